This is an optimization exercise on Yosys and OpenROAD, whose aim is small area, not a production implementation.
RTL that was checked went through simulation tests only; none was proved equivalent to the original.
The runs stand in the order in which they began. Some may have run side by side, so a run need not build on the results above it, and the first need not be the original design.
Not every run is shown, and edits may drop behaviour that the tests do not exercise.
For runs 3 to 5, only the layout was checked, not whether the RTL still works.
Power is estimated from default activity; no workload was simulated.

===== flow/design.v =====
package tpft_pkg;
  localparam int FINGER_SLOTS = 5;             
  localparam int SLOT_W       = 3;             
  localparam logic [SLOT_W-1:0] LAST_SLOT = SLOT_W'(FINGER_SLOTS - 1);
  localparam int Q_DEPTH = 2;
  localparam int Q_PTR_W = 1;
  localparam int Q_CNT_W = 2;
  localparam int IN_TDATA_W  = 48;
  localparam int OUT_TDATA_W = 40;
  localparam int OUT_PAD_W   = 3;
  localparam int APB_ADDR_W = 4;
  localparam int APB_DATA_W = 32;
  localparam logic [7:0] SIZE_LARGE = 8'hff;
  localparam logic [3:0]  TOUCH_CODE_RST = 4'd3;
  localparam logic [3:0]  ABS_CODE_RST   = 4'd6;
  localparam logic [3:0]  REL_CODE_RST   = 4'd9;
  localparam logic [15:0] Y_LIMIT_RST    = 16'd32640;
  typedef enum logic [1:0] {
    FAULT_NONE   = 2'd0,
    FAULT_TYPE   = 2'd1,
    FAULT_FINGER = 2'd2
  } fault_e;
  typedef enum logic [1:0] {
    REG_TOUCH_CODE = 2'd0,
    REG_ABS_CODE   = 2'd1,
    REG_REL_CODE   = 2'd2,
    REG_Y_LIMIT    = 2'd3
  } reg_idx_e;
  typedef enum logic [2:0] {
    OP_NONE,       
    OP_TOUCH,      
    OP_ABS_SET,    
    OP_ABS_DROP,   
    OP_REL         
  } op_e;
  typedef struct packed {
    logic [3:0] touch_code;
    logic [3:0] abs_code;
    logic [3:0] rel_code;
  } type_codes_t;
  typedef struct packed {
    op_e                     op;
    fault_e                  fault;
    logic                    button;
    logic [FINGER_SLOTS-1:0] bitmap;
    logic                    slot_a_ok;
    logic [SLOT_W-1:0]       slot_a;
    logic                    slot_b_ok;
    logic [SLOT_W-1:0]       slot_b;
    logic [15:0]             pos_x;
    logic [15:0]             pos_y;
    logic [7:0]              dx_a;
    logic [7:0]              dy_a;
    logic [7:0]              dx_b;
    logic [7:0]              dy_b;
  } cmd_t;
endpackage
module tpft_front (
  input  logic [tpft_pkg::IN_TDATA_W-1:0] pkt_i,
  input  tpft_pkg::type_codes_t           codes_i,
  output tpft_pkg::cmd_t                  cmd_o
);
  logic [7:0] b0, b1, b2, b3, b4, b5;
  logic [3:0] kind;
  logic [3:0] abs_num;
  logic [2:0] rel_num_a;
  logic [2:0] rel_num_b;
  logic       abs_ok;
  logic       rel_a_ok;
  logic       rel_b_ok;
  assign {b5, b4, b3, b2, b1, b0} = pkt_i;
  assign kind      = b0[3:0];
  assign abs_num   = b1[7:4];
  assign rel_num_a = b0[6:4];
  assign rel_num_b = b3[6:4];
  assign abs_ok   = (abs_num != 4'd0) && (abs_num <= 4'(tpft_pkg::FINGER_SLOTS));
  assign rel_a_ok = (rel_num_a != 3'd0) && (rel_num_a <= 3'(tpft_pkg::FINGER_SLOTS));
  assign rel_b_ok = (rel_num_b != 3'd0) && (rel_num_b <= 3'(tpft_pkg::FINGER_SLOTS));
  always_comb begin
    cmd_o           = '0;
    cmd_o.op        = tpft_pkg::OP_NONE;
    cmd_o.fault     = tpft_pkg::FAULT_NONE;
    cmd_o.bitmap    = b1[tpft_pkg::FINGER_SLOTS-1:0];
    cmd_o.pos_x     = {4'd0, b1[3:0], b2};
    cmd_o.pos_y     = {b3, b4};
    cmd_o.dx_a      = b1;
    cmd_o.dy_a      = b2;
    cmd_o.dx_b      = b4;
    cmd_o.dy_b      = b5;
    cmd_o.slot_b    = tpft_pkg::SLOT_W'(rel_num_b - 3'd1);
    cmd_o.slot_b_ok = rel_b_ok;
    if (kind == codes_i.touch_code) begin
      cmd_o.op     = tpft_pkg::OP_TOUCH;
      cmd_o.button = b0[4];
    end else if (kind == codes_i.abs_code) begin
      cmd_o.button = b0[4];
      cmd_o.slot_a = tpft_pkg::SLOT_W'(abs_num - 4'd1);
      if (!abs_ok) begin
        cmd_o.fault = tpft_pkg::FAULT_FINGER;
      end else if (b5 == tpft_pkg::SIZE_LARGE) begin
        cmd_o.op = tpft_pkg::OP_ABS_DROP;
      end else begin
        cmd_o.op = tpft_pkg::OP_ABS_SET;
      end
    end else if (kind == codes_i.rel_code) begin
      cmd_o.op        = tpft_pkg::OP_REL;
      cmd_o.button    = b0[7];
      cmd_o.slot_a    = tpft_pkg::SLOT_W'(rel_num_a - 3'd1);
      cmd_o.slot_a_ok = rel_a_ok;
      if (!rel_a_ok) begin
        cmd_o.fault = tpft_pkg::FAULT_FINGER;
      end
    end else begin
      cmd_o.fault = tpft_pkg::FAULT_TYPE;
    end
  end
endmodule
module tpft_queue (
  input  logic           clk_i,
  input  logic           rst_ni,
  input  logic           push_i,
  input  tpft_pkg::cmd_t push_data_i,
  output logic           full_o,
  input  logic           pop_i,
  output logic           valid_o,
  output tpft_pkg::cmd_t pop_data_o
);
  tpft_pkg::cmd_t                  mem0_q;
  tpft_pkg::cmd_t                  mem1_q;
  logic [tpft_pkg::Q_PTR_W-1:0]    wr_ptr_q, wr_ptr_d;
  logic [tpft_pkg::Q_PTR_W-1:0]    rd_ptr_q, rd_ptr_d;
  logic [tpft_pkg::Q_CNT_W-1:0]    cnt_q, cnt_d;
  logic                            do_push;
  logic                            do_pop;
  assign full_o     = (cnt_q == tpft_pkg::Q_CNT_W'(tpft_pkg::Q_DEPTH));
  assign valid_o    = (cnt_q != '0);
  assign do_push    = push_i && !full_o;
  assign do_pop     = pop_i && valid_o;
  assign pop_data_o = rd_ptr_q[0] ? mem1_q : mem0_q;
  always_comb begin
    wr_ptr_d = wr_ptr_q;
    rd_ptr_d = rd_ptr_q;
    cnt_d    = cnt_q;
    if (do_push) begin
      wr_ptr_d = (wr_ptr_q == tpft_pkg::Q_PTR_W'(tpft_pkg::Q_DEPTH - 1)) ? '0
                 : wr_ptr_q + 1'b1;
    end
    if (do_pop) begin
      rd_ptr_d = (rd_ptr_q == tpft_pkg::Q_PTR_W'(tpft_pkg::Q_DEPTH - 1)) ? '0
                 : rd_ptr_q + 1'b1;
    end
    case ({do_push, do_pop})
      2'b10:   cnt_d = cnt_q + 1'b1;
      2'b01:   cnt_d = cnt_q - 1'b1;
      default: cnt_d = cnt_q;
    endcase
  end
  always_ff @(posedge clk_i or negedge rst_ni) begin
    if (!rst_ni) begin
      wr_ptr_q <= '0;
      rd_ptr_q <= '0;
      cnt_q    <= '0;
    end else begin
      wr_ptr_q <= wr_ptr_d;
      rd_ptr_q <= rd_ptr_d;
      cnt_q    <= cnt_d;
    end
  end
  always_ff @(posedge clk_i) begin
    if (do_push && !wr_ptr_q[0]) begin
      mem0_q <= push_data_i;
    end
    if (do_push && wr_ptr_q[0]) begin
      mem1_q <= push_data_i;
    end
  end
endmodule
module tpft_back (
  input  logic                             clk_i,
  input  logic                             rst_ni,
  input  logic [15:0]                      y_limit_i,
  input  logic                             cmd_valid_i,
  input  tpft_pkg::cmd_t                   cmd_i,
  output logic                             cmd_pop_o,
  output logic                             m_axis_tvalid_o,
  input  logic                             m_axis_tready_i,
  output logic [tpft_pkg::OUT_TDATA_W-1:0] m_axis_tdata_o,
  output logic [1:0]                       m_axis_tuser_o,
  output logic                             m_axis_tlast_o
);
  localparam int N = tpft_pkg::FINGER_SLOTS;
  logic [N-1:0][15:0]          x_q;
  logic [N-1:0][15:0]          x_d;
  logic [N-1:0][15:0]          y_q;
  logic [N-1:0][15:0]          y_d;
  logic [N-1:0]                active_q, active_d;
  logic [N-1:0]                valid_q, valid_d;
  logic                        button_q, button_d;
  logic                        busy_q, busy_d;
  logic [tpft_pkg::SLOT_W-1:0] cnt_q, cnt_d;
  tpft_pkg::fault_e            fault_q, fault_d;
  logic                        out_valid_q, out_valid_d;
  logic [tpft_pkg::SLOT_W-1:0] out_slot_q;
  logic                        out_touch_q;
  logic [15:0]                 out_x_q;
  logic [15:0]                 out_y_q;
  logic                        out_button_q;
  tpft_pkg::fault_e            out_fault_q;
  logic                        out_last_q;
  logic                        load_en;
  logic                        pop;
  logic                        rep_touch;
  logic [15:0]                 rep_x;
  logic [15:0]                 rep_y;
  logic [15:0]                 rep_yi;
  assign load_en   = !out_valid_q || m_axis_tready_i;
  assign pop       = cmd_valid_i &&
                     (!busy_q || (load_en && cnt_q == tpft_pkg::LAST_SLOT));
  assign cmd_pop_o = pop;
  always_comb begin
    x_d      = x_q;
    y_d      = y_q;
    active_d = active_q;
    valid_d  = valid_q;
    button_d = button_q;
    if (pop) begin
      if (cmd_i.op != tpft_pkg::OP_NONE) begin
        button_d = cmd_i.button;
      end
      for (int i = 0; i < N; i++) begin
        case (cmd_i.op)
          tpft_pkg::OP_TOUCH: begin
            active_d[i] = cmd_i.bitmap[i];
            if (!cmd_i.bitmap[i]) begin
              valid_d[i] = 1'b0;
            end
          end
          tpft_pkg::OP_ABS_SET: begin
            if (cmd_i.slot_a == tpft_pkg::SLOT_W'(i)) begin
              x_d[i]     = cmd_i.pos_x;
              y_d[i]     = cmd_i.pos_y;
              valid_d[i] = 1'b1;
            end
          end
          tpft_pkg::OP_ABS_DROP: begin
            if (cmd_i.slot_a == tpft_pkg::SLOT_W'(i)) begin
              valid_d[i] = 1'b0;
            end
          end
          tpft_pkg::OP_REL: begin
            x_d[i] = x_q[i]
              + ((cmd_i.slot_a_ok && cmd_i.slot_a == tpft_pkg::SLOT_W'(i))
                 ? {{8{cmd_i.dx_a[7]}}, cmd_i.dx_a} : 16'd0)
              + ((cmd_i.slot_b_ok && cmd_i.slot_b == tpft_pkg::SLOT_W'(i))
                 ? {{8{cmd_i.dx_b[7]}}, cmd_i.dx_b} : 16'd0);
            y_d[i] = y_q[i]
              + ((cmd_i.slot_a_ok && cmd_i.slot_a == tpft_pkg::SLOT_W'(i))
                 ? {{8{cmd_i.dy_a[7]}}, cmd_i.dy_a} : 16'd0)
              + ((cmd_i.slot_b_ok && cmd_i.slot_b == tpft_pkg::SLOT_W'(i))
                 ? {{8{cmd_i.dy_b[7]}}, cmd_i.dy_b} : 16'd0);
          end
          default: ;
        endcase
      end
    end
  end
  always_comb begin
    rep_touch = active_q[cnt_q] && valid_q[cnt_q];
    rep_x     = x_q[cnt_q];
    rep_y     = y_q[cnt_q];
    rep_yi    = (rep_touch && (y_limit_i > rep_y)) ? y_limit_i - rep_y : 16'd0;
  end
  always_comb begin
    busy_d      = busy_q;
    cnt_d       = cnt_q;
    fault_d     = fault_q;
    out_valid_d = out_valid_q;
    if (load_en) begin
      out_valid_d = busy_q;
      if (busy_q) begin
        if (cnt_q == tpft_pkg::LAST_SLOT) begin
          busy_d = 1'b0;
        end else begin
          cnt_d = cnt_q + 1'b1;
        end
      end
    end
    if (pop) begin
      busy_d  = 1'b1;
      cnt_d   = '0;
      fault_d = cmd_i.fault;
    end
  end
  always_ff @(posedge clk_i or negedge rst_ni) begin
    if (!rst_ni) begin
      for (int i = 0; i < N; i++) begin
        x_q[i] <= '0;
        y_q[i] <= '0;
      end
      active_q    <= '0;
      valid_q     <= '0;
      button_q    <= 1'b0;
      busy_q      <= 1'b0;
      cnt_q       <= '0;
      fault_q     <= tpft_pkg::FAULT_NONE;
      out_valid_q <= 1'b0;
    end else begin
      x_q         <= x_d;
      y_q         <= y_d;
      active_q    <= active_d;
      valid_q     <= valid_d;
      button_q    <= button_d;
      busy_q      <= busy_d;
      cnt_q       <= cnt_d;
      fault_q     <= fault_d;
      out_valid_q <= out_valid_d;
    end
  end
  always_ff @(posedge clk_i) begin
    if (load_en && busy_q) begin
      out_slot_q   <= cnt_q;
      out_touch_q  <= rep_touch;
      out_x_q      <= rep_touch ? rep_x : 16'd0;
      out_y_q      <= rep_yi;
      out_button_q <= button_q;
      out_fault_q  <= fault_q;
      out_last_q   <= (cnt_q == tpft_pkg::LAST_SLOT);
    end
  end
  assign m_axis_tvalid_o = out_valid_q;
  assign m_axis_tdata_o  = {{tpft_pkg::OUT_PAD_W{1'b0}}, out_button_q, out_y_q,
                            out_x_q, out_touch_q, out_slot_q};
  assign m_axis_tuser_o  = out_fault_q;
  assign m_axis_tlast_o  = out_last_q;
endmodule
module touchpad_packet_finger_tracker (
  input  logic                               clk_i,
  input  logic                               rst_ni,
  input  logic                               s_axis_tvalid_i,
  output logic                               s_axis_tready_o,
  input  logic [tpft_pkg::IN_TDATA_W-1:0]    s_axis_tdata_i,
  output logic                               m_axis_tvalid_o,
  input  logic                               m_axis_tready_i,
  output logic [tpft_pkg::OUT_TDATA_W-1:0]   m_axis_tdata_o,
  output logic [1:0]                         m_axis_tuser_o,
  output logic                               m_axis_tlast_o,
  input  logic                               psel,
  input  logic                               penable,
  input  logic                               pwrite,
  input  logic [tpft_pkg::APB_ADDR_W-1:0]    paddr,
  input  logic [tpft_pkg::APB_DATA_W-1:0]    pwdata,
  output logic [tpft_pkg::APB_DATA_W-1:0]    prdata,
  output logic                               pready
);
  tpft_pkg::type_codes_t codes_q, codes_d;
  logic [15:0]           y_limit_q, y_limit_d;
  tpft_pkg::reg_idx_e    reg_idx;
  logic                  reg_wr;
  tpft_pkg::cmd_t        front_cmd;
  tpft_pkg::cmd_t        q_cmd;
  logic                  q_full;
  logic                  q_valid;
  logic                  q_pop;
  assign pready  = 1'b1;
  assign reg_idx = tpft_pkg::reg_idx_e'(paddr[3:2]);
  assign reg_wr  = psel && penable && pwrite;
  always_comb begin
    codes_d   = codes_q;
    y_limit_d = y_limit_q;
    if (reg_wr) begin
      case (reg_idx)
        tpft_pkg::REG_TOUCH_CODE: codes_d.touch_code = pwdata[3:0];
        tpft_pkg::REG_ABS_CODE:   codes_d.abs_code   = pwdata[3:0];
        tpft_pkg::REG_REL_CODE:   codes_d.rel_code   = pwdata[3:0];
        tpft_pkg::REG_Y_LIMIT:    y_limit_d          = pwdata[15:0];
        default: ;
      endcase
    end
  end
  always_comb begin
    case (reg_idx)
      tpft_pkg::REG_TOUCH_CODE: prdata = {28'd0, codes_q.touch_code};
      tpft_pkg::REG_ABS_CODE:   prdata = {28'd0, codes_q.abs_code};
      tpft_pkg::REG_REL_CODE:   prdata = {28'd0, codes_q.rel_code};
      tpft_pkg::REG_Y_LIMIT:    prdata = {16'd0, y_limit_q};
      default:                  prdata = '0;
    endcase
  end
  always_ff @(posedge clk_i or negedge rst_ni) begin
    if (!rst_ni) begin
      codes_q.touch_code <= tpft_pkg::TOUCH_CODE_RST;
      codes_q.abs_code   <= tpft_pkg::ABS_CODE_RST;
      codes_q.rel_code   <= tpft_pkg::REL_CODE_RST;
      y_limit_q          <= tpft_pkg::Y_LIMIT_RST;
    end else begin
      codes_q   <= codes_d;
      y_limit_q <= y_limit_d;
    end
  end
  tpft_front u_front (
    .pkt_i   (s_axis_tdata_i),
    .codes_i (codes_q),
    .cmd_o   (front_cmd)
  );
  assign s_axis_tready_o = !q_full;
  tpft_queue u_queue (
    .clk_i       (clk_i),
    .rst_ni      (rst_ni),
    .push_i      (s_axis_tvalid_i),
    .push_data_i (front_cmd),
    .full_o      (q_full),
    .pop_i       (q_pop),
    .valid_o     (q_valid),
    .pop_data_o  (q_cmd)
  );
  tpft_back u_back (
    .clk_i           (clk_i),
    .rst_ni          (rst_ni),
    .y_limit_i       (y_limit_q),
    .cmd_valid_i     (q_valid),
    .cmd_i           (q_cmd),
    .cmd_pop_o       (q_pop),
    .m_axis_tvalid_o (m_axis_tvalid_o),
    .m_axis_tready_i (m_axis_tready_i),
    .m_axis_tdata_o  (m_axis_tdata_o),
    .m_axis_tuser_o  (m_axis_tuser_o),
    .m_axis_tlast_o  (m_axis_tlast_o)
  );
endmodule

===== flow/run.sh =====
#!/bin/bash
# synth_recipe.tcl (not shown) runs the flow's synth.tcl, then flattens the netlist and writes it again
# the make line also repeats each setting of config.mk as NAME=value (left out here)
make -C /OpenROAD-flow-scripts/flow DESIGN_CONFIG=/design/flow/config.mk WORK_HOME=/design/flow/orfs CLKGATE_MAP_FILE= SYNTH_SCRIPT=/design/flow/synth_recipe.tcl finish

===== flow/config.mk =====
export PLATFORM = sky130hd
export DESIGN_NAME = touchpad_packet_finger_tracker
export DESIGN_NICKNAME = touchpad_packet_finger_tracker
export VERILOG_FILES = /design/flow/design.v
export SDC_FILE = /design/flow/constraint.sdc
export NUM_CORES = 4
export LEC_CHECK = 0
export CAP_MARGIN = 20
export CORE_MARGIN = 2
export CORE_UTILIZATION = 40
export SLEW_MARGIN = 20

===== flow/constraint.sdc =====
create_clock -name core_clock -period 8.0 [get_ports {clk_i}]
set_input_delay 1.6000 -clock core_clock [delete_from_list [all_inputs] [get_ports {clk_i}]]
set_output_delay 1.6000 -clock core_clock [all_outputs]
set_load 0.01 [all_outputs]

==> notes.md, run 1 <==
The flow ran to the end and the layout has no timing, DRC or antenna violations. From synthesis to final layout, the design area changed by 14.8%. In this run, synthesis produced a sequential element count of 358. The type of the most critical hold path was reg2reg. The count of buffers added on input and output ports is 130. The library cell contributing the largest single delay on the critical path is sky130_fd_sc_hd__dfrtp_2. Once placement finished, the instance area stood at 30500 um^2. The number of hold-slack violations in the final timing report is 0, and the number of antenna violations at the first check in global routing is 4.

The die is 269 um wide. The worst slew margin relative to its limit was 21.6%. For the highest attainable clock frequency, the log shows 175 MHz. The logs give 2280 ps for the flop-to-flop setup slack and 0 for the number of gates given a new drive strength after cts. The number of nets in the layout is 3474. The worst register-to-register path begins at u_queue.rd_ptr_q. The H-tree generated during clock tree synthesis spans 2 levels. The via count of the first global-routing pass came out at 23600. In this run the deepest clock path goes through 3 buffers. The Yosys step of the flow raised 4 warnings. STA classifies the critical path startpoint as a register. The run gives 25.2% as the total global-route track usage. The number of cells on the worst hold path is 0, and the final weighted congestion in routability-driven placement is 0.935. The commonest cells after synthesis are sky130_fd_sc_hd__nand2_1, sky130_fd_sc_hd__inv_1, sky130_fd_sc_hd__a21oi_1. Endpoint of the worst hold-timing path: u_back.out_fault_q[0].

STA classifies the critical path endpoint as a register. The worst hold path begins at u_back.fault_q[0]. TritonCTS built the clock tree. The detail route stage leaves a number of antenna-violating nets equal to 0. For the static leakage power, the log shows 14.3 nW. The clock reaches the later pin of the worst-skew pair after 620 ps. The maximum ir drop on the vdd rail is 0.167 mV, and the standard-cell row count is 97.

OpenSTA, run right after detailed placement, puts the worst setup slack at 2260 ps. Setup repair after global routing left no endpoint under its margin. The post-synthesis cell area was 28000 um^2; the I/O pin count was 169. In this run the mean area of a mapped cell was 9.59 um^2.

After synthesis, the largest area contributor takes up 17.5% of total cell area. Traced cell by cell, the critical path runs through mux2i_1 > nand2_1 > nor2_1 > buf_4 > nand2_1 > fa_1 > inv_1 > ha_1 > inv_1 > fa_1 > nand2b_1 > a21oi_1 > a2111oi_0 > o21ai_0 > a31oi_1 > xor2_1 > o21ai_0. The initial utilization of the core area, before any placement, comes to 40.2%. The largest fanout of any net on the critical path is 35, and the number of standard cells after synthesis is 2925. Clock-pin transition on the worst setup and hold timing paths: 60 ps. Most frequent cell after synthesis: sky130_fd_sc_hd__nand2_1. The number of max-capacitance violations reported is 0. At the pin with the least slew margin, the transition time is 1170 ps. In this run the post-CTS setup repair buffer count came out at 0. The aggregate global routing overflow is 0, and the signal arrival time at the worst endpoint is 6220 ps.

The share of synthesized flip-flops with an asynchronous set or reset was 58.7%; the final HPWL from detailed placement was 66.3 mm. In the routed layout, each cell is associated on average with a via count of 5.70. The run gives 75 as the distinct cell type count after synthesis. The post-route setup TNS was 0 ps; the height of the die was 269 um. The tools report the core area as 69700 um^2. The floorplan step defined a die boundary enclosing 72200 um^2. The tools report the final wirelength as 89.7 mm. Startpoint-to-endpoint class of the critical path: reg2reg. Counting I/O delays and the setup requirement, the final critical path takes 5720 ps. Setup violations remaining at the end of the flow were counted as 0. After detailed routing, the number of remaining DRC violations is 0.

The max-slew violation total from the final report was 0; the global-route wire length before repair was 139 mm. The most used flip-flop cell after synthesis is sky130_fd_sc_hd__dfrtp_1. Entering global routing, the biggest net connects 88 pins. The count of hold buffers inserted by post-cts repair is 0, and the count of clock tree sinks is 358. Depth of the worst register-to-register path: 17. The biggest area contributor in the post-synthesis netlist is sky130_fd_sc_hd__dfrtp_1.

Clock skew on the completed layout was measured at 47.6 ps. The proportion of layout cells with a drive suffix above 1 was 8.70%; the finished layout cell area was 32200 um^2. The power density relative to cell area came out at 373 nW/um^2. The tools report the via count as 22900. The critical path contains buffers and inverters numbering 3 combined. The share of the clock period used by the worst path is 71.4%, and the highest cell delay on the worst timing path is 880 ps. The required arrival time at the worst endpoint was 8510 ps; the number of enable-type register cells in the synthesized netlist was 148. TritonCTS created 46 clock buffers. The routed length per placed instance works out to 22.3 um.

The number of DRC markers after the initial detailed-route iteration was 1944. The cell class contributing the biggest share of worst-path delay was compound AO/OA/AOI/OAI gates. The cell chosen for the clock root is sky130_fd_sc_hd__clkbuf_16.

By area the synthesized netlist is led by sky130_fd_sc_hd__dfrtp_1, sky130_fd_sc_hd__edfxtp_1, sky130_fd_sc_hd__fa_1. Across all setup checks in the final design, the least slack found is 2280 ps. The share of the yosys chip area belonging to registers was 34.7%. The capture point of the worst reg-to-reg path is u_back.x_q[13]. The iteration count of the initial detailed-routing pass came out at 6.
-- layout make-up --
cell class | count | area, um^2
tap | 940 | 1180
clock buffer | 57 | 1320
timing repair buffer | 179 | 1670
sequential | 358 | 9720
fill | 6639 | 37500
clock inverter | 27 | 365
antenna | 4 | 10.0
inverter | 257 | 965
multi-input combinational | 2202 | 17000
-- logic make-up (layout without fill, tap and decap cells) --
group / after synthesis / after routing / synth area share (%)
flops: 358 / 358 / 34.7
compound gates: 717 / 717 / 16.1
fa+ha+maj: 339 / 339 / 19.4
buf+inv: 383 / 520 / 5.55
xor+xnor: 133 / 133 / 4.15
simple gates: 833 / 833 / 13.5
other cells: 2 / 24 / 0.0268
mux: 160 / 160 / 6.51
-- registers in the layout, summed over array words and instances (netlist names), 3 cells and up --
signal,count
codes_q,12
u_back.active_q,5
u_back.cnt_q,3
u_back.out_slot_q,3
u_back.out_x_q,16
u_back.out_y_q,16
u_back.valid_q,5
u_back.x_q,80
u_back.y_q,80
u_queue.mem0_q,54
u_queue.mem1_q,54
y_limit_q,16
-- layout by cell type (no fill, tap or decap), types with 15 or more instances in the layout --
| cell | synthesis | routed |
|---|---|---|
| sky130_fd_sc_hd__nand3_1 | 49 | 49 |
| sky130_fd_sc_hd__o21bai_1 | 16 | 16 |
| sky130_fd_sc_hd__a221o_1 | 17 | 17 |
| sky130_fd_sc_hd__inv_1 | 256 | 256 |
| sky130_fd_sc_hd__nor2_1 | 201 | 190 |
| sky130_fd_sc_hd__nor3b_1 | 15 | 15 |
| sky130_fd_sc_hd__a31oi_1 | 26 | 26 |
| sky130_fd_sc_hd__mux2_2 | 69 | 69 |
| sky130_fd_sc_hd__mux2i_1 | 80 | 80 |
| sky130_fd_sc_hd__xor2_1 | 51 | 51 |
| sky130_fd_sc_hd__o211ai_1 | 20 | 20 |
| sky130_fd_sc_hd__dfrtp_1 | 196 | 193 |
| sky130_fd_sc_hd__a21oi_1 | 237 | 236 |
| sky130_fd_sc_hd__nor3_1 | 52 | 52 |
| sky130_fd_sc_hd__xnor2_1 | 82 | 82 |
| sky130_fd_sc_hd__clkdlybuf4s50_1 | 0 | 129 |
| sky130_fd_sc_hd__fa_1 | 161 | 161 |
| sky130_fd_sc_hd__a21o_1 | 51 | 51 |
| sky130_fd_sc_hd__nand2b_1 | 40 | 40 |
| sky130_fd_sc_hd__and3_1 | 34 | 33 |
| sky130_fd_sc_hd__a211oi_1 | 50 | 50 |
| sky130_fd_sc_hd__nand2_1 | 333 | 332 |
| sky130_fd_sc_hd__o21ai_0 | 161 | 159 |
| sky130_fd_sc_hd__clkbuf_16 | 0 | 49 |
| sky130_fd_sc_hd__o21a_1 | 18 | 18 |
| sky130_fd_sc_hd__nor2b_1 | 18 | 18 |
| sky130_fd_sc_hd__edfxtp_1 | 148 | 148 |
| sky130_fd_sc_hd__o221ai_1 | 35 | 35 |
| sky130_fd_sc_hd__ha_1 | 178 | 178 |
| sky130_fd_sc_hd__or3_1 | 24 | 24 |
| sky130_fd_sc_hd__conb_1 | 2 | 20 |
| sky130_fd_sc_hd__buf_4 | 23 | 49 |
| sky130_fd_sc_hd__and2_1 | 17 | 17 |
-- report_power, final --
group / internal (mW) / total, mW / switching, mW
combinational: 2.46 / 6.57 / 4.12
sequential: 2.60 / 3.14 / 0.534
clock: 1.40 / 2.29 / 0.893
-- stage by stage --
step           utilization [%]  power, mW  cells  hold slack, ps
2_1_floorplan                -       7.45   2943             425
3_3_place_gp              43.7       9.43   3936             434
3_5_place_dp              43.7       9.60   3936             441
4_1_cts                   46.2       12.0   4020             455
5_1_grt                   46.2       12.9   4020             463
6_report                  46.2       12.0   4024             455
-- worst max path at each step --
stage	start	endpoint	slack (ps)	depth (start not counted)
2_1_floorplan	u_queue.rd_ptr_q	u_back.x_q[63]	3270	15
3_3_place_gp	u_queue.rd_ptr_q	u_back.x_q[31]	2300	12
3_5_place_dp	u_queue.rd_ptr_q	u_back.x_q[31]	2260	12
4_1_cts	u_queue.rd_ptr_q	u_back.x_q[31]	2220	12
5_1_grt	u_queue.rd_ptr_q	u_back.x_q[47]	1780	12
6_report	u_queue.rd_ptr_q	u_back.x_q[13]	2280	17
-- metal layers --
layer / routed length [um] / track usage [%] / up-vias
li1: - / - / 10500
met1: 37300 / 32.6 / 11400
met2: 42000 / 41.6 / 822
met3: 6960 / 5.31 / 200
met4: 3370 / 9.49 / 0
met5: 0 / 0 / -
==> inputs of run 2 (changes only) <==
==> flow/design.v (replaced) <==
package tpft_pkg;
  localparam int FINGER_SLOTS = 5;
  localparam int SLOT_W       = 3;
  localparam logic [SLOT_W-1:0] LAST_SLOT = SLOT_W'(FINGER_SLOTS - 1);
  localparam int IN_TDATA_W  = 48;
  localparam int OUT_TDATA_W = 40;
  localparam int APB_ADDR_W = 4;
  localparam int APB_DATA_W = 32;
  localparam logic [3:0]  TOUCH_CODE_RST = 4'd3;
  localparam logic [3:0]  ABS_CODE_RST   = 4'd6;
  localparam logic [3:0]  REL_CODE_RST   = 4'd9;
  localparam logic [15:0] Y_LIMIT_RST    = 16'd32640;
  localparam logic [1:0] K_NONE  = 2'd0;    
  localparam logic [1:0] K_TOUCH = 2'd1;
  localparam logic [1:0] K_ABS   = 2'd2;
  localparam logic [1:0] K_REL   = 2'd3;
  localparam int CMD_W = 41;
endpackage
module tpft_front (
  input  logic [47:0]                pkt_i,
  input  logic [3:0]                 touch_code_i,
  input  logic [3:0]                 abs_code_i,
  input  logic [3:0]                 rel_code_i,
  output logic [tpft_pkg::CMD_W-1:0] cmd_o
);
  logic [7:0] b0, b1, b2, b3, b4, b5;
  logic       is_touch, is_abs, is_rel;
  logic [1:0] kind;
  logic [2:0] sa, sb;
  assign {b5, b4, b3, b2, b1, b0} = pkt_i;
  assign is_touch = (b0[3:0] == touch_code_i);
  assign is_abs   = !is_touch && (b0[3:0] == abs_code_i);
  assign is_rel   = !is_touch && !is_abs && (b0[3:0] == rel_code_i);
  assign kind = is_touch ? tpft_pkg::K_TOUCH :
                is_abs   ? tpft_pkg::K_ABS   :
                is_rel   ? tpft_pkg::K_REL   : tpft_pkg::K_NONE;
  assign sa = is_abs ? (b1[7] ? 3'd7 : b1[6:4] - 3'd1) : b0[6:4] - 3'd1;
  assign sb = b3[6:4] - 3'd1;
  assign cmd_o = {is_abs ? b3 : b5, b4, b2, b1,
                  sb[2:1], is_abs ? (b5 == 8'hff) : sb[0],
                  sa, is_rel ? b0[7] : b0[4], kind};
endmodule
module tpft_queue (
  input  logic                       clk_i,
  input  logic                       rst_ni,
  input  logic                       push_i,
  input  logic [tpft_pkg::CMD_W-1:0] push_data_i,
  output logic                       full_o,
  input  logic                       pop_i,
  output logic                       valid_o,
  output logic [tpft_pkg::CMD_W-1:0] pop_data_o
);
  logic [tpft_pkg::CMD_W-1:0] mem0_q, mem1_q;
  logic [1:0]                 cnt_q;
  logic                       do_push, do_pop;
  assign full_o     = cnt_q[1];
  assign valid_o    = cnt_q[1] || cnt_q[0];
  assign do_push    = push_i && !cnt_q[1];
  assign do_pop     = pop_i;
  assign pop_data_o = mem0_q;
  always_ff @(posedge clk_i or negedge rst_ni) begin
    if (!rst_ni) begin
      cnt_q <= '0;
    end else if (do_push != do_pop) begin
      cnt_q <= do_push ? cnt_q + 2'd1 : cnt_q - 2'd1;
    end
  end
  always_ff @(posedge clk_i) begin
    if (do_pop && cnt_q[1]) begin
      mem0_q <= mem1_q;
    end else if (do_push && (!cnt_q[0] || do_pop)) begin
      mem0_q <= push_data_i;
    end
    if (do_push) begin
      mem1_q <= push_data_i;
    end
  end
endmodule
module tpft_back (
  input  logic                             clk_i,
  input  logic                             rst_ni,
  input  logic [15:0]                      y_limit_i,
  input  logic                             cmd_valid_i,
  input  logic [tpft_pkg::CMD_W-1:0]       cmd_i,
  output logic                             cmd_pop_o,
  output logic                             m_axis_tvalid_o,
  input  logic                             m_axis_tready_i,
  output logic [tpft_pkg::OUT_TDATA_W-1:0] m_axis_tdata_o,
  output logic [1:0]                       m_axis_tuser_o,
  output logic                             m_axis_tlast_o
);
  localparam int N = tpft_pkg::FINGER_SLOTS;
  logic [N-1:0][15:0]          x_q, y_q;
  logic [N-1:0]                active_q, valid_q;
  logic                        button_q;
  logic [1:0]                  fault_q;
  logic                        busy_q;
  logic                        out_valid_q;
  logic [tpft_pkg::SLOT_W-1:0] slot_q;       
  logic [15:0]                 out_y_q;
  logic [tpft_pkg::CMD_W-1:0]  cur_q;
  logic                        load_en, step, last, pop;
  logic [tpft_pkg::SLOT_W-1:0] slot_n;
  logic [1:0]  c_kind;
  logic        c_button;
  logic [2:0]  c_sa, c_sb;
  logic [7:0]  c_p1, c_p2, c_p4, c_p5;
  logic        c_bad;
  assign {c_p5, c_p4, c_p2, c_p1, c_sb, c_sa, c_button, c_kind} = cur_q;
  assign c_bad = c_sa[2] && (c_sa[1] || c_sa[0]);
  assign load_en   = !out_valid_q || m_axis_tready_i;
  assign step      = load_en && busy_q;
  assign slot_n    = (slot_q == tpft_pkg::LAST_SLOT) ? '0 : slot_q + 1'b1;
  assign last      = (slot_q == tpft_pkg::LAST_SLOT - 1'b1);
  assign pop       = cmd_valid_i && (!busy_q || (step && last));
  assign cmd_pop_o = pop;
  logic        ma, mb, set_abs;
  logic        h_active, h_valid, h_touch;
  logic [15:0] h_x, h_y;
  logic [8:0]  dx, dy;
  logic [16:0] yi;
  assign ma      = (c_sa == slot_n);
  assign mb      = (c_sb == slot_n);
  assign set_abs = (c_kind == tpft_pkg::K_ABS) && ma && !c_sb[0];
  always_comb begin
    dx = '0;
    dy = '0;
    if (c_kind == tpft_pkg::K_REL) begin
      dx = (ma ? {c_p1[7], c_p1} : 9'd0) + (mb ? {c_p4[7], c_p4} : 9'd0);
      dy = (ma ? {c_p2[7], c_p2} : 9'd0) + (mb ? {c_p5[7], c_p5} : 9'd0);
    end
  end
  always_comb begin
    h_active = active_q[0];
    h_valid  = valid_q[0];
    case (c_kind)
      tpft_pkg::K_TOUCH: begin
        h_active = c_p1[slot_n];
        h_valid  = valid_q[0] && c_p1[slot_n];
      end
      tpft_pkg::K_ABS: if (ma) h_valid = !c_sb[0];
      default: ;
    endcase
  end
  assign h_x     = set_abs ? {4'd0, c_p1[3:0], c_p2} : x_q[0] + {{7{dx[8]}}, dx};
  assign h_y     = set_abs ? {c_p5, c_p4}            : y_q[0] + {{7{dy[8]}}, dy};
  assign h_touch = h_active && h_valid;
  assign yi      = {1'b0, y_limit_i} - {1'b0, h_y};
  always_ff @(posedge clk_i or negedge rst_ni) begin
    if (!rst_ni) begin
      active_q    <= '0;
      valid_q     <= '0;
      button_q    <= 1'b0;
      busy_q      <= 1'b0;
      out_valid_q <= 1'b0;
      slot_q      <= tpft_pkg::LAST_SLOT;
    end else begin
      if (load_en) begin
        out_valid_q <= busy_q;
      end
      if (step) begin
        active_q <= {h_active, active_q[N-1:1]};
        valid_q  <= {h_valid, valid_q[N-1:1]};
        slot_q   <= slot_n;
        if (last) begin
          busy_q <= 1'b0;
        end
        if (slot_n == '0 && c_kind != tpft_pkg::K_NONE &&
            !(c_kind == tpft_pkg::K_ABS && c_bad)) begin
          button_q <= c_button;
        end
      end
      if (pop) begin
        busy_q <= 1'b1;
      end
    end
  end
  always_ff @(posedge clk_i) begin
    if (pop) begin
      cur_q <= cmd_i;
    end
    if (step) begin
      x_q     <= {h_x, x_q[N-1:1]};
      y_q     <= {h_y, y_q[N-1:1]};
      out_y_q <= (h_touch && !yi[16]) ? yi[15:0] : 16'd0;
      if (slot_n == '0) begin
        fault_q <= (c_kind == tpft_pkg::K_NONE) ? 2'd1 : (c_kind[1] && c_bad) ? 2'd2 : 2'd0;
      end
    end
  end
  logic tail_touch;
  assign tail_touch = active_q[N-1] && valid_q[N-1];
  assign m_axis_tvalid_o = out_valid_q;
  assign m_axis_tdata_o  = {3'd0, button_q, out_y_q,
                            tail_touch ? x_q[N-1] : 16'd0, tail_touch, slot_q};
  assign m_axis_tuser_o  = fault_q;
  assign m_axis_tlast_o  = (slot_q == tpft_pkg::LAST_SLOT);
endmodule
module touchpad_packet_finger_tracker (
  input  logic                               clk_i,
  input  logic                               rst_ni,
  input  logic                               s_axis_tvalid_i,
  output logic                               s_axis_tready_o,
  input  logic [tpft_pkg::IN_TDATA_W-1:0]    s_axis_tdata_i,
  output logic                               m_axis_tvalid_o,
  input  logic                               m_axis_tready_i,
  output logic [tpft_pkg::OUT_TDATA_W-1:0]   m_axis_tdata_o,
  output logic [1:0]                         m_axis_tuser_o,
  output logic                               m_axis_tlast_o,
  input  logic                               psel,
  input  logic                               penable,
  input  logic                               pwrite,
  input  logic [tpft_pkg::APB_ADDR_W-1:0]    paddr,
  input  logic [tpft_pkg::APB_DATA_W-1:0]    pwdata,
  output logic [tpft_pkg::APB_DATA_W-1:0]    prdata,
  output logic                               pready
);
  logic [3:0]                 touch_code_q, abs_code_q, rel_code_q;
  logic [15:0]                y_limit_q;
  logic                       reg_wr;
  logic [tpft_pkg::CMD_W-1:0] front_cmd, q_cmd;
  logic                       q_full, q_valid, q_pop;
  assign pready = 1'b1;
  assign reg_wr = psel && penable && pwrite;
  always_ff @(posedge clk_i or negedge rst_ni) begin
    if (!rst_ni) begin
      touch_code_q <= tpft_pkg::TOUCH_CODE_RST;
      abs_code_q   <= tpft_pkg::ABS_CODE_RST;
      rel_code_q   <= tpft_pkg::REL_CODE_RST;
      y_limit_q    <= tpft_pkg::Y_LIMIT_RST;
    end else if (reg_wr) begin
      case (paddr[3:2])
        2'd0: touch_code_q <= pwdata[3:0];
        2'd1: abs_code_q   <= pwdata[3:0];
        2'd2: rel_code_q   <= pwdata[3:0];
        2'd3: y_limit_q    <= pwdata[15:0];
      endcase
    end
  end
  always_comb begin
    case (paddr[3:2])
      2'd0:    prdata = {28'd0, touch_code_q};
      2'd1:    prdata = {28'd0, abs_code_q};
      2'd2:    prdata = {28'd0, rel_code_q};
      default: prdata = {16'd0, y_limit_q};
    endcase
  end
  tpft_front u_front (
    .pkt_i        (s_axis_tdata_i),
    .touch_code_i (touch_code_q),
    .abs_code_i   (abs_code_q),
    .rel_code_i   (rel_code_q),
    .cmd_o        (front_cmd)
  );
  assign s_axis_tready_o = !q_full;
  tpft_queue u_queue (
    .clk_i       (clk_i),
    .rst_ni      (rst_ni),
    .push_i      (s_axis_tvalid_i),
    .push_data_i (front_cmd),
    .full_o      (q_full),
    .pop_i       (q_pop),
    .valid_o     (q_valid),
    .pop_data_o  (q_cmd)
  );
  tpft_back u_back (
    .clk_i           (clk_i),
    .rst_ni          (rst_ni),
    .y_limit_i       (y_limit_q),
    .cmd_valid_i     (q_valid),
    .cmd_i           (q_cmd),
    .cmd_pop_o       (q_pop),
    .m_axis_tvalid_o (m_axis_tvalid_o),
    .m_axis_tready_i (m_axis_tready_i),
    .m_axis_tdata_o  (m_axis_tdata_o),
    .m_axis_tuser_o  (m_axis_tuser_o),
    .m_axis_tlast_o  (m_axis_tlast_o)
  );
endmodule
==> run 2 against run 1 <==
Routed wire length shrank 63%; still clean on timing, DRC and antenna; clock-buffer cell count shrank 12; critical path depth grew 21; critical path type unchanged; largest cell class is now registers; highest routed layer unchanged; via count shrank 59%.
==> notes.md, run 2 <==
The uppermost metal layer occupied by signal nets was met4. Setup repair after global routing left no endpoint under its margin. Across the whole layout, storage elements account for 10200 um^2.

The library cell contributing the largest single delay on the critical path is sky130_fd_sc_hd__dfstp_2. Headroom to the max-slew limit came out at 30.0%. The required arrival time at the worst endpoint was 8370 ps. For the number of instances in the placed design, the log shows 1784. Clock-pin slew was measured on the worst setup and hold paths at 60 ps. Length of routed met2 wiring: 15.3 mm. After routing, the total negative slack on setup checks comes to 0 ps. The number of antenna violations at the first check in global routing came out at 1. sky130_fd_sc_hd__edfxtp_1 takes more of the synthesized area than any other cell. In the final routing, the length of wire on met1 measures 15.3 mm. The final weighted congestion in routability-driven placement was 0.835; the standard-cell row count was 73. The routed design has 33.0 mm of wire.

Counting flops with a built-in enable in the synthesized netlist gives 301. After global routing the overflow that remains totals 0. Clock tree synthesis inserted a total of 39 buffers. The number of warnings printed during yosys synthesis was 3; the DRC violations left was 0.

The worst register-to-register path has a depth of 38. The growth of design area from synthesis to finish was 20.9%; the post-route minimum period was 7450 ps. After detailed routing, the average wire length per cell comes to 17.7 um.

Share of synthesized flip-flops with an asynchronous set or reset: 13.3%. The setup path with the least slack is of type reg2reg. The cell area after placement was 17900 um^2. The first global-routing pass estimated 51.7 mm of wire.

In this run the remaining antenna-violating nets after routing total 0. At the worst endpoint, the arrival time is 7830 ps. The slew of the pin with the lowest slew margin is 1050 ps, and the power density relative to cell area is 295 nW/um^2. In the layout the commonest cells are sky130_fd_sc_hd__edfxtp_1, sky130_fd_sc_hd__clkdlybuf4s50_1, sky130_fd_sc_hd__mux2_2. The static leakage power is 7.50 nW, and the average instance area after synthesis is 14.0 um^2.

The logs give 0 for the max-slew violation total from the final report and 546 ps for the final worst-path setup slack. In this run the vertical extent of the chip is 204 um. IR analysis of the VDD net gives a maximum drop of 0.157 mV. The tool flagged a number of max-cap violations equal to 0. The worst hold margin was 411 ps; the number of hold-slack violations in the final timing report was 0. In this run the number of H-tree levels came out at 2.

For the worst-skew pair, the clock arrives at the later sink with an insertion delay of 560 ps. I/O pin count: 169. For this run, the post-layout net count is 1464. After filler insertion, the fill cell instance count of the layout stands at 3442. In the final layout, the share of cells above drive strength 1 is 17.0%. Startpoint of the lowest-slack hold path: u_queue.mem0_q[11]. sky130_fd_sc_hd__edfxtp_1 is the most common cell in the netlist. With fillers left out, the area of the finished cells amounts to 19300 um^2.

Timing analysis after detailed placement gives a worst setup slack of 59.6 ps. The count of state elements after synthesis was 347. For the met3 routed wirelength, the log shows 1.35 mm. In the final layout, the registers with the most flip-flops are u_back.x_q x80, u_back.y_q x80. Along the worst path, the maximum fanout reaches 10. The commonest cells after synthesis are sky130_fd_sc_hd__edfxtp_1, sky130_fd_sc_hd__mux2_2, sky130_fd_sc_hd__nor2_1.

For the multi-input gate area in the final layout, the log shows 5410 um^2. The distinct cell type count after synthesis was 76; the final count of negative-setup-slack endpoints was 0. Among all flip-flop cells after synthesis, the most frequent one is sky130_fd_sc_hd__edfxtp_1. The number of hold buffers added after CTS was 0.

The clock drives 347 sinks. The initial cell density of the core is 40.4%. The kind of start point of the critical path is a register. The path class of the tightest hold or removal check is reg2reg. By area the synthesized netlist is led by sky130_fd_sc_hd__edfxtp_1, sky130_fd_sc_hd__mux2_2, sky130_fd_sc_hd__ha_1. The relative contribution of the clock network to total power is 33.9%, and the fraction of synthesized cell area taken by the top area cell type is 56.6%. On the final layout, the worst clock skew is 16.8 ps. The share of the yosys chip area belonging to registers was 63.9%.

The startpoint identified for the worst register-to-register timing path is u_back.slot_q[2]. Combinational logic is responsible for 23.6% of the overall power. Of the total power, registers draw 42.5%.

The logs give 9317 for the via count and 9440 for the via count of the first global-routing pass. The highest cell delay on the worst timing path is 610 ps. Most common library cell in the layout ignoring fill and taps: sky130_fd_sc_hd__edfxtp_1.

The run gives 5.69 mW as the total design power. In the synthesized netlist, the number of instances is 1145. The cell chosen for the clock root was sky130_fd_sc_hd__clkbuf_16. The core area is 39500 um^2. For the cell-internal power, the log shows 4.09 mW. TritonCTS built the clock tree. Port buffering added 130 buffers. The run finished with no timing, DRC or antenna violations. The run gives 522 as the number of DRC markers after the initial detailed-route iteration.

After synthesis the cells add up to 16000 um^2. The clock passes through at most 3 buffers. The via count normalized by instance count is 5.01, and the number of cells on the worst hold path is 0.

The tools report the total global-route track usage as 16.1%. The pin count of the biggest net entering global routing is 101, and the highest attainable clock frequency is 134 MHz. For this design the total switching power over the nets is 1.60 mW. The horizontal die dimension works out to 204 um. In the finished design, the share of the clock period the worst path needs comes to 93.2%. For the share of the core filled with cells in the final layout, the log shows 48.9%. The critical path starts at u_back.slot_q[2]. Detailed placement ended at an HPWL of 22.9 mm.

In this run switching power makes up 28.1% of total power. The floorplan step defined a die boundary enclosing 41600 um^2. The pre-antenna-repair detailed-routing pass consisted of 5 iterations. Final instance count without filler cells: 1858.

The tools report the sort of element at the end of the critical path as a register.
[run 2: metal layers]
layer | vias to the layer above | global-route usage (%)
met5 | - | 0
met4 | 0 | 6.93
met3 | 58 | 2.85
met2 | 203 | 25.1
met1 | 4541 | 22.3
li1 | 4515 | -
[run 2: worst paths after layout]
kind,end,slack [ps]
worst max-delay path,u_back.out_y_q[11],550
worst min-delay path,u_back.cur_q[11],410
worst max register to register,u_back.out_y_q[11],550
worst min register to register,u_back.cur_q[11],410
max in group asynchronous,u_back.slot_q[0],6370
min in group asynchronous,rel_code_q[1],1150
[run 2: power groups by stage]
stage	logic (mW)	clock network [mW]	registers, mW
floorplan	0.975	0	2.39
global placement	1.29	0	2.45
detailed placement	1.32	0	2.45
CTS	1.33	1.99	2.42
global route	1.50	2.06	2.44
finish	1.34	1.93	2.42
[run 2: what timing repair did]
item	CTS	global route
gates resized for setup	0	13
setup endpoints to repair	0	16
hold endpoints to repair	0	0
setup buffers	0	1
[run 2: worst max-delay path, delay by kind of cell (launching register included)]
kind                     cells  cell delay, ps
AO/OA/AOI/OAI               14            2170
AND/OR/NAND/NOR             13            2050
adder cells (fa/ha/maj)      6            1890
flip-flops                   1             610
buffers and inverters        3             300
XOR/XNOR                     1             150
multiplexers                 1             100
[run 2: final cells by class]
class	count	share of cell area (%)
diodes	1	0.0130
clock buffers	45	5.39
clock inverters	27	1.87
inverters	55	1.09
multi-input cells	713	28.0
flip-flops and latches	347	52.8
well taps	525	3.40
repair buffers	145	7.38
[run 2: logic make-up (layout without fill, tap and decap cells)]
kind of cell             Yosys count  after routing  synth area share (%)
XOR/XNOR                          64             64                  3.56
other                              2             21                0.0470
AO/OA/AOI/OAI                    168            168                  7.14
AND/OR/NAND/NOR                  295            295                  9.51
flip-flops                       347            347                  63.9
multiplexers                      91             91                  6.73
adder cells (fa/ha/maj)           75             75                  6.08
buffers and inverters            103            272                  3.03
==> inputs of run 3 (changes only) <==
--- a/flow/design.v
+++ b/flow/design.v
@@ -115,4 +115,14 @@
   assign pop       = cmd_valid_i && (!busy_q || (step && last));
   assign cmd_pop_o = pop;
+  function automatic logic [16:0] rca(input logic [15:0] a, input logic [15:0] b,
+                                      input logic ci);
+    logic c;
+    c = ci;
+    for (int i = 0; i < 16; i++) begin
+      rca[i] = a[i] ^ b[i] ^ c;
+      c      = (a[i] & b[i]) | (a[i] & c) | (b[i] & c);
+    end
+    rca[16] = c;
+  endfunction
   logic        ma, mb, set_abs;
   logic        h_active, h_valid, h_touch;
@@ -123,12 +133,12 @@
   assign mb      = (c_sb == slot_n);
   assign set_abs = (c_kind == tpft_pkg::K_ABS) && ma && !c_sb[0];
-  always_comb begin
-    dx = '0;
-    dy = '0;
-    if (c_kind == tpft_pkg::K_REL) begin
-      dx = (ma ? {c_p1[7], c_p1} : 9'd0) + (mb ? {c_p4[7], c_p4} : 9'd0);
-      dy = (ma ? {c_p2[7], c_p2} : 9'd0) + (mb ? {c_p5[7], c_p5} : 9'd0);
-    end
-  end
+  logic        rel_a, rel_b;
+  logic [16:0] sdx, sdy;
+  assign rel_a = (c_kind == tpft_pkg::K_REL) && ma;
+  assign rel_b = (c_kind == tpft_pkg::K_REL) && mb;
+  assign sdx   = rca({7'd0, rel_a ? {c_p1[7], c_p1} : 9'd0}, {7'd0, rel_b ? {c_p4[7], c_p4} : 9'd0}, 1'b0);
+  assign sdy   = rca({7'd0, rel_a ? {c_p2[7], c_p2} : 9'd0}, {7'd0, rel_b ? {c_p5[7], c_p5} : 9'd0}, 1'b0);
+  assign dx    = sdx[8:0];
+  assign dy    = sdy[8:0];
   always_comb begin
     h_active = active_q[0];
@@ -143,8 +153,13 @@
     endcase
   end
-  assign h_x     = set_abs ? {4'd0, c_p1[3:0], c_p2} : x_q[0] + {{7{dx[8]}}, dx};
-  assign h_y     = set_abs ? {c_p5, c_p4}            : y_q[0] + {{7{dy[8]}}, dy};
+  logic [16:0] sx, sy;
+  assign sx      = rca(x_q[0], {{7{dx[8]}}, dx}, 1'b0);
+  assign sy      = rca(y_q[0], {{7{dy[8]}}, dy}, 1'b0);
+  assign h_x     = set_abs ? {4'd0, c_p1[3:0], c_p2} : sx[15:0];
+  assign h_y     = set_abs ? {c_p5, c_p4}            : sy[15:0];
   assign h_touch = h_active && h_valid;
-  assign yi      = {1'b0, y_limit_i} - {1'b0, h_y};
+  logic [16:0] yd;
+  assign yd      = rca(y_limit_i, ~h_y, 1'b1);
+  assign yi      = {~yd[16], yd[15:0]};
   always_ff @(posedge clk_i or negedge rst_ni) begin
     if (!rst_ni) begin
==> run 3 against run 2 <==
Now fails the layout checks on negative setup slack; first-iteration DRC count unchanged; clock-buffer cell count decreased by 5; critical path type unchanged; worst setup slack got worse by 1600 ps; synthesized cell count fell by 18%; global-route usage decreased by 1.1 points.
==> notes.md, run 3 <==
The top cell type by area accounts for 61.3% of the synthesized area. The tools report the final wirelength as 28.6 mm. On the worst path, the slowest cell contributes a delay of 540 ps. After detailed routing, the average wire length per cell comes to 17.6 um. The average instance area after synthesis is 15.7 um^2.

STA puts the critical path data arrival time at 9400 ps. The number of hold-slack violations in the final timing report is 0. In the synthesized netlist the dominant register cell turns out to be sky130_fd_sc_hd__edfxtp_1.

The number of standard cells after synthesis was 939. For the flop-to-flop setup slack, the log shows -1050 ps. The clock drives 347 sinks. Sequential cells were found to cover 69.2% of the synthesized design area. The uppermost metal layer occupied by signal nets was met4.

The depth of the worst register-to-register path was 30; the total global-route track usage was 15.0%. Routability-driven placement finished with a final weighted congestion of 0.780. Buffers placed on the I/O ports in this run total 130.

Summed over all cells, the static leakage comes to 6.76 nW. In the post-synthesis netlist, the cell with the most instances is sky130_fd_sc_hd__edfxtp_1. Number of instances in the placed design: 1559.

By count the netlist is led by sky130_fd_sc_hd__edfxtp_1, sky130_fd_sc_hd__inv_1, sky130_fd_sc_hd__mux2_2. At the end of the flow, the number of nets in the layout was 1287. The max-slew violation total from the final report was 0; the horizontal die dimension was 196 um.

The number of antenna violations at the first check in global routing was 0; the aggregate global routing overflow was 0. The I/O pin count was 169; the via count was 7752. The largest registers in the layout are u_back.x_q x80, u_back.y_q x80. The tools report the post-synthesis cell area as 14700 um^2. The startpoint of the lowest-slack hold path was u_queue.mem0_q[6].

The checks that failed: negative setup slack. CTS placed an instance of sky130_fd_sc_hd__clkbuf_16 at the clock tree root. Dividing total power by cell area gives a power density of 304 nW/um^2. Of all cell types, the one taking the most synthesized area is sky130_fd_sc_hd__edfxtp_1. Cell type with the highest occurrence count on the critical path: sky130_fd_sc_hd__fa_2. Static timing analysis puts the maximum clock frequency at 111 MHz. The most common library cell in the layout ignoring fill and taps was sky130_fd_sc_hd__edfxtp_1. Compared with the post-synthesis result, the final layout area differs by 25.5%. The worst setup path is launched from a register.

Along the worst path, the maximum fanout reaches 9. Counting instances, the worst hold path has a depth of 0. The tools report the pin count of the biggest net entering global routing as 77. In the finished design, the share of the clock period the worst path needs comes to 113%.

The run gives -1050 ps as the final worst-path setup slack. The standard-cell row count is 70. Detailed routing placed a total of 1.02 mm of wire on met3. For the final count of negative-setup-slack endpoints, the log shows 19.

The endpoint of the worst hold-timing path was u_back.cur_q[6]. The diode insertion count for antenna repair was 0; the length of routed met2 wiring was 13.0 mm. The distinct cell type count after synthesis was 54; the slew of the pin with the lowest slew margin was 984 ps.

Leaving out fill and tap cells, the most frequent cells in the layout are sky130_fd_sc_hd__edfxtp_1, sky130_fd_sc_hd__clkdlybuf4s50_1, sky130_fd_sc_hd__mux2_2. The total routed wire length on the met1 layer is 14.0 mm, and the finished layout cell area is 18500 um^2. TritonCTS built the clock tree. The die covers 38400 um^2. The worst setup path is of the reg2reg kind.

Height of the die: 196 um. At the later pin of the worst-skew pair, clock insertion delay measures 520 ps. The iteration count of the initial detailed-routing pass was 4; the H-tree level count was 2. Across the run, the number of max-cap violations was 0.

Setup repair after global routing could not meet its margin everywhere. Measured against its own limit, the worst slew margin works out to 34.4%. Yosys printed 3 warnings. For the core area, the log shows 36400 um^2.

The library cell contributing the largest single delay on the critical path was sky130_fd_sc_hd__fa_2. The residual antenna-violating net count after detailed routing is 0. In the final timing run, aggregate negative setup slack is -16390 ps. The first global-routing pass estimated 44.2 mm of wire.

The number of buffers created by CTS came out at 37. After synthesis, the cell types taking the most area are sky130_fd_sc_hd__edfxtp_1, sky130_fd_sc_hd__fa_1, sky130_fd_sc_hd__mux2_2. Using the TritonRoute via totals, the vias-per-cell ratio works out to 4.76.

After the flow finishes, the layout carries non-filler instances totaling 1627. The tools report the sort of element at the end of the critical path as a register. DRC violations left: 0. The filler cells instantiated in the layout total 3058. The worst register-to-register path begins at u_back.slot_q[0]. The run gives 0.150 mV as the maximum ir drop on the vdd rail.

Of the cells placed in the final design, the portion with a size suffix greater than 1 is 25.5%. For this block, the initial DRC count from the detailed router was 522. Summed over all nets, the half-perimeter wirelength after detailed placement is 20.1 mm. The clock-pin transition on the worst setup and hold timing paths works out to 60 ps. After synthesis the netlist holds a flip-flop and latch count of 347. The largest buffer count on any clock path is 3.

The cell area after placement was 17100 um^2. The number of hold buffers added after CTS was 0. The flow ran to the end, but the layout failed its checks. The post-route minimum period is 9050 ps, and the required arrival time at the worst endpoint is 8360 ps. Maximum clock skew at final layout: 23.9 ps. In this run the worst hold path is classified as reg2reg. Of all flip-flops after synthesis, the portion carrying an async set or reset was 13.3%. Yosys mapped a number of flops with a built-in enable equal to 301. The tools report the capture point of the worst reg-to-reg path as u_back.out_y_q[8]. The tools report the via count of the first global-routing pass as 7851. For this configuration, the core starts out at a cell density of 40.5%.
run 3: cell count changes after synthesis, sizes merged, moves of 16 or more:
| cell | change |
|---|---|
| fa | +44 |
| ha | -52 |
| a21o | -16 |
| and2 | -40 |
| inv | +25 |
| nor2 | -18 |
| xor2 | -23 |
run 3: final cells by class:
type | instances | area, um^2 | area share [%]
Timing Repair Buffer | 184 | 1710 | 9.24
Inverter | 80 | 305 | 1.65
Sequential cell | 347 | 10200 | 55.2
Clock buffer | 40 | 937 | 5.07
Multi-Input combinational cell | 482 | 4330 | 23.4
Tap cell | 468 | 586 | 3.17
Clock inverter | 26 | 422 | 2.28
run 3: repair_timing:
action	4_1_cts	5_1_grt
cloned	1	0
pin swaps	6	4
setup buffers	1	0
gates resized for setup	7	9
endpoints found under the setup margin	19	20
run 3: per-layer routing:
metal / GRT usage, % / vias to the layer above
met5: 0 / -
met4: 4.29 / 0
met3: 2.66 / 36
met2: 23.0 / 163
met1: 22.1 / 3862
li1: - / 3691
run 3: worst max path at each step:
| stage | to | start | cells past startpoint | slack [ps] |
|---|---|---|---|---|
| finish | u_back.out_y_q[8] | u_back.slot_q[0] | 30 | -1050 |
| global route | u_back.out_y_q[8] | u_back.slot_q[0] | 30 | -1260 |
| CTS | u_back.out_y_q[8] | u_back.slot_q[0] | 30 | -1020 |
| detailed placement | u_back.out_y_q[13] | u_back.slot_q[1] | 31 | -1100 |
| global placement | u_back.out_y_q[13] | u_back.slot_q[1] | 31 | -1040 |
| floorplan | u_back.out_y_q[15] | u_back.slot_q[0] | 34 | -1140 |
run 3: critical path, delay by kind of cell (launching register included):
kind            cells  cell delay (ps)
compound gates      3              510
fa+ha+maj          20             6870
buf+inv             4              310
flops               1              440
simple gates        3              740
run 3: where the power goes:
| group | total, mW | leakage [nW] | switching [mW] | internal (mW) |
|---|---|---|---|---|
| sequential | 2.46 | 3.39 | 0.145 | 2.31 |
| clock | 1.89 | 0.663 | 0.683 | 1.21 |
| combinational | 1.28 | 2.70 | 0.645 | 0.633 |
| total | 5.63 | 6.76 | 1.47 | 4.16 |
run 3: cells by family (layout without fill, tap and decap cells):
logic type / count (synthesis) / after routing / synth area share [%]
flops: 347 / 347 / 69.2
simple gates: 192 / 192 / 6.10
buf+inv: 128 / 330 / 3.84
other cells: 2 / 20 / 0.0509
compound gates: 77 / 77 / 3.30
xor+xnor: 37 / 37 / 2.20
mux: 87 / 87 / 6.98
fa+ha+maj: 69 / 69 / 8.30
run 3: stage by stage:
step	worst slack [ps]	hold slack (ps)	utilization [%]	power, mW
4_1_cts	-1020	409	50.7	5.68
5_1_grt	-1260	412	50.8	5.92
2_1_floorplan	-1140	400	-	3.26
6_report	-1050	411	50.8	5.63
3_3_place_gp	-1040	400	46.8	3.72
3_5_place_dp	-1100	405	46.8	3.75
==> inputs of run 4 (changes only) <==
--- a/flow/design.v
+++ b/flow/design.v
@@ -97,9 +97,9 @@
   logic                        busy_q;
   logic                        out_valid_q;
-  logic [tpft_pkg::SLOT_W-1:0] slot_q;       
-  logic [15:0]                 out_y_q;
+  logic [tpft_pkg::SLOT_W-1:0] next_q;       
+  logic [15:0]                 y_limit_q;    
   logic [tpft_pkg::CMD_W-1:0]  cur_q;
   logic                        load_en, step, last, pop;
-  logic [tpft_pkg::SLOT_W-1:0] slot_n;
+  logic [tpft_pkg::SLOT_W-1:0] slot_n, out_slot;
   logic [1:0]  c_kind;
   logic        c_button;
@@ -111,6 +111,7 @@
   assign load_en   = !out_valid_q || m_axis_tready_i;
   assign step      = load_en && busy_q;
-  assign slot_n    = (slot_q == tpft_pkg::LAST_SLOT) ? '0 : slot_q + 1'b1;
-  assign last      = (slot_q == tpft_pkg::LAST_SLOT - 1'b1);
+  assign slot_n    = next_q;
+  assign last      = (next_q == tpft_pkg::LAST_SLOT);
+  assign out_slot  = (next_q == '0) ? tpft_pkg::LAST_SLOT : next_q - 1'b1;
   assign pop       = cmd_valid_i && (!busy_q || (step && last));
   assign cmd_pop_o = pop;
@@ -125,9 +126,48 @@
     rca[16] = c;
   endfunction
+  function automatic logic [15:0] add_s9(input logic [15:0] y, input logic [8:0] d);
+    logic [16:0] lo;
+    logic        up, dn, ones, zeros;
+    lo    = rca({7'd0, y[8:0]}, {7'd0, d}, 1'b0);
+    up    = lo[9] && !d[8];
+    dn    = !lo[9] && d[8];
+    ones  = 1'b1;
+    zeros = 1'b1;
+    add_s9[8:0] = lo[8:0];
+    for (int i = 9; i < 16; i++) begin
+      add_s9[i] = y[i] ^ ((up && ones) || (dn && zeros));
+      ones      = ones && y[i];
+      zeros     = zeros && !y[i];
+    end
+  endfunction
+  function automatic logic [16:0] sub_ge(input logic [15:0] a, input logic [15:0] b);
+    logic [15:0] p, g;
+    logic [4:0]  cb;
+    logic        c, bg, bp;
+    p     = a ^ ~b;
+    g     = a & ~b;
+    cb[0] = 1'b1;
+    for (int k = 0; k < 4; k++) begin
+      bg = 1'b0;
+      bp = 1'b1;
+      for (int i = 4 * k; i < 4 * k + 4; i++) begin
+        bg = g[i] || (p[i] && bg);
+        bp = bp && p[i];
+      end
+      cb[k+1] = bg || (bp && cb[k]);
+    end
+    for (int k = 0; k < 4; k++) begin
+      c = cb[k];
+      for (int i = 4 * k; i < 4 * k + 4; i++) begin
+        sub_ge[i] = p[i] ^ c;
+        c         = g[i] || (p[i] && c);
+      end
+    end
+    sub_ge[16] = cb[4];
+  endfunction
   logic        ma, mb, set_abs;
-  logic        h_active, h_valid, h_touch;
+  logic        h_active, h_valid;
   logic [15:0] h_x, h_y;
   logic [8:0]  dx, dy;
-  logic [16:0] yi;
   assign ma      = (c_sa == slot_n);
   assign mb      = (c_sb == slot_n);
@@ -153,13 +193,6 @@
     endcase
   end
-  logic [16:0] sx, sy;
-  assign sx      = rca(x_q[0], {{7{dx[8]}}, dx}, 1'b0);
-  assign sy      = rca(y_q[0], {{7{dy[8]}}, dy}, 1'b0);
-  assign h_x     = set_abs ? {4'd0, c_p1[3:0], c_p2} : sx[15:0];
-  assign h_y     = set_abs ? {c_p5, c_p4}            : sy[15:0];
-  assign h_touch = h_active && h_valid;
-  logic [16:0] yd;
-  assign yd      = rca(y_limit_i, ~h_y, 1'b1);
-  assign yi      = {~yd[16], yd[15:0]};
+  assign h_x     = set_abs ? {4'd0, c_p1[3:0], c_p2} : add_s9(x_q[0], dx);
+  assign h_y     = set_abs ? {c_p5, c_p4}            : add_s9(y_q[0], dy);
   always_ff @(posedge clk_i or negedge rst_ni) begin
     if (!rst_ni) begin
@@ -169,5 +202,5 @@
       busy_q      <= 1'b0;
       out_valid_q <= 1'b0;
-      slot_q      <= tpft_pkg::LAST_SLOT;
+      next_q      <= '0;
     end else begin
       if (load_en) begin
@@ -177,5 +210,5 @@
         active_q <= {h_active, active_q[N-1:1]};
         valid_q  <= {h_valid, valid_q[N-1:1]};
-        slot_q   <= slot_n;
+        next_q   <= last ? '0 : next_q + 1'b1;
         if (last) begin
           busy_q <= 1'b0;
@@ -198,5 +231,5 @@
       x_q     <= {h_x, x_q[N-1:1]};
       y_q     <= {h_y, y_q[N-1:1]};
-      out_y_q <= (h_touch && !yi[16]) ? yi[15:0] : 16'd0;
+      y_limit_q <= y_limit_i;
       if (slot_n == '0) begin
         fault_q <= (c_kind == tpft_pkg::K_NONE) ? 2'd1 : (c_kind[1] && c_bad) ? 2'd2 : 2'd0;
@@ -204,11 +237,13 @@
     end
   end
-  logic tail_touch;
+  logic        tail_touch;
+  logic [16:0] yd;
   assign tail_touch = active_q[N-1] && valid_q[N-1];
+  assign yd = sub_ge(y_limit_q, y_q[N-1]);
   assign m_axis_tvalid_o = out_valid_q;
-  assign m_axis_tdata_o  = {3'd0, button_q, out_y_q,
-                            tail_touch ? x_q[N-1] : 16'd0, tail_touch, slot_q};
+  assign m_axis_tdata_o  = {3'd0, button_q, (tail_touch && yd[16]) ? yd[15:0] : 16'd0,
+                            tail_touch ? x_q[N-1] : 16'd0, tail_touch, out_slot};
   assign m_axis_tuser_o  = fault_q;
-  assign m_axis_tlast_o  = (slot_q == tpft_pkg::LAST_SLOT);
+  assign m_axis_tlast_o  = (next_q == '0);
 endmodule
 module touchpad_packet_finger_tracker (
==> run 4 against run 3 <==
The run now finishes clean; non-clock buffer count decreased by 44; hold slack improved by 3.2 ps; sequential cell count stayed put; sequential power up 4%; routed wire length up 0.25%; power down 6.5%; worst setup slack gained 1900 ps; synthesized cell count rose by 5.1%; clock power down 9%.
==> notes.md, run 4 <==
The flow ran to the end and the layout has no timing, DRC or antenna violations. In this run the remaining antenna-violating nets after routing total 0. The post-route netlist has 14.5% of its cells at a drive strength greater than 1. Once routing completed, OpenROAD measured the worst setup slack at 883 ps. Among all flip-flop cells after synthesis, the most frequent one is sky130_fd_sc_hd__edfxtp_1. The logs give 53 for the distinct cell type count after synthesis and 850 ps for the placement-stage worst setup slack.

The worst register-to-register path ends at u_back.y_q[79]. The floorplan step defined a core boundary enclosing 37400 um^2. Of the total power, registers draw 48.9%. The tools report the number of buffers created by CTS as 37. The final count of negative-setup-slack endpoints was 0; the complex-gate fraction of the synthesized area was 1.98%.

The largest fanout of any net on the critical path works out to 9. The switching power share of the total is 26.0%. The highest attainable clock frequency was 141 MHz; the via count of the first global-routing pass was 8010. STA classifies the critical path startpoint as a register. Yosys mapped a number of flops with a built-in enable equal to 301. The Yosys step of the flow raised 3 warnings.

The maximum ir drop on the vdd rail is 0.167 mV, and the share of the core filled with cells in the final layout is 48.5%. After routing the design area is 18100 um^2. The initial cell density of the core was 40.3%.

The number of hold-slack violations in the final timing report was 0. The root buffer cell chosen for the clock tree is sky130_fd_sc_hd__clkbuf_16. In this run, post-CTS repair resized a total of 0 instances. The logs give 169 for the I/O pin count and 1.37 mW for the net switching component of the power. The growth of design area from synthesis to finish is 20.3%, and the aggregate global routing overflow is 0.

Sequential cells were found to cover 67.7% of the synthesized design area. Per report_power, the clock group accounts for 32.8% of the total. Leaving out fill and tap cells, the most frequent cells in the layout are sky130_fd_sc_hd__edfxtp_1, sky130_fd_sc_hd__clkdlybuf4s50_1, sky130_fd_sc_hd__nand2_1.

The tools report the die area as 39300 um^2. Once the clock tree was built, the setup fixing pass inserted 0 buffers. The tools report the number of max-capacitance violations reported as 0. The type of the most critical hold path is reg2reg. After detailed routing, the number of vias per cell comes to 4.73. The largest registers in the layout are u_back.x_q x80, u_back.y_q x80. Global routing used 14.9% of the available tracks. After detailed routing, the number of remaining DRC violations is 0. By count the netlist is led by sky130_fd_sc_hd__edfxtp_1, sky130_fd_sc_hd__nand2_1, sky130_fd_sc_hd__mux2_2.

Of the total synthesized cell area, the portion taken by full adders, half adders and majority gates is 8.86%. For this design the ratio of total power to cell area is 290 nW/um^2. In this run the tool buffered the top-level ports with 130 buffer cells. Largest family of logic cells by synthesized area: adder cells. Static leakage power: 6.97 nW. By instance count, the leading cell after synthesis is sky130_fd_sc_hd__edfxtp_1. For this run, asynchronously set or reset flops after synthesis account for 13.3%. The max-slew violation total from the final report was 0; the number of DRC markers after the initial detailed-route iteration was 486.

Averaged over all synthesized cells, the footprint is 15.3 um^2. Summed over all layers, the routed wires come to 28.6 mm. For the final routed database, the setup TNS stands at 0 ps. After clock tree synthesis, the clock-pin slew on the worst setup and hold paths is 60 ps. In the post-synthesis netlist, the biggest area contributors are sky130_fd_sc_hd__edfxtp_1, sky130_fd_sc_hd__fa_1, sky130_fd_sc_hd__dfrtp_1. The post-route minimum period works out to 7120 ps.

Most common library cell in the layout ignoring fill and taps: sky130_fd_sc_hd__edfxtp_1. The pin count of the biggest net entering global routing was 72. The cell type with the largest total area after synthesis is sky130_fd_sc_hd__edfxtp_1.

The routed length per placed instance was 17.2 um; the multiplexer share of the synthesized area was 7.36%. The die is 198 um tall. The logs give 18.6 ps for the maximum clock skew at final layout and 8250 ps for the required arrival time at the worst endpoint. The fraction of synthesized cell area taken by the top area cell type works out to 60.0%. The slew of the pin with the lowest slew margin is 1030 ps, and the number of fill cells in the layout is 3215. The largest buffer count on any clock path is 3, and the standard-cell row count is 71. The number of antenna violations at the first check in global routing came out at 0. Setup repair after global routing left no endpoint under its margin.

The depth of the worst register-to-register path works out to 21. The run gives 530 ps as the insertion delay of the later-clocked pin in the worst-skew pair. The logs give 987 for the number of standard cells after synthesis and 0 for the count of hold buffers inserted by post-cts repair.

The final route contains 7901 vias. The combinational share of power is 18.3%, and the H-tree level count is 2. The number of antenna diodes in the final layout is 0.

The count of state elements after synthesis was 347. For this design, the sink count on the clock tree is 347. TritonCTS built the clock tree. The iteration count of the initial detailed-routing pass came out at 5. The critical path is of the reg2reg type.

Summing the areas of all xor and xnor instances in the mapped netlist gives 2.32% of the synthesized area. The die is 198 um wide. Across all register-to-register paths, the minimum setup slack is 880 ps. The destination of the critical timing path was u_back.y_q[79]. The first global-routing pass estimated 44.7 mm of wire. Headroom to the max-slew limit came out at 31.4%.

For this run, the post-layout net count is 1306. Data on the critical path arrives at its endpoint at 7370 ps. Internal power comes to 3.89 mW. Area fraction in and, or, nand and nor cells after synthesis: 8.19%.

The share of the clock period used by the worst path works out to 89.0%. Sort of element at the end of the critical path: a register. Routability-driven placement finished with a final weighted congestion of 0.777.

Detailed placement finished with a half-perimeter wire length of 19.5 mm. Once placement finished, the instance area stood at 16900 um^2. Final hold analysis gives a worst-case slack of 415 ps. The launch instance of the worst register-to-register path is u_back.next_q[2]. For the post-synthesis cell area, the log shows 15100 um^2. Worst setup path startpoint: u_back.next_q[2].
[run 4: layout make-up]
cell class                      instances  area (um^2)  area share, %
Sequential cell                       347        10200           56.3
Multi-Input combinational cell        543         4430           24.4
Timing Repair Buffer                  140         1380           7.63
Clock buffer                           42          966           5.33
Tap cell                              511          639           3.53
Clock inverter                         21          258           1.42
Inverter                               65          249           1.37
[run 4: how the worst min path moves through the flow]
stage                             from          endpoint  slack [ps]  cells past startpoint
floorplan            u_queue.mem0_q[0]   u_back.cur_q[0]         400                      0
global placement        u_back.y_q[57]    u_back.y_q[41]         400                      0
detailed placement  u_queue.mem0_q[13]  u_back.cur_q[13]         400                      0
CTS                 u_queue.mem0_q[13]  u_back.cur_q[13]         420                      0
global route        u_queue.mem0_q[13]  u_back.cur_q[13]         420                      0
finish              u_queue.mem0_q[13]  u_back.cur_q[13]         410                      0
[run 4: critical path: stages (launching register included)]
cell                      delay (ps)
sky130_fd_sc_hd__dfrtp_1         500
sky130_fd_sc_hd__xnor2_1         240
sky130_fd_sc_hd__and3_1          340
sky130_fd_sc_hd__and2_1          360
sky130_fd_sc_hd__nand2_1         130
sky130_fd_sc_hd__fa_1            550
sky130_fd_sc_hd__inv_1            60
sky130_fd_sc_hd__fa_1            440
sky130_fd_sc_hd__fa_1            420
sky130_fd_sc_hd__fa_1            450
sky130_fd_sc_hd__fa_1            440
sky130_fd_sc_hd__fa_1            420
sky130_fd_sc_hd__fa_1            440
sky130_fd_sc_hd__fa_1            400
sky130_fd_sc_hd__inv_1            80
sky130_fd_sc_hd__fa_1            190
sky130_fd_sc_hd__ha_1            180
sky130_fd_sc_hd__or4b_1          470
sky130_fd_sc_hd__or3_1           340
sky130_fd_sc_hd__mux2i_1         170
sky130_fd_sc_hd__xnor2_1         140
sky130_fd_sc_hd__o21ai_1          70
[run 4: layer usage]
| metal | GRT usage (%) | vias up | wire length [um] |
|---|---|---|---|
| met5 | 0 | - | 0 |
| met4 | 4.54 | 0 | 545 |
| met3 | 2.66 | 35 | 1200 |
| met2 | 23.4 | 145 | 13400 |
| met1 | 21.3 | 3967 | 13500 |
| li1 | - | 3754 | - |
[run 4: cells by family after synthesis]
family	after synthesis
AOI/OAI and AO/OA	50
muxes	92
and+or+nand+nor	260
buffers and inverters	115
other	2
xor gates and xnor gates	40
DFF	347
adders and majority gates	81
[run 4: power by group through the flow]
stage,combinational (mW),clock [mW],sequential (mW)
after CTS,0.986,1.78,2.58
after global routing,1.09,1.84,2.61
final,0.963,1.72,2.57
after global placement,0.964,0,2.61
after floorplan,0.671,0,2.52
after detailed placement,0.977,0,2.61
[run 4: stage by stage]
step | cells | power [mW]
after global routing | 1669 | 5.54
after detailed placement | 1606 | 3.59
after global placement | 1605 | 3.57
final | 1669 | 5.26
after floorplan | 1005 | 3.19
after CTS | 1669 | 5.34
==> inputs of run 5 (changes only) <==
--- a/flow/config.mk
+++ b/flow/config.mk
@@ -8,4 +8,5 @@
 export CAP_MARGIN = 20
 export CORE_MARGIN = 2
-export CORE_UTILIZATION = 40
+export CORE_UTILIZATION = 60
+export CTS_BUF_LIST = sky130_fd_sc_hd__clkbuf_4 sky130_fd_sc_hd__clkbuf_8
 export SLEW_MARGIN = 20
==> run 5 against run 4 <==
Die area down 33%; maximum frequency shrank 2.9%; hold slack worse by 3.4 ps; first-iteration DRC count up 7.0%; clock skew grew 5.0 ps; global-route usage rose by 6.7 points; synthesized cell count did not move; via count is 1.8% higher; clock-buffer cell count increased by 42; power down 5.5%; sequential cell count unchanged; worst setup slack got worse by 210 ps; critical path type unchanged; largest cell class unchanged.
==> notes.md, run 5 <==
The total of buffers placed on input and output ports is 130, and the highest attainable clock frequency is 136 MHz. The highest cell delay on the worst timing path came out at 540 ps. The fraction of synthesized cell area taken by the top area cell type is 60.0%, and the H-tree level count is 2. Using the TritonRoute via totals, the vias-per-cell ratio works out to 5.27. The first global-routing pass estimated 43.6 mm of wire. In this run the remaining antenna-violating nets after routing total 0.

The die covers 26400 um^2. The largest individual stage delay along the critical path comes from the cell sky130_fd_sc_hd__fa_1. Buffers inserted to repair hold after CTS numbered 0.

The combinational share of power came out at 19.3%. The flow ran to the end and the layout has no timing, DRC or antenna violations. The kind of start point of the critical path was a register. The tools report the distinct cell type count after synthesis as 53.

The insertion delay of the later-clocked pin in the worst-skew pair came out at 570 ps. The largest fanout of any net on the critical path works out to 9. For this design the ratio of total power to cell area is 280 nW/um^2. For this design the static power due to leakage is 6.96 nW. The logs give 1.35 mW for the net switching component of the power and 347 for the count of clock tree sinks.

For this run, the number of standard cells in the final layout without fillers is 1525. Entering global routing, the biggest net connects 74 pins. Flip-flop cell with the highest count after synthesis: sky130_fd_sc_hd__edfxtp_1. For the maximum ir drop on the vdd rail, the log shows 0.183 mV.

sky130_fd_sc_hd__edfxtp_1 takes more of the synthesized area than any other cell. The run gives 0 ps as the post-route setup TNS. The logs give 0 for the DRC violations left and 0 for the final count of negative-setup-slack endpoints. The via count of the first global-routing pass was 8152; the relative contribution of the clock network to total power was 28.9%. During synthesis, Yosys emitted a total of 3 warnings.

The routed length per placed instance works out to 18.1 um. Before antenna repair, the detailed router went through 5 iterations. The most frequent cell after synthesis was sky130_fd_sc_hd__edfxtp_1. The die is 163 um tall. The tool flagged a number of max-cap violations equal to 0.

Counting flops with a built-in enable in the synthesized netlist gives 301. The post-route minimum period came out at 7330 ps. For the via count, the log shows 8040. For this configuration, the core starts out at a cell density of 60.6%. Total global-route track usage: 21.7%. The tools report the number of hold-slack violations in the final timing report as 0. Once layout is done, the placed cells without fillers occupy 17700 um^2. The largest registers in the layout are u_back.x_q x80, u_back.y_q x80. In this run, flip-flops and latches consume 51.7% of the power. The logs give 1322 for the number of nets in the layout and 15100 um^2 for the post-synthesis cell area. Row generation in the floorplan step produced 58 rows. The run gives 741 ps as the placement-stage worst setup slack. After detailed placement, the total cell area comes to 16700 um^2. In the layout the commonest cells are sky130_fd_sc_hd__edfxtp_1, sky130_fd_sc_hd__clkdlybuf4s50_1, sky130_fd_sc_hd__nand2_1. The switching power share of the total came out at 27.1%. For this block, the routed nets add up to 27.6 mm of wire. The run gives 0 as the count of buffers added by post-CTS timing repair for setup. The cell sitting at the root of the clock tree is a sky130_fd_sc_hd__clkbuf_8.

In the synthesized netlist, the cells that appear most often are sky130_fd_sc_hd__edfxtp_1, sky130_fd_sc_hd__nand2_1, sky130_fd_sc_hd__mux2_2. By instance count, the cell type seen most on the critical path is sky130_fd_sc_hd__fa_1. Compared with the post-synthesis result, the final layout area differs by 17.7%.

The run gives 24900 um^2 as the core area. Synthesis produced a netlist whose cell count is 987. By area the synthesized netlist is led by sky130_fd_sc_hd__edfxtp_1, sky130_fd_sc_hd__fa_1, sky130_fd_sc_hd__dfrtp_1. The diode insertion count for antenna repair was 0. By startpoint and endpoint, the worst setup path is classified as reg2reg. The number of DRC markers after the initial detailed-route iteration is 520. Setup repair after global routing left no endpoint under its margin. The worst hold path belongs to the class reg2reg.

The tools report the aggregate global routing overflow as 0. Data on the critical path arrives at its endpoint at 7610 ps. The critical path contains buffers and inverters numbering 2 combined. The internal portion of the total power is 3.62 mW. The count of state elements after synthesis is 347.

For the final worst-path setup slack, the log shows 672 ps. In this run the count of I/O pins placed on the die edge is 169. Number of antenna violations at the first check in global routing: 0. Leaving out fill and tap cells, the most frequent cell in the layout is sky130_fd_sc_hd__edfxtp_1. The average instance area after synthesis was 15.3 um^2. The signal on the critical path passes through xnor2_1 > and3_1 > and2_1 > nand2_1 > fa_1 > inv_1 > fa_1 > fa_1 > fa_1 > fa_1 > fa_1 > fa_1 > fa_1 > inv_1 > fa_1 > ha_1 > or4b_1 > or3_1 > mux2i_1 > xnor2_1 > o21ai_1. Number of buffers created by CTS: 55.

Final hold analysis gives a worst-case slack of 411 ps. The final weighted congestion in routability-driven placement was 0.815. TritonCTS built the clock tree.

Share of the core filled with cells in the final layout: 71.3%. For the pin with the worst max-slew slack, the measured transition is 986 ps. On the final layout, the worst clock skew is 23.7 ps.

Cell class contributing the biggest share of worst-path delay: adder cells. The clock passes through at most 3 buffers. The tools report the max-slew violation total from the final report as 0. In this run, post-CTS repair resized a total of 0 instances. The clock-pin transition on the worst setup and hold timing paths is 60 ps. The worst pin sits at a relative slew slack of 34.2%. The completed layout was analyzed and its total power is 4.97 mW.

Final HPWL from detailed placement: 18.5 mm. Once placement completed, the tool counted placed cells totaling 1423. The die is 163 um wide. Of the cells placed in the final design, the portion with a size suffix greater than 1 is 17.6%. Dividing the final minimum period by the clock period gives 91.6%. The share of synthesized flip-flops with an asynchronous set or reset came out at 13.3%. STA classifies the critical path endpoint as a register. Summing the sequential cell areas from Yosys gives 67.7% of the chip area. Required arrival time at the worst endpoint: 8290 ps.
[run 5: cell types whose count changed in the layout (fill, tap and decap cells not counted), sizes merged]
cell    delta
clkbuf    +42
clkinv     +3
bufinv     -6
buf        -2
[run 5: power by group through the flow]
stage / combinational [mW] / clock, mW / sequential (mW)
floorplan: 0.671 / 0 / 2.52
global placement: 0.949 / 0 / 2.59
detailed placement: 0.964 / 0 / 2.61
CTS: 0.974 / 1.47 / 2.57
global route: 1.07 / 1.56 / 2.61
finish: 0.960 / 1.44 / 2.57
[run 5: per-layer routing]
metal / share of wire (%) / routed length [um] / global-route usage [%]
met5: 0 / 0 / 0
met4: 1.5 / 421 / 5.63
met3: 4.2 / 1160 / 3.82
met2: 48 / 13200 / 34.5
met1: 46 / 12800 / 31.5
[run 5: cell type report]
cell class	count	area [um^2]
Clock buffer	84	993
Inverter	65	249
Multi-Input combinational cell	543	4440
Sequential cell	347	10200
Timing Repair Buffer	138	1360
Tap cell	330	413
Fill cell	1703	7150
Clock inverter	18	80.1
[run 5: kinds of logic (layout without fill, tap and decap cells)]
kind of cell	after synthesis	count (layout)	synth area share (%)
adder cells (fa/ha/maj)	81	81	8.86
other	2	20	0.0498
AO/OA/AOI/OAI	50	50	1.98
XOR/XNOR	40	40	2.32
buffers and inverters	115	305	3.53
AND/OR/NAND/NOR	260	260	8.19
flip-flops	347	347	67.7
multiplexers	92	92	7.36
[run 5: worst reg2reg max path, delay by kind of cell (launching register included)]
kind / cells / cell delay, ps
buffers and inverters: 2 / 140
DFF: 1 / 510
adders and majority gates: 10 / 4020
muxes: 1 / 200
AOI/OAI and AO/OA: 1 / 80
xor gates and xnor gates: 2 / 420
and+or+nand+nor: 5 / 1680
[run 5: worst paths after layout]
kind	start	end	slack, ps	depth (start not counted)
setup / recovery	u_back.next_q[2]	u_back.y_q[79]	670	21
hold / removal	u_back.y_q[26]	u_back.y_q[10]	410	0
setup reg to reg	u_back.next_q[2]	u_back.y_q[79]	670	21
hold reg to reg	u_back.y_q[26]	u_back.y_q[10]	410	0
max in group asynchronous	rst_ni	rel_code_q[1]	6390	2
min in group asynchronous	rst_ni	u_queue.cnt_q[0]	1120	2
==> inputs of run 6 (changes only) <==
--- a/flow/design.v
+++ b/flow/design.v
@@ -35,6 +35,6 @@
                 is_abs   ? tpft_pkg::K_ABS   :
                 is_rel   ? tpft_pkg::K_REL   : tpft_pkg::K_NONE;
-  assign sa = is_abs ? (b1[7] ? 3'd7 : b1[6:4] - 3'd1) : b0[6:4] - 3'd1;
-  assign sb = b3[6:4] - 3'd1;
+  assign sa = is_abs ? (b1[7] ? 3'd0 : b1[6:4]) : b0[6:4];
+  assign sb = b3[6:4];
   assign cmd_o = {is_abs ? b3 : b5, b4, b2, b1,
                   sb[2:1], is_abs ? (b5 == 8'hff) : sb[0],
@@ -101,5 +101,6 @@
   logic [tpft_pkg::CMD_W-1:0]  cur_q;
   logic                        load_en, step, last, pop;
-  logic [tpft_pkg::SLOT_W-1:0] slot_n, out_slot;
+  logic                        first;
+  logic [tpft_pkg::SLOT_W-1:0] out_slot;
   logic [1:0]  c_kind;
   logic        c_button;
@@ -108,10 +109,10 @@
   logic        c_bad;
   assign {c_p5, c_p4, c_p2, c_p1, c_sb, c_sa, c_button, c_kind} = cur_q;
-  assign c_bad = c_sa[2] && (c_sa[1] || c_sa[0]);
+  assign c_bad = (c_sa == 3'd0) || (c_sa[2] && c_sa[1]);
   assign load_en   = !out_valid_q || m_axis_tready_i;
   assign step      = load_en && busy_q;
-  assign slot_n    = next_q;
-  assign last      = (next_q == tpft_pkg::LAST_SLOT);
-  assign out_slot  = (next_q == '0) ? tpft_pkg::LAST_SLOT : next_q - 1'b1;
+  assign last      = (next_q == 3'd5);
+  assign first     = (next_q == 3'd1);
+  assign out_slot  = first ? tpft_pkg::LAST_SLOT : next_q - 3'd2;
   assign pop       = cmd_valid_i && (!busy_q || (step && last));
   assign cmd_pop_o = pop;
@@ -170,6 +171,6 @@
   logic [15:0] h_x, h_y;
   logic [8:0]  dx, dy;
-  assign ma      = (c_sa == slot_n);
-  assign mb      = (c_sb == slot_n);
+  assign ma      = (c_sa == next_q);
+  assign mb      = (c_sb == next_q);
   assign set_abs = (c_kind == tpft_pkg::K_ABS) && ma && !c_sb[0];
   logic        rel_a, rel_b;
@@ -181,4 +182,6 @@
   assign dx    = sdx[8:0];
   assign dy    = sdy[8:0];
+  logic [7:0] bitmap;
+  assign bitmap = {2'b00, c_p1[4:0], 1'b0};
   always_comb begin
     h_active = active_q[0];
@@ -186,6 +189,6 @@
     case (c_kind)
       tpft_pkg::K_TOUCH: begin
-        h_active = c_p1[slot_n];
-        h_valid  = valid_q[0] && c_p1[slot_n];
+        h_active = bitmap[next_q];
+        h_valid  = valid_q[0] && bitmap[next_q];
       end
       tpft_pkg::K_ABS: if (ma) h_valid = !c_sb[0];
@@ -202,5 +205,5 @@
       busy_q      <= 1'b0;
       out_valid_q <= 1'b0;
-      next_q      <= '0;
+      next_q      <= 3'd1;
     end else begin
       if (load_en) begin
@@ -210,9 +213,9 @@
         active_q <= {h_active, active_q[N-1:1]};
         valid_q  <= {h_valid, valid_q[N-1:1]};
-        next_q   <= last ? '0 : next_q + 1'b1;
+        next_q   <= last ? 3'd1 : next_q + 3'd1;
         if (last) begin
           busy_q <= 1'b0;
         end
-        if (slot_n == '0 && c_kind != tpft_pkg::K_NONE &&
+        if (first && c_kind != tpft_pkg::K_NONE &&
             !(c_kind == tpft_pkg::K_ABS && c_bad)) begin
           button_q <= c_button;
@@ -232,5 +235,5 @@
       y_q     <= {h_y, y_q[N-1:1]};
       y_limit_q <= y_limit_i;
-      if (slot_n == '0) begin
+      if (first) begin
         fault_q <= (c_kind == tpft_pkg::K_NONE) ? 2'd1 : (c_kind[1] && c_bad) ? 2'd2 : 2'd0;
       end
@@ -245,5 +248,5 @@
                             tail_touch ? x_q[N-1] : 16'd0, tail_touch, out_slot};
   assign m_axis_tuser_o  = fault_q;
-  assign m_axis_tlast_o  = (next_q == '0);
+  assign m_axis_tlast_o  = first;
 endmodule
 module touchpad_packet_finger_tracker (
--- a/flow/config.mk
+++ b/flow/config.mk
@@ -8,5 +8,7 @@
 export CAP_MARGIN = 20
 export CORE_MARGIN = 2
-export CORE_UTILIZATION = 60
-export CTS_BUF_LIST = sky130_fd_sc_hd__clkbuf_4 sky130_fd_sc_hd__clkbuf_8
+export CORE_UTILIZATION = 65
+export CTS_BUF_LIST = sky130_fd_sc_hd__clkbuf_16
+export CTS_CLUSTER_DIAMETER = 80
+export CTS_CLUSTER_SIZE = 30
 export SLEW_MARGIN = 20
==> run 6 against run 5 <==
Still clean on timing, DRC and antenna; via count is 3.9% lower; non-clock buffer count is 2 higher; sequential power decreased by 7%; critical path depth unchanged; utilization is 4.2 points higher; power decreased by 18%; routed wire length is 3.5% lower; sequential share of layout area increased by 2.2 points; design area decreased by 3.7%; die area is 8.0% lower; worst setup slack better by 140 ps; cell count shrank 9.6%; highest routed layer unchanged.
==> notes.md, run 6 <==
The run finished with no timing, DRC or antenna violations. Share of synthesized flip-flops with an asynchronous set or reset: 13.3%. After synthesis, the most frequently instantiated cells are sky130_fd_sc_hd__edfxtp_1, sky130_fd_sc_hd__nand2_1, sky130_fd_sc_hd__mux2_2. STA classifies the critical path startpoint as a register. Entering global routing, the biggest net connects 75 pins. Highest attainable clock frequency: 139 MHz. The path class of the tightest hold or removal check is reg2reg. Leaving out fill and tap cells, the most frequent cells in the layout are sky130_fd_sc_hd__edfxtp_1, sky130_fd_sc_hd__clkdlybuf4s50_1, sky130_fd_sc_hd__nand2_1. At the pin with the least slew margin, the transition time is 1030 ps.

The global-route wire length before repair was 41.5 mm. The synthesized design spends more area on one cell type than any other, namely sky130_fd_sc_hd__edfxtp_1. TritonCTS built the clock tree. The number of setup buffers added after CTS is 0.

Counting every sink on the clock net gives 347. The number of buffers created by CTS came out at 16. The most common library cell in the layout ignoring fill and taps was sky130_fd_sc_hd__edfxtp_1. The cell class contributing the biggest share of worst-path delay was adder cells. The setup path with the least slack is of type reg2reg.

After layout, the worst setup slack is 813 ps. In the final layout, the share of cells above drive strength 1 is 13.5%. For the H-tree level count, the log shows 1. The routed design has 26.6 mm of wire. Measured in cells, the most critical reg-to-reg path has a length of 21. The critical path ends at u_back.y_q[79].

The number of hold-slack violations in the final timing report is 0, and the number of DRC markers after the initial detailed-route iteration is 681. The tools report the number of antenna violations at the first check in global routing as 0. The cell area after placement is 16500 um^2. The startpoint identified for the worst register-to-register timing path is u_back.next_q[0]. The critical path crosses 21 cells after its start point. Flip-flop cell with the highest count after synthesis: sky130_fd_sc_hd__edfxtp_1. After detailed routing, the average wire length per cell comes to 19.3 um. The critical path goes through xor2_1 > nor3_1 > buf_4 > and2_1 > nand2_1 > fa_1 > inv_1 > fa_1 > fa_1 > fa_1 > fa_1 > fa_1 > fa_1 > fa_1 > inv_1 > fa_1 > ha_1 > or4b_1 > o41ai_1 > xnor2_1 > o21ai_1. The pre-antenna-repair detailed-routing pass consisted of 5 iterations. Before CTS, the worst setup slack after placement is 803 ps.

The most frequent cell after synthesis was sky130_fd_sc_hd__edfxtp_1. The number of gates given a new drive strength after cts was 0. The horizontal die dimension is 156 um. On the critical path, the stage with the largest delay is an instance of sky130_fd_sc_hd__dfstp_2. Setup repair after global routing left no endpoint under its margin. During synthesis, Yosys emitted a total of 3 warnings. In this run the count of I/O pins placed on the die edge is 169. The largest single stage delay on the critical path is 670 ps. The synthesized design devotes to its leading area cell type 60.3% of total area.

The core area is 22600 um^2. The cell area that synthesis handed to floorplanning was 15000 um^2. In this design, the critical path's most frequently occurring cell is sky130_fd_sc_hd__fa_1. The routed layout has 7726 vias. The die is 156 um tall.

VDD sags by at most 0.281 mV. Buffers placed on the I/O ports in this run total 130. The clock reaches the later pin of the worst-skew pair after 510 ps. The share of the clock period used by the worst path works out to 89.8%. Once detail routing completed, the nets flagged for antenna violations numbered 0.

In the final timing run, aggregate negative setup slack is 0 ps. Global routing consumed, over all layers together, 22.2% of the routing resources. In the post-synthesis netlist, the biggest area contributors are sky130_fd_sc_hd__edfxtp_1, sky130_fd_sc_hd__fa_1, sky130_fd_sc_hd__dfrtp_1. The worst pin sits at a relative slew slack of 31.2%. The flop-to-flop setup slack is 810 ps. The largest registers in the layout are u_back.x_q x80, u_back.y_q x80. The total design power is 4.07 mW. A synthesized cell averages 15.6 um^2.

The final HPWL from detailed placement was 18.2 mm; the required arrival time at the worst endpoint was 8260 ps. The die area is 24300 um^2. The endpoint identified for the worst register-to-register timing path is u_back.y_q[79]. The aggregate global routing overflow is 0. STA classifies the critical path endpoint as a register. The post-route minimum period is 7190 ps. Final hold analysis gives a worst-case slack of 423 ps. The logs give 17100 um^2 for the finished layout cell area and 6.60 nW for the static leakage power.

The tools report the worst setup path startpoint as u_back.next_q[0]. Maximum clock skew at final layout: 16.1 ps. The number of enable-type register cells in the synthesized netlist is 301, and the max-slew violation total from the final report is 0.

Counting flops and latches in the post-synthesis netlist gives 347. For the worst setup path, the data arrival time is 7440 ps. The run gives 0 as the number of max-capacitance violations reported. Clock-pin slew was measured on the worst setup and hold paths at 110 ps.

The logs give 0 for the diode insertion count for antenna repair and 1248 for the number of nets in the layout. The initial utilization of the core area, before any placement, comes to 66.2%. The growth of design area from synthesis to finish is 14.0%.

The final weighted congestion in routability-driven placement was 0.807. Of all nets on the critical path, the largest fanout is 12. The number of buffer and inverter stages on the critical path was 3; the via count normalized by instance count was 5.61.

The cell count after synthesis came out at 960. The run gives 0 as the final count of negative-setup-slack endpoints. Largest buffer count on any clock path: 3.

The logs give 7641 for the via count of the first global-routing pass and 68.1% for the share of the yosys chip area belonging to registers. The floorplan has 55 rows. After synthesis, the netlist uses 51 different library cells. Power density relative to cell area: 238 nW/um^2.

The cell sitting at the root of the clock tree is a sky130_fd_sc_hd__clkbuf_16. For the DRC violations left, the log shows 0. The tools report the count of hold buffers inserted by post-cts repair as 0.
-- run 6: cells by family after synthesis --
kind of cell    count (synthesis)  share of synthesized area [%]
mux                            89                           7.41
simple gates                  244                           8.06
flops                         347                           68.1
xor+xnor                       36                           2.10
other cells                     2                         0.0501
compound gates                 58                           2.43
buf+inv                       110                           3.49
fa+ha+maj                      74                           8.33
-- run 6: final cells by class --
class | instances | area [um^2]
Sequential cell | 347 | 10200
Multi-Input combinational cell | 521 | 4360
Inverter | 57 | 219
Tap cell | 285 | 357
Clock buffer | 17 | 425
Clock inverter | 11 | 101
Fill cell | 1382 | 5560
Timing Repair Buffer | 140 | 1410
-- run 6: report_power, final --
group | switching, mW | internal, mW | total, mW
Clock | 0.540 | 0.433 | 0.973
Combinational | 0.359 | 0.357 | 0.716
Sequential | 0.145 | 2.24 | 2.38
Total | 1.04 | 3.03 | 4.07
-- run 6: routing by layer --
| metal | vias up | GRT usage, % | share of wire (%) |
|---|---|---|---|
| li1 | 3631 | - | - |
| met1 | 3873 | 33.9 | 46 |
| met3 | 34 | 2.28 | 3.7 |
| met5 | - | 0 | 0 |
| met4 | 0 | 4.19 | 1.9 |
| met2 | 188 | 35.9 | 48 |
-- run 6: how the worst min path moves through the flow --
stage	start	to	slack, ps	depth (start not counted)
4_1_cts	u_back.x_q[35]	u_back.x_q[19]	420	0
6_report	u_back.y_q[51]	u_back.y_q[35]	420	0
2_1_floorplan	u_queue.mem0_q[0]	u_back.cur_q[0]	400	0
3_5_place_dp	u_queue.mem0_q[20]	u_back.cur_q[20]	400	0
5_1_grt	u_back.x_q[35]	u_back.x_q[19]	430	0
3_3_place_gp	u_back.y_q[42]	u_back.y_q[26]	400	0
-- run 6: through the flow --
stage               util, %  cells
detailed placement     73.0   1349
finish                 75.4   1378
CTS                    75.3   1377
global route           75.4   1378
floorplan                 -    978
global placement       72.8   1347
-- run 6: worst reg2reg max path: cells and delay by family (launching register included) --
family	cells	cell delay [ps]
AOI/OAI and AO/OA	2	440
DFF	1	670
xor gates and xnor gates	2	320
buffers and inverters	3	360
and+or+nand+nor	4	1160
adders and majority gates	10	3990
==> inputs of run 7 (changes only) <==
--- a/flow/config.mk
+++ b/flow/config.mk
@@ -9,6 +9,6 @@
 export CORE_MARGIN = 2
 export CORE_UTILIZATION = 65
-export CTS_BUF_LIST = sky130_fd_sc_hd__clkbuf_16
-export CTS_CLUSTER_DIAMETER = 80
-export CTS_CLUSTER_SIZE = 30
+export CTS_BUF_LIST = sky130_fd_sc_hd__clkbuf_8
+export CTS_CLUSTER_DIAMETER = 60
+export CTS_CLUSTER_SIZE = 16
 export SLEW_MARGIN = 20
==> run 7 against run 6 <==
First-iteration DRC count increased by 5.6%; non-clock buffer count is the same; hold slack improved by 2.4 ps; sequential share of layout area about the same; sequential cell count stayed put; critical path type unchanged; largest power group unchanged; highest routed layer unchanged.
==> notes.md, run 7 <==
The flow ran to the end and the layout has no timing, DRC or antenna violations. The cell sitting at the root of the clock tree is a sky130_fd_sc_hd__clkbuf_8. The startpoint identified for the worst register-to-register timing path is u_back.next_q[0].

The pin count of the biggest net entering global routing was 75. In the synthesized netlist, mux cells make up 7.41% of the area. Flip-flop cell with the highest count after synthesis: sky130_fd_sc_hd__edfxtp_1. The number of antenna diodes in the final layout is 0. Routability-driven placement finished with a final weighted congestion of 0.807. The number of gates given a new drive strength after cts came out at 0. The initial utilization of the core area, before any placement, comes to 66.2%. The number of DRC markers after the initial detailed-route iteration is 719, and the complex-gate fraction of the synthesized area is 2.43%. Counting flops with a built-in enable in the synthesized netlist gives 301.

The Yosys step of the flow raised 3 warnings. The area fraction in and, or, nand and nor cells after synthesis is 8.06%, and the post-synthesis share of cell area spent on full adders, half adders and majority gates is 8.33%. On the final layout, the worst hold slack is 425 ps. For the final routed database, the setup TNS stands at 0 ps. Relative to the synthesized area, the layout overhead comes to 13.9%. Cells with a size suffix above 1 make up 14.7% of the layout.

Sorting the synthesized cells by area gives the leading types as sky130_fd_sc_hd__edfxtp_1, sky130_fd_sc_hd__fa_1, sky130_fd_sc_hd__dfrtp_1. Cell type with the largest total area after synthesis: sky130_fd_sc_hd__edfxtp_1. The endpoint identified for the worst register-to-register timing path is u_back.y_q[79].

The run gives 0 as the aggregate global routing overflow. By count the netlist is led by sky130_fd_sc_hd__edfxtp_1, sky130_fd_sc_hd__nand2_1, sky130_fd_sc_hd__mux2_2. The kind of start point of the critical path is a register. The signal arrival time at the worst endpoint was 7490 ps; the highest cell delay on the worst timing path was 670 ps. Counting every sink on the clock net gives 347. The flop-to-flop setup slack is 840 ps. The count of hold buffers inserted by post-cts repair was 0. The number of max-capacitance violations reported is 0, and the via count of the first global-routing pass is 7721. Once layout is complete, the utilization of the core stands at 75.4%. Summed over all nets, the half-perimeter wirelength after detailed placement is 18.2 mm. The tools report the max-slew violation total from the final report as 0. The share of the clock period used by the worst path works out to 89.6%.

The tightest min-delay check is of the reg2reg type. The largest registers in the layout are u_back.x_q x80, u_back.y_q x80. The run gives 68.1% as the share of the yosys chip area belonging to registers. The startpoint identified for the worst hold timing path is u_back.y_q[22]. The endpoint of the worst hold-timing path is u_back.y_q[6]. The horizontal die dimension is 156 um, and the H-tree level count is 1. Clock-pin slew was measured on the worst setup and hold paths at 100 ps.

After synthesis, the largest family of logic cells by area is adder cells. The worst setup path is of the reg2reg kind. Static leakage power: 6.61 nW.

In the layout the commonest cells are sky130_fd_sc_hd__edfxtp_1, sky130_fd_sc_hd__clkdlybuf4s50_1, sky130_fd_sc_hd__nand2_1. Cell type with the highest occurrence count on the critical path: sky130_fd_sc_hd__fa_1. Counting the fill cells in the layout gives 1400.

For the number of nets in the layout, the log shows 1261. The number of buffers created by CTS was 29; the number of cells on the worst hold path was 0. The signal on the critical path passes through xor2_1 > nor3_1 > buf_4 > and2_1 > nand2_1 > fa_1 > inv_1 > fa_1 > fa_1 > fa_1 > fa_1 > fa_1 > fa_1 > fa_1 > inv_1 > fa_1 > ha_1 > or4b_1 > o41ai_1 > xnor2_1 > o21ai_1.

Among all cell types in the netlist, the one instantiated most often is sky130_fd_sc_hd__edfxtp_1. The highest attainable clock frequency is 140 MHz, and the power density relative to cell area is 236 nW/um^2. Dividing the detail-routed wire length by the instance count gives 19.1 um.

The die covers 24300 um^2. Setup repair after global routing left no endpoint under its margin. The run gives 3 as the largest buffer count on any clock path. Summing over every cut layer, the via total after detailed routing is 7849. Input and output buffers added on the ports amount to 130.

In this run the vertical extent of the chip is 156 um. In this run the remaining antenna-violating nets after routing total 0. The logs give 0 for the count of buffers added by post-CTS timing repair for setup and 0 for the final count of negative-setup-slack endpoints. STA classifies the critical path endpoint as a register.

The depth of the worst register-to-register path is 21, and the count of state elements after synthesis is 347. The run gives 580 ps as the insertion delay of the later-clocked pin in the worst-skew pair. The largest individual stage delay along the critical path comes from the cell sky130_fd_sc_hd__dfstp_2.

The distinct cell type count after synthesis is 51, and the post-synthesis share of cell area spent on xor and xnor gates is 2.10%. The iteration count of the initial detailed-routing pass is 4, and the share of synthesized flip-flops with an asynchronous set or reset is 13.3%. The worst path needs 7160 ps of the cycle, external delays included. The average instance area after synthesis works out to 15.6 um^2. Number of hold-slack violations in the final timing report: 0.

TritonCTS built the clock tree. The final layout contains routed wiring with a total length of 26.7 mm. For the pin with the worst max-slew slack, the measured transition is 1040 ps. After layout, the design draws a total of 4.02 mW. For the final database, setup skew stands at 28.9 ps. The most common library cell in the layout ignoring fill and taps was sky130_fd_sc_hd__edfxtp_1.

The via count normalized by instance count came out at 5.61. The run gives 960 as the number of standard cells after synthesis. Total global-route track usage: 22.3%. The worst pin sits at a relative slew slack of 30.3%.

The standard-cell row count was 55; the DRC violations left was 0. 169 I/O pins were placed. The largest fanout of any net on the critical path came out at 12. The post-synthesis cell area is 15000 um^2. The required arrival time at the worst endpoint was 8330 ps. The first global-routing pass estimated 41.5 mm of wire.

The number of antenna violations at the first check in global routing was 0; the core area was 22600 um^2. Of the post-synthesis cell area, the dominant cell type holds 60.3%. The maximum ir drop on the vdd rail is 0.156 mV.
[run 7: critical path: cells and delay by family, from the launching register on]
kind / cells / cell delay (ps)
adders and majority gates: 10 / 3970
DFF: 1 / 670
buffers and inverters: 3 / 360
AOI/OAI and AO/OA: 2 / 430
xor gates and xnor gates: 2 / 310
and+or+nand+nor: 4 / 1160
[run 7: routing by layer]
metal  GRT usage, %  vias to the layer above  wire [um]
li1               -                     3655          -
met4           5.07                        0        536
met1           34.0                     3937      12200
met2           35.4                      218      12600
met3           2.86                       39       1330
met5              0                        -          0
[run 7: metrics by stage]
step / area, um^2 / std cells / setup slack, ps
after floorplan: 15100 / 978 / 486
after global routing: 17100 / 1399 / 389
after CTS: 17100 / 1398 / 807
final: 17100 / 1399 / 835
after global placement: 16500 / 1347 / 871
after detailed placement: 16500 / 1349 / 803
[run 7: logic make-up after synthesis]
| group | Yosys count |
|---|---|
| flops | 347 |
| simple gates | 244 |
| buf+inv | 110 |
| mux | 89 |
| fa+ha+maj | 74 |
| compound gates | 58 |
| xor+xnor | 36 |
| other cells | 2 |
[run 7: final cells by class]
class                   instances  area (um^2)  area share (%)
clock buffers                  29          399            2.34
inverters                      57          219            1.28
flip-flops and latches        347        10200            59.8
multi-input cells             521         4360            25.6
clock inverters                20          124           0.726
well taps                     285          357            2.09
repair buffers                140         1400            8.22
[run 7: worst max path at each step]
stage,startpoint,endpoint,slack (ps),cells past startpoint
global placement,u_back.next_q[0],u_back.y_q[79],870,21
CTS,u_back.next_q[0],u_back.y_q[79],810,21
finish,u_back.next_q[0],u_back.y_q[79],840,21
global route,u_back.next_q[0],u_back.y_q[79],390,21
detailed placement,u_back.next_q[0],u_back.y_q[79],800,21
floorplan,m_axis_tready_i,u_back.x_q[0],490,4
[run 7: power breakdown]
part           leakage (nW)  internal (mW)  switching (mW)
clock network         0.289          0.353           0.574
registers              3.39           2.24           0.146
logic                  2.93          0.356           0.358
==> inputs of run 8 (changes only) <==
==> flow/flow/run.sh (new file) <==
#!/bin/bash
# Standard layout, with the port buffers made from the smallest buffer cell,
# the synthesis buffers removed and non-critical cells sized down after routing.
set -euo pipefail
export BUFFER_PORTS_ARGS="-buffer_cell sky130_fd_sc_hd__buf_1"
export REMOVE_ABC_BUFFERS=1
export RECOVER_POWER=100
bash standard.sh > standard.log 2>&1
==> flow/standard.sh (new file) <==
#!/bin/bash
# synth_recipe.tcl (not shown) runs the flow's synth.tcl, then flattens the netlist and writes it again
# the make line also repeats each setting of config.mk as NAME=value (left out here)
make -C /OpenROAD-flow-scripts/flow DESIGN_CONFIG=/design/flow/config.mk WORK_HOME=/design/flow/orfs CLKGATE_MAP_FILE= SYNTH_SCRIPT=/design/flow/synth_recipe.tcl "${@:-finish}"
removed: flow/run.sh
==> run 8 against run 7 <==
Now fails the layout checks on max-capacitance violations, max-slew violations; design area is 5.8% lower; non-clock buffer count is 1 higher; critical path depth is 1 lower; maximum frequency is 2.2% lower; utilization is 4.4 points lower; first-iteration DRC count is 30% lower; sequential cell count stayed put; via count is 2.5% lower.
==> notes.md, run 8 <==
The number of buffers created by CTS was 27. The count of nets left with antenna violations once routing finished came out at 0. The die is 156 um wide. For this configuration, the core starts out at a cell density of 66.2%. Clock tree synthesis selected as its root buffer the cell sky130_fd_sc_hd__clkbuf_8.

The power density relative to cell area is 243 nW/um^2, and the largest buffer count on any clock path is 3. Max-slew violation total from the final report: 259. The library cells used most frequently in the layout, excluding fill and tap cells, are sky130_fd_sc_hd__edfxtp_1, sky130_fd_sc_hd__buf_1, sky130_fd_sc_hd__nand2_1. The proportion of layout cells with a drive suffix above 1 came out at 10.4%. Clock-pin transition on the worst setup and hold timing paths: 100 ps. Standard-cell row count: 55. For the via count of the first global-routing pass, the log shows 7530.

The worst register-to-register path begins at u_back.next_q[0]. The number of antenna violations at the first check in global routing was 0. Measured against its own limit, the worst slew margin works out to -177%. The violated checks flagged are max-capacitance violations, max-slew violations. In the final layout, the registers with the most flip-flops are u_back.x_q x80, u_back.y_q x80. The synthesized design spends more area on one cell type than any other, namely sky130_fd_sc_hd__edfxtp_1. Setup violations remaining at the end of the flow were counted as 0. Of the available clock period, the critical path in the final layout requires 91.6%. In this run the count of I/O pins placed on the die edge is 169.

In the synthesized netlist, the cells that appear most often are sky130_fd_sc_hd__edfxtp_1, sky130_fd_sc_hd__nand2_1, sky130_fd_sc_hd__mux2_2. For this run, the total global-route usage over all layers was measured as 22.1%. Routability-driven placement finished with a final weighted congestion of 0.838. Diode insertion count for antenna repair: 0.

For this run, design rule violations remaining after detail routing come to 0. After synthesis, the cell types taking the most area are sky130_fd_sc_hd__edfxtp_1, sky130_fd_sc_hd__fa_1, sky130_fd_sc_hd__dfrtp_1. STA puts the critical path data arrival time at 7630 ps. The static leakage power is 6.15 nW.

Via count normalized by instance count: 5.49. The via count came out at 7655. Summed over its instances, the top area cell type makes up 60.3% of the synthesized netlist area. Across all register-to-register paths, the minimum setup slack is 670 ps. The number of max-capacitance violations reported was 6; the iteration count of the initial detailed-routing pass was 4.

STA classifies the critical path startpoint as a register. Entering global routing, the biggest net connects 107 pins. Summed over all nets, the half-perimeter wirelength after detailed placement is 17.4 mm.

In this run, synthesis produced a sequential element count of 347. The library cell used most frequently in the layout, excluding fill and tap cells, is sky130_fd_sc_hd__edfxtp_1. Hold repair after CTS inserted 0 buffers. Setup repair after global routing left no endpoint under its margin.

The later pin in the worst-skew pair is clocked with a latency of 570 ps. The net count of the finished layout is 1260. The first global-routing pass estimated 40.8 mm of wire. Of all nets on the critical path, the largest fanout is 11. The post-route setup TNS is 0 ps, and the growth of design area from synthesis to finish is 7.33%. The run gives 68.1% as the share of the yosys chip area belonging to registers. The flow ran to the end, but the layout failed its checks. The die area came out at 24300 um^2. The height of the die came out at 156 um.

For the final database, setup skew stands at 16.6 ps. The run gives 136 MHz as the highest attainable clock frequency. For this block, the initial DRC count from the detailed router was 501. The aggregate global routing overflow is 0.

The required arrival time at the worst endpoint came out at 8300 ps. Yosys printed 3 warnings. Sort of element at the end of the critical path: a register. The slew of the pin with the lowest slew margin was 4160 ps; the total of buffers placed on input and output ports was 130. The mapped netlist covers 15000 um^2.

The number of hold-slack violations in the final timing report is 0. The count of clock tree sinks was 347; the average instance area after synthesis was 15.6 um^2. Dividing the detail-routed wire length by the instance count gives 18.8 um. Post-route minimum period: 7330 ps. For this run, the leading register cell type out of synthesis is sky130_fd_sc_hd__edfxtp_1.

In this run the standard cell core region covers 22600 um^2. The final wirelength was 26.2 mm. The H-tree level count came out at 1. The run gives 51 as the distinct cell type count after synthesis.

In this run the worst setup path begins at u_back.next_q[0]. Counting flops with a built-in enable in the synthesized netlist gives 301. The path class of the tightest hold or removal check is reg2reg. Among all cell types in the netlist, the one instantiated most often is sky130_fd_sc_hd__edfxtp_1. The tools report the maximum ir drop on the vdd rail as 0.163 mV. The run gives 1349 as the number of instances in the placed design. Counting flops with an async set or reset pin after synthesis yields a share of 13.3%.

Final instance count without filler cells: 1395. The number of gates given a new drive strength after cts was 0; the count of buffers added by post-CTS timing repair for setup was 0. Fill cells in the final layout number 1535.

After technology mapping, the gate count stands at 960. TritonCTS built the clock tree. The worst setup path is of the reg2reg kind. Startpoint of the lowest-slack hold path: u_queue.mem0_q[32].
run 8: cell counts after synthesis:
Identical to the previous run, type by type.
run 8: logic make-up after synthesis:
group                      share of synthesized area (%)
AOI/OAI and AO/OA                                   2.43
xor gates and xnor gates                            2.10
adders and majority gates                           8.33
buffers and inverters                               3.49
DFF                                                 68.1
muxes                                               7.41
other                                             0.0501
and+or+nand+nor                                     8.06
run 8: path summary, 6_finish.rpt:
kind | end | cells after the start
worst max-delay path | u_back.y_q[79] | 20
worst min register to register | u_back.cur_q[32] | 0
worst min-delay path | u_back.cur_q[32] | 0
worst max register to register | u_back.y_q[79] | 20
min in group asynchronous | y_limit_q[15] | 2
max in group asynchronous | u_back.valid_q[2] | 2
run 8: critical path, stage by stage (launching register included):
cell	delay, ps
sky130_fd_sc_hd__dfstp_2	660
sky130_fd_sc_hd__xor2_1	90
sky130_fd_sc_hd__nor3_1	570
sky130_fd_sc_hd__and2_1	400
sky130_fd_sc_hd__nand2_1	150
sky130_fd_sc_hd__fa_1	550
sky130_fd_sc_hd__inv_1	50
sky130_fd_sc_hd__fa_1	440
sky130_fd_sc_hd__fa_1	430
sky130_fd_sc_hd__fa_1	430
sky130_fd_sc_hd__fa_1	430
sky130_fd_sc_hd__fa_1	450
sky130_fd_sc_hd__fa_1	440
sky130_fd_sc_hd__fa_1	390
sky130_fd_sc_hd__inv_1	80
sky130_fd_sc_hd__fa_1	200
sky130_fd_sc_hd__ha_1	180
sky130_fd_sc_hd__or4b_1	530
sky130_fd_sc_hd__o41ai_1	340
sky130_fd_sc_hd__xnor2_1	160
sky130_fd_sc_hd__o21ai_0	90
run 8: cell type report:
cell class / count / area, um^2 / area share [%]
Sequential cell: 347 / 10200 / 63.5
Multi-Input combinational cell: 521 / 4270 / 26.5
Inverter: 57 / 219 / 1.36
Tap cell: 285 / 357 / 2.22
Clock inverter: 16 / 106 / 0.661
Timing Repair Buffer: 141 / 542 / 3.37
Clock buffer: 28 / 385 / 2.40
run 8: where the power goes:
part           switching (mW)  internal (mW)  leakage, nW  total [mW]
clock                   0.548          0.363        0.290       0.910
combinational           0.348          0.266         2.47       0.614
sequential              0.140           2.24         3.39        2.38
total                    1.04           2.87         6.15        3.90
run 8: metal layers:
metal,track usage (%),share of wire (%)
met1,34.4,48
met5,0,0
met4,5.07,2.0
met2,33.6,45
met3,3.47,5.3
run 8: per-stage QoR:
stage                     total power, mW  hold WS (ps)  setup WS, ps  area (um^2)  util, %
after floorplan                      2.82           400          1030        14700        -
after global placement               3.03           400           721        15700     69.3
after detailed placement             3.06           405           687        15700     69.4
after CTS                            3.96           418           658        16200     71.6
after global routing                 4.10           432           186        16100     71.0
final                                3.90           414           674        16100     71.0
==> inputs of run 9 (changes only) <==
==> flow/flow/run.sh (replaced) <==
#!/bin/bash
# Standard layout, with the port buffers made from the smallest buffer cell.
set -euo pipefail
export BUFFER_PORTS_ARGS="-buffer_cell sky130_fd_sc_hd__buf_1"
bash standard.sh > standard.log 2>&1
==> run 9 against run 8 <==
Now clean on timing, DRC and antenna; maximum frequency is 2.0% higher; routed wire length down 1.2%; synthesized cell count stayed put; register-to-register slack improved by 140 ps.
==> notes.md, run 9 <==
The top cell type by area accounts for 60.3% of the synthesized area. The most frequent cell after synthesis is sky130_fd_sc_hd__edfxtp_1. The tools report the number of hold-slack violations in the final timing report as 0. Compared with the post-synthesis result, the final layout area differs by 9.16%. The die area is 24300 um^2. For the max-slew violation total from the final report, the log shows 0. The post-synthesis cell area came out at 15000 um^2.

The cell type with the largest total area after synthesis was sky130_fd_sc_hd__edfxtp_1. The H-tree level count is 1. Setup repair after global routing left no endpoint under its margin. At the end of the flow, the number of nets in the layout was 1260.

The tools report the met3 routed wirelength as 1.20 mm. In this run the static leakage power is 6.34 nW. After global routing the overflow that remains totals 0.

Share of the yosys chip area belonging to registers: 68.1%. After detailed routing, no signal wire sits above met4. After routing the design area is 16400 um^2. After filler insertion, the fill cell instance count of the layout stands at 1513.

The tools report the number of instances in the placed design as 1349. The run gives 0 as the DRC violations left. STA classifies the critical path startpoint as a register.

The net switching component of the power is 1.08 mW, and the average instance area after synthesis is 15.6 um^2. The repair_antennas step left the layout with diodes totalling 0. In this run the post-CTS setup repair buffer count came out at 0. The floorplan step set the die height to 156 um.

The final worst-path setup slack is 816 ps. Type of the most critical hold path: reg2reg. The number of standard cells after synthesis is 960. For this run, the detailed router's first-pass iteration total came to 4. Total of buffers placed on input and output ports: 130. TritonCTS built the clock tree.

Once the floorplan was initialized, standard cells occupied 66.2% of the core. In the post-synthesis netlist, the biggest area contributors are sky130_fd_sc_hd__edfxtp_1, sky130_fd_sc_hd__fa_1, sky130_fd_sc_hd__dfrtp_1. The insertion delay of the later-clocked pin in the worst-skew pair is 590 ps. The initialized floorplan defines 55 standard-cell rows. The global-route wire length before repair is 40.5 mm, and the final HPWL from detailed placement is 17.6 mm.

The flow ran to the end and the layout has no timing, DRC or antenna violations. Combinational logic burns 15.8% of the power. The startpoint-to-endpoint class of the critical path was reg2reg. The length of routed met2 wiring came out at 11.9 mm. OpenSTA, run right after detailed placement, puts the worst setup slack at 827 ps. Global routing used 21.8% of the available tracks across all layers. Counting flops and latches in the post-synthesis netlist gives 347. The I/O pin count came out at 169. The share of synthesized flip-flops with an asynchronous set or reset works out to 13.3%. The residual antenna-violating net count after detailed routing was 0.

For this run, the leading register cell type out of synthesis is sky130_fd_sc_hd__edfxtp_1. Of the total power, registers draw 58.8%. Of all nets on the critical path, the largest fanout is 12.

At the pin with the least slew margin, the transition time is 1080 ps. The relative contribution of the clock network to total power was 25.4%. Post-CTS repair changed the size of 0 cells. On the final layout, the worst clock skew is 17.6 ps.

Once layout is complete, the cells apart from fillers number 1403. The post-route netlist has 15.0% of its cells at a drive strength greater than 1. Entering global routing, the biggest net connects 125 pins.

After clock tree synthesis, the clock-pin slew on the worst setup and hold paths is 100 ps. Post-route setup TNS: 0 ps. The internal power of the cells totals 2.97 mW.

Yosys printed 3 warnings. Dividing the detail-routed wire length by the instance count gives 18.4 um. Hold is met by 412 ps. The number of buffers created by CTS was 29. The routed design could run at a clock period as short as 7180 ps. The worst pin sits at a relative slew slack of 27.6%. The largest registers in the layout are u_back.x_q x80, u_back.y_q x80.

Measured along the x axis, the die boundary spans 156 um. The most common library cell in the layout ignoring fill and taps is sky130_fd_sc_hd__edfxtp_1. The switching power share of the total was 26.6%.

Final weighted congestion in routability-driven placement: 0.826. The tree built by TritonCTS fans out to 347 sinks. The power density relative to cell area was 247 nW/um^2. Required arrival time at the worst endpoint: 8340 ps. The sort of element at the end of the critical path is a register. The cell chosen for the clock root was sky130_fd_sc_hd__clkbuf_8. Data on the critical path arrives at its endpoint at 7520 ps.

After detailed routing, the total wire length is 25.9 mm. The detailed router put a total of 12.4 mm of wire on met1. In the layout the commonest cells are sky130_fd_sc_hd__edfxtp_1, sky130_fd_sc_hd__buf_1, sky130_fd_sc_hd__nand2_1. Setup violations remaining at the end of the flow were counted as 0. The core area came out at 22600 um^2.

The number of enable-type register cells in the synthesized netlist is 301, and the via count is 7646. The logs give 0 for the number of antenna violations at the first check in global routing and 139 MHz for the highest attainable clock frequency. The number of different library cells used by synthesis comes to 51. Counting along the longest clock path gives a buffer depth of 3. The via count of the first global-routing pass is 7360, and the via count normalized by instance count is 5.45.

The tools report the number of DRC markers after the initial detailed-route iteration as 577. After synthesis, the most frequently instantiated cells are sky130_fd_sc_hd__edfxtp_1, sky130_fd_sc_hd__nand2_1, sky130_fd_sc_hd__mux2_2. The count of hold buffers inserted by post-cts repair is 0. Of the available clock period, the critical path in the final layout requires 89.8%.

The number of max-capacitance violations reported was 0; the cell area after placement was 15700 um^2. The maximum ir drop on the vdd rail came out at 0.169 mV.
## run 9: critical path: stages (launching register included)
cell	delay, ps
sky130_fd_sc_hd__dfstp_2	660
sky130_fd_sc_hd__xor2_1	90
sky130_fd_sc_hd__nor3_1	220
sky130_fd_sc_hd__buf_4	220
sky130_fd_sc_hd__and2_1	320
sky130_fd_sc_hd__nand2_1	160
sky130_fd_sc_hd__fa_1	550
sky130_fd_sc_hd__inv_1	50
sky130_fd_sc_hd__fa_1	440
sky130_fd_sc_hd__fa_1	430
sky130_fd_sc_hd__fa_1	430
sky130_fd_sc_hd__fa_1	440
sky130_fd_sc_hd__fa_1	450
sky130_fd_sc_hd__fa_1	430
sky130_fd_sc_hd__fa_1	450
sky130_fd_sc_hd__inv_1	100
sky130_fd_sc_hd__fa_1	200
sky130_fd_sc_hd__ha_1	180
sky130_fd_sc_hd__or4b_1	500
sky130_fd_sc_hd__o41ai_1	330
sky130_fd_sc_hd__xnor2_1	210
sky130_fd_sc_hd__o21ai_1	90
## run 9: metal layers
metal | vias to the layer above | track usage, %
li1 | 3670 | -
met1 | 3768 | 34.4
met2 | 176 | 33.2
met3 | 32 | 3.28
met4 | 0 | 4.37
met5 | - | 0
## run 9: kinds of logic (layout without fill, tap and decap cells)
group           Yosys count  after routing  synth area share [%]
compound gates           58             58                  2.43
fa+ha+maj                74             74                  8.33
buf+inv                 110            250                  3.49
flops                   347            347                  68.1
other cells               2             20                0.0501
xor+xnor                 36             36                  2.10
simple gates            244            244                  8.06
mux                      89             89                  7.41
## run 9: power groups by stage
stage | clock network [mW] | registers (mW) | logic (mW)
CTS | 1.05 | 2.38 | 0.646
global route | 1.11 | 2.40 | 0.721
floorplan | 0 | 2.35 | 0.506
finish | 1.03 | 2.38 | 0.637
global placement | 0 | 2.41 | 0.621
detailed placement | 0 | 2.42 | 0.641
## run 9: layout make-up
class | count | area [um^2] | share of cell area [%]
Timing Repair Buffer | 139 | 589 | 3.60
Tap cell | 285 | 357 | 2.18
Clock inverter | 22 | 180 | 1.10
Clock buffer | 32 | 440 | 2.69
Sequential cell | 347 | 10200 | 62.4
Multi-Input combinational cell | 521 | 4360 | 26.7
Inverter | 57 | 221 | 1.35
## run 9: stage by stage
stage	utilization, %	power (mW)
after floorplan	-	2.85
after global placement	69.3	3.03
after detailed placement	69.5	3.06
after CTS	72.2	4.08
after global routing	72.3	4.24
final	72.3	4.04
## run 9: worst paths after layout
check / startpoint / to / slack (ps) / depth (start not counted)
hold reg to reg: u_queue.mem0_q[23] / u_back.cur_q[23] / 410 / 0
min in group asynchronous: rst_ni / y_limit_q[5] / 1100 / 2
setup / recovery: u_back.next_q[0] / u_back.y_q[79] / 820 / 21
max in group asynchronous: rst_ni / u_back.next_q[1] / 6480 / 2
hold / removal: u_queue.mem0_q[23] / u_back.cur_q[23] / 410 / 0
setup reg to reg: u_back.next_q[0] / u_back.y_q[79] / 820 / 21
==> inputs of run 10 (changes only) <==
==> flow/flow/run.sh (replaced) <==
#!/bin/bash
# Standard layout, with the port buffers made from the smallest buffer cell,
# and the synthesis buffers removed.
set -euo pipefail
export BUFFER_PORTS_ARGS="-buffer_cell sky130_fd_sc_hd__buf_1"
export REMOVE_ABC_BUFFERS=1
bash standard.sh > standard.log 2>&1
==> run 10 against run 9 <==
Still clean; routed wire length up 1.0%; synthesized area did not move; sequential cell count unchanged; combinational power about the same; sequential share of layout area grew 0.47 points; die area is the same; critical path depth fell by 1; register-to-register slack lost 120 ps; hold slack improved by 3.1 ps; synthesized cell count did not move; utilization fell by 0.54 points; largest power group unchanged; highest routed layer unchanged.
==> notes.md, run 10 <==
After synthesis, the most frequently instantiated cells are sky130_fd_sc_hd__edfxtp_1, sky130_fd_sc_hd__nand2_1, sky130_fd_sc_hd__mux2_2. For the worst flop-to-flop path, the logic depth is 20. Combinational logic is responsible for 16.3% of the overall power. In the synthesized netlist the dominant register cell turns out to be sky130_fd_sc_hd__edfxtp_1. Leaving out fill and tap cells, the most frequent cell in the layout is sky130_fd_sc_hd__edfxtp_1. The number of different library cells used by synthesis comes to 51. For this configuration, the core starts out at a cell density of 66.2%. Hold is met by 415 ps.

STA puts the critical path data arrival time at 7610 ps. The clock-pin transition on the worst setup and hold timing paths came out at 100 ps. The cell chosen for the clock root is sky130_fd_sc_hd__clkbuf_8. The number of standard cells after synthesis is 960, and the proportion of layout cells with a drive suffix above 1 is 14.3%. The number of setup buffers added after CTS is 0.

Cell type with the highest occurrence count on the critical path: sky130_fd_sc_hd__fa_1. In this run, the number of DRC markers left after iteration 0 of detailed routing was 478. The core area was 22600 um^2. In the global route stage, overall resource usage came out at 22.1%. The run gives 24300 um^2 as the die area.

The share of total power dissipated in sequential elements is 60.6%. The number of hold buffers added after CTS was 0. After detailed routing, the number of vias per cell comes to 5.50.

The required arrival time at the worst endpoint was 8300 ps; the highest attainable clock frequency was 137 MHz. The flow ran to the end and the layout has no timing, DRC or antenna violations. In the final layout, the registers with the most flip-flops are u_back.x_q x80, u_back.y_q x80.

Summing over every cut layer, the via total after detailed routing is 7676. Setup repair after global routing left no endpoint under its margin. Summed over all instances, the cell type with the most area after synthesis is sky130_fd_sc_hd__edfxtp_1. In this run the tool buffered the top-level ports with 130 buffer cells. The run gives 3 as the number of warnings printed during yosys synthesis.

For the insertion delay of the later-clocked pin in the worst-skew pair, the log shows 570 ps. The run gives 0 ps as the post-route setup TNS. For the final database, setup skew stands at 16.0 ps. The run gives 1349 as the number of instances in the placed design. The worst setup path is captured at a register. The slew of the pin with the lowest slew margin works out to 970 ps. Entering global routing, the biggest net connects 107 pins. The library cells used most frequently in the layout, excluding fill and tap cells, are sky130_fd_sc_hd__edfxtp_1, sky130_fd_sc_hd__buf_1, sky130_fd_sc_hd__nand2_1. The synthesized design contains 301 enable-type register cells. The multi-input gate area in the final layout is 4360 um^2, and the standard-cell row count is 55. The worst register-to-register path has a setup slack of 690 ps. Number of hold-slack violations in the final timing report: 0.

The sequential cells in the finished layout cover a total of 10200 um^2. On the worst path, the slowest cell contributes a delay of 660 ps. For this design, the sink count on the clock tree is 347.

The internal portion of the total power is 2.88 mW. The run gives 23.1% as the relative contribution of the clock network to total power. For the final wirelength, the log shows 26.1 mm.

Number of gates given a new drive strength after cts: 0. The share of synthesized flip-flops with an asynchronous set or reset is 13.3%, and the count of state elements after synthesis is 347. Number of nets in the layout: 1260. The path with the worst hold slack has its endpoint at u_back.cur_q[32]. Startpoint-to-endpoint class of the critical path: reg2reg.

Fraction of synthesized cell area taken by the top area cell type: 60.3%. The tool flagged a number of max-cap violations equal to 0. The startpoint of the lowest-slack hold path was u_queue.mem0_q[32]. Library cell contributing the largest single delay on the critical path: sky130_fd_sc_hd__dfstp_2. The aggregate global routing overflow came out at 0.

The analysis attributes to cell leakage a power of 6.29 nW. In this run the power spent charging and discharging nets is 1.04 mW. At the end of routability-driven placement, the weighted congestion stood at 0.838. Dividing the detail-routed wire length by the instance count gives 18.7 um. The worst slew margin relative to its limit came out at 35.3%.

Clock tree synthesis inserted a total of 27 buffers. The logs give 7530 for the via count of the first global-routing pass and 71.7% for the share of the core filled with cells in the final layout. IR analysis of the VDD net gives a maximum drop of 0.162 mV.

The final count of negative-setup-slack endpoints came out at 0. The run gives 0 as the diode insertion count for antenna repair. 169 I/O pins were placed. Once layout is complete, the cells apart from fillers number 1395. The critical path goes through xor2_1 > nor3_1 > and2_1 > nand2_1 > fa_1 > inv_1 > fa_1 > fa_1 > fa_1 > fa_1 > fa_1 > fa_1 > fa_1 > inv_1 > fa_1 > ha_1 > or4b_1 > o41ai_1 > xnor2_1 > o21ai_1. Grouping stages by cell kind, the critical path spends the most delay in adder cells. Along the worst path, the maximum fanout reaches 11. In the post-synthesis netlist, the biggest area contributors are sky130_fd_sc_hd__edfxtp_1, sky130_fd_sc_hd__fa_1, sky130_fd_sc_hd__dfrtp_1.

The global-route wire length before repair is 40.8 mm, and the DRC violations left is 0. In this run the critical register-to-register path is launched from u_back.next_q[0]. Once detail routing completed, the nets flagged for antenna violations numbered 0. The number of antenna violations at the first check in global routing is 0.

Relative to the synthesized area, the layout overhead comes to 8.35%. After filler insertion, the fill cell instance count of the layout stands at 1498. The post-synthesis cell area was 15000 um^2. The tools report the iteration count of the initial detailed-routing pass as 5. In this run the worst hold path is classified as reg2reg. For the H-tree level count, the log shows 1.

The worst setup path is launched from a register. After layout, the design draws a total of 3.92 mW. From left edge to right edge, the die measures 156 um. Share of the clock period used by the worst path: 91.3%. In this run the power density over the cells is 242 nW/um^2. The most frequent cell after synthesis was sky130_fd_sc_hd__edfxtp_1. The average instance area after synthesis was 15.6 um^2. Number of buffer and inverter stages on the critical path: 2.

The share of the Yosys chip area taken by registers is 68.1%. Number of cells on the worst hold path: 0. The max-slew violation total from the final report was 0; the final HPWL from detailed placement was 17.4 mm.

Counting along the longest clock path gives a buffer depth of 3. Capture point of the worst reg-to-reg path: u_back.y_q[79]. Of the total power, the share spent switching nets is 26.5%. In this run the vertical extent of the chip is 156 um. The smallest clock period supported by the final layout is computed as 7310 ps. TritonCTS built the clock tree.
-- run 10: changes by cell type in the layout (fill, tap and decap cells not counted), sizes merged --
cell,change
clkinvlp,-2
clkbuf,-4
bufinv,-1
clkinv,-5
inv,+2
buf,+2
-- run 10: worst max-delay path by stage --
stage | from | end | cells after the start
global route | u_back.next_q[0] | u_back.x_q[79] | 20
floorplan | u_back.next_q[0] | u_back.y_q[79] | 21
global placement | u_back.next_q[0] | u_back.y_q[79] | 20
detailed placement | u_back.next_q[0] | u_back.x_q[79] | 20
finish | u_back.next_q[0] | u_back.y_q[79] | 20
CTS | u_back.next_q[0] | u_back.x_q[79] | 20
-- run 10: layout make-up --
type / count / area share [%]
Clock inverter: 16 / 0.655
Inverter: 57 / 1.35
Clock buffer: 28 / 2.37
Multi-Input combinational cell: 521 / 26.9
Tap cell: 285 / 2.20
Sequential cell: 347 / 62.9
Timing Repair Buffer: 141 / 3.69
-- run 10: power by group through the flow --
stage | Clock, mW | Sequential, mW | Combinational (mW)
2_1_floorplan | 0 | 2.37 | 0.456
3_3_place_gp | 0 | 2.41 | 0.624
3_5_place_dp | 0 | 2.42 | 0.643
4_1_cts | 0.936 | 2.38 | 0.648
5_1_grt | 0.995 | 2.40 | 0.722
6_report | 0.907 | 2.38 | 0.639
-- run 10: layer usage --
metal | track usage [%] | wire [um] | up-vias
li1 | - | - | 3646
met1 | 34.4 | 12200 | 3758
met2 | 33.6 | 11900 | 230
met3 | 3.47 | 1470 | 42
met4 | 5.07 | 555 | 0
met5 | 0 | 0 | -
-- run 10: through the flow --
stage	setup slack, ps	instance area [um^2]
2_1_floorplan	1030	14700
6_report	693	16200
4_1_cts	658	16200
5_1_grt	186	16200
3_3_place_gp	721	15700
3_5_place_dp	687	15700
-- run 10: cells by family (layout without fill, tap and decap cells) --
| kind of cell | Yosys count | after routing | share of synthesized area (%) |
|---|---|---|---|
| fa+ha+maj | 74 | 74 | 8.33 |
| flops | 347 | 347 | 68.1 |
| other cells | 2 | 20 | 0.0501 |
| simple gates | 244 | 244 | 8.06 |
| xor+xnor | 36 | 36 | 2.10 |
| mux | 89 | 89 | 7.41 |
| compound gates | 58 | 58 | 2.43 |
| buf+inv | 110 | 242 | 3.49 |
==> inputs of run 11 (changes only) <==
--- a/flow/design.v
+++ b/flow/design.v
@@ -11,9 +11,5 @@
   localparam logic [3:0]  REL_CODE_RST   = 4'd9;
   localparam logic [15:0] Y_LIMIT_RST    = 16'd32640;
-  localparam logic [1:0] K_NONE  = 2'd0;    
-  localparam logic [1:0] K_TOUCH = 2'd1;
-  localparam logic [1:0] K_ABS   = 2'd2;
-  localparam logic [1:0] K_REL   = 2'd3;
-  localparam int CMD_W = 41;
+  localparam int CMD_W = 39;
 endpackage
 module tpft_front (
@@ -26,18 +22,15 @@
   logic [7:0] b0, b1, b2, b3, b4, b5;
   logic       is_touch, is_abs, is_rel;
-  logic [1:0] kind;
-  logic [2:0] sa, sb;
+  logic [2:0] fa, fb, abs_n;
   assign {b5, b4, b3, b2, b1, b0} = pkt_i;
   assign is_touch = (b0[3:0] == touch_code_i);
   assign is_abs   = !is_touch && (b0[3:0] == abs_code_i);
   assign is_rel   = !is_touch && !is_abs && (b0[3:0] == rel_code_i);
-  assign kind = is_touch ? tpft_pkg::K_TOUCH :
-                is_abs   ? tpft_pkg::K_ABS   :
-                is_rel   ? tpft_pkg::K_REL   : tpft_pkg::K_NONE;
-  assign sa = is_abs ? (b1[7] ? 3'd0 : b1[6:4]) : b0[6:4];
-  assign sb = b3[6:4];
-  assign cmd_o = {is_abs ? b3 : b5, b4, b2, b1,
-                  sb[2:1], is_abs ? (b5 == 8'hff) : sb[0],
-                  sa, is_rel ? b0[7] : b0[4], kind};
+  assign abs_n = (b1[7] || (b1[6] && b1[5])) ? 3'd0 : b1[6:4];
+  assign fa = is_rel ? ((b0[6] && b0[5]) ? 3'd0 : b0[6:4]) : {2'b11, !is_abs};
+  assign fb = is_rel ? b3[6:4] : is_abs ? abs_n : {2'b00, is_touch};
+  assign cmd_o = {is_abs ? b3 : b5, b4, b2,
+                  is_abs ? (b5 == 8'hff) : b1[7], b1[6:0],
+                  fb, fa, is_rel ? b0[7] : b0[4]};
 endmodule
 module tpft_queue (
@@ -103,11 +96,15 @@
   logic                        first;
   logic [tpft_pkg::SLOT_W-1:0] out_slot;
-  logic [1:0]  c_kind;
   logic        c_button;
-  logic [2:0]  c_sa, c_sb;
+  logic [2:0]  c_fa, c_fb;
   logic [7:0]  c_p1, c_p2, c_p4, c_p5;
-  logic        c_bad;
-  assign {c_p5, c_p4, c_p2, c_p1, c_sb, c_sa, c_button, c_kind} = cur_q;
-  assign c_bad = (c_sa == 3'd0) || (c_sa[2] && c_sa[1]);
+  logic        c_rel, c_abs, c_touch, c_none, c_drop, c_fault;
+  assign {c_p5, c_p4, c_p2, c_p1, c_fb, c_fa, c_button} = cur_q;
+  assign c_rel   = !(c_fa[2] && c_fa[1]);
+  assign c_abs   = (c_fa == 3'd6);
+  assign c_touch = (c_fa == 3'd7) && c_fb[0];
+  assign c_none  = (c_fa == 3'd7) && !c_fb[0];
+  assign c_drop  = c_p1[7];
+  assign c_fault = (c_rel && c_fa == 3'd0) || (c_abs && c_fb == 3'd0);
   assign load_en   = !out_valid_q || m_axis_tready_i;
   assign step      = load_en && busy_q;
@@ -171,11 +168,11 @@
   logic [15:0] h_x, h_y;
   logic [8:0]  dx, dy;
-  assign ma      = (c_sa == next_q);
-  assign mb      = (c_sb == next_q);
-  assign set_abs = (c_kind == tpft_pkg::K_ABS) && ma && !c_sb[0];
+  assign ma      = (c_fa == next_q);
+  assign mb      = (c_fb == next_q);
+  assign set_abs = c_abs && mb && !c_drop;
   logic        rel_a, rel_b;
   logic [16:0] sdx, sdy;
-  assign rel_a = (c_kind == tpft_pkg::K_REL) && ma;
-  assign rel_b = (c_kind == tpft_pkg::K_REL) && mb;
+  assign rel_a = ma;
+  assign rel_b = c_rel && mb;
   assign sdx   = rca({7'd0, rel_a ? {c_p1[7], c_p1} : 9'd0}, {7'd0, rel_b ? {c_p4[7], c_p4} : 9'd0}, 1'b0);
   assign sdy   = rca({7'd0, rel_a ? {c_p2[7], c_p2} : 9'd0}, {7'd0, rel_b ? {c_p5[7], c_p5} : 9'd0}, 1'b0);
@@ -187,12 +184,11 @@
     h_active = active_q[0];
     h_valid  = valid_q[0];
-    case (c_kind)
-      tpft_pkg::K_TOUCH: begin
-        h_active = bitmap[next_q];
-        h_valid  = valid_q[0] && bitmap[next_q];
-      end
-      tpft_pkg::K_ABS: if (ma) h_valid = !c_sb[0];
-      default: ;
-    endcase
+    if (c_touch) begin
+      h_active = bitmap[next_q];
+      h_valid  = valid_q[0] && bitmap[next_q];
+    end
+    if (c_abs && mb) begin
+      h_valid = !c_drop;
+    end
   end
   assign h_x     = set_abs ? {4'd0, c_p1[3:0], c_p2} : add_s9(x_q[0], dx);
@@ -217,6 +213,5 @@
           busy_q <= 1'b0;
         end
-        if (first && c_kind != tpft_pkg::K_NONE &&
-            !(c_kind == tpft_pkg::K_ABS && c_bad)) begin
+        if (first && !c_none && !(c_abs && c_fault)) begin
           button_q <= c_button;
         end
@@ -236,5 +231,5 @@
       y_limit_q <= y_limit_i;
       if (first) begin
-        fault_q <= (c_kind == tpft_pkg::K_NONE) ? 2'd1 : (c_kind[1] && c_bad) ? 2'd2 : 2'd0;
+        fault_q <= {c_fault, c_none};
       end
     end
==> flow/flow/run.sh (replaced) <==
#!/bin/bash
# Standard layout, with the port buffers made from the smallest buffer cell,
# the synthesis buffers removed, and cells off the critical paths sized down
# before global routing (flow/shrink.tcl), whose repair then fixes slew and
# capacitance with routing parasitics.
set -euo pipefail
export BUFFER_PORTS_ARGS="-buffer_cell sky130_fd_sc_hd__buf_1"
export REMOVE_ABC_BUFFERS=1
export PRE_GLOBAL_ROUTE_TCL="$PWD/flow/shrink.tcl"
bash standard.sh > standard.log 2>&1
==> flow/flow/shrink.tcl (new file) <==
# Sourced by ORFS's global_route step before routing: size down cells with
# timing slack, then repair slew and capacitance and legalise the placement.
set_propagated_clock [all_clocks]
estimate_parasitics -placement
log_cmd repair_timing -recover_power 100 -verbose
log_cmd repair_design -cap_margin 20 -slew_margin 20 -verbose
log_cmd detailed_placement
check_placement -verbose
==> run 11 against run 10 <==
Still clean on timing, DRC and antenna; cell count shrank 1.4%; critical path type unchanged; utilization is 1.1 points higher; largest power group unchanged; clock-buffer cell count unchanged.
==> notes.md, run 11 <==
Setup repair after global routing left no endpoint under its margin. The tools report the share of the yosys chip area belonging to registers as 68.4%. The horizontal die dimension was 154 um. The floorplan has 54 rows. Total power for the finished layout comes to 4.19 mW. The logs give 0 for the DRC violations left and 76 for the pin count of the biggest net entering global routing. In this run, the number of DRC markers left after iteration 0 of detailed routing was 571.

No sink is reached through more buffers than the 3 on the longest clock path. The flow ran to the end and the layout has no timing, DRC or antenna violations. The number of antenna violations at the first check in global routing was 0; the routed length per placed instance was 18.6 um. During synthesis, Yosys emitted a total of 3 warnings. Counting flops with an async set or reset pin after synthesis yields a share of 13.5%. Clock-pin slew was measured on the worst setup and hold paths at 100 ps.

The largest registers in the layout are u_back.x_q x80, u_back.y_q x80. The largest fanout of any net on the critical path is 14, and the count of hold buffers inserted by post-cts repair is 0. CTS saw 341 sinks. For the maximum ir drop on the vdd rail, the log shows 0.162 mV.

The run gives 49 as the distinct cell type count after synthesis. The first global-routing pass estimated 40.1 mm of wire. The kind of start point of the critical path was a register. The worst slew margin relative to its limit was 38.4%. Max-cap violations in this run came to 0.

The count of state elements after synthesis was 341; the via count normalized by instance count was 5.53. The share of the clock period used by the worst path came out at 92.2%. The final layout contains routed wiring with a total length of 25.5 mm. The largest total area in the synthesized netlist belongs to sky130_fd_sc_hd__edfxtp_1. STA classifies the critical path endpoint as a register. By startpoint and endpoint, the worst setup path is classified as reg2reg.

The flip-flop cell with the highest count after synthesis was sky130_fd_sc_hd__edfxtp_1. Summed over all nets, the half-perimeter wirelength after detailed placement is 17.1 mm. The top cell type by area accounts for 60.4% of the synthesized area. At the pin with the least slew margin, the transition time is 924 ps. Summed over all failing endpoints, the final setup total negative slack is 0 ps. The insertion delay of the later-clocked pin in the worst-skew pair is 580 ps, and the multi-input gate area in the final layout is 4200 um^2. Once layout is complete, the utilization of the core stands at 72.8%. The type of the most critical hold path was reg2reg. The logs give 1427 for the number of fill cells in the layout and 0 for the final count of negative-setup-slack endpoints. The signal arrival time at the worst endpoint is 7690 ps, and the initial cell density of the core is 66.8%. The most frequent cell after synthesis is sky130_fd_sc_hd__edfxtp_1. Summed over all cells, the static leakage comes to 6.04 nW. In this run the tool buffered the top-level ports with 130 buffer cells.

TritonCTS built the clock tree. After synthesis, the cell types taking the most area are sky130_fd_sc_hd__edfxtp_1, sky130_fd_sc_hd__mux2_2, sky130_fd_sc_hd__fa_1. The total global-route track usage is 21.8%. In the final design database the tool counted 1235 nets. For the register cell area after layout, the log shows 10000 um^2. The top cell types in the final layout, fill and taps aside, are sky130_fd_sc_hd__edfxtp_1, sky130_fd_sc_hd__buf_1, sky130_fd_sc_hd__mux2_2. Cell chosen for the clock root: sky130_fd_sc_hd__clkbuf_8. The power density relative to cell area was 262 nW/um^2. STA puts the critical path data required time at 8320 ps. The depth of the worst register-to-register path was 22; the diode insertion count for antenna repair was 0. The logs give 5 for the iteration count of the initial detailed-routing pass and 169 for the I/O pin count. In the synthesized netlist, the number of instances is 928. The final weighted congestion in routability-driven placement is 0.820, and the post-synthesis cell area is 14700 um^2. The most common library cell in the layout ignoring fill and taps was sky130_fd_sc_hd__edfxtp_1. After global routing the overflow that remains totals 0. The tools report the count of buffers added by post-CTS timing repair for setup as 0.

Sorting the synthesized cells by how often they occur yields sky130_fd_sc_hd__edfxtp_1, sky130_fd_sc_hd__mux2_2, sky130_fd_sc_hd__nand2_1. The max-slew violation total from the final report came out at 0. The total area inside the core boundary comes to 22000 um^2.

From bottom edge to top edge, the die measures 154 um. The number of cells on the worst hold path came out at 0. The run gives 7477 as the via count of the first global-routing pass. The tools report the H-tree level count as 1. The placed instances occupy a cell area of 15400 um^2. The residual antenna-violating net count after detailed routing is 0, and the proportion of layout cells with a drive suffix above 1 is 14.2%. The tools report the via count as 7600. The finished cells cover 16000 um^2. Highest attainable clock frequency: 136 MHz.

The growth of design area from synthesis to finish is 9.06%. The die covers 23800 um^2. For the number of hold-slack violations in the final timing report, the log shows 0. The average instance area after synthesis was 15.8 um^2; the number of gates given a new drive strength after cts was 0.

The number of enable-type register cells in the synthesized netlist works out to 295. The tools report the worst hold margin as 413 ps. Between clock sinks in the finished design, the worst skew comes to 26.5 ps. The post-route minimum period came out at 7370 ps. The run gives 27 as the number of buffers created by CTS.
[run 11: cell types whose count changed after synthesis, sizes merged, moves of 6 or more]
cell	delta
o21ai	+10
nand2	-33
and2	+9
nor2	+12
mux2	+12
nor3b	-10
edfxtp	-6
and3	-8
[run 11: kinds of logic after synthesis]
family	Yosys count	synth area share, %
AO/OA/AOI/OAI	60	2.51
XOR/XNOR	33	1.97
adder cells (fa/ha/maj)	70	8.18
buffers and inverters	106	3.37
flip-flops	341	68.4
multiplexers	105	8.31
other	2	0.0512
AND/OR/NAND/NOR	211	7.19
[run 11: power breakdown]
part | internal, mW | switching, mW | total [mW] | leakage, nW
Sequential | 2.27 | 0.156 | 2.43 | 3.33
Clock | 0.337 | 0.552 | 0.889 | 0.304
Combinational | 0.394 | 0.483 | 0.878 | 2.41
Total | 3.00 | 1.19 | 4.19 | 6.04
[run 11: routing by layer]
| metal | global-route usage, % | up-vias | wire length [um] |
|---|---|---|---|
| li1 | - | 3583 | - |
| met1 | 32.8 | 3793 | 11800 |
| met2 | 35.4 | 188 | 12300 |
| met3 | 2.49 | 36 | 1020 |
| met4 | 4.45 | 0 | 435 |
| met5 | 0 | - | 0 |
[run 11: path summary, 6_finish.rpt]
| check | to | from | slack [ps] |
|---|---|---|---|
| max in group asynchronous | u_back.button_q | rst_ni | 6350 |
| worst min-delay path | u_back.cur_q[23] | u_queue.mem0_q[23] | 410 |
| worst min register to register | u_back.cur_q[23] | u_queue.mem0_q[23] | 410 |
| worst max-delay path | u_back.y_q[79] | u_back.next_q[0] | 630 |
| worst max register to register | u_back.y_q[79] | u_back.next_q[0] | 630 |
| min in group asynchronous | rel_code_q[1] | rst_ni | 1150 |
[run 11: area by class of cell]
| class | instances | area share, % |
|---|---|---|
| Timing Repair Buffer | 147 | 4.30 |
| Multi-Input combinational cell | 499 | 26.3 |
| Inverter | 58 | 1.39 |
| Clock inverter | 22 | 0.720 |
| Clock buffer | 28 | 2.41 |
| Tap cell | 280 | 2.19 |
| Sequential cell | 341 | 62.7 |
[run 11: metrics by stage]
stage,instances,setup slack (ps)
floorplan,898,886
global placement,1317,820
detailed placement,1318,773
CTS,1368,736
global route,1375,256
finish,1375,626
[run 11: worst max-delay path, stage by stage (launching register included)]
cell	delay (ps)
sky130_fd_sc_hd__dfstp_1	790
sky130_fd_sc_hd__xnor2_1	170
sky130_fd_sc_hd__nand3_1	180
sky130_fd_sc_hd__a21oi_1	320
sky130_fd_sc_hd__buf_4	270
sky130_fd_sc_hd__nand2_1	100
sky130_fd_sc_hd__fa_1	500
sky130_fd_sc_hd__inv_1	50
sky130_fd_sc_hd__fa_1	440
sky130_fd_sc_hd__fa_1	440
sky130_fd_sc_hd__fa_1	460
sky130_fd_sc_hd__fa_1	440
sky130_fd_sc_hd__fa_1	430
sky130_fd_sc_hd__fa_1	430
sky130_fd_sc_hd__fa_1	390
sky130_fd_sc_hd__inv_1	80
sky130_fd_sc_hd__fa_1	200
sky130_fd_sc_hd__ha_1	180
sky130_fd_sc_hd__or4b_1	480
sky130_fd_sc_hd__or3_1	370
sky130_fd_sc_hd__mux2i_1	170
sky130_fd_sc_hd__xnor2_1	130
sky130_fd_sc_hd__o21ai_0	90
==> inputs of run 12 (changes only) <==
==> flow/flow/run.sh (replaced) <==
#!/bin/bash
# Standard layout, with the port buffers made from the smallest buffer cell,
# and the synthesis buffers removed.
set -euo pipefail
export BUFFER_PORTS_ARGS="-buffer_cell sky130_fd_sc_hd__buf_1"
export REMOVE_ABC_BUFFERS=1
bash standard.sh > standard.log 2>&1
removed: flow/flow/shrink.tcl
==> run 12 against run 11 <==
Maximum frequency is 2.3% higher; global-route usage is 0.17 points lower; still clean; utilization is 0.32 points lower; hold slack worse by 1.9 ps; critical path type unchanged.
==> notes.md, run 12 <==
The worst setup path is captured at a register. The synthesized design contains 295 enable-type register cells. For this run, the total global-route usage over all layers was measured as 21.6%. The run gives 0 as the residual antenna-violating net count after detailed routing. The die is 154 um tall. The worst pin sits at a relative slew slack of 33.5%. The routed layout has 7483 vias. The pin count of the biggest net entering global routing came out at 115. Along the worst path, the maximum fanout reaches 14.

The number of hold buffers added after CTS was 0. The I/O pin count was 169; the number of hold-slack violations in the final timing report was 0. Yosys printed 3 warnings. Cells with a size suffix above 1 make up 15.3% of the layout.

The tool flagged a number of max-cap violations equal to 0. By instance count, the cell type seen most on the critical path is sky130_fd_sc_hd__fa_1. CTS saw 341 sinks.

The critical path goes through xnor2_1 > nand3_1 > a21oi_1 > buf_4 > nand2_1 > fa_1 > inv_1 > fa_1 > fa_1 > fa_1 > fa_1 > fa_1 > fa_1 > fa_1 > inv_1 > fa_1 > ha_1 > or4b_1 > or3_1 > mux2i_1 > xnor2_1 > o21ai_1. The post-synthesis cell area was 14700 um^2. In the layout the commonest cells are sky130_fd_sc_hd__edfxtp_1, sky130_fd_sc_hd__buf_1, sky130_fd_sc_hd__mux2_2. The first routing iteration left 589 violations.

Adding up every negative setup slack in the final design gives 0 ps. The global-route wire length before repair was 39.8 mm. The share of synthesized flip-flops with an asynchronous set or reset is 13.5%, and the max-slew violation total from the final report is 0.

The final critical path takes up 90.1% of the cycle. The number of antenna violations at the first check in global routing is 0, and the iteration count of the initial detailed-routing pass is 5. Detailed placement finished with a half-perimeter wire length of 17.1 mm. In this design, the stage delay of the slowest critical-path cell is 670 ps.

The worst-case IR drop observed on VDD is 0.158 mV. TritonCTS built the clock tree. The routed length per placed instance is 18.5 um. The core area is 22000 um^2. The run finished with no timing, DRC or antenna violations. The total overflow left after global routing is 0. The number of gates given a new drive strength after cts was 0; the slew of the pin with the lowest slew margin was 997 ps.

Dividing total power by cell area gives a power density of 263 nW/um^2. The critical path contains buffers and inverters numbering 3 combined. The tools report the cell chosen for the clock root as sky130_fd_sc_hd__clkbuf_8.

In the routed design, unresolved DRC markers number 0. Setup repair after global routing left no endpoint under its margin. The number of buffers created by CTS came out at 27. At the worst endpoint, the arrival time is 7530 ps.

Measured on the finished design, the core utilization comes to 72.5%. The largest registers in the layout are u_back.x_q x80, u_back.y_q x80. Yosys instantiated no cell more often than sky130_fd_sc_hd__edfxtp_1.

Once the floorplan was initialized, standard cells occupied 66.8% of the core. The layout has 1435 filler cells. The standard-cell row count is 54, and the share of the yosys chip area belonging to registers is 68.4%. In the post-synthesis netlist, the biggest area contributors are sky130_fd_sc_hd__edfxtp_1, sky130_fd_sc_hd__mux2_2, sky130_fd_sc_hd__fa_1.

Counting flops and latches in the post-synthesis netlist gives 341. The run gives 1228 as the number of nets in the layout. The startpoint-to-endpoint class of the critical path is reg2reg. After detailed routing, the number of vias per cell comes to 5.47.

The highest attainable clock frequency was 139 MHz; the number of standard cells after synthesis was 928. The total of buffers placed on input and output ports was 130; the final weighted congestion in routability-driven placement was 0.820. In this design, the largest share of critical-path delay is due to adder cells.

STA classifies the critical path startpoint as a register. In this run the static leakage power is 6.01 nW. After detailed routing, the total wire length is 25.4 mm. The tools report the insertion delay of the later-clocked pin in the worst-skew pair as 580 ps.

The horizontal die dimension came out at 154 um. Diode insertion count for antenna repair: 0. Library cell contributing the largest single delay on the critical path: sky130_fd_sc_hd__dfstp_2.

Final hold analysis gives a worst-case slack of 411 ps. In this run, distinct cell masters in the synthesized netlist total 49. In the synthesized netlist the dominant register cell turns out to be sky130_fd_sc_hd__edfxtp_1. After synthesis, the largest area contributor takes up 60.4% of total cell area.

The via count of the first global-routing pass was 7429; the average instance area after synthesis was 15.8 um^2. The growth of design area from synthesis to finish was 8.58%. The run gives 1 as the H-tree level count. Of all cell types, the one taking the most synthesized area is sky130_fd_sc_hd__edfxtp_1.

No sink is reached through more buffers than the 3 on the longest clock path. After clock tree synthesis, the clock-pin slew on the worst setup and hold paths is 100 ps. The library cell used most frequently in the layout, excluding fill and tap cells, is sky130_fd_sc_hd__edfxtp_1. For the finished layout, the period the worst path requires is 7210 ps. The count of buffers added by post-CTS timing repair for setup is 0, and the die area is 23800 um^2. The required arrival time at the worst endpoint was 8320 ps; the maximum clock skew at final layout was 29.7 ps. The min-delay analysis places its worst path in the category reg2reg. The run gives 0 as the final count of negative-setup-slack endpoints. After synthesis, the most frequently instantiated cells are sky130_fd_sc_hd__edfxtp_1, sky130_fd_sc_hd__mux2_2, sky130_fd_sc_hd__nand2_1.
run 12: layout make-up:
class	instances	area [um^2]	area share (%)
Timing Repair Buffer	140	584	3.67
Sequential cell	341	10000	63.0
Multi-Input combinational cell	499	4230	26.6
Tap cell	280	350	2.20
Inverter	58	223	1.40
Clock buffer	28	385	2.42
Clock inverter	22	115	0.723
run 12: report_power, final:
part	internal, mW	total (mW)	switching [mW]
registers	2.28	2.43	0.155
clock network	0.337	0.888	0.551
logic	0.389	0.871	0.482
total	3.00	4.19	1.19
run 12: cell families after synthesis:
| family | Yosys count | share of synthesized area, % |
|---|---|---|
| other | 2 | 0.0512 |
| buffers and inverters | 106 | 3.37 |
| and+or+nand+nor | 211 | 7.19 |
| adders and majority gates | 70 | 8.18 |
| AOI/OAI and AO/OA | 60 | 2.51 |
| DFF | 341 | 68.4 |
| xor gates and xnor gates | 33 | 1.97 |
| muxes | 105 | 8.31 |
run 12: metrics by stage:
step	instances	power [mW]	worst slack (ps)	area, um^2
final	1368	4.19	789	15900
after detailed placement	1318	3.34	773	15400
after floorplan	898	3.05	886	14400
after global routing	1368	4.43	427	15900
after global placement	1317	3.31	820	15400
after CTS	1368	4.23	736	15900
run 12: path summary, 6_finish.rpt:
kind                                    endpoint  depth (start not counted)               start  slack (ps)
max in group asynchronous        u_back.button_q                          2              rst_ni        6420
worst max register to register    u_back.y_q[79]                         22    u_back.next_q[0]         790
worst min-delay path            u_back.cur_q[23]                          0  u_queue.mem0_q[23]         410
min in group asynchronous          rel_code_q[1]                          2              rst_ni        1100
worst min register to register  u_back.cur_q[23]                          0  u_queue.mem0_q[23]         410
worst max-delay path              u_back.y_q[79]                         22    u_back.next_q[0]         790
run 12: metal layers:
metal  share of wire, %  track usage [%]  up-vias
li1                   -                -     3557
met4                1.8             4.94        0
met1                 47             32.6     3722
met2                 48             34.8      169
met3                4.1             2.52       35
met5                  0                0        -
==> inputs of run 13 (changes only) <==
==> flow/flow/run.sh (replaced) <==
#!/bin/bash
# Standard layout, with the port buffers made from the smallest buffer cell,
# the synthesis buffers removed, and a clock tree without dummy loads.
set -euo pipefail
export BUFFER_PORTS_ARGS="-buffer_cell sky130_fd_sc_hd__buf_1"
export REMOVE_ABC_BUFFERS=1
export CTS_ARGS="-sink_clustering_enable -repair_clock_nets -sink_clustering_size 20 -sink_clustering_max_diameter 70 -buf_list sky130_fd_sc_hd__clkbuf_8 -dont_use_dummy_load"
bash standard.sh > standard.log 2>&1
==> run 13 against run 12 <==
Sequential power about the same; non-clock buffer count is the same; via count shrank 0.82%; die area stayed put; synthesized area stayed put; clock skew rose by 37 ps; global-route usage is essentially flat; sequential cell count did not move; largest cell class unchanged; critical path type unchanged.
==> notes.md, run 13 <==
The run finished with no timing, DRC or antenna violations. The logs give 7355 for the via count of the first global-routing pass and 3 for the number of warnings printed during yosys synthesis. Registers are responsible for 60.4% of the overall power. The height of the die works out to 154 um.

At the later pin of the worst-skew pair, clock insertion delay measures 550 ps. The number of enable-type register cells in the synthesized netlist came out at 295. After clock tree synthesis, the clock-pin slew on the worst setup and hold paths is 130 ps. The run gives 0 ps as the post-route setup TNS.

Buffers inserted during clock tree synthesis total 21. The synthesized netlist devotes 7.19% of its cell area to simple gates. VDD sags by at most 0.155 mV. For the max-slew violation total from the final report, the log shows 0. Summing the areas of all fa, ha and maj instances in the mapped netlist gives 8.18% of the synthesized area. Total global-route track usage: 21.6%.

Summed over all instances, the cell type with the most area after synthesis is sky130_fd_sc_hd__edfxtp_1. The growth of design area from synthesis to finish was 7.14%. Cell internal power was estimated by the tool at 2.90 mW.

The power density relative to cell area was 256 nW/um^2. The average instance area after synthesis was 15.8 um^2. The logs give 1.12 mW for the net switching component of the power and 341 for the count of clock tree sinks. The number of fill cells in the layout was 1468. The routed length per placed instance works out to 18.9 um. Among all flip-flop cells after synthesis, the most frequent one is sky130_fd_sc_hd__edfxtp_1.

The maximum clock skew at final layout came out at 66.5 ps. The number of instances in the placed design is 1318, and the I/O pin count is 169. The run gives 0 as the final count of negative-setup-slack endpoints.

The run gives 4.02 mW as the total design power. In this run the worst path has a maximum fanout of 14. Horizontal die dimension: 154 um.

After synthesis, the largest family of logic cells by area is multiplexers. In the final layout, the registers with the most flip-flops are u_back.x_q x80, u_back.y_q x80. Port buffering added 130 buffers. Synthesis instantiated 49 different standard cells from the library. Wires add up to 25.3 mm. In this run the deepest clock path goes through 3 buffers. In the routed design, unresolved DRC markers number 0.

In this run the remaining antenna-violating nets after routing total 0. The via count normalized by instance count works out to 5.54. TritonCTS built the clock tree. The final weighted congestion in routability-driven placement was 0.820; the number of standard cells after synthesis was 928.

Per report_power, the clock group accounts for 18.0% of the total. The library cell used most frequently in the layout, excluding fill and tap cells, is sky130_fd_sc_hd__edfxtp_1. STA puts the critical path data required time at 8300 ps.

The region available for standard cell placement spans 22000 um^2. Number of gates given a new drive strength after cts: 0. Of all flip-flops after synthesis, the portion carrying an async set or reset was 13.5%.

Setup repair after global routing left no endpoint under its margin. The HPWL after detailed placement is 17.1 mm. The tools report the signal arrival time at the worst endpoint as 7540 ps.

The number of hold-slack violations in the final timing report was 0; the number of DRC markers after the initial detailed-route iteration was 577. Number of antenna violations at the first check in global routing: 0. The floorplan has 54 rows. Summed over all cells, the static leakage comes to 5.85 nW. The finished layout holds 1339 standard cells, fillers aside.

The combinational share of power is 21.7%. After synthesis, the cell types taking the most area are sky130_fd_sc_hd__edfxtp_1, sky130_fd_sc_hd__mux2_2, sky130_fd_sc_hd__fa_1. Via count: 7422. The tools report the aggregate global routing overflow as 0. Summing the areas of all compound-gate instances in the mapped netlist gives 2.51% of the synthesized area.

Of the total synthesized cell area, the portion taken by XOR and XNOR cells is 1.97%. The path class of the tightest hold or removal check is reg2reg. The commonest cells after synthesis are sky130_fd_sc_hd__edfxtp_1, sky130_fd_sc_hd__mux2_2, sky130_fd_sc_hd__nand2_1.

The first global-routing pass estimated 39.7 mm of wire. In this run, synthesis produced a sequential element count of 341. STA classifies the critical path startpoint as a register.

The number of max-capacitance violations reported came out at 0. The post-route minimum period works out to 7240 ps. The fraction of synthesized cell area taken by the top area cell type is 60.4%, and the share of the yosys chip area belonging to registers is 68.4%. The first TritonRoute pass finished after 5 iterations. In this run, post-CTS hold repair placed 0 buffers. Once the clock tree was built, the setup fixing pass inserted 0 buffers.

Measured against its own limit, the worst slew margin works out to 33.5%. Static timing analysis puts the maximum clock frequency at 138 MHz. The switching power share of the total is 27.9%. The number of antenna diodes in the final layout is 0. The initial cell density of the core was 66.8%. The most frequent cell after synthesis is sky130_fd_sc_hd__edfxtp_1. Entering global routing, the biggest net connects 115 pins. The proportion of layout cells with a drive suffix above 1 was 14.4%. In the final design database the tool counted 1222 nets.

At the pin with the least slew margin, the transition time is 998 ps. By startpoint and endpoint, the worst setup path is classified as reg2reg. The tools report the cell chosen for the clock root as sky130_fd_sc_hd__clkbuf_8.

Dividing the final minimum period by the clock period gives 90.4%. The portion of synthesized area spent on multiplexers is 8.31%. Leaving out fill and tap cells, the most frequent cells in the layout are sky130_fd_sc_hd__edfxtp_1, sky130_fd_sc_hd__buf_1, sky130_fd_sc_hd__mux2_2. The H-tree level count was 1; the post-synthesis cell area was 14700 um^2. The floorplan step defined a die boundary enclosing 23800 um^2. Sort of element at the end of the critical path: a register.
==> run 13: critical path, stage by stage (launching register included) <==
cell                      delay [ps]
sky130_fd_sc_hd__dfstp_2         690
sky130_fd_sc_hd__xnor2_1         150
sky130_fd_sc_hd__nand3_1         180
sky130_fd_sc_hd__a21oi_1         320
sky130_fd_sc_hd__buf_4           270
sky130_fd_sc_hd__nand2_1          90
sky130_fd_sc_hd__fa_1            500
sky130_fd_sc_hd__inv_1            50
sky130_fd_sc_hd__fa_1            440
sky130_fd_sc_hd__fa_1            440
sky130_fd_sc_hd__fa_1            460
sky130_fd_sc_hd__fa_1            440
sky130_fd_sc_hd__fa_1            430
sky130_fd_sc_hd__fa_1            430
sky130_fd_sc_hd__fa_1            400
sky130_fd_sc_hd__inv_1            80
sky130_fd_sc_hd__fa_1            200
sky130_fd_sc_hd__ha_1            180
sky130_fd_sc_hd__or4b_1          480
sky130_fd_sc_hd__or3_1           370
sky130_fd_sc_hd__mux2i_1         170
sky130_fd_sc_hd__xnor2_1         140
sky130_fd_sc_hd__o21ai_1          70
==> run 13: area by class of cell <==
class	instances	area [um^2]	area share, %
repair buffers	140	584	3.72
multi-input cells	499	4230	26.9
well taps	280	350	2.23
clock buffers	21	289	1.84
inverters	58	223	1.42
flip-flops and latches	341	10000	63.9
==> run 13: path summary, 6_finish.rpt <==
path	slack, ps	start	depth (start not counted)	endpoint
min in group asynchronous	1130	rst_ni	2	rel_code_q[1]
max in group asynchronous	6410	rst_ni	2	u_back.button_q
worst max register to register	760	u_back.next_q[0]	22	u_back.y_q[79]
worst max-delay path	760	u_back.next_q[0]	22	u_back.y_q[79]
worst min register to register	370	u_queue.mem0_q[10]	0	u_back.cur_q[10]
worst min-delay path	370	u_queue.mem0_q[10]	0	u_back.cur_q[10]
==> run 13: cell families after synthesis <==
group / Yosys count
other: 2
DFF: 341
and+or+nand+nor: 211
xor gates and xnor gates: 33
muxes: 105
AOI/OAI and AO/OA: 60
adders and majority gates: 70
buffers and inverters: 106
==> run 13: power groups by stage <==
stage	clock [mW]	sequential (mW)	combinational [mW]
2_1_floorplan	0	2.41	0.638
5_1_grt	0.802	2.46	1.00
6_report	0.724	2.43	0.871
3_3_place_gp	0	2.46	0.852
3_5_place_dp	0	2.47	0.877
4_1_cts	0.749	2.43	0.885
==> run 13: per-stage QoR <==
stage                     setup WS (ps)  area, um^2  hold WS, ps  utilization [%]
final                               765       15700          365             71.5
after CTS                           734       15700          370             71.5
after detailed placement            773       15400          405             70.2
after global routing                438       15700          368             71.5
after floorplan                     886       14400          400                -
after global placement              820       15400          401             70.1
==> run 13: routing by layer <==
layer  GRT usage, %  part of all wire, %
met2           34.7                   48
met5              0                    0
met3           2.61                  4.5
met4           4.90                  1.8
met1           32.6                   46
==> inputs of run 14 (changes only) <==
==> flow/flow/run.sh (replaced) <==
#!/bin/bash
# Standard layout, with the port buffers made from the smallest buffer cell,
# the synthesis buffers removed, and a clock tree without dummy loads.
set -euo pipefail
export BUFFER_PORTS_ARGS="-buffer_cell sky130_fd_sc_hd__buf_1"
export REMOVE_ABC_BUFFERS=1
export CTS_ARGS="-sink_clustering_enable -repair_clock_nets -sink_clustering_size 16 -sink_clustering_max_diameter 60 -buf_list sky130_fd_sc_hd__clkbuf_8 -dont_use_dummy_load"
bash standard.sh > standard.log 2>&1
==> run 14 against run 13 <==
Sequential power about the same; power increased by 1.9%; critical path depth unchanged; largest power group unchanged; largest cell class unchanged; first-iteration DRC count increased by 1.9%; routed wire length about the same; non-clock buffer count unchanged; die area unchanged.
==> notes.md, run 14 <==
IR analysis of the VDD net gives a maximum drop of 0.160 mV. The flip-flop cell with the highest count after synthesis is sky130_fd_sc_hd__edfxtp_1. The number of warnings printed during yosys synthesis was 3; the share of the clock period used by the worst path was 90.1%.

The run finished with no timing, DRC or antenna violations. The longest clock path from root to sink contains 3 buffers. Synthesis instantiated 49 different standard cells from the library. The highest cell delay on the worst timing path is 670 ps.

The run gives 588 as the number of DRC markers after the initial detailed-route iteration. Final weighted congestion in routability-driven placement: 0.820. For this design, the sink count on the clock tree is 341.

For the number of antenna violations at the first check in global routing, the log shows 0. The critical path goes through xnor2_1 > nand3_1 > a21oi_1 > buf_4 > nand2_1 > fa_1 > inv_1 > fa_1 > fa_1 > fa_1 > fa_1 > fa_1 > fa_1 > fa_1 > inv_1 > fa_1 > ha_1 > or4b_1 > or3_1 > mux2i_1 > xnor2_1 > o21ai_1. Clock-pin transition on the worst setup and hold timing paths: 90 ps.

The count of hold buffers inserted by post-cts repair is 0. The library cells used most frequently in the layout, excluding fill and tap cells, are sky130_fd_sc_hd__edfxtp_1, sky130_fd_sc_hd__buf_1, sky130_fd_sc_hd__mux2_2. The highest attainable clock frequency came out at 139 MHz. In the final design database the tool counted 1228 nets. The most frequent cell after synthesis is sky130_fd_sc_hd__edfxtp_1. For the core area, the log shows 22000 um^2. The total of buffers placed on input and output ports was 130. The count of cells in the finished layout, fillers not included, comes to 1345. The finished cells cover 15800 um^2. The routed length per placed instance works out to 18.8 um.

Power spread over the standard cell area amounts to 260 nW/um^2. Leaving out fill and tap cells, the most frequent cell in the layout is sky130_fd_sc_hd__edfxtp_1. The post-route setup TNS is 0 ps, and the insertion delay of the later-clocked pin in the worst-skew pair is 570 ps.

The die area is 23800 um^2, and the global-route wire length before repair is 39.9 mm. The run gives 68.4% as the share of the yosys chip area belonging to registers. The initial cell density of the core was 66.8%. The worst setup path is of the reg2reg kind.

The area growth from synthesis to layout is 7.70%. Setup repair after global routing left no endpoint under its margin. The share of synthesized flip-flops with an asynchronous set or reset was 13.5%. By instance count, the cell type seen most on the critical path is sky130_fd_sc_hd__fa_1. The post-route minimum period was 7200 ps; the H-tree level count was 1. Row generation in the floorplan step produced 54 rows.

The number of buffers created by CTS is 27, and the cell area after placement is 15400 um^2. The aggregate global routing overflow is 0, and the residual antenna-violating net count after detailed routing is 0. For the number of hold-slack violations in the final timing report, the log shows 0. Counting flops with a built-in enable in the synthesized netlist gives 295. For the signal arrival time at the worst endpoint, the log shows 7500 ps. The clock arrives with 40.6 ps of skew. The largest registers in the layout are u_back.x_q x80, u_back.y_q x80. The type of the most critical hold path was reg2reg. The worst setup path is launched from a register.

The routed layout has 7447 vias. Via count normalized by instance count: 5.54. At the pin with the least slew margin, the transition time is 1010 ps. The average instance area after synthesis is 15.8 um^2.

The run gives 14700 um^2 as the post-synthesis cell area. For this design the top-level I/O count stands at 169. Summed over all cells, the static leakage comes to 5.90 nW.

The count of state elements after synthesis is 341. The final HPWL from detailed placement was 17.1 mm. The tools report the max-slew violation total from the final report as 0. Setup violations remaining at the end of the flow were counted as 0. The tools report the via count of the first global-routing pass as 7399. On the critical path, the stage with the largest delay is an instance of sky130_fd_sc_hd__dfstp_2.

Sorting the synthesized cells by area gives the leading types as sky130_fd_sc_hd__edfxtp_1, sky130_fd_sc_hd__mux2_2, sky130_fd_sc_hd__fa_1. The run gives 1318 as the number of instances in the placed design. The number of gates given a new drive strength after cts is 0, and the height of the die is 154 um.

Ranked by instance count, the synthesized netlist is headed by sky130_fd_sc_hd__edfxtp_1, sky130_fd_sc_hd__mux2_2, sky130_fd_sc_hd__nand2_1. From left edge to right edge, the die measures 154 um. For this run, design rule violations remaining after detail routing come to 0. The proportion of layout cells with a drive suffix above 1 works out to 14.8%. TritonCTS built the clock tree. The cell sitting at the root of the clock tree is a sky130_fd_sc_hd__clkbuf_8. The final layout contains routed wiring with a total length of 25.3 mm.

After technology mapping, the gate count stands at 928. Of all nets on the critical path, the largest fanout is 14. Measured against its own limit, the worst slew margin works out to 33.0%. The biggest area contributor in the post-synthesis netlist is sky130_fd_sc_hd__edfxtp_1. Post-CTS timing repair inserted 0 buffers for setup.

Sort of element at the end of the critical path: a register. The fraction of synthesized cell area taken by the top area cell type is 60.4%, and the number of max-capacitance violations reported is 0. Cells fill 71.9% of the core in the end. The repair_antennas step left the layout with diodes totalling 0. The required arrival time at the worst endpoint was 8300 ps; the iteration count of the initial detailed-routing pass was 5. Global routing consumed, over all layers together, 21.6% of the routing resources. Entering global routing, the biggest net connects 115 pins.
## run 14: cell counts after synthesis
No cell type changed its count.
## run 14: area by class of cell
class | count | area, um^2
Multi-Input combinational cell | 499 | 4230
Tap cell | 280 | 350
Inverter | 58 | 223
Timing Repair Buffer | 140 | 584
Fill cell | 1443 | 6170
Sequential cell | 341 | 10000
Clock buffer | 27 | 372
## run 14: critical path: cells and delay by family (launching register included)
family | cells | cell delay [ps]
fa+ha+maj | 10 | 3920
simple gates | 4 | 1120
flops | 1 | 670
buf+inv | 3 | 400
compound gates | 2 | 380
xor+xnor | 2 | 290
mux | 1 | 170
## run 14: final timing paths
path | start | to | slack (ps) | cells after the start
max in group asynchronous | rst_ni | u_back.button_q | 6390 | 2
setup / recovery | u_back.next_q[0] | u_back.y_q[79] | 800 | 22
hold reg to reg | u_queue.mem0_q[3] | u_back.cur_q[3] | 380 | 0
setup reg to reg | u_back.next_q[0] | u_back.y_q[79] | 800 | 22
hold / removal | u_queue.mem0_q[3] | u_back.cur_q[3] | 380 | 0
min in group asynchronous | rst_ni | rel_code_q[1] | 1130 | 2
## run 14: kinds of logic (layout without fill, tap and decap cells)
logic type / after synthesis / count (layout) / synth area share [%]
multiplexers: 105 / 105 / 8.31
AO/OA/AOI/OAI: 60 / 60 / 2.51
adder cells (fa/ha/maj): 70 / 70 / 8.18
AND/OR/NAND/NOR: 211 / 211 / 7.19
XOR/XNOR: 33 / 33 / 1.97
other: 2 / 20 / 0.0512
buffers and inverters: 106 / 225 / 3.37
flip-flops: 341 / 341 / 68.4
## run 14: metrics by stage
| step | hold WS [ps] | worst slack [ps] | power [mW] |
|---|---|---|---|
| after CTS | 385 | 731 | 4.14 |
| after detailed placement | 405 | 773 | 3.34 |
| final | 383 | 796 | 4.10 |
| after global routing | 408 | 418 | 4.34 |
| after global placement | 401 | 820 | 3.31 |
| after floorplan | 400 | 886 | 3.05 |
## run 14: metal layers
| layer | vias up | share of wire [%] | global-route usage (%) |
|---|---|---|---|
| met3 | 36 | 4.2 | 2.49 |
| li1 | 3540 | - | - |
| met4 | 0 | 1.7 | 4.49 |
| met1 | 3707 | 47 | 32.8 |
| met5 | - | 0 | 0 |
| met2 | 164 | 47 | 35.0 |
## run 14: report_power, final
part / leakage, nW / switching, mW / internal (mW)
clock: 0.194 / 0.499 / 0.301
combinational: 2.37 / 0.482 / 0.389
sequential: 3.33 / 0.154 / 2.28
total: 5.90 / 1.14 / 2.97
==> inputs of run 15 (changes only) <==
==> flow/flow/run.sh (replaced) <==
#!/bin/bash
# Standard layout, with the port buffers made from the smallest buffer cell,
# the synthesis buffers removed, and a clock tree without dummy loads.
set -euo pipefail
export BUFFER_PORTS_ARGS="-buffer_cell sky130_fd_sc_hd__buf_1"
export REMOVE_ABC_BUFFERS=1
export CTS_ARGS="-sink_clustering_enable -repair_clock_nets -sink_clustering_size 10 -sink_clustering_max_diameter 40 -buf_list sky130_fd_sc_hd__clkbuf_4 -dont_use_dummy_load"
bash standard.sh > standard.log 2>&1
--- a/flow/config.mk
+++ b/flow/config.mk
@@ -8,7 +8,4 @@
 export CAP_MARGIN = 20
 export CORE_MARGIN = 2
-export CORE_UTILIZATION = 65
-export CTS_BUF_LIST = sky130_fd_sc_hd__clkbuf_8
-export CTS_CLUSTER_DIAMETER = 60
-export CTS_CLUSTER_SIZE = 16
+export CORE_UTILIZATION = 75
 export SLEW_MARGIN = 20
==> run 15 against run 14 <==
Synthesized cell count unchanged; power shrank 0.25%; clock-buffer cell count grew 16; maximum frequency fell by 2.2%; worst setup slack worse by 160 ps; routed wire length rose by 2.6%; synthesized area stayed put; die area down 13%; hold slack improved by 7.0 ps; via count grew 4.4%; sequential power is essentially flat; global-route usage rose by 4.3 points; critical path type unchanged; largest power group unchanged.
==> notes.md, run 15 <==
The proportion of layout cells with a drive suffix above 1 was 16.2%. The total area inside the core boundary comes to 19300 um^2. The final count of negative-setup-slack endpoints is 0.

The worst register-to-register path has a depth of 22. Power spread over the standard cell area amounts to 260 nW/um^2. The smallest clock period supported by the final layout is computed as 7360 ps. For the standard-cell row count, the log shows 51.

The die area was 20700 um^2; the number of cells on the worst hold path was 0. Final wirelength: 26.0 mm. For the pin with the worst max-slew slack, the measured transition is 1040 ps. Final hold analysis gives a worst-case slack of 390 ps. TritonCTS built the clock tree.

For the post-route setup TNS, the log shows 0 ps. For the number of warnings printed during yosys synthesis, the log shows 3. The number of hold-slack violations in the final timing report is 0, and the global-route wire length before repair is 40.3 mm. After the flow finishes, the layout carries non-filler instances totaling 1348.

In the post-synthesis netlist, the cell with the most instances is sky130_fd_sc_hd__edfxtp_1. In this run the deepest clock path goes through 3 buffers. Measured along the x axis, the die boundary spans 144 um. For this configuration, the core starts out at a cell density of 75.8%. The HPWL after detailed placement is 18.0 mm. The tools report the number of antenna violations at the first check in global routing as 1.

Counting instances in the post-synthesis netlist gives the leading cell types as sky130_fd_sc_hd__edfxtp_1, sky130_fd_sc_hd__mux2_2, sky130_fd_sc_hd__nand2_1. Across the VDD grid, the largest voltage drop is 0.136 mV. The largest registers in the layout are u_back.x_q x80, u_back.y_q x80. The largest single stage delay on the critical path is 680 ps. The sequential cells in the finished layout cover a total of 10000 um^2. In the global route stage, overall resource usage came out at 25.9%. The filler cells instantiated in the layout total 1074. Once detail routing completed, the nets flagged for antenna violations numbered 0.

Among all stages on the critical path, the largest delay is contributed by sky130_fd_sc_hd__dfstp_2. The run gives 0 as the number of gates given a new drive strength after cts. The worst setup path is launched from a register. After detailed routing, the average wire length per cell comes to 19.3 um.

The worst setup path is captured at a register. The number of buffers created by CTS was 43. In this design, the critical path's most frequently occurring cell is sky130_fd_sc_hd__fa_1. The tool flagged a number of max-cap violations equal to 0.

The run gives 0 as the max-slew violation total from the final report. The I/O pin count was 169; the signal arrival time at the worst endpoint was 7710 ps. Of all nets on the critical path, the largest fanout is 15. In the layout the commonest cells are sky130_fd_sc_hd__edfxtp_1, sky130_fd_sc_hd__buf_1, sky130_fd_sc_hd__mux2_2. After detailed placement, the design holds a cell count of 1304. In this run, the number of DRC markers left after iteration 0 of detailed routing was 666.

The congestion estimate from routability-driven global placement came to 0.877. Clock-pin transition on the worst setup and hold timing paths: 110 ps. Setup repair after global routing left no endpoint under its margin. The average instance area after synthesis was 15.8 um^2.

Busiest layer in global routing: met2. For this design, the CTS-stage hold fixing added 0 buffers. Counting flops with an async set or reset pin after synthesis yields a share of 13.5%.

For this run, design rule violations remaining after detail routing come to 0. The via count came out at 7778. The type of the most critical hold path is reg2reg. The top cell type by area accounts for 60.4% of the synthesized area.

In the post-synthesis netlist, the biggest area contributors are sky130_fd_sc_hd__edfxtp_1, sky130_fd_sc_hd__mux2_2, sky130_fd_sc_hd__fa_1. Measured along the y axis, the die boundary spans 144 um. STA puts the critical path data required time at 8340 ps. The flow ran to the end and the layout has no timing, DRC or antenna violations. For met3 alone, demand over resource in global routing was 5.03%.

The synthesized design contains 295 enable-type register cells. After synthesis the cells add up to 14700 um^2. The run gives 136 MHz as the highest attainable clock frequency.

In the global route stage, met1 resource usage came out at 38.1%. Between clock sinks in the finished design, the worst skew comes to 65.0 ps. The run gives 650 ps as the insertion delay of the later-clocked pin in the worst-skew pair. The tools report the H-tree level count as 2.

The cell count after synthesis came out at 928. Among all flip-flop cells after synthesis, the most frequent one is sky130_fd_sc_hd__edfxtp_1. Summing all multi-input logic gate instances after layout gives 4230 um^2.

The signal on the critical path passes through xnor2_1 > nand3_1 > a21oi_1 > buf_4 > nand2_1 > fa_1 > inv_1 > fa_1 > fa_1 > fa_1 > fa_1 > fa_1 > fa_1 > fa_1 > inv_1 > fa_1 > ha_1 > or4b_1 > or3_1 > mux2i_1 > xnor2_1 > o21ai_1. The tree is rooted in a sky130_fd_sc_hd__clkbuf_4. The most common library cell in the layout ignoring fill and taps was sky130_fd_sc_hd__edfxtp_1.

After global routing the overflow that remains totals 0. The tools report the distinct cell type count after synthesis as 49. Entering global routing, the biggest net connects 88 pins. Headroom to the max-slew limit came out at 30.6%.

The static leakage power was 5.90 nW. The via count of the first global-routing pass was 7715; the met2 track demand over resource was 41.0%. Count of buffers added by post-CTS timing repair for setup: 0. Cell type with the largest total area after synthesis: sky130_fd_sc_hd__edfxtp_1. The number of nets in the layout was 1245; the count of clock tree sinks was 341. Relative to the synthesized area, the layout overhead comes to 7.31%. The share of the clock period used by the worst path was 92.1%; the via count normalized by instance count was 5.77. Counting flops and latches in the post-synthesis netlist gives 341. The total of buffers placed on input and output ports was 130. The setup path with the least slack is of type reg2reg. The first TritonRoute pass finished after 6 iterations. Share of the yosys chip area belonging to registers: 68.4%.
## run 15: metal layers
layer	wire length (um)	vias to the layer above
li1	-	3605
met4	493	0
met5	0	-
met2	12800	245
met1	11200	3885
met3	1520	43
## run 15: worst paths after layout
path | startpoint | to | slack [ps]
setup reg to reg | u_back.next_q[0] | u_back.y_q[79] | 640
hold / removal | u_back.y_q[59] | u_back.y_q[43] | 390
max in group asynchronous | rst_ni | y_limit_q[3] | 6510
hold reg to reg | u_back.y_q[59] | u_back.y_q[43] | 390
setup / recovery | u_back.next_q[0] | u_back.y_q[79] | 640
min in group asynchronous | rst_ni | touch_code_q[3] | 1050
## run 15: cells by family after synthesis
family / count (synthesis) / synth area share (%)
other: 2 / 0.0512
AOI/OAI and AO/OA: 60 / 2.51
DFF: 341 / 68.4
adders and majority gates: 70 / 8.18
xor gates and xnor gates: 33 / 1.97
muxes: 105 / 8.31
and+or+nand+nor: 211 / 7.19
buffers and inverters: 106 / 3.37
## run 15: cell type report
class / count / area share, %
multi-input combinational: 499 / 26.9
antenna: 1 / 0.0159
tap: 265 / 2.11
clock buffer: 43 / 2.05
inverter: 58 / 1.42
timing repair buffer: 141 / 3.76
sequential: 341 / 63.8
## run 15: critical path, delay by kind of cell, from the launching register on
family          cells  cell delay [ps]
mux                 1              180
compound gates      2              360
xor+xnor            2              320
buf+inv             3              420
simple gates        4             1110
flops               1              680
fa+ha+maj          10             4010
## run 15: report_power, final
| part | total [mW] | internal, mW | leakage (nW) | switching (mW) |
|---|---|---|---|---|
| registers | 2.43 | 2.27 | 3.33 | 0.155 |
| clock network | 0.753 | 0.248 | 0.198 | 0.505 |
| logic | 0.909 | 0.396 | 2.37 | 0.513 |
## run 15: through the flow
stage / utilization, % / power [mW] / cell area [um^2] / worst slack (ps)
CTS: 81.3 / 4.12 / 15700 / 548
floorplan: - / 3.05 / 14400 / 886
detailed placement: 79.7 / 3.38 / 15400 / 634
finish: 81.3 / 4.09 / 15700 / 636
global route: 81.3 / 4.33 / 15700 / 328
global placement: 79.5 / 3.31 / 15400 / 800
==> inputs of run 16 (changes only) <==
--- a/flow/config.mk
+++ b/flow/config.mk
@@ -6,4 +6,5 @@
 export NUM_CORES = 4
 export LEC_CHECK = 0
+export ABC_AREA = 1
 export CAP_MARGIN = 20
 export CORE_MARGIN = 2
==> run 16 against run 15 <==
Still clean; synthesized area increased by 0.23%; clock power increased by 0.8%; utilization decreased by 0.14 points; register-to-register slack improved by 520 ps; largest power group unchanged; highest routed layer unchanged.
==> notes.md, run 16 <==
CTS saw 341 sinks. The run finished with no timing, DRC or antenna violations. After detailed routing, the average wire length per cell comes to 16.3 um. The HPWL after detailed placement is 18.4 mm. The count of state elements after synthesis is 341. The horizontal die dimension was 144 um; the maximum ir drop on the vdd rail was 0.284 mV. For this run the aggregate overflow at the end of global routing stands at 0.

The tools report the share of the yosys chip area belonging to registers as 68.3%. After Yosys synthesis, and, or, nand and nor cells account for 11.4% of the synthesized area. Leaving out fill and tap cells, the most frequent cells in the layout are sky130_fd_sc_hd__edfxtp_1, sky130_fd_sc_hd__nand2_1, sky130_fd_sc_hd__inv_1. Number of fill cells in the layout: 1114. The number of standard cells after synthesis is 1184, and the I/O pin count is 169. The post-synthesis cell area came out at 14700 um^2.

The worst setup path is captured at a register. After clock tree synthesis, the clock-pin slew on the worst setup and hold paths is 100 ps. The run gives 1150 ps as the final worst-path setup slack. The run gives 0 as the DRC violations left.

For the final database, setup skew stands at 70.8 ps. The run gives 3 as the number of warnings printed during yosys synthesis. Among all flip-flop cells after synthesis, the most frequent one is sky130_fd_sc_hd__edfxtp_1. The complex-gate fraction of the synthesized area is 3.96%. For the pin count of the biggest net entering global routing, the log shows 88. H-tree level count: 2. The distinct cell type count after synthesis was 34; the die area was 20700 um^2.

By count the netlist is led by sky130_fd_sc_hd__edfxtp_1, sky130_fd_sc_hd__nand2_1, sky130_fd_sc_hd__inv_1. For the via count, the log shows 8634. In the final layout, the registers with the most flip-flops are u_back.x_q x80, u_back.y_q x80. Counting flops with a built-in enable in the synthesized netlist gives 295. Buffers added to address setup during post-CTS repair amount to 0.

The largest family of logic cells by synthesized area is simple AND/OR/NAND/NOR gates. For this design, the CTS-stage hold fixing added 0 buffers. In the routed layout, each cell is associated on average with a via count of 5.39. Subtracting the final worst setup slack from the clock period gives 6850 ps. The largest buffer count on any clock path is 3. The total of buffers placed on input and output ports was 130; the number of max-capacitance violations reported was 0. The worst setup path is launched from a register. The tools report the number of DRC markers after the initial detailed-route iteration as 608. Of the total synthesized cell area, the portion taken by XOR and XNOR cells is 1.97%. Derived from the worst setup path, the maximum achievable clock frequency is 146 MHz. Compared with the post-synthesis result, the final layout area differs by 6.88%.

The tools report the insertion delay of the later-clocked pin in the worst-skew pair as 670 ps. The run gives 0 as the number of gates given a new drive strength after cts. Power density relative to cell area: 361 nW/um^2. By instance count, the leading cell after synthesis is sky130_fd_sc_hd__edfxtp_1. The worst slew margin relative to its limit was 30.2%.

The slew of the pin with the lowest slew margin was 1050 ps. For the number of antenna violations at the first check in global routing, the log shows 1. TritonCTS built the clock tree. The type of the most critical hold path is reg2reg.

Data on the critical path is required at its endpoint by 8380 ps. For the worst setup path, the data arrival time is 7230 ps. The static leakage power is 6.51 nW, and the post-synthesis share of cell area spent on full adders, half adders and majority gates is 8.16%.

At the placement stage, the worst setup path has a slack of 1150 ps. Summed over all instances, the cell type with the most area after synthesis is sky130_fd_sc_hd__edfxtp_1. The logs give 10000 um^2 for the register cell area after layout and 76.0% for the initial cell density of the core. The iteration count of the initial detailed-routing pass is 5, and the height of the die is 144 um.

By area the synthesized netlist is led by sky130_fd_sc_hd__edfxtp_1, sky130_fd_sc_hd__nand2_1, sky130_fd_sc_hd__fa_1. Setup violations remaining at the end of the flow were counted as 0. The first global-routing pass estimated 40.8 mm of wire. The fraction of synthesized cell area taken by the top area cell type was 60.3%. The via count of the first global-routing pass was 8335; the multiplexer share of the synthesized area was 0.0766%. In this run the worst path has a maximum fanout of 9.

The proportion of layout cells with a drive suffix above 1 was 5.99%; the multi-input gate area in the final layout was 3850 um^2. The final wirelength is 26.2 mm. The tools report the cell chosen for the clock root as sky130_fd_sc_hd__clkbuf_4. The number of buffers created by CTS came out at 44. The number of hold-slack violations in the final timing report is 0. The total global-route track usage was 25.9%; the share of the clock period used by the worst path was 85.6%.

Average instance area after synthesis: 12.4 um^2. Max-slew violation total from the final report: 0. The run gives 1499 as the number of nets in the layout. In this run the remaining antenna-violating nets after routing total 0. The run gives 51 as the standard-cell row count. The most common library cell in the layout ignoring fill and taps is sky130_fd_sc_hd__edfxtp_1.

The final weighted congestion in routability-driven placement is 0.836, and the share of synthesized flip-flops with an asynchronous set or reset is 13.5%. The share of the core filled with cells in the final layout is 81.2%, and the core area is 19300 um^2. Setup repair after global routing left no endpoint under its margin. The critical path in this run is classified as reg2reg.
[run 16: critical path, cell delays in order, from the launching register on]
cell                       delay (ps)
sky130_fd_sc_hd__dfstp_2          640
sky130_fd_sc_hd__nor2_1           100
sky130_fd_sc_hd__nor4_4           340
sky130_fd_sc_hd__nand2_2          210
sky130_fd_sc_hd__inv_1            260
sky130_fd_sc_hd__nand2_1          110
sky130_fd_sc_hd__fa_1             420
sky130_fd_sc_hd__fa_1             510
sky130_fd_sc_hd__inv_1             70
sky130_fd_sc_hd__fa_1             460
sky130_fd_sc_hd__fa_1             430
sky130_fd_sc_hd__fa_1             420
sky130_fd_sc_hd__fa_1             440
sky130_fd_sc_hd__fa_1             440
sky130_fd_sc_hd__fa_1             390
sky130_fd_sc_hd__inv_1             80
sky130_fd_sc_hd__fa_1             200
sky130_fd_sc_hd__ha_1             180
sky130_fd_sc_hd__nand3b_1         110
sky130_fd_sc_hd__nor2_1           200
sky130_fd_sc_hd__inv_1             90
sky130_fd_sc_hd__o21ai_0          220
sky130_fd_sc_hd__xnor2_1          150
sky130_fd_sc_hd__o21ai_0           90
[run 16: layer usage]
layer  vias up  GRT usage, %  wire length [um]
met2       309          42.1             12800
met5         -             0                 0
li1       4145             -                 -
met4         0          8.82               624
met1      4122          36.6             11100
met3        58          4.30              1590
[run 16: kinds of logic after synthesis]
| family | count (synthesis) |
|---|---|
| and+or+nand+nor | 421 |
| AOI/OAI and AO/OA | 111 |
| DFF | 341 |
| buffers and inverters | 205 |
| other | 2 |
| xor gates and xnor gates | 33 |
| muxes | 1 |
| adders and majority gates | 70 |
[run 16: worst paths after layout]
kind	from	end	slack (ps)	depth (start not counted)
min in group asynchronous	rst_ni	u_back.valid_q[2]	1020	2
worst min-delay path	u_back.y_q[42]	u_back.y_q[26]	390	0
max in group asynchronous	rst_ni	rel_code_q[3]	6500	2
worst min register to register	u_back.y_q[42]	u_back.y_q[26]	390	0
worst max register to register	u_back.next_q[0]	u_back.y_q[78]	1150	23
worst max-delay path	u_back.next_q[0]	u_back.y_q[78]	1150	23
[run 16: cell type report]
cell class                 count  area share, %
tap                          265           2.11
clock buffer                  44           2.10
multi-input combinational    656           24.5
inverter                     158           3.81
antenna                        1         0.0159
timing repair buffer         137           3.58
sequential                   341           63.9
[run 16: power by group]
part           switching, mW  total (mW)  leakage, nW  internal (mW)
Clock                  0.506       0.759        0.202          0.254
Combinational           1.14        1.71         2.95          0.567
Sequential             0.308        3.20         3.35           2.89
Total                   1.95        5.67         6.51           3.71
[run 16: per-stage QoR]
stage                     total power [mW]  TNS [ps]  std cells  hold slack [ps]  area, um^2
after floorplan                       4.41  -1229070       1155              400       14500
after detailed placement              4.93         0       1556              405       15300
after global routing                  6.05         0       1602              401       15700
after global placement                4.80         0       1556              401       15300
final                                 5.67         0       1602              393       15700
after CTS                             5.68         0       1600              397       15700
==> inputs of run 17 (changes only) <==
==> flow/flow/run.sh (replaced) <==
#!/bin/bash
# Standard layout, with the port buffers made from the smallest buffer cell,
# the synthesis buffers removed, one tie cell per constant, and a clock tree
# without dummy loads.
set -euo pipefail
export BUFFER_PORTS_ARGS="-buffer_cell sky130_fd_sc_hd__buf_1"
export REMOVE_ABC_BUFFERS=1
export SKIP_REPAIR_TIE_FANOUT=1
export CTS_ARGS="-sink_clustering_enable -repair_clock_nets -sink_clustering_size 10 -sink_clustering_max_diameter 40 -buf_list sky130_fd_sc_hd__clkbuf_4 -dont_use_dummy_load"
bash standard.sh > standard.log 2>&1
--- a/flow/config.mk
+++ b/flow/config.mk
@@ -6,5 +6,4 @@
 export NUM_CORES = 4
 export LEC_CHECK = 0
-export ABC_AREA = 1
 export CAP_MARGIN = 20
 export CORE_MARGIN = 2
==> run 17 against run 16 <==
Still clean; power down 28%; register-to-register slack worse by 490 ps; sequential power is 24% lower; maximum frequency fell by 6.6%; highest routed layer unchanged; sequential share of layout area rose by 0.25 points; synthesized cell count decreased by 22%.
==> notes.md, run 17 <==
The flow ran to the end and the layout has no timing, DRC or antenna violations. After floorplanning, the core was sized to cover 19300 um^2. After synthesis, the cell types taking the most area are sky130_fd_sc_hd__edfxtp_1, sky130_fd_sc_hd__mux2_2, sky130_fd_sc_hd__fa_1. In the synthesized netlist, the number of instances is 928. The slowest stage of the critical path belongs to the cell sky130_fd_sc_hd__dfstp_2.

The flip-flop cell with the highest count after synthesis was sky130_fd_sc_hd__edfxtp_1. Yosys mapped a number of flops with a built-in enable equal to 295. The number of cells on the worst hold path works out to 0. For the total design power, the log shows 4.08 mW. The growth of design area from synthesis to finish is 6.71%. In the final layout, the registers with the most flip-flops are u_back.x_q x80, u_back.y_q x80.

Setup repair after global routing left no endpoint under its margin. The logs give 25.9 mm for the final wirelength and 3 for the largest buffer count on any clock path. The tree is rooted in a sky130_fd_sc_hd__clkbuf_4.

For the residual antenna-violating net count after detailed routing, the log shows 0. Part of the power in registers: 59.5%. In the synthesized netlist the async set-or-reset flop fraction comes to 13.5%. The global-route wire length before repair is 39.8 mm. VDD sags by at most 0.157 mV. For this run, the number of Yosys warnings is 3. The insertion delay of the later-clocked pin in the worst-skew pair is 650 ps, and the share of the yosys chip area belonging to registers is 68.4%. The post-route minimum period was 7330 ps; the count of clock tree sinks was 341. The static leakage power was 5.84 nW; the height of the die was 144 um.

The total overflow left after global routing is 0. The horizontal die dimension is 144 um. The busiest layer in global routing was met2. The tools report the die area as 20700 um^2. Routability-driven placement finished with a final weighted congestion of 0.821. In the synthesized netlist, the cells that appear most often are sky130_fd_sc_hd__edfxtp_1, sky130_fd_sc_hd__mux2_2, sky130_fd_sc_hd__nand2_1.

For the final database, setup skew stands at 55.8 ps. In the layout the commonest cells are sky130_fd_sc_hd__edfxtp_1, sky130_fd_sc_hd__buf_1, sky130_fd_sc_hd__mux2_2. CTS built an H-tree with a depth of 2. After clock tree synthesis, the clock-pin slew on the worst setup and hold paths is 100 ps. Post-CTS timing repair inserted 0 buffers for setup. The post-synthesis cell area was 14700 um^2; the number of nets in the layout was 1227. Summed over all nets, the switching power comes to 1.17 mW. In this run the power density over the cells is 261 nW/um^2.

The max-slew violation total from the final report is 0. Leaving out fill and tap cells, the most frequent cell in the layout is sky130_fd_sc_hd__edfxtp_1. The startpoint-to-endpoint class of the critical path is reg2reg. The HPWL after detailed placement is 17.6 mm. The proportion of layout cells with a drive suffix above 1 was 16.4%. The fraction of synthesized cell area taken by the top area cell type was 60.4%; the switching power share of the total was 28.6%.

The I/O pin count is 169, and the number of DRC markers after the initial detailed-route iteration is 503. In the global route stage, overall resource usage came out at 25.7%. The logs give 0 for the final count of negative-setup-slack endpoints and 0 for the DRC violations left.

For this run, the number of standard cells in the final layout without fillers is 1330. Summed over all failing endpoints, the final setup total negative slack is 0 ps. Headroom to the max-slew limit came out at 34.8%. STA classifies the critical path endpoint as a register. Port buffering added 130 buffers. Max-cap violations in this run came to 0.

The detailed router placed 7739 vias in this run. Buffers inserted to repair hold after CTS numbered 0. The synthesized design contains 341 register bits. Of all nets on the critical path, the largest fanout is 10. After synthesis, the mean cell area works out to 15.8 um^2.

The initialized floorplan defines 51 standard-cell rows. The number of buffers created by CTS came out at 43. TritonCTS built the clock tree. Once the floorplan was initialized, standard cells occupied 75.8% of the core.

The worst register-to-register path has a depth of 23. The signal arrival time at the worst endpoint is 7710 ps, and the number of gates given a new drive strength after cts is 0. The cell type with the largest total area after synthesis is sky130_fd_sc_hd__edfxtp_1. Met3 global-route usage: 3.77%.

On the worst path, the slowest cell contributes a delay of 670 ps. The internal portion of the total power is 2.92 mW. After filler insertion, the fill cell instance count of the layout stands at 1068.

The global-route track usage on met1 is 37.3%. The sequential cells in the finished layout cover a total of 10000 um^2. The type of the most critical hold path was reg2reg. The most frequent cell after synthesis is sky130_fd_sc_hd__edfxtp_1.

Dividing the detail-routed via count by the number of cells gives 5.82. Timing would allow up to 136 MHz. In the finished design, the share of the clock period the worst path needs comes to 91.7%.

Cell type with the highest occurrence count on the critical path: sky130_fd_sc_hd__fa_1. The iteration count of the initial detailed-routing pass was 6; the required arrival time at the worst endpoint was 8380 ps. The number of antenna violations at the first check in global routing is 1, and the routed length per placed instance is 19.5 um. After detailed placement, the design holds a cell count of 1286. Number of hold-slack violations in the final timing report: 0.

In the final layout, the multi-input gates occupy 4160 um^2. For the pin with the worst max-slew slack, the measured transition is 978 ps. Entering global routing, the biggest net connects 110 pins.

The critical path goes through xnor2_1 > nand3_1 > a21oi_1 > and2_1 > ha_1 > inv_1 > fa_1 > inv_1 > fa_1 > fa_1 > fa_1 > fa_1 > fa_1 > fa_1 > fa_1 > inv_1 > fa_1 > ha_1 > or4b_1 > or3_1 > mux2i_1 > xnor2_1 > o21ai_1. In the global route stage, met2 resource usage came out at 41.4%. Relative contribution of the clock network to total power: 18.4%.

Synthesis instantiated 49 different standard cells from the library. STA classifies the critical path startpoint as a register. The combinational share of power came out at 22.1%.

The run gives 7580 as the via count of the first global-routing pass.
[run 17: changes by cell type in the layout (fill, tap and decap cells not counted), sizes merged, moves of 6 or more]
cell    change
nand2     -189
nor2       -76
a31oi       -6
mux2i       +7
and3       +27
o21ai      -37
mux2       +93
inv        -99
a21o        +6
nand3       -9
nand2b      +6
a21oi      -21
and2       +18
conb       -18
[run 17: path summary, 6_finish.rpt]
check / startpoint / to / slack (ps)
setup / recovery: u_back.next_q[0] / u_back.y_q[79] / 670
setup reg to reg: u_back.next_q[0] / u_back.y_q[79] / 670
hold reg to reg: u_back.x_q[37] / u_back.x_q[21] / 380
max in group asynchronous: rst_ni / u_queue.cnt_q[0] / 6520
min in group asynchronous: rst_ni / rel_code_q[1] / 1050
hold / removal: u_back.x_q[37] / u_back.x_q[21] / 380
[run 17: layer usage]
metal | part of all wire, % | wire length, um
met2 | 49 | 12700
met3 | 5.6 | 1450
met4 | 2.2 | 559
met1 | 43 | 11200
met5 | 0 | 0
[run 17: layout make-up]
| type | count | area share, % |
|---|---|---|
| Timing Repair Buffer | 141 | 3.66 |
| Tap cell | 265 | 2.12 |
| Multi-Input combinational cell | 481 | 26.6 |
| Clock buffer | 43 | 2.06 |
| Inverter | 58 | 1.42 |
| Sequential cell | 341 | 64.1 |
| Antenna cell | 1 | 0.0160 |
[run 17: stage by stage]
stage | area (um^2) | util [%] | setup slack [ps] | hold WS, ps
6_report | 15600 | 80.9 | 666 | 385
5_1_grt | 15600 | 80.9 | 227 | 390
4_1_cts | 15600 | 80.9 | 632 | 384
3_5_place_dp | 15300 | 79.2 | 713 | 405
3_3_place_gp | 15300 | 79.2 | 797 | 401
2_1_floorplan | 14400 | - | 886 | 400
[run 17: logic make-up (layout without fill, tap and decap cells)]
logic type,count (synthesis),after routing,synth area share (%)
buf+inv,106,242,3.37
xor+xnor,33,33,1.97
mux,105,105,8.31
other cells,2,3,0.0512
simple gates,211,211,7.19
fa+ha+maj,70,70,8.18
flops,341,341,68.4
compound gates,60,60,2.51
[run 17: critical path: cells and delay by family, from the launching register on]
| kind | cells | cell delay (ps) |
|---|---|---|
| simple gates | 4 | 1230 |
| compound gates | 2 | 450 |
| flops | 1 | 670 |
| buf+inv | 3 | 200 |
| xor+xnor | 2 | 310 |
| mux | 1 | 170 |
| fa+ha+maj | 11 | 4030 |
[run 17: power by group through the flow]
stage	Sequential [mW]	Clock, mW	Combinational [mW]
2_1_floorplan	2.41	0	0.638
3_3_place_gp	2.45	0	0.866
3_5_place_dp	2.47	0	0.900
4_1_cts	2.43	0.775	0.911
5_1_grt	2.46	0.837	1.02
6_report	2.43	0.753	0.901
==> inputs of run 18 (changes only) <==
--- a/flow/config.mk
+++ b/flow/config.mk
@@ -6,4 +6,5 @@
 export NUM_CORES = 4
 export LEC_CHECK = 0
+export ABC_AREA = 1
 export CAP_MARGIN = 20
 export CORE_MARGIN = 2
==> run 18 against run 17 <==
Routed wire length increased by 0.93%; power increased by 39%; maximum frequency increased by 5.6%; still clean on timing, DRC and antenna; largest power group unchanged; clock skew increased by 18 ps; largest cell class unchanged.
==> notes.md, run 18 <==
The run finished with no timing, DRC or antenna violations. The top cell type by area accounts for 60.3% of the synthesized area. VDD sags by at most 0.382 mV. The number of antenna violations at the first check in global routing came out at 0. From bottom edge to top edge, the die measures 144 um. The logs give 41.3% for the met2 track demand over resource and 7330 ps for the signal arrival time at the worst endpoint.

The number of hold-slack violations in the final timing report is 0, and the growth of design area from synthesis to finish is 6.35%. Leaving out fill and tap cells, the most frequent cells in the layout are sky130_fd_sc_hd__edfxtp_1, sky130_fd_sc_hd__nand2_1, sky130_fd_sc_hd__inv_1. Final hold analysis gives a worst-case slack of 360 ps.

The busiest layer in global routing is met2. Summed over all nets, the half-perimeter wirelength after detailed placement is 18.3 mm. The largest registers in the layout are u_back.x_q x80, u_back.y_q x80. For the DRC violations left, the log shows 0. The cell chosen for the clock root is sky130_fd_sc_hd__clkbuf_4. In this run, CTS created clock tree buffers numbering 44.

Power density relative to cell area: 363 nW/um^2. The logs give 15600 um^2 for the finished layout cell area and 86 for the pin count of the biggest net entering global routing. The most frequent cell after synthesis was sky130_fd_sc_hd__edfxtp_1. After floorplanning, the core was divided into 51 placement rows. By startpoint and endpoint, the worst setup path is classified as reg2reg.

The logs give 8497 for the via count and 68.3% for the share of the yosys chip area belonging to registers. The logs give 3 for the number of warnings printed during yosys synthesis and 0 for the residual antenna-violating net count after detailed routing. The number of different library cells used by synthesis comes to 34. The initial cell density of the core is 76.0%, and the aggregate global routing overflow is 0. Type of the most critical hold path: reg2reg. In the final layout, the share of cells above drive strength 1 is 6.07%.

The cell-internal power was 3.71 mW. In this run, placement finished with an instance count of 1538. The share of the clock period used by the worst path was 86.8%.

The first TritonRoute pass finished after 5 iterations. For this design the static power due to leakage is 6.44 nW. The part of the power in registers is 56.5%. The clock-pin transition on the worst setup and hold timing paths works out to 100 ps.

For this run, the leading register cell type out of synthesis is sky130_fd_sc_hd__edfxtp_1. Synthesis inferred 341 register bits. The global-route track usage on met1 was 37.1%. The routed length per placed instance is 16.5 um. The average instance area after synthesis is 12.4 um^2, and the core area is 19300 um^2.

Of the total power, the share spent switching nets is 34.6%. No sink is reached through more buffers than the 3 on the longest clock path. The met3 global-route usage is 5.10%, and the insertion delay of the later-clocked pin in the worst-skew pair is 680 ps. The number of enable-type register cells in the synthesized netlist came out at 295.

The synthesized design spends more area on one cell type than any other, namely sky130_fd_sc_hd__edfxtp_1. The run gives 1050 ps as the final worst-path setup slack. TritonCTS built the clock tree. Total design power: 5.67 mW.

The via count of the first global-routing pass came out at 8222. The placement-stage worst setup slack is 1100 ps. The tools report the total global-route track usage as 25.9%.

For the maximum clock skew at final layout, the log shows 73.4 ps. The die area is 20700 um^2, and the max-slew violation total from the final report is 0. The horizontal die dimension was 144 um. By area the synthesized netlist is led by sky130_fd_sc_hd__edfxtp_1, sky130_fd_sc_hd__nand2_1, sky130_fd_sc_hd__fa_1.

STA puts the critical path data required time at 8380 ps. After synthesis, the most frequently instantiated cells are sky130_fd_sc_hd__edfxtp_1, sky130_fd_sc_hd__nand2_1, sky130_fd_sc_hd__inv_1. Excluding fillers, the count of instances in the completed layout stands at 1583.

Setup violations remaining at the end of the flow were counted as 0. Derived from the worst setup path, the maximum achievable clock frequency is 144 MHz. The relative contribution of the clock network to total power is 13.4%, and the H-tree level count is 2.

The diode insertion count for antenna repair is 0, and the slew of the pin with the lowest slew margin is 1040 ps. Clock tree synthesis found a total of 341 sinks. The logs give 30.1% for the combinational share of power and 0.901 for the final weighted congestion in routability-driven placement. The number of gates resized after CTS was 0.

The largest fanout of any net on the critical path came out at 11. In this run, post-CTS hold repair placed 0 buffers. Setup repair after global routing left no endpoint under its margin. For the global-route wire length before repair, the log shows 40.7 mm. The sort of element at the end of the critical path was a register. Post-CTS timing repair inserted 0 buffers for setup.

In this run the tool buffered the top-level ports with 130 buffer cells. Final wirelength: 26.1 mm. Using the TritonRoute via totals, the vias-per-cell ratio works out to 5.37.

The number of standard cells after synthesis is 1184. The post-synthesis cell area was 14700 um^2; the number of DRC markers after the initial detailed-route iteration was 721. Number of nets in the layout: 1481. Most common library cell in the layout ignoring fill and taps: sky130_fd_sc_hd__edfxtp_1.

The number of max-capacitance violations reported is 0, and the post-route minimum period is 6950 ps. Summing all placed instances gives a cell area of 15300 um^2. Counting flops with an async set or reset pin after synthesis yields a share of 13.5%. 169 I/O pins were placed. In this run the tightest slew margin relative to its limit is 30.7%.

The net switching component of the power is 1.96 mW. STA classifies the critical path startpoint as a register.
## run 18: changes by cell type after synthesis, moves of 6 or more
| cell | previous run | this run |
|---|---|---|
| sky130_fd_sc_hd__and2_1 | 18 | 0 |
| sky130_fd_sc_hd__a21o_1 | 6 | 0 |
| sky130_fd_sc_hd__nand3_1 | 6 | 14 |
| sky130_fd_sc_hd__mux2_2 | 93 | 1 |
| sky130_fd_sc_hd__inv_1 | 58 | 154 |
| sky130_fd_sc_hd__mux2i_1 | 7 | 0 |
| sky130_fd_sc_hd__a21oi_1 | 11 | 32 |
| sky130_fd_sc_hd__and3_1 | 29 | 2 |
| sky130_fd_sc_hd__o21ai_0 | 25 | 63 |
| sky130_fd_sc_hd__a31oi_1 | 3 | 9 |
| sky130_fd_sc_hd__nand2_1 | 83 | 271 |
| sky130_fd_sc_hd__nand2b_1 | 6 | 0 |
| sky130_fd_sc_hd__nor2_1 | 37 | 112 |
## run 18: power by group through the flow
stage | registers (mW) | logic [mW] | clock network (mW)
2_1_floorplan | 3.21 | 1.19 | 0
3_5_place_dp | 3.23 | 1.70 | 0
3_3_place_gp | 3.19 | 1.59 | 0
4_1_cts | 3.20 | 1.71 | 0.783
6_report | 3.20 | 1.71 | 0.760
5_1_grt | 3.26 | 1.96 | 0.848
## run 18: per-stage QoR
| step | TNS [ps] | util, % |
|---|---|---|
| floorplan | -1229070 | - |
| global placement | 0 | 79.0 |
| detailed placement | 0 | 79.0 |
| CTS | 0 | 80.7 |
| global route | 0 | 80.8 |
| finish | 0 | 80.8 |
## run 18: metal layers
layer  up-vias  share of wire, %
met2       279                48
met5         -                 0
met3        54               6.9
met1      4034                43
li1       4130                 -
met4         0               2.2
## run 18: final cells by class
type / instances / area, um^2
inverters: 158 / 598
flip-flops and latches: 341 / 10000
repair buffers: 137 / 554
clock buffers: 44 / 330
well taps: 265 / 332
fillers: 1147 / 3710
multi-input cells: 638 / 3780
## run 18: logic make-up (layout without fill, tap and decap cells)
logic type	Yosys count	in the layout	synth area share (%)
and+or+nand+nor	421	421	11.4
DFF	341	341	68.3
buffers and inverters	205	339	6.12
AOI/OAI and AO/OA	111	111	3.96
adders and majority gates	70	70	8.16
xor gates and xnor gates	33	33	1.97
other	2	2	0.0511
muxes	1	1	0.0766
## run 18: worst paths after layout
kind / to / slack (ps) / cells past startpoint / start
max: u_back.x_q[79] / 1050 / 25 / u_back.next_q[0]
min: u_back.cur_q[10] / 360 / 0 / u_queue.mem0_q[10]
max reg2reg: u_back.x_q[79] / 1050 / 25 / u_back.next_q[0]
min reg2reg: u_back.cur_q[10] / 360 / 0 / u_queue.mem0_q[10]
max in group asynchronous: touch_code_q[2] / 6500 / 2 / rst_ni
min in group asynchronous: u_queue.cnt_q[0] / 1020 / 2 / rst_ni
## run 18: critical path: stages (launching register included)
cell                      delay, ps
sky130_fd_sc_hd__dfstp_2        650
sky130_fd_sc_hd__xnor2_1        170
sky130_fd_sc_hd__nand3_1        410
sky130_fd_sc_hd__inv_1          300
sky130_fd_sc_hd__nand2_1        110
sky130_fd_sc_hd__fa_1           540
sky130_fd_sc_hd__inv_1           60
sky130_fd_sc_hd__fa_1           470
sky130_fd_sc_hd__fa_1           430
sky130_fd_sc_hd__fa_1           430
sky130_fd_sc_hd__fa_1           430
sky130_fd_sc_hd__fa_1           440
sky130_fd_sc_hd__fa_1           430
sky130_fd_sc_hd__fa_1           400
sky130_fd_sc_hd__inv_1           90
sky130_fd_sc_hd__fa_1           200
sky130_fd_sc_hd__ha_1           140
sky130_fd_sc_hd__inv_1           40
sky130_fd_sc_hd__nor3_1         200
sky130_fd_sc_hd__nand2_1        120
sky130_fd_sc_hd__nor2_1         140
sky130_fd_sc_hd__nand2_1         60
sky130_fd_sc_hd__nor2_1          80
sky130_fd_sc_hd__a21oi_1         60
sky130_fd_sc_hd__o21ai_0        200
sky130_fd_sc_hd__a21oi_1         60
==> inputs of run 19 (changes only) <==
--- a/flow/flow/run.sh
+++ b/flow/flow/run.sh
@@ -7,4 +7,4 @@
 export REMOVE_ABC_BUFFERS=1
 export SKIP_REPAIR_TIE_FANOUT=1
-export CTS_ARGS="-sink_clustering_enable -repair_clock_nets -sink_clustering_size 10 -sink_clustering_max_diameter 40 -buf_list sky130_fd_sc_hd__clkbuf_4 -dont_use_dummy_load"
+export CTS_ARGS="-sink_clustering_enable -repair_clock_nets -sink_clustering_size 12 -sink_clustering_max_diameter 40 -buf_list sky130_fd_sc_hd__clkbuf_4 -dont_use_dummy_load"
 bash standard.sh > standard.log 2>&1
==> run 19 against run 18 <==
Still clean on timing, DRC and antenna; global-route usage fell by 0.30 points; via count barely moved; hold slack improved by 38 ps; critical endpoint unchanged; largest cell class unchanged; largest power group unchanged.
==> notes.md, run 19 <==
Setup repair after global routing left no endpoint under its margin. The largest registers in the layout are u_back.x_q x80, u_back.y_q x80. The number of clock buffers added by TritonCTS is 41. The run finished with no timing, DRC or antenna violations. Across all layers, the routed design uses 8492 vias.

The finished cells cover 15600 um^2. For the total design power, the log shows 5.63 mW. The post-route minimum period works out to 6990 ps. The number of hold-slack violations in the final timing report is 0. The power density relative to cell area is 361 nW/um^2, and the cell area after placement is 15300 um^2. For the residual antenna-violating net count after detailed routing, the log shows 0. The library cell used most frequently in the layout, excluding fill and tap cells, is sky130_fd_sc_hd__edfxtp_1. The diode insertion count for antenna repair is 0. The pre-antenna-repair detailed-routing pass consisted of 5 iterations. After legalization and detailed placement, the total HPWL measured 18.3 mm. Final instance count without filler cells: 1580. For the number of gates given a new drive strength after cts, the log shows 0. Summed over all cells, the static leakage comes to 6.43 nW. At the end of the flow, the number of nets in the layout was 1478. The tools report the sort of element at the end of the critical path as a register. The layout has 1160 filler cells.

The via count of the first global-routing pass is 8205, and the global-route wire length before repair is 40.4 mm. The share of synthesized flip-flops with an asynchronous set or reset came out at 13.5%. The routed length per placed instance works out to 16.3 um. Including well taps, the total number of placed cells is 1538. The logs give 1010 ps for the final worst-path setup slack and 169 for the I/O pin count. The cell chosen for the clock root was sky130_fd_sc_hd__clkbuf_4. After clock tree synthesis, the clock-pin slew on the worst setup and hold paths is 120 ps. For the insertion delay of the later-clocked pin in the worst-skew pair, the log shows 650 ps. The synthesized design contains 341 register bits.

The number of antenna violations at the first check in global routing came out at 0. The post-synthesis cell area was 14700 um^2. For this block, the initial DRC count from the detailed router was 688. The count of buffers added by post-CTS timing repair for setup came out at 0.

The final count of negative-setup-slack endpoints was 0. The critical path in this run is classified as reg2reg. The count of hold buffers inserted by post-cts repair is 0, and the proportion of layout cells with a drive suffix above 1 is 5.86%. The run gives 25.8 mm as the final wirelength. The logs give 1184 for the number of standard cells after synthesis and 0.379 mV for the maximum ir drop on the vdd rail. The clock passes through at most 3 buffers. The run gives 0 ps as the post-route setup TNS. For the DRC violations left, the log shows 0.

The tools report the max-slew violation total from the final report as 0. Once the floorplan was initialized, standard cells occupied 76.0% of the core. At the pin with the least slew margin, the transition time is 1030 ps.

The library cells used most frequently in the layout, excluding fill and tap cells, are sky130_fd_sc_hd__edfxtp_1, sky130_fd_sc_hd__nand2_1, sky130_fd_sc_hd__inv_1. The logs give 0.901 for the final weighted congestion in routability-driven placement and 143 MHz for the highest attainable clock frequency. Headroom to the max-slew limit came out at 31.2%. Multi-input gate area in the final layout: 3780 um^2. Along the worst path, the maximum fanout reaches 11. The height of the die is 144 um.

For this run, the leading register cell type out of synthesis is sky130_fd_sc_hd__edfxtp_1. At the worst endpoint, the arrival time is 7350 ps. Input and output buffers added on the ports amount to 130.

The logs give 0 for the aggregate global routing overflow and 51 for the standard-cell row count. The cell type with the largest total area after synthesis is sky130_fd_sc_hd__edfxtp_1. By area the synthesized netlist is led by sky130_fd_sc_hd__edfxtp_1, sky130_fd_sc_hd__nand2_1, sky130_fd_sc_hd__fa_1. Sequential cells were found to cover 68.3% of the synthesized design area.

The share of the clock period used by the worst path came out at 87.3%. TritonCTS built the clock tree. Summing all flip-flop and latch instances after layout gives 10000 um^2.

The run gives 19300 um^2 as the core area. The clock drives 341 sinks. The tool flagged a number of max-cap violations equal to 0. From synthesis to final layout, the design area changed by 6.20%. After synthesis, the largest area contributor takes up 60.3% of total cell area. The pin count of the biggest net entering global routing was 86.

Kind of start point of the critical path: a register. For the distinct cell type count after synthesis, the log shows 34. The type of the most critical hold path was reg2reg.

The H-tree level count is 2. sky130_fd_sc_hd__edfxtp_1 is the most common cell in the netlist. The horizontal die dimension works out to 144 um.

Ranked by instance count, the synthesized netlist is headed by sky130_fd_sc_hd__edfxtp_1, sky130_fd_sc_hd__nand2_1, sky130_fd_sc_hd__inv_1. The run gives 72.2 ps as the maximum clock skew at final layout. The placement-stage worst setup slack was 1100 ps; the average instance area after synthesis was 12.4 um^2. The die covers 20700 um^2.

Counting flops with a built-in enable in the synthesized netlist gives 295. After detailed routing, the number of vias per cell comes to 5.37. The number of warnings printed during yosys synthesis came out at 3.

The logs give 25.6% for the total global-route track usage and 8360 ps for the required arrival time at the worst endpoint.
==> run 19: area by class of cell <==
cell class	count	share of cell area (%)
Sequential cell	341	64.3
Timing Repair Buffer	137	3.55
Tap cell	265	2.13
Inverter	158	3.83
Multi-Input combinational cell	638	24.2
Clock buffer	41	1.97
==> run 19: cell families after synthesis <==
family | count (synthesis) | share of synthesized area (%)
other cells | 2 | 0.0511
simple gates | 421 | 11.4
xor+xnor | 33 | 1.97
compound gates | 111 | 3.96
buf+inv | 205 | 6.12
flops | 341 | 68.3
mux | 1 | 0.0766
fa+ha+maj | 70 | 8.16
==> run 19: critical path: stages (launching register included) <==
cell and delay [ps]:
sky130_fd_sc_hd__dfstp_2 650, sky130_fd_sc_hd__xnor2_1 180, sky130_fd_sc_hd__nand3_1 420, sky130_fd_sc_hd__inv_1 300, sky130_fd_sc_hd__nand2_1 110, sky130_fd_sc_hd__fa_1 540, sky130_fd_sc_hd__inv_1 60, sky130_fd_sc_hd__fa_1 460
sky130_fd_sc_hd__fa_1 430, sky130_fd_sc_hd__fa_1 430, sky130_fd_sc_hd__fa_1 430, sky130_fd_sc_hd__fa_1 440, sky130_fd_sc_hd__fa_1 430, sky130_fd_sc_hd__fa_1 400, sky130_fd_sc_hd__inv_1 90, sky130_fd_sc_hd__fa_1 200
sky130_fd_sc_hd__ha_1 140, sky130_fd_sc_hd__inv_1 40, sky130_fd_sc_hd__nor3_1 200, sky130_fd_sc_hd__nand2_1 120, sky130_fd_sc_hd__nor2_1 140, sky130_fd_sc_hd__nand2_1 60, sky130_fd_sc_hd__nor2_1 80, sky130_fd_sc_hd__a21oi_1 70
sky130_fd_sc_hd__o21ai_0 220, sky130_fd_sc_hd__a21oi_1 60
==> run 19: report_power, final <==
part / leakage [nW] / internal [mW] / switching, mW / total [mW]
Sequential: 3.35 / 2.89 / 0.305 / 3.20
Clock: 0.189 / 0.237 / 0.491 / 0.728
Combinational: 2.89 / 0.563 / 1.14 / 1.70
==> run 19: final timing paths <==
check                                 start            endpoint  slack [ps]  depth (start not counted)
min in group asynchronous            rst_ni  u_back.out_valid_q        1050                          2
hold reg to reg              u_back.y_q[18]       u_back.y_q[2]         400                          0
max in group asynchronous            rst_ni       y_limit_q[15]        6430                          2
hold / removal               u_back.y_q[18]       u_back.y_q[2]         400                          0
setup / recovery           u_back.next_q[0]      u_back.x_q[79]        1010                         25
setup reg to reg           u_back.next_q[0]      u_back.x_q[79]        1010                         25
==> run 19: per-layer routing <==
metal  track usage [%]  routed length (um)  up-vias
met1              36.7               11000     4061
li1                  -                   -     4125
met2              41.7               12600      263
met3              5.06                1710       43
met4              6.09                 465        0
met5                 0                   0        -
==> run 19: metrics by stage <==
step	hold WS [ps]	util [%]
floorplan	400	-
global placement	400	79.0
detailed placement	405	79.0
CTS	400	80.6
global route	400	80.7
finish	398	80.7
==> inputs of run 20 (changes only) <==
--- a/flow/flow/run.sh
+++ b/flow/flow/run.sh
@@ -7,4 +7,4 @@
 export REMOVE_ABC_BUFFERS=1
 export SKIP_REPAIR_TIE_FANOUT=1
-export CTS_ARGS="-sink_clustering_enable -repair_clock_nets -sink_clustering_size 12 -sink_clustering_max_diameter 40 -buf_list sky130_fd_sc_hd__clkbuf_4 -dont_use_dummy_load"
+export CTS_ARGS="-sink_clustering_enable -repair_clock_nets -sink_clustering_size 8 -sink_clustering_max_diameter 35 -buf_list \"sky130_fd_sc_hd__clkbuf_2 sky130_fd_sc_hd__clkbuf_4\" -dont_use_dummy_load"
 bash standard.sh > standard.log 2>&1
==> run 20 against run 19 <==
Sequential power is essentially flat; clock skew shrank 14 ps; design area is 0.53% higher; critical path type unchanged; via count is 1.1% higher; highest routed layer unchanged.
==> notes.md, run 20 <==
The flow ran to the end and the layout has no timing, DRC or antenna violations. The H-tree was split into 2 levels. The diode insertion count for antenna repair was 0; the number of max-capacitance violations reported was 0. At the end of routability-driven placement, the weighted congestion stood at 0.901. The DRC violations left came out at 0. The largest fanout of any net on the critical path is 9, and the count of clock tree sinks is 341. The tools report the distinct cell type count after synthesis as 34.

The top cell type by area accounts for 60.3% of the synthesized area. Yosys instantiated no cell more often than sky130_fd_sc_hd__edfxtp_1. In this run, the number of DRC markers left after iteration 0 of detailed routing was 635. The tools report the insertion delay of the later-clocked pin in the worst-skew pair as 670 ps. The largest registers in the layout are u_back.x_q x80, u_back.y_q x80.

The tools report the via count of the first global-routing pass as 8339. Dividing total power by cell area gives a power density of 365 nW/um^2. Averaged over all synthesized cells, the footprint is 12.4 um^2.

By area the synthesized netlist is led by sky130_fd_sc_hd__edfxtp_1, sky130_fd_sc_hd__nand2_1, sky130_fd_sc_hd__fa_1. Summing internal, switching and leakage power gives 5.73 mW. For this run, the detailed router's first-pass iteration total came to 5. In this run the tightest slew margin relative to its limit is 30.4%. In the layout the commonest cells are sky130_fd_sc_hd__edfxtp_1, sky130_fd_sc_hd__nand2_1, sky130_fd_sc_hd__inv_1.

The slowest stage of the critical path is the sky130_fd_sc_hd__dfstp_2 cell. The number of standard cells after synthesis came out at 1184. After detailed routing, the average wire length per cell comes to 16.5 um. The via count normalized by instance count came out at 5.39. In this run the remaining antenna-violating nets after routing total 0.

Cell type with the largest total area after synthesis: sky130_fd_sc_hd__edfxtp_1. The number of antenna violations at the first check in global routing is 0, and the highest attainable clock frequency is 144 MHz. The worst setup path is captured at a register.

For this run the aggregate overflow at the end of global routing stands at 0. The count of state elements after synthesis is 341, and the core area is 19300 um^2. Ranked by instance count, the synthesized netlist is headed by sky130_fd_sc_hd__edfxtp_1, sky130_fd_sc_hd__nand2_1, sky130_fd_sc_hd__inv_1. At the pin with the least slew margin, the transition time is 1040 ps. For the share of the core filled with cells in the final layout, the log shows 81.1%.

Once the clock tree was built, the resizer swapped 0 gates to a different size. The tree is rooted in a sky130_fd_sc_hd__clkbuf_4. The synthesized design contains 295 enable-type register cells.

At the placement stage, the worst setup path has a slack of 1100 ps. Between clock sinks in the finished design, the worst skew comes to 58.1 ps. The number of warnings printed during yosys synthesis was 3; the pin count of the biggest net entering global routing was 86. Leaving out fill and tap cells, the most frequent cell in the layout is sky130_fd_sc_hd__edfxtp_1. The count of hold buffers inserted by post-cts repair is 0, and the number of buffer and inverter stages on the critical path is 4. The wire-length estimate of the detail-placed layout is 18.3 mm. Adding up every negative setup slack in the final design gives 0 ps.

For this run, asynchronously set or reset flops after synthesis account for 13.5%. The logs give 0 for the number of hold-slack violations in the final timing report and 8410 ps for the required arrival time at the worst endpoint. After detailed routing, the total wire length is 26.2 mm. The number of buffers created by CTS came out at 52.

On the worst path, the slowest cell contributes a delay of 640 ps. The post-synthesis cell area is 14700 um^2. For the total global-route track usage, the log shows 26.0%. The tools report the static leakage power as 6.48 nW. The number of nets in the layout was 1489. The number of placed instances, taps included, is 1538.

The share of the clock period used by the worst path is 86.6%, and the clock-pin transition on the worst setup and hold timing paths is 80 ps. The share of the Yosys chip area taken by registers is 68.3%. Counting along the longest clock path gives a buffer depth of 3. Setup repair after global routing left no endpoint under its margin.

Cell type with the highest occurrence count on the critical path: sky130_fd_sc_hd__fa_1. The startpoint-to-endpoint class of the critical path is reg2reg. From left edge to right edge, the die measures 144 um.

Once routing completed, OpenROAD measured the worst setup slack at 1070 ps. For this run, the leading register cell type out of synthesis is sky130_fd_sc_hd__edfxtp_1. Type of the most critical hold path: reg2reg.

The tools report the max-slew violation total from the final report as 0. The count of buffers added on input and output ports is 130. The initial utilization of the core area, before any placement, comes to 76.0%.

Cells with a size suffix above 1 make up 6.64% of the layout. From synthesis to final layout, the design area changed by 6.76%. The I/O pin count is 169, and the final instance count without filler cells is 1591.

From bottom edge to top edge, the die measures 144 um. Setup violations remaining at the end of the flow were counted as 0. The logs give 20700 um^2 for the die area and 0 for the count of buffers added by post-CTS timing repair for setup. The standard-cell row count came out at 51. VDD sags by at most 0.392 mV. The first global-routing pass estimated 40.8 mm of wire. TritonCTS built the clock tree. Cell class contributing the biggest share of worst-path delay: adder cells. For the finished layout, the period the worst path requires is 6930 ps. The kind of start point of the critical path is a register. For the worst setup path, the data arrival time is 7340 ps. The final route contains 8583 vias.
## run 20: path summary, 6_finish.rpt
path / slack (ps) / endpoint / depth (start not counted) / from
setup / recovery: 1070 / u_back.x_q[79] / 26 / u_back.next_q[0]
hold / removal: 410 / u_back.y_q[21] / 0 / u_back.y_q[37]
setup reg to reg: 1070 / u_back.x_q[79] / 26 / u_back.next_q[0]
hold reg to reg: 410 / u_back.y_q[21] / 0 / u_back.y_q[37]
max in group asynchronous: 6480 / y_limit_q[15] / 2 / rst_ni
min in group asynchronous: 1010 / u_back.out_valid_q / 2 / rst_ni
## run 20: per-layer routing
layer	part of all wire [%]	global-route usage [%]
met1	43	36.7
met2	49	42.0
met3	6.8	5.30
met4	1.9	7.64
met5	0	0
## run 20: power breakdown
group | internal, mW | total [mW] | switching, mW
Clock | 0.297 | 0.817 | 0.520
Combinational | 0.564 | 1.71 | 1.15
Sequential | 2.89 | 3.20 | 0.308
Total | 3.75 | 5.73 | 1.98
## run 20: metrics by stage
step,hold slack (ps),instance area (um^2)
global route,389,15700
CTS,410,15700
global placement,400,15300
detailed placement,405,15300
floorplan,400,14400
finish,411,15700
## run 20: cell families after synthesis
family	count (synthesis)	share of synthesized area [%]
simple gates	421	11.4
flops	341	68.3
buf+inv	205	6.12
compound gates	111	3.96
fa+ha+maj	70	8.16
xor+xnor	33	1.97
other cells	2	0.0511
mux	1	0.0766
## run 20: layout make-up
cell class / count / area [um^2]
fillers: 1145 / 3650
multi-input cells: 638 / 3780
flip-flops and latches: 341 / 10000
inverters: 158 / 598
clock buffers: 52 / 390
well taps: 265 / 332
repair buffers: 137 / 554
## run 20: worst reg2reg max path, stage by stage, from the launching register on
cell	delay [ps]
sky130_fd_sc_hd__dfstp_2	640
sky130_fd_sc_hd__nor2_1	110
sky130_fd_sc_hd__nor4_4	330
sky130_fd_sc_hd__nand2_2	200
sky130_fd_sc_hd__inv_1	240
sky130_fd_sc_hd__nand2_1	130
sky130_fd_sc_hd__fa_1	520
sky130_fd_sc_hd__inv_1	60
sky130_fd_sc_hd__fa_1	470
sky130_fd_sc_hd__fa_1	430
sky130_fd_sc_hd__fa_1	430
sky130_fd_sc_hd__fa_1	430
sky130_fd_sc_hd__fa_1	440
sky130_fd_sc_hd__fa_1	430
sky130_fd_sc_hd__fa_1	400
sky130_fd_sc_hd__inv_1	90
sky130_fd_sc_hd__fa_1	200
sky130_fd_sc_hd__ha_1	140
sky130_fd_sc_hd__inv_1	40
sky130_fd_sc_hd__nor3_1	200
sky130_fd_sc_hd__nand2_1	120
sky130_fd_sc_hd__nor2_1	140
sky130_fd_sc_hd__nand2_1	60
sky130_fd_sc_hd__nor2_1	80
sky130_fd_sc_hd__a21oi_1	60
sky130_fd_sc_hd__o21ai_0	210
sky130_fd_sc_hd__a21oi_1	60

what the ideal ports hide:
Ports are ideal in the flow. The routed layouts listed here were re-timed in OpenROAD. Step 1 sets driving cells, clkbuf_16 on the clock port and buf_2 on the other inputs (assumed; they add their load-dependent delay and slew). Step 2 moves the port delays by t, midway between the first and last clock arrival at a register: inputs arrive t later, outputs are due t later. That takes back most of the time a late clock gives input paths. Three values: no drivers, after step 1, after step 2; two values: the first two.
| run | t (ns) | setup slack, ns | hold WS [ns] | latest minus earliest clock arrival (ns) | cell pins on the clock port's net |
|---|---|---|---|---|---|
| run 1 | 0.650 | 2.285 / 2.285 / 2.285 | 0.455 / 0.455 / 0.455 | 0.048 / 0.048 | 1 |
| run 2 | 0.598 | 0.546 / 0.546 / 0.546 | 0.411 / 0.411 / 0.411 | 0.021 / 0.022 | 1 |
| run 3 | 0.559 | -1.045 / -1.045 / -1.045 | 0.411 / 0.411 / 0.411 | 0.026 / 0.025 | 1 |
| run 4 | 0.566 | 0.883 / 0.883 / 0.883 | 0.415 / 0.415 / 0.415 | 0.019 / 0.019 | 1 |
| run 5 | 0.607 | 0.672 / 0.672 / 0.672 | 0.411 / 0.411 / 0.411 | 0.024 / 0.024 | 1 |
| run 6 | 0.544 | 0.813 / 0.813 / 0.813 | 0.423 / 0.423 / 0.423 | 0.018 / 0.019 | 1 |
| run 7 | 0.613 | 0.835 / 0.835 / 0.835 | 0.425 / 0.425 / 0.425 | 0.031 / 0.031 | 1 |
| run 8 | 0.611 | 0.674 / 0.674 / 0.674 | 0.414 / 0.414 / 0.414 | 0.017 / 0.017 | 1 |
| run 9 | 0.623 | 0.816 / 0.816 / 0.816 | 0.412 / 0.412 / 0.412 | 0.019 / 0.019 | 1 |
| run 10 | 0.609 | 0.693 / 0.693 / 0.693 | 0.415 / 0.415 / 0.415 | 0.016 / 0.016 | 1 |
| run 11 | 0.604 | 0.626 / 0.626 / 0.626 | 0.413 / 0.413 / 0.413 | 0.028 / 0.028 | 1 |
| run 12 | 0.607 | 0.789 / 0.789 / 0.789 | 0.411 / 0.411 / 0.411 | 0.029 / 0.030 | 1 |
| run 13 | 0.559 | 0.765 / 0.765 / 0.765 | 0.365 / 0.365 / 0.365 | 0.068 / 0.068 | 1 |
| run 14 | 0.587 | 0.796 / 0.796 / 0.796 | 0.383 / 0.383 / 0.383 | 0.043 / 0.042 | 1 |
| run 15 | 0.659 | 0.636 / 0.636 / 0.636 | 0.390 / 0.390 / 0.390 | 0.065 / 0.066 | 1 |
| run 16 | 0.677 | 1.152 / 1.152 / 1.152 | 0.393 / 0.393 / 0.393 | 0.071 / 0.071 | 1 |
| run 17 | 0.668 | 0.666 / 0.666 / 0.666 | 0.385 / 0.385 / 0.385 | 0.056 / 0.055 | 1 |
| run 18 | 0.674 | 1.053 / 1.053 / 1.053 | 0.360 / 0.360 / 0.360 | 0.081 / 0.081 | 1 |
| run 19 | 0.640 | 1.012 / 1.012 / 1.012 | 0.398 / 0.398 / 0.398 | 0.079 / 0.078 | 1 |
| run 20 | 0.679 | 1.069 / 1.069 / 1.069 | 0.411 / 0.411 / 0.411 | 0.063 / 0.063 | 1 |
